Context: an optimization exercise on an open-source flow, tuned for small area, a short achievable clock period and few clock cycles. The choices shown serve that exercise and are no tape-out recipe.
At most, simulation tests tie the RTL to the original design; equivalence was not proved.
Order is by start time. A run may have started before the one above it ended, and the first run may already hold edits.
Some runs may be left out. An edit can pass the tests and still lose a function that they never use.
For runs 2 and 3, only the layout was checked, not whether the RTL still works.

--- design.v ---
`timescale 1ns / 1ps
`default_nettype none
package bsi_pkg;
    localparam logic [1:0] OP_PUSH_LEFT  = 2'd0;
    localparam logic [1:0] OP_PUSH_RIGHT = 2'd1;
    localparam logic [1:0] OP_RUN        = 2'd2;
    typedef struct packed {
        logic push_left;
        logic push_right;
        logic run_start;
        logic skip_adv;
        logic trim_dec;
        logic rd_trim;
        logic merge_i;
        logic merge_j;
        logic ld_elem;
        logic ld_sum;
    } t_cmd;
    typedef struct packed {
        logic j_lt_rend;
        logic i_lt_lcnt;
        logic r_lt_lo;
        logic r_gt_hi;
        logic a_lt_b;
        logic b_lt_a;
        logic out_free;
    } t_status;
endpackage
`default_nettype wire
`timescale 1ns / 1ps
`default_nettype none
module bsi_ram #(
    parameter int WIDTH = 32,
    parameter int DEPTH = 32
) (
    input  wire logic                     i_clk,
    input  wire logic                     i_we,
    input  wire logic [$clog2(DEPTH)-1:0] i_waddr,
    input  wire logic [WIDTH-1:0]         i_wdata,
    input  wire logic [$clog2(DEPTH)-1:0] i_raddr,
    output      logic [WIDTH-1:0]         o_rdata
);
    logic [WIDTH-1:0] r_mem [DEPTH];
    always_ff @(posedge i_clk) begin
        if (i_we) begin
            r_mem[i_waddr] <= i_wdata;
        end
        o_rdata <= r_mem[i_raddr];
    end
endmodule
`default_nettype wire
`timescale 1ns / 1ps
`default_nettype none
module bsi_ctrl (
    input  wire logic             i_clk,
    input  wire logic             i_rst_n,
    input  wire logic             i_valid,
    output      logic             o_ready,
    input  wire logic [1:0]       i_operation,
    input  wire bsi_pkg::t_status i_status,
    output      bsi_pkg::t_cmd    o_cmd
);
    localparam logic [2:0] S_IDLE  = 3'd0;
    localparam logic [2:0] S_SKIP  = 3'd1;
    localparam logic [2:0] S_TRIM  = 3'd2;
    localparam logic [2:0] S_MERGE = 3'd3;
    localparam logic [2:0] S_SUM   = 3'd4;
    logic [2:0] r_state, n_state;
    always_comb begin
        n_state = r_state;
        o_cmd   = '0;
        o_ready = 1'b0;
        case (r_state)
            S_IDLE: begin
                o_ready = 1'b1;
                if (i_valid) begin
                    case (i_operation)
                        bsi_pkg::OP_PUSH_LEFT:  o_cmd.push_left  = 1'b1;
                        bsi_pkg::OP_PUSH_RIGHT: o_cmd.push_right = 1'b1;
                        bsi_pkg::OP_RUN: begin
                            o_cmd.run_start = 1'b1;
                            n_state         = S_SKIP;
                        end
                        default: ;
                    endcase
                end
            end
            S_SKIP: begin
                if (i_status.j_lt_rend && i_status.r_lt_lo) begin
                    o_cmd.skip_adv = 1'b1;
                end else begin
                    o_cmd.rd_trim = 1'b1;
                    n_state       = S_TRIM;
                end
            end
            S_TRIM: begin
                if (i_status.j_lt_rend && i_status.r_gt_hi) begin
                    o_cmd.trim_dec = 1'b1;
                    o_cmd.rd_trim  = 1'b1;
                end else begin
                    n_state = S_MERGE;
                end
            end
            S_MERGE: begin
                if (!(i_status.i_lt_lcnt && i_status.j_lt_rend)) begin
                    n_state = S_SUM;
                end else if (i_status.a_lt_b) begin
                    o_cmd.merge_i = 1'b1;
                end else if (i_status.b_lt_a) begin
                    o_cmd.merge_j = 1'b1;
                end else if (i_status.out_free) begin
                    o_cmd.ld_elem = 1'b1;
                    o_cmd.merge_i = 1'b1;
                    o_cmd.merge_j = 1'b1;
                end
            end
            S_SUM: begin
                if (i_status.out_free) begin
                    o_cmd.ld_sum = 1'b1;
                    n_state      = S_IDLE;
                end
            end
            default: n_state = S_IDLE;
        endcase
    end
    always_ff @(posedge i_clk) begin
        if (!i_rst_n) begin
            r_state <= S_IDLE;
        end else begin
            r_state <= n_state;
        end
    end
endmodule
`default_nettype wire
`timescale 1ns / 1ps
`default_nettype none
module bsi_datapath #(
    parameter int LIST_DEPTH = 32,
    parameter int ID_WIDTH   = 32
) (
    input  wire logic            i_clk,
    input  wire logic            i_rst_n,
    input  wire bsi_pkg::t_cmd   i_cmd,
    output      bsi_pkg::t_status o_status,
    input  wire logic [31:0]     i_value,
    input  wire logic [31:0]     i_lower_bound,
    input  wire logic [31:0]     i_upper_bound,
    input  wire logic            i_ready,
    output      logic            o_valid,
    output      logic [31:0]     o_common_value,
    output      logic            o_is_element,
    output      logic [5:0]      o_match_count,
    output      logic            o_last
);
    localparam int SW = (ID_WIDTH < 32) ? ID_WIDTH : 32;
    localparam int AW = $clog2(LIST_DEPTH);
    localparam int CW = $clog2(LIST_DEPTH + 1);
    localparam logic [CW-1:0] FULL = CW'(LIST_DEPTH);
    logic [CW-1:0] r_i, n_i, r_j, n_j, r_rend, n_rend;
    logic [CW-1:0] r_lcnt, n_lcnt, r_rcnt, n_rcnt, r_n, n_n;
    logic [SW-1:0] r_lo, r_hi;
    logic          r_ovalid;
    logic [31:0]   r_ovalue;
    logic          r_oelem;
    logic [5:0]    r_ocnt;
    logic [SW-1:0] w_ldata, w_rdata;
    logic [AW-1:0] w_raddr_r;
    logic [CW-1:0] w_rend_m1;
    logic          w_lwe, w_rwe;
    assign w_lwe = i_cmd.push_left  && (r_lcnt != FULL);
    assign w_rwe = i_cmd.push_right && (r_rcnt != FULL);
    always_comb begin
        n_i    = r_i;
        n_j    = r_j;
        n_rend = r_rend;
        n_lcnt = r_lcnt;
        n_rcnt = r_rcnt;
        n_n    = r_n;
        if (i_cmd.run_start) begin
            n_i    = '0;
            n_j    = '0;
            n_rend = r_rcnt;
            n_n    = '0;
        end
        if (i_cmd.merge_i) begin
            n_i = r_i + 1'b1;
        end
        if (i_cmd.skip_adv || i_cmd.merge_j) begin
            n_j = r_j + 1'b1;
        end
        if (i_cmd.trim_dec) begin
            n_rend = r_rend - 1'b1;
        end
        if (i_cmd.ld_elem) begin
            n_n = r_n + 1'b1;
        end
        if (w_lwe) begin
            n_lcnt = r_lcnt + 1'b1;
        end
        if (w_rwe) begin
            n_rcnt = r_rcnt + 1'b1;
        end
        if (i_cmd.ld_sum) begin
            n_lcnt = '0;
            n_rcnt = '0;
        end
    end
    assign w_rend_m1 = n_rend - 1'b1;
    assign w_raddr_r = i_cmd.rd_trim ? w_rend_m1[AW-1:0] : n_j[AW-1:0];
    bsi_ram #(.WIDTH(SW), .DEPTH(LIST_DEPTH)) u_left_ram (
        .i_clk   (i_clk),
        .i_we    (w_lwe),
        .i_waddr (r_lcnt[AW-1:0]),
        .i_wdata (i_value[SW-1:0]),
        .i_raddr (n_i[AW-1:0]),
        .o_rdata (w_ldata)
    );
    bsi_ram #(.WIDTH(SW), .DEPTH(LIST_DEPTH)) u_right_ram (
        .i_clk   (i_clk),
        .i_we    (w_rwe),
        .i_waddr (r_rcnt[AW-1:0]),
        .i_wdata (i_value[SW-1:0]),
        .i_raddr (w_raddr_r),
        .o_rdata (w_rdata)
    );
    always_ff @(posedge i_clk) begin
        if (!i_rst_n) begin
            r_lcnt   <= '0;
            r_rcnt   <= '0;
            r_ovalid <= 1'b0;
        end else begin
            r_lcnt <= n_lcnt;
            r_rcnt <= n_rcnt;
            if (i_cmd.ld_elem || i_cmd.ld_sum) begin
                r_ovalid <= 1'b1;
            end else if (i_ready) begin
                r_ovalid <= 1'b0;
            end
        end
    end
    always_ff @(posedge i_clk) begin
        r_i    <= n_i;
        r_j    <= n_j;
        r_rend <= n_rend;
        r_n    <= n_n;
        if (i_cmd.run_start) begin
            r_lo <= i_lower_bound[SW-1:0];
            r_hi <= i_upper_bound[SW-1:0];
        end
        if (i_cmd.ld_elem) begin
            r_ovalue <= 32'(w_rdata);
            r_oelem  <= 1'b1;
            r_ocnt   <= '0;
        end else if (i_cmd.ld_sum) begin
            r_ovalue <= '0;
            r_oelem  <= 1'b0;
            r_ocnt   <= 6'(r_n);
        end
    end
    always_comb begin
        o_status.j_lt_rend = r_j < r_rend;
        o_status.i_lt_lcnt = r_i < r_lcnt;
        o_status.r_lt_lo   = w_rdata < r_lo;
        o_status.r_gt_hi   = w_rdata > r_hi;
        o_status.a_lt_b    = w_ldata < w_rdata;
        o_status.b_lt_a    = w_rdata < w_ldata;
        o_status.out_free  = !r_ovalid || i_ready;
    end
    assign o_valid        = r_ovalid;
    assign o_common_value = r_ovalue;
    assign o_is_element   = r_oelem;
    assign o_match_count  = r_ocnt;
    assign o_last         = !r_oelem;
endmodule
`default_nettype wire
`timescale 1ns / 1ps
`default_nettype none
module bounded_sorted_set_intersect #(
    parameter int LIST_DEPTH = 32,
    parameter int ID_WIDTH   = 32
) (
    input  wire logic        i_clk,
    input  wire logic        i_rst_n,
    input  wire logic        i_valid,
    output      logic        o_ready,
    input  wire logic [1:0]  i_operation,
    input  wire logic [31:0] i_value,
    input  wire logic [31:0] i_lower_bound,
    input  wire logic [31:0] i_upper_bound,
    output      logic        o_valid,
    input  wire logic        i_ready,
    output      logic [31:0] o_common_value,
    output      logic        o_is_element,
    output      logic [5:0]  o_match_count,
    output      logic        o_last
);
    bsi_pkg::t_cmd    w_cmd;
    bsi_pkg::t_status w_status;
    bsi_ctrl u_ctrl (
        .i_clk       (i_clk),
        .i_rst_n     (i_rst_n),
        .i_valid     (i_valid),
        .o_ready     (o_ready),
        .i_operation (i_operation),
        .i_status    (w_status),
        .o_cmd       (w_cmd)
    );
    bsi_datapath #(.LIST_DEPTH(LIST_DEPTH), .ID_WIDTH(ID_WIDTH)) u_datapath (
        .i_clk          (i_clk),
        .i_rst_n        (i_rst_n),
        .i_cmd          (w_cmd),
        .o_status       (w_status),
        .i_value        (i_value),
        .i_lower_bound  (i_lower_bound),
        .i_upper_bound  (i_upper_bound),
        .i_ready        (i_ready),
        .o_valid        (o_valid),
        .o_common_value (o_common_value),
        .o_is_element   (o_is_element),
        .o_match_count  (o_match_count),
        .o_last         (o_last)
    );
endmodule
`default_nettype wire
--- run.sh ---
#!/bin/bash
# synth_recipe.tcl (not shown) runs the flow's synth.tcl, then flattens the netlist and writes it again
# the make line also repeats each setting of config.mk as NAME=value (left out here)
make -C /OpenROAD-flow-scripts/flow DESIGN_CONFIG=/design/flow/config.mk WORK_HOME=/design/flow/orfs CLKGATE_MAP_FILE= SYNTH_SCRIPT=/design/flow/synth_recipe.tcl finish
--- config.mk ---
export PLATFORM = sky130hd
export DESIGN_NAME = bounded_sorted_set_intersect
export DESIGN_NICKNAME = bounded_sorted_set_intersect
export VERILOG_FILES = /design/flow/design.v
export SDC_FILE = /design/flow/constraint.sdc
export NUM_CORES = 4
export LEC_CHECK = 0
export CAP_MARGIN = 20
export CORE_MARGIN = 2
export CORE_UTILIZATION = 40
export SLEW_MARGIN = 20
--- constraint.sdc ---
create_clock -name core_clock -period 5.4 [get_ports {i_clk}]
set_input_delay 1.0800 -clock core_clock [delete_from_list [all_inputs] [get_ports {i_clk}]]
set_output_delay 1.0800 -clock core_clock [all_outputs]
set_load 0.01 [all_outputs]
==> results.ini, run 1 <==
[sta]
fin_crit_ps = 5232
grt_setup_unrepaired = no
fin_skew_ps = 32.83
maxSlewHeadroom = 0.2989
report.final.slew_viol_count = 0
finalHoldViolations = 0
finalCritPeriodShare = 0.9689
tightest_slew_ps = 1052
finalSetupViolCount = 0
fmax_mhz = 191.1

[yosys]
synth_cell_type_count = 84
synth_edf_count = 2153
synth_ff_type = edfxtp_1
syn-num-nets = 5732
synthArstFlopShare = 0
syn_area_per_cell_um2 = 16.19
ys_warn_count = 3
syn_inst = 5512
syn_area_mm2 = 0.08925
ys_seq_area_frac = 0.7472
ys_seq_elements = 2255

[routing]
ant_nets = 0
via_count = 50101
dr.pass1.iters = 6
vias_per_cell = 5.484
drc = 0
drt-wirelength-per-cell_um = 27.71
drt-initial-drc-count = 5493
finalWirelength_um = 253100

[global_route]
grt_max_degree = 77
met3_usage = 0.02933
met1_usage = 0.2845
busiest_layer = met2
antenna_found_initial = 18
grtUsageMet2 = 0.3681
grt_pass1_vias = 49584
grt_remaining_overflow = 0
grt_usage = 0.2195
grt_pass1_wl_um = 360800

[layout]
regArea_mm2 = 0.06670
nFillCells = 18834
final_nets = 6180
multi_input_area_mm2 = 0.02120
syn_to_final_growth_pct = 17.82
layout_commonest_cell = edfxtp_1
layout-drive-gt1-share = 0.1758
finalInstanceArea_mm2 = 0.1052
final_cell_mix = edfxtp_1 (2153), nand2_1 (860), nand3_1 (551), mux2i_1 (458), buf_4 (258)

[worst_setup_path]
path_class = register to register
worstPathArrival_ps = 5920
start_kind = register
critPathRequiredTime_ps = 6090
slowest_delay_ps = 610
crit_chain = inv_1 > ha_1 > nand4_1 > nor2_1 > a221o_1 > o31ai_2 > a21oi_4 > a21oi_4 > buf_4 > mux2_2 > a211oi_1 > nor3_2 > buf_4 > nand3_2 > buf_12 > buf_12 > o22ai_1 > nor4b_4
crit_slowest_cell = dfxtp_1
crit_family = compound AO/OA/AOI/OAI gates
crit_path_end_kind = register
cp_num_buf_inv = 5
cp_max_fo = 9

[clock_network]
cts.sinks = 2255
clk_pin_slew_worst_paths_ps = 60
worstSkewPairLatency_ps = 870
cts_tree = built
root_buffer = clkbuf_16
ctsHtreeMaxLevel = 4
max-clock-path-buffers = 3
cts_buffers = 219

[place]
gp_congestion = 0.8650
port_buffers = 143
placed_cell_area_mm2 = 0.09761
dp_hpwl_um = 154900

[floorplanning]
start_util = 0.4019
num_rows = 173
dieHeight_um = 476.4
dieArea_mm2 = 0.2269
die_x_um = 476.4
io_pins = 144
core_area_mm2 = 0.2221

[hold_path]
hp-class = register to register

[run_status]
outcome = timing/DRC/antenna clean

[flow_run]
max_cap_violations = 0

[cell usage after synthesis (14+ instances only)]
cell      number  share of area
a211oi_1     134          0.011
a21oi_1       48         0.0027
buf_2         98         0.0055
buf_4         17         0.0014
buf_6         32         0.0040
clkbuf_1     119         0.0050
dfxtp_1      102          0.023
edfxtp_1    2153           0.72
ha_1         118          0.017
inv_1        121         0.0051
mux2i_1      458          0.051
mux4_2       160          0.040
nand2_1      861          0.036
nand3_1      555          0.031
nand4_1       18         0.0013
nor2_1       149         0.0063
nor4b_2       32         0.0054
o21ai_0       20         0.0011
o22ai_1       68         0.0048
o22ai_2       32         0.0045
or4_1         33         0.0028
xnor2_1       14         0.0014
[kinds of logic after synthesis]
family / share of synthesized area
flops: 0.7472
simple gates: 0.08934
mux: 0.09224
buf+inv: 0.02237
compound gates: 0.03041
fa+ha+maj: 0.01654
xor+xnor: 0.001864
[registers in the layout (all words and copies together) (netlist names), 32 cells and up]
signal,count
u_datapath.u_left_ram.r_mem,1024
u_datapath.r_ovalue,32
u_datapath.r_lo,32
u_datapath.r_hi,32
u_datapath.u_left_ram.o_rdata,32
u_datapath.u_right_ram.r_mem,1024
u_datapath.u_right_ram.o_rdata,32
[path summary, 6_finish.rpt]
check,end,slack [ps],cells past startpoint,startpoint
max,u_datapath.u_right_ram.o_rdata[31]$_DFF_P_,170,18,u_datapath.u_right_ram.o_rdata[8]$_DFF_P_
min reg2reg,u_datapath.r_oelem$_SDFFE_PP1P_,470,2,u_datapath.r_oelem$_SDFFE_PP1P_
max reg2reg,u_datapath.u_right_ram.o_rdata[31]$_DFF_P_,170,18,u_datapath.u_right_ram.o_rdata[8]$_DFF_P_
min,u_datapath.r_oelem$_SDFFE_PP1P_,470,2,u_datapath.r_oelem$_SDFFE_PP1P_
[worst register-to-register path: cells and delay by family (launching register included)]
kind	cells	cell delay (ps)
mux	1	340
flops	1	610
simple gates	5	1170
compound gates	6	1650
fa+ha+maj	1	360
buf+inv	5	940
[layout make-up]
cell class	instances	share of cell area
inverter	125	0.004593
tap	2975	0.03540
antenna	5	0.0001190
clock buffer	290	0.05766
sequential	2255	0.6343
multi-input combinational	2848	0.2016
timing repair buffer	511	0.05287
clock inverter	127	0.01349
[repair_timing]
item | in CTS | in global routing
hold buffers | 0 | 0
setup buffers | 0 | 1
resized for setup | 1 | 7
endpoints found under the setup margin | 1 | 1
pin swaps | 0 | 1
[metrics by stage]
stage	setup TNS, ps	setup WS, ps	instances	hold slack (ps)	util
after floorplan	0	722.8	5512	478.6	-
after global placement	-483.7	-483.7	8713	455.2	0.4395
after detailed placement	-317.7	-317.7	8713	461.5	0.4395
after CTS	0	68.79	9130	471.4	0.4733
after global routing	0	95.15	9135	497.4	0.4735
final	0	168.1	9136	467.8	0.4735
[per-layer routing]
layer  wire [um]  share of wire  up-vias
met5          14       0.000055        -
met4       12000          0.047        2
met3       14490          0.057      401
met2      125500           0.50     1772
met1      101100           0.40    25874
li1            -              -    22052
Testbench counts, summed over its fixed seeds: cycles 21,316.
Power of run 1 is not shown: the default activity estimate is doubtful for this run.
==> run 2: changes to the inputs <==
==> design.v (replaced) <==
`timescale 1ns / 1ps
`default_nettype none
package bsi_pkg;
    localparam logic [1:0] OP_PUSH_LEFT  = 2'd0;
    localparam logic [1:0] OP_PUSH_RIGHT = 2'd1;
    localparam logic [1:0] OP_RUN        = 2'd2;
    typedef struct packed {
        logic push_left;
        logic push_right;
        logic run_start;
        logic skip_adv;
        logic trim_dec;
        logic rd_trim;
        logic merge_i;
        logic merge_j;
        logic ld_elem;
        logic ld_sum;
    } t_cmd;
    typedef struct packed {
        logic j_lt_rend;
        logic i_lt_lcnt;
        logic r_lt_lo;
        logic r_gt_hi;
        logic a_lt_b;
        logic b_lt_a;
        logic out_free;
    } t_status;
endpackage
`default_nettype wire
`timescale 1ns / 1ps
`default_nettype none
module bounded_sorted_set_intersect #(
    parameter int LIST_DEPTH = 32,
    parameter int ID_WIDTH   = 32
) (
    input  wire logic        i_clk,
    input  wire logic        i_rst_n,
    input  wire logic        i_valid,
    output      logic        o_ready,
    input  wire logic [1:0]  i_operation,
    input  wire logic [31:0] i_value,
    input  wire logic [31:0] i_lower_bound,
    input  wire logic [31:0] i_upper_bound,
    output      logic        o_valid,
    input  wire logic        i_ready,
    output      logic [31:0] o_common_value,
    output      logic        o_is_element,
    output      logic [5:0]  o_match_count,
    output      logic        o_last
);
    localparam logic [2:0] F_IDLE  = 3'd0;
    localparam logic [2:0] F_SKIP  = 3'd1;
    localparam logic [2:0] F_TRIM  = 3'd2;
    localparam logic [2:0] F_WINIT = 3'd3;
    localparam logic [2:0] F_WALK  = 3'd4;
    localparam logic [1:0] B_BUB  = 2'd0;
    localparam logic [1:0] B_ELEM = 2'd1;
    localparam logic [1:0] B_END  = 2'd2;
    logic        r_rdy;
    logic        a_v;
    logic [1:0]  a_op;
    logic [31:0] a_val, a_lo, a_hi;
    logic [31:0] lmem [32];
    logic [31:0] rmem [32];
    logic [31:0] matched;
    logic [5:0]  lcnt, rcnt;
    logic        lsorted, rsorted;
    logic [31:0] llast, rlast;
    logic [5:0]  wi, wi1, wj, wj1;
    logic        l_pend, r_pend;
    logic [31:0] hl, hr;
    logic        s_act;
    logic [5:0]  sa, send, scnt;
    logic [31:0] hs;
    logic        ms;
    logic [1:0]  bst;
    logic [31:0] hb;
    logic        mb, bl, bg;
    logic [5:0]  bidx;
    logic [31:0] s_lo, s_hi;
    logic [2:0]  fb;
    logic [5:0]  j0, rend;
    logic        sw_ok, safe;
    logic        r_ov;
    logic [31:0] r_oval;
    logic        r_oel, r_olast;
    logic [5:0]  r_ocnt;
    logic accept, is_l, is_r, is_run, lwe, rwe;
    assign accept = i_valid && r_rdy;
    assign is_l   = a_v && (a_op == bsi_pkg::OP_PUSH_LEFT);
    assign is_r   = a_v && (a_op == bsi_pkg::OP_PUSH_RIGHT);
    assign is_run = a_v && (a_op == bsi_pkg::OP_RUN);
    assign lwe    = is_l && !lcnt[5];
    assign rwe    = is_r && safe && !rcnt[5];
    logic fast_sw, fb_start, fb_fin, sw, drain, hold;
    assign fast_sw  = is_run && sw_ok;
    assign fb_start = is_run && (fb == F_IDLE) && !(lsorted && rsorted) && !s_act;
    assign fb_fin   = (fb == F_WALK) && !(l_pend && r_pend);
    assign sw       = fast_sw || fb_fin;
    assign drain    = is_run ? sw : (is_r ? safe : 1'b1);
    assign hold     = a_v && !drain;
    logic can_step, w_lt, w_gt, adv_i, adv_j, w_match;
    assign can_step = ((fb == F_IDLE) || (fb == F_WALK)) && l_pend && r_pend;
    assign w_lt     = hl < hr;
    assign w_gt     = hr < hl;
    assign adv_i    = can_step && !w_gt;
    assign adv_j    = can_step && !w_lt;
    assign w_match  = can_step && !w_lt && !w_gt;
    logic [4:0]  r_addr;
    logic [31:0] l_rd, r_rd;
    assign r_addr = (fb == F_WINIT) ? j0[4:0] : wj1[4:0];
    assign l_rd   = lmem[wi1[4:0]];
    assign r_rd   = rmem[r_addr];
    logic b_elem, b_end, b_bub, out_free;
    logic s_stop, s_need, s_sum, s_emit, k_go, move, s_start;
    assign b_elem   = (bst == B_ELEM);
    assign b_end    = (bst == B_END);
    assign b_bub    = (bst == B_BUB);
    assign out_free = !r_ov || i_ready;
    assign s_stop   = b_end || (b_elem && bg);
    assign s_need   = b_elem && !bg && mb && !bl;
    assign s_sum    = s_act && s_stop && out_free;
    assign s_emit   = s_act && s_need && out_free;
    assign k_go     = b_bub || (b_elem && bl);
    assign move     = (s_act && !s_stop && (!s_need || out_free))
                   || ((fb == F_SKIP) && k_go)
                   || ((fb == F_TRIM) && !b_end);
    assign s_start  = sw || fb_start;
    logic [5:0] lcnt_n, rcnt_n, wi_n, wj_n, sa_n, rend_n;
    logic       s_act_n, l_pend_n, r_pend_n, lsorted_n, rsorted_n;
    logic [2:0] fb_n;
    logic       a_v_n, sw_ok_n, safe_n, dr_n, rdy_n;
    logic [1:0] op_n;
    logic       last_gt;
    assign last_gt = a_val > (a_op[0] ? rlast : llast);
    always_comb begin
        lcnt_n    = sw ? 6'd0 : (lcnt + {5'd0, lwe});
        rcnt_n    = sw ? 6'd0 : (rcnt + {5'd0, rwe});
        lsorted_n = sw || (lsorted && !(lwe && (lcnt != 6'd0) && !last_gt));
        rsorted_n = sw || (rsorted && !(rwe && (rcnt != 6'd0) && !last_gt));
        if (sw)                 wi_n = 6'd0;
        else if (fb == F_WINIT) wi_n = 6'd0;
        else if (adv_i)         wi_n = wi1;
        else                    wi_n = wi;
        if (sw)                 wj_n = 6'd0;
        else if (fb == F_WINIT) wj_n = j0;
        else if (adv_j)         wj_n = wj1;
        else                    wj_n = wj;
        fb_n = fb;
        case (fb)
            F_IDLE:  if (fb_start) fb_n = F_SKIP;
            F_SKIP:  if (!k_go) fb_n = F_TRIM;
            F_TRIM:  if (b_end) fb_n = F_WINIT;
            F_WINIT: fb_n = F_WALK;
            F_WALK:  if (fb_fin) fb_n = F_IDLE;
            default: fb_n = F_IDLE;
        endcase
        rend_n = rend;
        if (fb == F_SKIP && !k_go) rend_n = bidx;
        if (fb == F_TRIM && b_elem && !bg) rend_n = bidx + 6'd1;
        l_pend_n = wi_n < lcnt_n;
        r_pend_n = wj_n < ((fb_n != F_IDLE) ? rend_n : rcnt_n);
        s_act_n = sw || (s_act && !s_sum);
        sa_n    = s_start ? 6'd0 : (sa + {5'd0, move});
        sw_ok_n = (fb_n == F_IDLE) && lsorted_n && rsorted_n && !(l_pend_n && r_pend_n)
               && !s_act_n;
        safe_n  = !s_act_n || (rcnt_n <= sa_n);
        a_v_n = accept || hold;
        op_n  = accept ? i_operation : a_op;
        if (op_n == bsi_pkg::OP_RUN)             dr_n = sw_ok_n;
        else if (op_n == bsi_pkg::OP_PUSH_RIGHT) dr_n = safe_n;
        else                                     dr_n = 1'b1;
        rdy_n = !a_v_n || dr_n;
    end
    always_ff @(posedge i_clk) begin
        if (accept) begin
            a_op  <= i_operation;
            a_val <= i_value;
            a_lo  <= i_lower_bound;
            a_hi  <= i_upper_bound;
        end
        if (lwe) begin
            lmem[lcnt[4:0]] <= a_val;
            llast <= a_val;
        end
        if (rwe) begin
            rmem[rcnt[4:0]] <= a_val;
            rlast <= a_val;
        end
        if (fb == F_WINIT) hl <= lmem[0];
        else if (adv_i) hl <= (lwe && (lcnt == wi1)) ? a_val : l_rd;
        else if (lwe && (lcnt == wi)) hl <= a_val;
        if (fb == F_WINIT) hr <= r_rd;
        else if (adv_j) hr <= (rwe && (rcnt == wj1)) ? a_val : r_rd;
        else if (rwe && (rcnt == wj)) hr <= a_val;
        wi1 <= wi_n + 6'd1;
        wj1 <= wj_n + 6'd1;
        if (fb == F_WINIT) begin
            matched <= '0;
        end else begin
            if (rwe) matched[rcnt[4:0]] <= 1'b0;
            if (w_match) matched[wj[4:0]] <= 1'b1;
        end
        if (s_start) begin
            hs <= rmem[0];
            ms <= matched[0];
        end else if (move) begin
            hs <= rmem[sa[4:0] + 5'd1];
            ms <= matched[sa[4:0] + 5'd1];
        end
        if (move) begin
            hb   <= hs;
            mb   <= ms;
            bl   <= hs < s_lo;
            bg   <= hs > s_hi;
            bidx <= sa;
        end
        if (fast_sw || fb_start) begin
            s_lo <= a_lo;
            s_hi <= a_hi;
        end else if (fb_fin) begin
            s_lo <= '0;
            s_hi <= '1;
        end
        if (s_start) send <= rcnt;
        if (fb == F_SKIP && !k_go) j0 <= bidx;
        rend <= rend_n;
        if (s_emit) begin
            r_oval  <= hb;
            r_oel   <= 1'b1;
            r_olast <= 1'b0;
            r_ocnt  <= '0;
        end else if (s_sum) begin
            r_oval  <= '0;
            r_oel   <= 1'b0;
            r_olast <= 1'b1;
            r_ocnt  <= scnt;
        end
        if (!i_rst_n) begin
            r_rdy   <= 1'b1;
            a_v     <= 1'b0;
            lcnt    <= '0;
            rcnt    <= '0;
            lsorted <= 1'b1;
            rsorted <= 1'b1;
            wi      <= '0;
            wj      <= '0;
            l_pend  <= 1'b0;
            r_pend  <= 1'b0;
            s_act   <= 1'b0;
            sa      <= '0;
            bst     <= B_BUB;
            scnt    <= '0;
            fb      <= F_IDLE;
            sw_ok   <= 1'b1;
            safe    <= 1'b1;
            r_ov    <= 1'b0;
        end else begin
            r_rdy   <= rdy_n;
            a_v     <= a_v_n;
            lcnt    <= lcnt_n;
            rcnt    <= rcnt_n;
            lsorted <= lsorted_n;
            rsorted <= rsorted_n;
            wi      <= wi_n;
            wj      <= wj_n;
            l_pend  <= l_pend_n;
            r_pend  <= r_pend_n;
            s_act   <= s_act_n;
            sa      <= sa_n;
            fb      <= fb_n;
            sw_ok   <= sw_ok_n;
            safe    <= safe_n;
            if (s_start) bst <= B_BUB;
            else if (move) bst <= (sa < send) ? B_ELEM : B_END;
            if (sw) scnt <= '0;
            else if (s_emit) scnt <= scnt + 6'd1;
            if (s_emit || s_sum) r_ov <= 1'b1;
            else if (i_ready) r_ov <= 1'b0;
        end
    end
    assign o_ready        = r_rdy;
    assign o_valid        = r_ov;
    assign o_common_value = r_oval;
    assign o_is_element   = r_oel;
    assign o_match_count  = r_ocnt;
    assign o_last         = r_olast;
endmodule
`default_nettype wire
==> run 2 against run 1 <==
Flip-flop and latch count is 310 higher; setup slack better by 720 ps; sequential share of layout area fell by 3.4 points; core utilization down 1.1 points; clock skew up 7.5 ps; area after synthesis increased by 23%; first-iteration DRC count rose by 33%; routed wire length is 25% higher; register-to-register slack gained 720 ps; via count is 20% higher; die area rose by 23%.
==> results.ini, run 2 <==
[sta]
finalHoldViolations = 0  ; unchanged
fin_crit_ps = 4515  ; was 5232 ps
finalSetupViolCount = 0  ; unchanged
hold_slack_ps = 435.2  ; was 467.8 ps
fin_skew_ps = 40.33  ; was 32.83 ps
finalCritPeriodShare = 0.8361  ; was 0.9689
maxSlewHeadroom = 0.1498  ; was 0.2989
report.final.slew_viol_count = 0  ; unchanged
grt_setup_unrepaired = no  ; unchanged
fmax_mhz = 221.5  ; was 191.1 MHz
tightest_slew_ps = 1262  ; was 1052 ps
timing.setup.tns_ps = 0  ; unchanged

[yosys]
synth_edf_count = 2454  ; was 2153
ys_warn_count = 1  ; was 3
syn-num-nets = 6036  ; was 5732
ys_seq_area_frac = 0.6915  ; was 0.7472
synth_top_area_frac = 0.6712  ; was 0.7244
synth_ff_type = edfxtp_1  ; unchanged
synthArstFlopShare = 0  ; unchanged
yosysMostFrequentCell = edfxtp_1  ; unchanged
synth.area.top_cells = edfxtp_1 (67%), mux4_2 (19%), dfxtp_1 (2.0%), ha_1 (1.9%), nand2_1 (1.5%)  ; was edfxtp_1 (72%), mux2i_1 (5.1%), mux4_2 (4.0%), nand2_1 (3.6%), nand3_1 (3.1%)
synth.largest_area_cell = edfxtp_1  ; unchanged
syn_area_mm2 = 0.1098  ; was 0.08925 mm2
syn_area_per_cell_um2 = 19.03  ; was 16.19 um2
synth_commonest_cells = edfxtp_1 (2454), mux4_2 (906), nand2_1 (444), nor2_1 (214), clkbuf_1 (180)  ; was edfxtp_1 (2153), nand2_1 (861), nand3_1 (555), mux2i_1 (458), mux4_2 (160)
syn_inst = 5768  ; was 5512
synth_cell_type_count = 76  ; was 84
ys_seq_elements = 2565  ; was 2255

[layout]
layout_commonest_cell = edfxtp_1  ; unchanged
multi_input_area_mm2 = 0.03253  ; was 0.02120 mm2
layout-drive-gt1-share = 0.2679  ; was 0.1758
syn_to_final_growth_pct = 15.28  ; was 17.82%
final_cell_mix = edfxtp_1 (2454), mux4_2 (906), nand2_1 (440), clkbuf_16 (284), buf_4 (228)  ; was edfxtp_1 (2153), nand2_1 (860), nand3_1 (551), mux2i_1 (458), buf_4 (258)
regArea_mm2 = 0.07593  ; was 0.06670 mm2
nFillCells = 22718  ; was 18834
final_nets = 6419  ; was 6180

[global_route]
antenna_found_initial = 21  ; was 18
grt_usage = 0.2244  ; was 0.2195
grt_pass1_vias = 59992  ; was 49584
grt_max_degree = 79  ; was 77
grt_remaining_overflow = 0  ; unchanged
grt_pass1_wl_um = 446700  ; was 360800 um

[routing]
drt-wirelength-per-cell_um = 31.78  ; was 27.71 um
vias_per_cell = 6.031  ; was 5.484
ant_nets = 0  ; unchanged
via_count = 59919  ; was 50101
drc = 0  ; unchanged
drt-initial-drc-count = 7312  ; was 5493
dr.pass1.iters = 5  ; was 6
finalWirelength_um = 315800  ; was 253100 um

[worst_setup_path]
critPathRequiredTime_ps = 6130  ; was 6090 ps
worstPathArrival_ps = 5250  ; was 5920 ps
path_class = register to register  ; unchanged
r2r_cells = 17  ; was 18
worstReg2RegStart = hl[14]$_DFFE_PP_  ; was u_datapath.u_right_ram.o_rdata[8]$_DFF_P_
start_kind = register  ; unchanged
crit_path_end_kind = register  ; unchanged
cp_max_fo = 7  ; was 9
worstReg2RegEnd = r_rdy$_SDFF_PN1_  ; was u_datapath.u_right_ram.o_rdata[31]$_DFF_P_
worst-r2r-setup-slack_ps = 880  ; was 170 ps

[hold_path]
hold_end = mb$_DFFE_PN_  ; was u_datapath.r_oelem$_SDFFE_PP1P_
holdCritStartpoint = ms$_DFFE_PP_  ; was u_datapath.r_oelem$_SDFFE_PP1P_
hold_depth = 0  ; was 2
hp-class = register to register  ; unchanged

[place]
gp_congestion = 0.8638  ; was 0.8650
port_buffers = 143  ; unchanged
dp_hpwl_um = 186300  ; was 154900 um

[floorplanning]
dieHeight_um = 527.9  ; was 476.4 um
io_pins = 144  ; unchanged
die_x_um = 527.9  ; was 476.4 um
dieArea_mm2 = 0.2787  ; was 0.2269 mm2
core_area_mm2 = 0.2734  ; was 0.2221 mm2
start_util = 0.4016  ; was 0.4019
num_rows = 192  ; was 173

[clock_network]
worstSkewPairLatency_ps = 870  ; about the same
clk_pin_slew_worst_paths_ps = 60  ; about the same
cts_tree = built  ; unchanged
cts_buffers = 275  ; was 219
postCtsSetupBuffers = 0  ; unchanged
root_buffer = clkbuf_16  ; unchanged
cts.sinks = 2565  ; was 2255
cts_hold_buf = 0  ; unchanged
max-clock-path-buffers = 4  ; was 3
ctsHtreeMaxLevel = 5  ; was 4
post_cts_resized = 0  ; was 1

[run_status]
outcome = timing/DRC/antenna clean  ; unchanged

[flow_run]
max_cap_violations = 0  ; unchanged

run 2: cell types whose count changed after synthesis, sizes merged, moves of 71 or more:
| cell | change |
|---|---|
| and2 | +71 |
| nand3 | -456 |
| mux2i | -342 |
| edfxtp | +301 |
| mux4 | +746 |
| o22ai | -99 |
| nand2 | -418 |
| a211oi | -125 |
| o21ai | +117 |
run 2: routing by layer:
| metal | part of all wire | track usage | vias to the layer above |
|---|---|---|---|
| li1 | - | - | 24380 |
| met1 | 0.40 | 0.3064 | 31922 |
| met3 | 0.10 | 0.05957 | 524 |
| met5 | 0.000041 | 0 | - |
| met4 | 0.035 | 0.07827 | 2 |
| met2 | 0.46 | 0.3480 | 3091 |
run 2: kinds of logic (layout without fill, tap and decap cells):
family / count (synthesis) / count (layout) / share of synthesized area
compound gates: 431 / 431 / 0.02522
xor+xnor: 56 / 56 / 0.004467
fa+ha+maj: 166 / 166 / 0.01892
buf+inv: 465 / 1040 / 0.01830
flops: 2565 / 2565 / 0.6915
mux: 1025 / 1025 / 0.1967
other cells: 0 / 3 / 0
simple gates: 1060 / 1060 / 0.04489
run 2: per-stage QoR:
step                      setup WS [ps]  cells    util  area (um2)
after floorplan                   120.6   5768       -      109800
after global placement            923.5   9462  0.4316      118000
after detailed placement          933.5   9463  0.4316      118000
after CTS                         932.5   9932  0.4629      126600
after global routing              602.0   9933  0.4629      126600
final                             884.9   9935  0.4630      126600
run 2: worst max-delay path by stage:
stage,depth (start not counted),slack (ps),from,to
2_1_floorplan,4,120,a_op[0]$_DFF_P_,lmem[22][0]$_DFFE_PP_
3_3_place_gp,17,920,i_ready,r_rdy$_SDFF_PN1_
3_5_place_dp,17,930,i_ready,r_rdy$_SDFF_PN1_
4_1_cts,14,930,hr[19]$_DFFE_PP_,r_rdy$_SDFF_PN1_
5_1_grt,14,600,hr[19]$_DFFE_PP_,r_rdy$_SDFF_PN1_
6_report,17,880,hl[14]$_DFFE_PP_,r_rdy$_SDFF_PN1_
run 2: worst max-delay path, cell delays in order (launching register included):
cell and delay (ps):
edfxtp_1 330, inv_1 40, ha_1 310, nand4_1 180, nor4_2 570, nand3_2 270
o311ai_2 200, and3_1 440, mux2i_1 180, a211oi_4 340, ha_1 300, nor2b_1 130
o21ai_0 170, nand2b_1 100, a211oi_1 190, a21oi_1 150, a2111oi_2 390, a211oi_2 80
run 2: final cells by class:
cell class,count,area share
diodes,3,0.00005931
clock buffers,339,0.05826
clock inverters,130,0.009362
inverters,129,0.003846
multi-input cells,2738,0.2570
flip-flops and latches,2565,0.6000
well taps,3589,0.03548
repair buffers,442,0.03602
Power of run 2 is not shown: the default activity estimate is doubtful for this run.
==> run 3: changes to the inputs <==
--- a/config.mk
+++ b/config.mk
@@ -5,7 +5,9 @@
 export SDC_FILE = /design/flow/constraint.sdc
 export NUM_CORES = 4
 export LEC_CHECK = 0
+export ABC_CLOCK_PERIOD_IN_PS = 2800
 export CAP_MARGIN = 20
 export CORE_MARGIN = 2
 export CORE_UTILIZATION = 40
+export SETUP_SLACK_MARGIN = 2.4
 export SLEW_MARGIN = 20
==> run 3 against run 2 <==
Still clean on timing, DRC and antenna; flip-flop and latch count unchanged; clock skew increased by 11 ps; final cell count grew 3.3%; count of clock-buffer cells in the layout grew 4; hold slack worse by 14 ps; cell area is 5.0% higher; maximum frequency rose by 18%; die area did not move; register-to-register slack better by 690 ps; critical path depth shrank 1; highest routed layer unchanged.
==> results.ini, run 3 <==
[floorplanning]
core_area_mm2 = 0.2734  ; unchanged
io_pins = 144  ; unchanged
dieHeight_um = 527.9  ; unchanged
num_rows = 192  ; unchanged
die_x_um = 527.9  ; unchanged
start_util = 0.4016  ; unchanged
dieArea_mm2 = 0.2787  ; unchanged

[clock_network]
cts_hold_buf = 0  ; unchanged
ctsHtreeMaxLevel = 5  ; unchanged
cts.sinks = 2565  ; unchanged
worstSkewPairLatency_ps = 880  ; was 870 ps
cts_tree = built  ; unchanged
clk_pin_slew_worst_paths_ps = 60  ; about the same
cts_buffers = 273  ; was 275
max-clock-path-buffers = 4  ; unchanged
root_buffer = clkbuf_16  ; unchanged

[sta]
fmax_mhz = 261.8  ; was 221.5 MHz
report.final.slew_viol_count = 0  ; unchanged
timing.setup.tns_ps = 0  ; unchanged
fin_crit_ps = 3820  ; was 4515 ps
fin_skew_ps = 51.27  ; was 40.33 ps
finalSetupViolCount = 0  ; unchanged
finalHoldViolations = 0  ; unchanged
grt_setup_unrepaired = yes  ; was no
finalCritPeriodShare = 0.7075  ; was 0.8361
tightest_slew_ps = 1114  ; was 1262 ps
maxSlewHeadroom = 0.2576  ; was 0.1498

[worst_setup_path]
cp_num_buf_inv = 0  ; was 1
worstReg2RegEnd = r_rdy$_SDFF_PN1_  ; unchanged
crit_family = compound AO/OA/AOI/OAI gates  ; was simple AND/OR/NAND/NOR gates
r2r_cells = 16  ; was 17
slowest_delay_ps = 440  ; was 570 ps
start_kind = register  ; unchanged
path_class = register to register  ; unchanged
cp_max_fo = 4  ; was 7
worstPathArrival_ps = 4530  ; was 5250 ps
critPathRequiredTime_ps = 6110  ; was 6130 ps
crit_slowest_cell = nor4_4  ; was nor4_2
worst-r2r-setup-slack_ps = 1580  ; was 880 ps
worstReg2RegStart = hr[11]$_DFFE_PP_  ; was hl[14]$_DFFE_PP_
crit_chain = ha_4 > nand4_1 > nor4_4 > a21boi_4 > o311a_1 > o211ai_1 > a31oi_2 > ha_1 > a21oi_2 > nor2b_4 > o21ai_2 > nand2b_1 > a211oi_2 > a21oi_2 > a2111oi_4 > a211oi_2  ; was inv_1 > ha_1 > nand4_1 > nor4_2 > nand3_2 > o311ai_2 > and3_1 > mux2i_1 > a211oi_4 > ha_1 > nor2b_1 > o21ai_0 > nand2b_1 > a211oi_1 > a21oi_1 > a2111oi_2 > a211oi_2
crit_path_end_kind = register  ; unchanged

[yosys]
synth.largest_area_cell = edfxtp_1  ; unchanged
synthArstFlopShare = 0  ; unchanged
syn_inst = 5768  ; unchanged
synth_edf_count = 2454  ; unchanged
yosysMostFrequentCell = edfxtp_1  ; unchanged
syn_area_mm2 = 0.1098  ; unchanged
ys_warn_count = 1  ; unchanged
synth_cell_type_count = 76  ; unchanged
ys_seq_area_frac = 0.6915  ; unchanged
synth_ff_type = edfxtp_1  ; unchanged
syn_area_per_cell_um2 = 19.03  ; unchanged
synth_commonest_cells = edfxtp_1 (2454), mux4_2 (906), nand2_1 (444), nor2_1 (214), clkbuf_1 (180)  ; unchanged
ys_seq_elements = 2565  ; unchanged
synth_top_area_frac = 0.6712  ; unchanged
syn-num-nets = 6036  ; unchanged
synth.area.top_cells = edfxtp_1 (67%), mux4_2 (19%), dfxtp_1 (2.0%), ha_1 (1.9%), nand2_1 (1.5%)  ; unchanged

[flow_run]
max_cap_violations = 0  ; unchanged

[routing]
drt-initial-drc-count = 8222  ; was 7312
drc = 0  ; unchanged
dr.pass1.iters = 6  ; was 5
drt-wirelength-per-cell_um = 32.77  ; was 31.78 um
vias_per_cell = 6.129  ; was 6.031
via_count = 62913  ; was 59919
finalWirelength_um = 336400  ; was 315800 um
ant_nets = 0  ; unchanged

[place]
port_buffers = 143  ; unchanged
gp_congestion = 0.8445  ; was 0.8638
dp_hpwl_um = 189100  ; was 186300 um
dp_cells = 9460  ; was 9463

[layout]
layout_commonest_cell = edfxtp_1  ; unchanged
stdcell_count = 10265  ; was 9935
final_nets = 6742  ; was 6419
layout-drive-gt1-share = 0.3415  ; was 0.2679
syn_to_final_growth_pct = 21.01  ; was 15.28%
nFillCells = 22196  ; was 22718
final_cell_mix = edfxtp_1 (2454), mux4_2 (906), nand2_1 (416), buf_4 (366), clkbuf_16 (300)  ; was edfxtp_1 (2454), mux4_2 (906), nand2_1 (440), clkbuf_16 (284), buf_4 (228)

[global_route]
grt_max_degree = 72  ; was 79
grt_usage = 0.2352  ; was 0.2244
grt_pass1_vias = 61958  ; was 59992
antenna_found_initial = 13  ; was 21
grt_pass1_wl_um = 467000  ; was 446700 um
grt_remaining_overflow = 0  ; unchanged

[hold_path]
hold_end = mb$_DFFE_PN_  ; unchanged
hold_depth = 0  ; unchanged
holdCritStartpoint = ms$_DFFE_PP_  ; unchanged
hp-class = register to register  ; unchanged

[run_status]
outcome = timing/DRC/antenna clean  ; unchanged

[run 3: worst max-delay path by stage]
stage                     start               end  slack (ps)  depth (start not counted)
2_1_floorplan           i_ready  r_rdy$_SDFF_PN1_        1320                         16
6_report       hr[11]$_DFFE_PP_  r_rdy$_SDFF_PN1_        1580                         16
4_1_cts        hr[10]$_DFFE_PP_  r_rdy$_SDFF_PN1_        1690                         16
3_3_place_gp   hl[14]$_DFFE_PP_  r_rdy$_SDFF_PN1_        1050                         17
3_5_place_dp   hr[27]$_DFFE_PP_  r_rdy$_SDFF_PN1_         980                         16
5_1_grt        hr[30]$_DFFE_PP_  sw_ok$_SDFF_PN1_        1390                         16
[run 3: through the flow]
stage               worst slack (ps)  utilization  cell area [um2]  hold WS, ps
finish                          1580       0.4860           132900        421.4
global route                    1391       0.4859           132900        425.3
floorplan                       1317            -           110000        400.3
CTS                             1687       0.4788           130900        419.5
global placement                1054       0.4305           117700        420.3
detailed placement             983.4       0.4308           117800        405.7
[run 3: final cells by class]
class	instances	area, um2	share of cell area
Antenna cell	6	15.01	0.0001130
Clock buffer	343	7378	0.05554
Clock inverter	128	1112	0.008372
Inverter	129	498.0	0.003748
Multi-Input combinational cell	2741	34370	0.2587
Sequential cell	2565	75960	0.5717
Tap cell	3589	4491	0.03380
Timing Repair Buffer	764	9031	0.06798
[run 3: worst register-to-register path: stages, from the launching register on]
cell and delay (ps):
edfxtp_1 430, ha_4 300, nand4_1 180, nor4_4 440, a21boi_4 300, o311a_1 240, o211ai_1 150, a31oi_2 290
ha_1 320, a21oi_2 190, nor2b_4 50, o21ai_2 100, nand2b_1 90, a211oi_2 220, a21oi_2 120, a2111oi_4 220
a211oi_2 60
[run 3: timing repair]
item                                     CTS  global route
endpoints found under the setup margin  1558           483
setup buffers                            202            73
hold endpoints to repair                   0             0
cloned                                    36            17
pin swaps                                112            70
gates resized for setup                  381           233
[run 3: cell families after synthesis]
| group | after synthesis | synth area share |
|---|---|---|
| AO/OA/AOI/OAI | 431 | 0.02522 |
| XOR/XNOR | 56 | 0.004467 |
| adder cells (fa/ha/maj) | 166 | 0.01892 |
| buffers and inverters | 465 | 0.01830 |
| flip-flops | 2565 | 0.6915 |
| multiplexers | 1025 | 0.1967 |
| AND/OR/NAND/NOR | 1060 | 0.04489 |
[run 3: layer usage]
layer / vias to the layer above / part of all wire / GRT usage
met3: 597 / 0.11 / 0.05899
met1: 33428 / 0.39 / 0.3288
met5: - / 0.000039 / 0
li1: 25105 / - / -
met2: 3781 / 0.46 / 0.3586
met4: 2 / 0.038 / 0.08338
Power of run 3 is not shown: the default activity estimate is doubtful for this run.
==> run 4: changes to the inputs <==
--- a/design.v
+++ b/design.v
@@ -29,6 +29,63 @@
 `default_nettype wire
 `timescale 1ns / 1ps
 `default_nettype none
+module bsi_rdport (
+    input  wire logic [1023:0] i_data,
+    input  wire logic [4:0]    i_addr,
+    output      logic [31:0]   o_data
+);
+    logic [31:0] sel;
+    always_comb begin
+        for (int k = 0; k < 32; k++) sel[k] = (i_addr == 5'(k));
+        o_data = '0;
+        for (int k = 0; k < 32; k++) o_data = o_data | (i_data[32*k +: 32] & {32{sel[k]}});
+    end
+endmodule
+`default_nettype wire
+`timescale 1ns / 1ps
+`default_nettype none
+module bsi_cmp (
+    input  wire logic [31:0] i_a,
+    input  wire logic [31:0] i_b,
+    output      logic        o_gt,
+    output      logic        o_lt
+);
+    logic [31:0] g1, l1, e1;
+    logic [15:0] g2, l2, e2;
+    logic [7:0]  g3, l3, e3;
+    logic [3:0]  g4, l4, e4;
+    logic [1:0]  g5, l5, e5;
+    always_comb begin
+        g1 = i_a & ~i_b;
+        l1 = ~i_a & i_b;
+        e1 = ~(i_a ^ i_b);
+        for (int k = 0; k < 16; k++) begin
+            g2[k] = g1[2*k+1] | (e1[2*k+1] & g1[2*k]);
+            l2[k] = l1[2*k+1] | (e1[2*k+1] & l1[2*k]);
+            e2[k] = e1[2*k+1] & e1[2*k];
+        end
+        for (int k = 0; k < 8; k++) begin
+            g3[k] = g2[2*k+1] | (e2[2*k+1] & g2[2*k]);
+            l3[k] = l2[2*k+1] | (e2[2*k+1] & l2[2*k]);
+            e3[k] = e2[2*k+1] & e2[2*k];
+        end
+        for (int k = 0; k < 4; k++) begin
+            g4[k] = g3[2*k+1] | (e3[2*k+1] & g3[2*k]);
+            l4[k] = l3[2*k+1] | (e3[2*k+1] & l3[2*k]);
+            e4[k] = e3[2*k+1] & e3[2*k];
+        end
+        for (int k = 0; k < 2; k++) begin
+            g5[k] = g4[2*k+1] | (e4[2*k+1] & g4[2*k]);
+            l5[k] = l4[2*k+1] | (e4[2*k+1] & l4[2*k]);
+            e5[k] = e4[2*k+1] & e4[2*k];
+        end
+        o_gt = g5[1] | (e5[1] & g5[0]);
+        o_lt = l5[1] | (e5[1] & l5[0]);
+    end
+endmodule
+`default_nettype wire
+`timescale 1ns / 1ps
+`default_nettype none
 module bounded_sorted_set_intersect #(
     parameter int LIST_DEPTH = 32,
     parameter int ID_WIDTH   = 32
@@ -60,6 +117,7 @@
     logic        a_v;
     logic [1:0]  a_op;
     logic [31:0] a_val, a_lo, a_hi;
+    logic        a_gt;           
     logic [31:0] lmem [32];
     logic [31:0] rmem [32];
     logic [31:0] matched;
@@ -69,8 +127,11 @@
     logic [5:0]  wi, wi1, wj, wj1;
     logic        l_pend, r_pend;
     logic [31:0] hl, hr;
+    logic [5:0]  mlim;           
+    logic        dw, rl;         
+    logic [5:0]  lim_l, lim_r;   
     logic        s_act;
-    logic [5:0]  sa, send, scnt;
+    logic [5:0]  sa, sa1, send, scnt;
     logic [31:0] hs;
     logic        ms;
     logic [1:0]  bst;
@@ -80,7 +141,7 @@
     logic [31:0] s_lo, s_hi;
     logic [2:0]  fb;
     logic [5:0]  j0, rend;
-    logic        sw_ok, safe;
+    logic        sw_ok, safe, safe_l;
     logic        r_ov;
     logic [31:0] r_oval;
     logic        r_oel, r_olast;
@@ -90,29 +151,42 @@
     assign is_l   = a_v && (a_op == bsi_pkg::OP_PUSH_LEFT);
     assign is_r   = a_v && (a_op == bsi_pkg::OP_PUSH_RIGHT);
     assign is_run = a_v && (a_op == bsi_pkg::OP_RUN);
-    assign lwe    = is_l && !lcnt[5];
+    assign lwe    = is_l && safe_l && !lcnt[5];
     assign rwe    = is_r && safe && !rcnt[5];
-    logic fast_sw, fb_start, fb_fin, sw, drain, hold;
+    logic fast_sw, busy, d_sw, n_sw, ep_sw, dw_done, fb_start, fb_fin;
+    logic drain, hold, f_winit, f_tend;
+    assign busy     = l_pend && r_pend;
     assign fast_sw  = is_run && sw_ok;
-    assign fb_start = is_run && (fb == F_IDLE) && !(lsorted && rsorted) && !s_act;
-    assign fb_fin   = (fb == F_WALK) && !(l_pend && r_pend);
-    assign sw       = fast_sw || fb_fin;
-    assign drain    = is_run ? sw : (is_r ? safe : 1'b1);
+    assign d_sw     = fast_sw && busy;
+    assign fb_start = is_run && (fb == F_IDLE) && !(lsorted && rsorted) && !s_act && !dw && !rl;
+    assign fb_fin   = (fb == F_WALK) && !busy;
+    assign n_sw     = (fast_sw && !busy) || fb_fin;
+    assign ep_sw    = fast_sw || fb_fin;
+    assign dw_done  = dw && !busy;
+    assign drain    = is_run ? ep_sw : (is_r ? safe : (is_l ? safe_l : 1'b1));
     assign hold     = a_v && !drain;
-    logic can_step, w_lt, w_gt, adv_i, adv_j, w_match;
-    assign can_step = ((fb == F_IDLE) || (fb == F_WALK)) && l_pend && r_pend;
-    assign w_lt     = hl < hr;
-    assign w_gt     = hr < hl;
+    assign f_winit  = (fb == F_WINIT);
+    logic can_step, w_lt, w_gt, adv_i, adv_j, w_match, ld_l, ld_r;
+    assign can_step = ((fb == F_IDLE) || (fb == F_WALK)) && busy;
+    bsi_cmp u_wcmp (.i_a(hl), .i_b(hr), .o_gt(w_gt), .o_lt(w_lt));
     assign adv_i    = can_step && !w_gt;
     assign adv_j    = can_step && !w_lt;
     assign w_match  = can_step && !w_lt && !w_gt;
-    logic [4:0]  r_addr;
-    logic [31:0] l_rd, r_rd;
-    assign r_addr = (fb == F_WINIT) ? j0[4:0] : wj1[4:0];
-    assign l_rd   = lmem[wi1[4:0]];
-    assign r_rd   = rmem[r_addr];
+    assign ld_l     = f_winit || rl || adv_i;
+    assign ld_r     = f_winit || rl || adv_j;
+    logic [1023:0] lflat, rflat;
+    always_comb begin
+        for (int k = 0; k < 32; k++) begin
+            lflat[32*k +: 32] = lmem[k];
+            rflat[32*k +: 32] = rmem[k];
+        end
+    end
+    logic [31:0] l_rd, r_rd, s_rd;
+    bsi_rdport u_lport (.i_data(lflat), .i_addr(wi1[4:0]), .o_data(l_rd));
+    bsi_rdport u_rport (.i_data(rflat), .i_addr(wj1[4:0]), .o_data(r_rd));
+    bsi_rdport u_sport (.i_data(rflat), .i_addr(sa1[4:0]), .o_data(s_rd));
     logic b_elem, b_end, b_bub, out_free;
-    logic s_stop, s_need, s_sum, s_emit, k_go, move, s_start;
+    logic s_stop, s_need, s_sum, s_emit, k_go, move, s_start, s_go;
     assign b_elem   = (bst == B_ELEM);
     assign b_end    = (bst == B_END);
     assign b_bub    = (bst == B_BUB);
@@ -125,27 +199,30 @@
     assign move     = (s_act && !s_stop && (!s_need || out_free))
                    || ((fb == F_SKIP) && k_go)
                    || ((fb == F_TRIM) && !b_end);
-    assign s_start  = sw || fb_start;
+    assign s_go     = n_sw || dw_done;
+    assign s_start  = s_go || fb_start;
+    assign f_tend   = (fb == F_TRIM) && b_end;
+    logic h_lt_lo, h_gt_hi, h_unused0, h_unused1;
+    bsi_cmp u_locmp (.i_a(hs), .i_b(s_lo), .o_gt(h_unused0), .o_lt(h_lt_lo));
+    bsi_cmp u_hicmp (.i_a(hs), .i_b(s_hi), .o_gt(h_gt_hi), .o_lt(h_unused1));
     logic [5:0] lcnt_n, rcnt_n, wi_n, wj_n, sa_n, rend_n;
-    logic       s_act_n, l_pend_n, r_pend_n, lsorted_n, rsorted_n;
+    logic       s_act_n, l_pend_n, r_pend_n, lsorted_n, rsorted_n, dw_n, rl_n;
     logic [2:0] fb_n;
-    logic       a_v_n, sw_ok_n, safe_n, dr_n, rdy_n;
+    logic       a_v_n, sw_ok_n, safe_n, safe_l_n, dr_n, rdy_n;
     logic [1:0] op_n;
-    logic       last_gt;
-    assign last_gt = a_val > (a_op[0] ? rlast : llast);
+    logic       lp_h, lp_a, rp_h, rp_a;
     always_comb begin
-        lcnt_n    = sw ? 6'd0 : (lcnt + {5'd0, lwe});
-        rcnt_n    = sw ? 6'd0 : (rcnt + {5'd0, rwe});
-        lsorted_n = sw || (lsorted && !(lwe && (lcnt != 6'd0) && !last_gt));
-        rsorted_n = sw || (rsorted && !(rwe && (rcnt != 6'd0) && !last_gt));
-        if (sw)                 wi_n = 6'd0;
-        else if (fb == F_WINIT) wi_n = 6'd0;
-        else if (adv_i)         wi_n = wi1;
-        else                    wi_n = wi;
-        if (sw)                 wj_n = 6'd0;
-        else if (fb == F_WINIT) wj_n = j0;
-        else if (adv_j)         wj_n = wj1;
-        else                    wj_n = wj;
+        lcnt_n    = ep_sw ? 6'd0 : (lcnt + {5'd0, lwe});
+        rcnt_n    = ep_sw ? 6'd0 : (rcnt + {5'd0, rwe});
+        lsorted_n = ep_sw || (lsorted && !(lwe && (lcnt != 6'd0) && !a_gt));
+        rsorted_n = ep_sw || (rsorted && !(rwe && (rcnt != 6'd0) && !a_gt));
+        if (n_sw || dw_done || f_winit) wi_n = 6'd0;
+        else if (adv_i)                 wi_n = wi1;
+        else                            wi_n = wi;
+        if (n_sw || dw_done)            wj_n = 6'd0;
+        else if (f_winit)               wj_n = j0;
+        else if (adv_j)                 wj_n = wj1;
+        else                            wj_n = wj;
         fb_n = fb;
         case (fb)
             F_IDLE:  if (fb_start) fb_n = F_SKIP;
@@ -158,26 +235,67 @@
         rend_n = rend;
         if (fb == F_SKIP && !k_go) rend_n = bidx;
         if (fb == F_TRIM && b_elem && !bg) rend_n = bidx + 6'd1;
-        l_pend_n = wi_n < lcnt_n;
-        r_pend_n = wj_n < ((fb_n != F_IDLE) ? rend_n : rcnt_n);
-        s_act_n = sw || (s_act && !s_sum);
-        sa_n    = s_start ? 6'd0 : (sa + {5'd0, move});
-        sw_ok_n = (fb_n == F_IDLE) && lsorted_n && rsorted_n && !(l_pend_n && r_pend_n)
-               && !s_act_n;
-        safe_n  = !s_act_n || (rcnt_n <= sa_n);
+        if (dw) begin
+            lp_h = wi  < lim_l;
+            lp_a = wi1 < lim_l;
+            rp_h = wj  < lim_r;
+            rp_a = wj1 < lim_r;
+        end else begin
+            lp_h = lwe ? (wi  <= lcnt) : (wi  < lcnt);
+            lp_a = lwe ? (wi1 <= lcnt) : (wi1 < lcnt);
+            if (fb == F_WALK) begin
+                rp_h = wj  < rend;
+                rp_a = wj1 < rend;
+            end else begin
+                rp_h = rwe ? (wj  <= rcnt) : (wj  < rcnt);
+                rp_a = rwe ? (wj1 <= rcnt) : (wj1 < rcnt);
+            end
+        end
+        if (n_sw || dw_done) begin
+            l_pend_n = 1'b0;
+            r_pend_n = 1'b0;
+        end else if (f_winit) begin
+            l_pend_n = (lcnt != 6'd0);
+            r_pend_n = (j0 < rend);
+        end else if (!can_step) begin
+            l_pend_n = lp_h;
+            r_pend_n = rp_h;
+        end else begin
+            l_pend_n = w_gt ? lp_h : lp_a;
+            r_pend_n = w_lt ? rp_h : rp_a;
+        end
+        dw_n    = dw ? !dw_done : d_sw;
+        rl_n    = dw_done;
+        s_act_n = s_go || (s_act && !s_sum);
+        sa_n    = s_start ? 6'd0 : (move ? sa1 : sa);
+        sw_ok_n = (fb_n == F_IDLE) && lsorted_n && rsorted_n && !s_act_n && !dw_n && !rl_n;
+        if (dw_n)                   safe_n = 1'b0;
+        else if (s_go || !s_act_n)  safe_n = 1'b1;
+        else if (move)              safe_n = rwe ? (rcnt < sa1) : (rcnt <= sa1);
+        else                        safe_n = rwe ? (rcnt < sa) : (rcnt <= sa);
+        if (!dw_n || d_sw)          safe_l_n = 1'b1;
+        else                        safe_l_n = lwe ? (lcnt < wi) : (lcnt <= wi);
         a_v_n = accept || hold;
         op_n  = accept ? i_operation : a_op;
-        if (op_n == bsi_pkg::OP_RUN)             dr_n = sw_ok_n;
-        else if (op_n == bsi_pkg::OP_PUSH_RIGHT) dr_n = safe_n;
-        else                                     dr_n = 1'b1;
+        case (op_n)
+            bsi_pkg::OP_RUN:        dr_n = sw_ok_n;
+            bsi_pkg::OP_PUSH_RIGHT: dr_n = safe_n;
+            bsi_pkg::OP_PUSH_LEFT:  dr_n = safe_l_n;
+            default:                dr_n = 1'b1;
+        endcase
         rdy_n = !a_v_n || dr_n;
     end
+    logic [31:0] last_eff;
+    logic        in_gt, in_unused;
+    assign last_eff = i_operation[0] ? (rwe ? a_val : rlast) : (lwe ? a_val : llast);
+    bsi_cmp u_ocmp (.i_a(i_value), .i_b(last_eff), .o_gt(in_gt), .o_lt(in_unused));
     always_ff @(posedge i_clk) begin
         if (accept) begin
             a_op  <= i_operation;
             a_val <= i_value;
             a_lo  <= i_lower_bound;
             a_hi  <= i_upper_bound;
+            a_gt  <= in_gt;
         end
         if (lwe) begin
             lmem[lcnt[4:0]] <= a_val;
@@ -187,15 +305,28 @@
             rmem[rcnt[4:0]] <= a_val;
             rlast <= a_val;
         end
-        if (fb == F_WINIT) hl <= lmem[0];
-        else if (adv_i) hl <= (lwe && (lcnt == wi1)) ? a_val : l_rd;
-        else if (lwe && (lcnt == wi)) hl <= a_val;
-        if (fb == F_WINIT) hr <= r_rd;
-        else if (adv_j) hr <= (rwe && (rcnt == wj1)) ? a_val : r_rd;
-        else if (rwe && (rcnt == wj)) hr <= a_val;
-        wi1 <= wi_n + 6'd1;
-        wj1 <= wj_n + 6'd1;
-        if (fb == F_WINIT) begin
+        if (ld_l) hl <= (!dw && lwe && (lcnt == wi1)) ? a_val : l_rd;
+        else if (!dw && lwe && (lcnt == wi)) hl <= a_val;
+        if (ld_r) hr <= (!dw && rwe && (rcnt == wj1)) ? a_val : r_rd;
+        else if (!dw && rwe && (rcnt == wj)) hr <= a_val;
+        if (n_sw) begin
+            wi1 <= 6'd1;
+            wj1 <= 6'd1;
+        end else if (dw_done) begin
+            wi1 <= 6'd0;
+            wj1 <= 6'd0;
+        end else if (f_tend) begin
+            wi1 <= 6'd0;
+            wj1 <= j0;
+        end else begin
+            if (ld_l) wi1 <= wi1 + 6'd1;
+            if (ld_r) wj1 <= wj1 + 6'd1;
+        end
+        if (d_sw) begin
+            lim_l <= lcnt;
+            lim_r <= rcnt;
+        end
+        if (f_winit) begin
             matched <= '0;
         end else begin
             if (rwe) matched[rcnt[4:0]] <= 1'b0;
@@ -205,16 +336,18 @@
             hs <= rmem[0];
             ms <= matched[0];
         end else if (move) begin
-            hs <= rmem[sa[4:0] + 5'd1];
-            ms <= matched[sa[4:0] + 5'd1];
+            hs <= s_rd;
+            ms <= matched[sa1[4:0]];
         end
         if (move) begin
             hb   <= hs;
             mb   <= ms;
-            bl   <= hs < s_lo;
-            bg   <= hs > s_hi;
+            bl   <= h_lt_lo;
+            bg   <= h_gt_hi;
             bidx <= sa;
         end
+        if (s_start) sa1 <= 6'd1;
+        else if (move) sa1 <= sa1 + 6'd1;
         if (fast_sw || fb_start) begin
             s_lo <= a_lo;
             s_hi <= a_hi;
@@ -222,7 +355,8 @@
             s_lo <= '0;
             s_hi <= '1;
         end
-        if (s_start) send <= rcnt;
+        if (fb_start) send <= rcnt;
+        else if (s_go) send <= mlim;
         if (fb == F_SKIP && !k_go) j0 <= bidx;
         rend <= rend_n;
         if (s_emit) begin
@@ -245,8 +379,13 @@
             rsorted <= 1'b1;
             wi      <= '0;
             wj      <= '0;
+            wi1     <= 6'd1;
+            wj1     <= 6'd1;
+            mlim    <= '0;
             l_pend  <= 1'b0;
             r_pend  <= 1'b0;
+            dw      <= 1'b0;
+            rl      <= 1'b0;
             s_act   <= 1'b0;
             sa      <= '0;
             bst     <= B_BUB;
@@ -254,6 +393,7 @@
             fb      <= F_IDLE;
             sw_ok   <= 1'b1;
             safe    <= 1'b1;
+            safe_l  <= 1'b1;
             r_ov    <= 1'b0;
         end else begin
             r_rdy   <= rdy_n;
@@ -266,14 +406,19 @@
             wj      <= wj_n;
             l_pend  <= l_pend_n;
             r_pend  <= r_pend_n;
+            dw      <= dw_n;
+            rl      <= rl_n;
             s_act   <= s_act_n;
             sa      <= sa_n;
             fb      <= fb_n;
             sw_ok   <= sw_ok_n;
             safe    <= safe_n;
+            safe_l  <= safe_l_n;
+            if (n_sw || dw_done || f_winit) mlim <= 6'd0;
+            else if (w_match) mlim <= wj1;
             if (s_start) bst <= B_BUB;
             else if (move) bst <= (sa < send) ? B_ELEM : B_END;
-            if (sw) scnt <= '0;
+            if (s_go) scnt <= '0;
             else if (s_emit) scnt <= scnt + 6'd1;
             if (s_emit || s_sum) r_ov <= 1'b1;
             else if (i_ready) r_ov <= 1'b0;
--- a/config.mk
+++ b/config.mk
@@ -5,9 +5,9 @@
 export SDC_FILE = /design/flow/constraint.sdc
 export NUM_CORES = 4
 export LEC_CHECK = 0
-export ABC_CLOCK_PERIOD_IN_PS = 2800
 export CAP_MARGIN = 20
 export CORE_MARGIN = 2
-export CORE_UTILIZATION = 40
+export CORE_UTILIZATION = 55
+export CTS_BUF_LIST = sky130_fd_sc_hd__clkbuf_4 sky130_fd_sc_hd__clkbuf_8
 export SETUP_SLACK_MARGIN = 2.4
 export SLEW_MARGIN = 20
==> run 4 against run 3 <==
Sequential share of layout area up 4.1 points; via count up 25%; critical endpoint is now a_gt$_DFFE_PP_; highest routed layer unchanged; count of clock-buffer cells in the layout up 197.
==> results.ini, run 4 <==
[run_status]
outcome = timing/DRC/antenna clean  ; unchanged

[routing]
ant_nets = 0  ; unchanged
finalWirelength_um = 442100  ; was 336400 um
drt-initial-drc-count = 19004  ; was 8222
drc = 0  ; unchanged
via_count = 78738  ; was 62913
dr.pass1.iters = 30  ; was 6
vias_per_cell = 7.572  ; was 6.129
drt-wirelength-per-cell_um = 42.52  ; was 32.77 um

[layout]
finalInstanceArea_mm2 = 0.1242  ; was 0.1329 mm2
final_util = 0.6543  ; was 0.4860
layout_commonest_cell = edfxtp_1  ; unchanged
final_cell_mix = edfxtp_1 (2409), a22oi_1 (886), clkbuf_8 (439), buf_4 (417), nand4_1 (318)  ; was edfxtp_1 (2454), mux4_2 (906), nand2_1 (416), buf_4 (366), clkbuf_16 (300)
stdcell_count = 10399  ; was 10265
nFillCells = 13479  ; was 22196
syn_to_final_growth_pct = 18.54  ; was 21.01%
final_nets = 7913  ; was 6742
multi_input_area_mm2 = 0.02881  ; was 0.03437 mm2
regArea_mm2 = 0.07607  ; was 0.07596 mm2
layout-drive-gt1-share = 0.2125  ; was 0.3415

[yosys]
syn_area_per_cell_um2 = 15.42  ; was 19.03 um2
synth_commonest_cells = edfxtp_1 (2409), a22oi_1 (886), nand4_1 (318), nand2_1 (302), clkbuf_1 (290)  ; was edfxtp_1 (2454), mux4_2 (906), nand2_1 (444), nor2_1 (214), clkbuf_1 (180)
synth_adder_area_share = 0.03141  ; was 0.01892
synth.largest_area_cell = edfxtp_1  ; unchanged
synth_edf_count = 2409  ; was 2454
ys_seq_area_frac = 0.7258  ; was 0.6915
ys_seq_elements = 2593  ; was 2565
syn_inst = 6794  ; was 5768
synth_ff_type = edfxtp_1  ; unchanged
synth_xor_area_frac = 0.002425  ; was 0.004467
yosysMostFrequentCell = edfxtp_1  ; unchanged
synth_mux_area_frac = 0.01163  ; was 0.1967
synth_cell_type_count = 84  ; was 76
synthArstFlopShare = 0  ; unchanged
syn_area_mm2 = 0.1047  ; was 0.1098 mm2
synth.area.top_cells = edfxtp_1 (69%), a22oi_1 (6.3%), dfxtp_1 (3.5%), ha_1 (3.1%), nand4_1 (1.9%)  ; was edfxtp_1 (67%), mux4_2 (19%), dfxtp_1 (2.0%), ha_1 (1.9%), nand2_1 (1.5%)
synth_compound_area_frac = 0.1425  ; was 0.02522
ys_warn_count = 3  ; was 1
synth_top_area_frac = 0.6906  ; was 0.6712
synth_comb_area_leader = compound AO/OA/AOI/OAI gates  ; was multiplexers
synthSimpleGateAreaFrac = 0.06362  ; was 0.04489
syn-num-nets = 7159  ; was 6036

[floorplanning]
core_area_mm2 = 0.1898  ; was 0.2734 mm2
dieHeight_um = 440.4  ; was 527.9 um
dieArea_mm2 = 0.1940  ; was 0.2787 mm2
die_x_um = 440.4  ; was 527.9 um
io_pins = 144  ; unchanged
start_util = 0.5519  ; was 0.4016
num_rows = 160  ; was 192

[sta]
finalCritPeriodShare = 0.6483  ; was 0.7075
grt_setup_unrepaired = yes  ; unchanged
timing.setup.tns_ps = 0  ; unchanged
tightest_slew_ps = 1158  ; was 1114 ps
maxSlewHeadroom = 0.2279  ; was 0.2576
finalHoldViolations = 0  ; unchanged
fin_skew_ps = 76.93  ; was 51.27 ps
fin_crit_ps = 3501  ; was 3820 ps
report.final.slew_viol_count = 0  ; unchanged
fmax_mhz = 285.7  ; was 261.8 MHz
finalSetupViolCount = 0  ; unchanged

[worst_setup_path]
path_class = register to register  ; unchanged
slowest_delay_ps = 400  ; was 440 ps
crit_slowest_cell = or3b_4  ; was nor4_4
cp_max_fo = 9  ; was 4
start_kind = register  ; unchanged
r2r_cells = 14  ; was 16
worstReg2RegStart = rcnt[5]$_SDFF_PP0_  ; was hr[11]$_DFFE_PP_
crit_path_end_kind = register  ; unchanged
critPathRequiredTime_ps = 6260  ; was 6110 ps
worstReg2RegEnd = a_gt$_DFFE_PP_  ; was r_rdy$_SDFF_PN1_
startpoint = rcnt[5]$_SDFF_PP0_  ; was hr[11]$_DFFE_PP_
crit_chain = or3b_4 > or2_4 > buf_12 > buf_12 > nand2_1 > nand2_1 > mux2i_1 > ha_1 > and4_1 > a221o_1 > a221oi_2 > o21ai_1 > a41o_1 > a211o_1  ; was ha_4 > nand4_1 > nor4_4 > a21boi_4 > o311a_1 > o211ai_1 > a31oi_2 > ha_1 > a21oi_2 > nor2b_4 > o21ai_2 > nand2b_1 > a211oi_2 > a21oi_2 > a2111oi_4 > a211oi_2
worst-r2r-setup-slack_ps = 1900  ; was 1580 ps
worstPathArrival_ps = 4360  ; was 4530 ps
endpoint = a_gt$_DFFE_PP_  ; was r_rdy$_SDFF_PN1_

[clock_network]
root_buffer = clkbuf_8  ; was clkbuf_16
ctsHtreeMaxLevel = 5  ; unchanged
cts_buffers = 422  ; was 273
cts_tree = built  ; unchanged
max-clock-path-buffers = 4  ; unchanged
clk_pin_slew_worst_paths_ps = 60  ; about the same
worstSkewPairLatency_ps = 1140  ; was 880 ps
cts_hold_buf = 0  ; unchanged
cts.sinks = 2593  ; was 2565

[global_route]
grt_usage = 0.4439  ; was 0.2352
grt_pass1_vias = 71818  ; was 61958
grt_remaining_overflow = 0  ; unchanged
grt_max_degree = 69  ; was 72
grt_pass1_wl_um = 586700  ; was 467000 um
antenna_found_initial = 23  ; was 13

[hold_path]
hp-class = register to register  ; unchanged

[place]
placed_cell_area_mm2 = 0.1119  ; was 0.1178 mm2
gp_congestion = 0.9838  ; was 0.8445
port_buffers = 143  ; unchanged
dp_hpwl_um = 247500  ; was 189100 um
dp_cells = 9392  ; was 9460

[flow_run]
max_cap_violations = 0  ; unchanged

run 4: per-layer routing:
metal | vias to the layer above | track usage | part of all wire
met4 | 30 | 0.2078 | 0.065
met1 | 38431 | 0.6018 | 0.35
met3 | 2019 | 0.2309 | 0.19
met2 | 8544 | 0.5857 | 0.39
li1 | 29714 | - | -
met5 | - | 0.01092 | 0.0015
run 4: layout make-up:
class / instances / share of cell area
clock buffer: 540 / 0.05462
tap: 2511 / 0.02530
timing repair buffer: 721 / 0.05872
sequential: 2593 / 0.6126
clock inverter: 200 / 0.009905
antenna: 24 / 0.0004837
multi-input combinational: 3608 / 0.2320
inverter: 202 / 0.006368
run 4: kinds of logic (layout without fill, tap and decap cells):
kind of cell,after synthesis,after routing
AOI/OAI and AO/OA,1930,1931
xor gates and xnor gates,29,29
adders and majority gates,263,263
buffers and inverters,597,1663
DFF,2593,2593
muxes,103,103
other,0,24
and+or+nand+nor,1279,1282
run 4: worst min path at each step:
stage	startpoint	to	slack [ps]	cells past startpoint
final	r_olast$_SDFFE_PP0P_	r_olast$_SDFFE_PP0P_	440	2
after global routing	r_oel$_SDFFE_PP1P_	r_oel$_SDFFE_PP1P_	450	1
after CTS	rlast[22]$_DFF_P_	rlast[22]$_DFF_P_	450	2
after detailed placement	llast[4]$_DFF_P_	llast[4]$_DFF_P_	430	2
after global placement	llast[30]$_DFF_P_	llast[30]$_DFF_P_	430	2
after floorplan	ms$_DFFE_PP_	mb$_DFFE_PP_	400	0
run 4: through the flow:
| stage | hold slack (ps) | worst slack [ps] |
|---|---|---|
| global route | 454.8 | 1768 |
| floorplan | 400.3 | 1887 |
| global placement | 428.1 | 1356 |
| detailed placement | 430.9 | 1386 |
| CTS | 446.7 | 1811 |
| finish | 442.8 | 1899 |
run 4: repair_timing:
item | 4_1_cts | 5_1_grt
gates resized for setup | 299 | 141
cloned | 8 | 4
setup endpoints to repair | 2123 | 627
pin swaps | 75 | 59
setup buffers | 162 | 68
run 4: worst max-delay path: cells and delay by family (launching register included):
family	cells	cell delay (ps)
fa+ha+maj	1	260
flops	1	370
buf+inv	2	320
simple gates	5	1040
compound gates	5	1120
mux	1	150
Testbench counts for the RTL of run 4, summed over its fixed seeds: cycles 13,159.
Power of run 4 is not shown: the default activity estimate is doubtful for this run.
==> run 5: changes to the inputs <==
--- a/design.v
+++ b/design.v
@@ -29,21 +29,6 @@
 `default_nettype wire
 `timescale 1ns / 1ps
 `default_nettype none
-module bsi_rdport (
-    input  wire logic [1023:0] i_data,
-    input  wire logic [4:0]    i_addr,
-    output      logic [31:0]   o_data
-);
-    logic [31:0] sel;
-    always_comb begin
-        for (int k = 0; k < 32; k++) sel[k] = (i_addr == 5'(k));
-        o_data = '0;
-        for (int k = 0; k < 32; k++) o_data = o_data | (i_data[32*k +: 32] & {32{sel[k]}});
-    end
-endmodule
-`default_nettype wire
-`timescale 1ns / 1ps
-`default_nettype none
 module bsi_cmp (
     input  wire logic [31:0] i_a,
     input  wire logic [31:0] i_b,
@@ -116,8 +101,7 @@
     logic        r_rdy;
     logic        a_v;
     logic [1:0]  a_op;
-    logic [31:0] a_val, a_lo, a_hi;
-    logic        a_gt;           
+    logic [31:0] a_val, a_hi;       
     logic [31:0] lmem [32];
     logic [31:0] rmem [32];
     logic [31:0] matched;
@@ -133,7 +117,7 @@
     logic        s_act;
     logic [5:0]  sa, sa1, send, scnt;
     logic [31:0] hs;
-    logic        ms;
+    logic        ms, a_ok;        
     logic [1:0]  bst;
     logic [31:0] hb;
     logic        mb, bl, bg;
@@ -174,17 +158,15 @@
     assign w_match  = can_step && !w_lt && !w_gt;
     assign ld_l     = f_winit || rl || adv_i;
     assign ld_r     = f_winit || rl || adv_j;
-    logic [1023:0] lflat, rflat;
-    always_comb begin
-        for (int k = 0; k < 32; k++) begin
-            lflat[32*k +: 32] = lmem[k];
-            rflat[32*k +: 32] = rmem[k];
-        end
-    end
+    logic hl_w0, hl_w1, hr_w0, hr_w1;
+    assign hl_w0 = !dw && lwe && (lcnt == wi);
+    assign hl_w1 = !dw && lwe && (lcnt == wi1);
+    assign hr_w0 = !dw && rwe && (rcnt == wj);
+    assign hr_w1 = !dw && rwe && (rcnt == wj1);
     logic [31:0] l_rd, r_rd, s_rd;
-    bsi_rdport u_lport (.i_data(lflat), .i_addr(wi1[4:0]), .o_data(l_rd));
-    bsi_rdport u_rport (.i_data(rflat), .i_addr(wj1[4:0]), .o_data(r_rd));
-    bsi_rdport u_sport (.i_data(rflat), .i_addr(sa1[4:0]), .o_data(s_rd));
+    assign l_rd = lmem[wi1[4:0]];
+    assign r_rd = rmem[wj1[4:0]];
+    assign s_rd = rmem[sa1[4:0]];
     logic b_elem, b_end, b_bub, out_free;
     logic s_stop, s_need, s_sum, s_emit, k_go, move, s_start, s_go;
     assign b_elem   = (bst == B_ELEM);
@@ -196,10 +178,10 @@
     assign s_sum    = s_act && s_stop && out_free;
     assign s_emit   = s_act && s_need && out_free;
     assign k_go     = b_bub || (b_elem && bl);
-    assign move     = (s_act && !s_stop && (!s_need || out_free))
+    assign move     = (s_act && !s_stop && (!s_need || out_free) && (!dw || (sa1 < wj)))
                    || ((fb == F_SKIP) && k_go)
                    || ((fb == F_TRIM) && !b_end);
-    assign s_go     = n_sw || dw_done;
+    assign s_go     = n_sw || d_sw;
     assign s_start  = s_go || fb_start;
     assign f_tend   = (fb == F_TRIM) && b_end;
     logic h_lt_lo, h_gt_hi, h_unused0, h_unused1;
@@ -211,6 +193,8 @@
     logic       a_v_n, sw_ok_n, safe_n, safe_l_n, dr_n, rdy_n;
     logic [1:0] op_n;
     logic       lp_h, lp_a, rp_h, rp_a;
+    logic a_gt, a_unused;
+    bsi_cmp u_ocmp (.i_a(a_val), .i_b(a_op[0] ? rlast : llast), .o_gt(a_gt), .o_lt(a_unused));
     always_comb begin
         lcnt_n    = ep_sw ? 6'd0 : (lcnt + {5'd0, lwe});
         rcnt_n    = ep_sw ? 6'd0 : (rcnt + {5'd0, rwe});
@@ -269,10 +253,10 @@
         s_act_n = s_go || (s_act && !s_sum);
         sa_n    = s_start ? 6'd0 : (move ? sa1 : sa);
         sw_ok_n = (fb_n == F_IDLE) && lsorted_n && rsorted_n && !s_act_n && !dw_n && !rl_n;
-        if (dw_n)                   safe_n = 1'b0;
-        else if (s_go || !s_act_n)  safe_n = 1'b1;
+        if (!s_act_n || n_sw)       safe_n = 1'b1;
+        else if (d_sw)              safe_n = 1'b0;
         else if (move)              safe_n = rwe ? (rcnt < sa1) : (rcnt <= sa1);
-        else                        safe_n = rwe ? (rcnt < sa) : (rcnt <= sa);
+        else                        safe_n = rwe ? (rcnt + 6'd1 < sa1) : (rcnt < sa1);
         if (!dw_n || d_sw)          safe_l_n = 1'b1;
         else                        safe_l_n = lwe ? (lcnt < wi) : (lcnt <= wi);
         a_v_n = accept || hold;
@@ -285,17 +269,11 @@
         endcase
         rdy_n = !a_v_n || dr_n;
     end
-    logic [31:0] last_eff;
-    logic        in_gt, in_unused;
-    assign last_eff = i_operation[0] ? (rwe ? a_val : rlast) : (lwe ? a_val : llast);
-    bsi_cmp u_ocmp (.i_a(i_value), .i_b(last_eff), .o_gt(in_gt), .o_lt(in_unused));
     always_ff @(posedge i_clk) begin
         if (accept) begin
             a_op  <= i_operation;
-            a_val <= i_value;
-            a_lo  <= i_lower_bound;
+            a_val <= (i_operation == bsi_pkg::OP_RUN) ? i_lower_bound : i_value;
             a_hi  <= i_upper_bound;
-            a_gt  <= in_gt;
         end
         if (lwe) begin
             lmem[lcnt[4:0]] <= a_val;
@@ -305,10 +283,8 @@
             rmem[rcnt[4:0]] <= a_val;
             rlast <= a_val;
         end
-        if (ld_l) hl <= (!dw && lwe && (lcnt == wi1)) ? a_val : l_rd;
-        else if (!dw && lwe && (lcnt == wi)) hl <= a_val;
-        if (ld_r) hr <= (!dw && rwe && (rcnt == wj1)) ? a_val : r_rd;
-        else if (!dw && rwe && (rcnt == wj)) hr <= a_val;
+        if (ld_l || hl_w0) hl <= (hl_w1 || (hl_w0 && !f_winit && !rl)) ? a_val : l_rd;
+        if (ld_r || hr_w0) hr <= (hr_w1 || (hr_w0 && !f_winit && !rl)) ? a_val : r_rd;
         if (n_sw) begin
             wi1 <= 6'd1;
             wj1 <= 6'd1;
@@ -332,7 +308,7 @@
             if (rwe) matched[rcnt[4:0]] <= 1'b0;
             if (w_match) matched[wj[4:0]] <= 1'b1;
         end
-        if (s_start) begin
+        if (n_sw || fb_start) begin
             hs <= rmem[0];
             ms <= matched[0];
         end else if (move) begin
@@ -346,17 +322,21 @@
             bg   <= h_gt_hi;
             bidx <= sa;
         end
-        if (s_start) sa1 <= 6'd1;
+        if (n_sw || fb_start) sa1 <= 6'd1;
+        else if (d_sw) sa1 <= 6'd0;
         else if (move) sa1 <= sa1 + 6'd1;
+        if (n_sw || fb_start || move) a_ok <= 1'b1;
+        else if (d_sw) a_ok <= 1'b0;
         if (fast_sw || fb_start) begin
-            s_lo <= a_lo;
+            s_lo <= a_val;
             s_hi <= a_hi;
         end else if (fb_fin) begin
             s_lo <= '0;
             s_hi <= '1;
         end
         if (fb_start) send <= rcnt;
-        else if (s_go) send <= mlim;
+        else if (d_sw) send <= rcnt;
+        else if (n_sw || dw_done) send <= mlim;
         if (fb == F_SKIP && !k_go) j0 <= bidx;
         rend <= rend_n;
         if (s_emit) begin
@@ -417,7 +397,7 @@
             if (n_sw || dw_done || f_winit) mlim <= 6'd0;
             else if (w_match) mlim <= wj1;
             if (s_start) bst <= B_BUB;
-            else if (move) bst <= (sa < send) ? B_ELEM : B_END;
+            else if (move) bst <= !a_ok ? B_BUB : ((sa < send) ? B_ELEM : B_END);
             if (s_go) scnt <= '0;
             else if (s_emit) scnt <= scnt + 6'd1;
             if (s_emit || s_sum) r_ov <= 1'b1;
--- a/config.mk
+++ b/config.mk
@@ -7,7 +7,7 @@
 export LEC_CHECK = 0
 export CAP_MARGIN = 20
 export CORE_MARGIN = 2
-export CORE_UTILIZATION = 55
+export CORE_UTILIZATION = 50
 export CTS_BUF_LIST = sky130_fd_sc_hd__clkbuf_4 sky130_fd_sc_hd__clkbuf_8
 export SETUP_SLACK_MARGIN = 2.4
 export SLEW_MARGIN = 20
==> run 5 against run 4 <==
Count of clock-buffer cells in the layout rose by 43; hold slack got worse by 17 ps; first-iteration DRC count shrank 61%; critical path type unchanged; critical endpoint is now lmem[13][12]$_DFFE_PP_.
==> results.ini, run 5 <==
[run_status]
outcome = timing/DRC/antenna clean  ; unchanged

[sta]
tightest_slew_ps = 1353  ; was 1158 ps
finalCritPeriodShare = 0.5573  ; was 0.6483
fmax_mhz = 332.3  ; was 285.7 MHz
report.final.slew_viol_count = 0  ; unchanged
fin_skew_ps = 74.34  ; was 76.93 ps
timing.setup.tns_ps = 0  ; unchanged
grt_setup_unrepaired = yes  ; unchanged
finalHoldViolations = 0  ; unchanged
maxSlewHeadroom = 0.09799  ; was 0.2279
fin_crit_ps = 3009  ; was 3501 ps
finalSetupViolCount = 0  ; unchanged

[worst_setup_path]
cp_max_fo = 32  ; was 9
critPathRequiredTime_ps = 6060  ; was 6260 ps
crit_path_end_kind = register  ; unchanged
worst-r2r-setup-slack_ps = 2390  ; was 1900 ps
worstReg2RegEnd = lmem[13][12]$_DFFE_PP_  ; was a_gt$_DFFE_PP_
r2r_cells = 9  ; was 14
path_class = register to register  ; unchanged
worstPathArrival_ps = 3660  ; was 4360 ps
worstReg2RegStart = a_op[0]$_DFF_P_  ; was rcnt[5]$_SDFF_PP0_
start_kind = register  ; unchanged

[hold_path]
holdCritStartpoint = ms$_DFFE_PP_  ; was r_olast$_SDFFE_PP0P_
hold_end = mb$_DFFE_PP_  ; was r_olast$_SDFFE_PP0P_
hold_depth = 0  ; was 2
hp-class = register to register  ; unchanged

[clock_network]
worstSkewPairLatency_ps = 1090  ; was 1140 ps
cts_tree = built  ; unchanged
root_buffer = clkbuf_8  ; unchanged
max-clock-path-buffers = 4  ; unchanged
clk_pin_slew_worst_paths_ps = 60  ; about the same
cts_buffers = 428  ; was 422
ctsHtreeMaxLevel = 5  ; unchanged
cts_hold_buf = 0  ; unchanged
cts.sinks = 2561  ; was 2593

[floorplanning]
dieHeight_um = 475.6  ; was 440.4 um
core_area_mm2 = 0.2217  ; was 0.1898 mm2
num_rows = 173  ; was 160
io_pins = 144  ; unchanged
dieArea_mm2 = 0.2262  ; was 0.1940 mm2
start_util = 0.5016  ; was 0.5519
die_x_um = 475.6  ; was 440.4 um

[place]
gp_congestion = 0.8503  ; was 0.9838
port_buffers = 143  ; unchanged
dp_hpwl_um = 177600  ; was 247500 um
dp_cells = 8692  ; was 9392

[yosys]
synth.area.top_cells = edfxtp_1 (66%), mux4_2 (20%), ha_1 (2.8%), dfxtp_1 (2.2%), mux2i_1 (1.4%)  ; was edfxtp_1 (69%), a22oi_1 (6.3%), dfxtp_1 (3.5%), ha_1 (3.1%), nand4_1 (1.9%)
synth_adder_area_share = 0.02847  ; was 0.03141
synth_ff_type = edfxtp_1  ; unchanged
synth_top_area_frac = 0.6590  ; was 0.6906
syn_area_per_cell_um2 = 19.61  ; was 15.42 um2
synthSimpleGateAreaFrac = 0.02945  ; was 0.06362
synthArstFlopShare = 0  ; unchanged
synth_edf_count = 2440  ; was 2409
ys_warn_count = 2  ; was 3
syn_area_mm2 = 0.1112  ; was 0.1047 mm2
synth.largest_area_cell = edfxtp_1  ; unchanged
synth_mux_area_frac = 0.2145  ; was 0.01163
synth_xor_area_frac = 0.002836  ; was 0.002425
syn_inst = 5669  ; was 6794
synth_comb_area_leader = multiplexers  ; was compound AO/OA/AOI/OAI gates
ys_seq_elements = 2561  ; was 2593
synth_cell_type_count = 75  ; was 84
ys_seq_area_frac = 0.6807  ; was 0.7258
yosysMostFrequentCell = edfxtp_1  ; unchanged
syn-num-nets = 6024  ; was 7159
synth_compound_area_frac = 0.02631  ; was 0.1425
synth_commonest_cells = edfxtp_1 (2440), mux4_2 (970), ha_1 (253), nor2_1 (210), clkbuf_1 (196)  ; was edfxtp_1 (2409), a22oi_1 (886), nand4_1 (318), nand2_1 (302), clkbuf_1 (290)

[routing]
drc = 0  ; unchanged
vias_per_cell = 6.328  ; was 7.572
dr.pass1.iters = 6  ; was 30
ant_nets = 0  ; unchanged
finalWirelength_um = 316100  ; was 442100 um
drt-initial-drc-count = 7418  ; was 19004
drt-wirelength-per-cell_um = 32.94  ; was 42.52 um
via_count = 60719  ; was 78738

[layout]
syn_to_final_growth_pct = 15.15  ; was 18.54%
final_cell_mix = edfxtp_1 (2440), mux4_2 (970), clkbuf_8 (441), ha_1 (246), buf_4 (223)  ; was edfxtp_1 (2409), a22oi_1 (886), clkbuf_8 (439), buf_4 (417), nand4_1 (318)
layout-drive-gt1-share = 0.3370  ; was 0.2125
layout_commonest_cell = edfxtp_1  ; unchanged
final_nets = 6652  ; was 7913
stdcell_count = 9596  ; was 10399

[global_route]
grt_pass1_vias = 61027  ; was 71818
grt_remaining_overflow = 0  ; unchanged
grt_pass1_wl_um = 446800  ; was 586700 um
grt_max_degree = 135  ; was 69
grt_usage = 0.2793  ; was 0.4439
antenna_found_initial = 11  ; was 23

[flow_run]
max_cap_violations = 0  ; unchanged

run 5: changes by cell type in the layout (fill, tap and decap cells not counted), moves of 171 or more:
| cell | change |
|---|---|
| a22o_1 | -181 |
| nand4_1 | -288 |
| a221oi_1 | -171 |
| mux4_2 | +960 |
| buf_4 | -194 |
| a22oi_1 | -886 |
| a222oi_1 | -192 |
run 5: layout make-up:
type / instances / area, um2
fillers: 16569 / 93610
flip-flops and latches: 2561 / 75760
multi-input cells: 2614 / 34540
clock buffers: 583 / 7117
repair buffers: 492 / 5251
well taps: 2975 / 3722
clock inverters: 167 / 880.8
inverters: 200 / 760.7
diodes: 4 / 10.01
run 5: worst max path at each step:
stage                                start                     end  slack, ps  depth (start not counted)
final                      a_op[0]$_DFF_P_  lmem[13][12]$_DFFE_PP_       2390                          9
after global routing      hl[17]$_DFFE_PP_        hl[29]$_DFFE_PP_       2320                         12
after CTS                 hl[17]$_DFFE_PP_        hl[24]$_DFFE_PP_       2260                         11
after detailed placement  hl[31]$_DFFE_PP_    mlim[5]$_SDFFE_PP0P_        930                          9
after global placement    hr[31]$_DFFE_PP_    mlim[4]$_SDFFE_PP0P_        890                          8
after floorplan            a_op[0]$_DFF_P_   rmem[13][0]$_DFFE_PP_       1790                          7
run 5: what timing repair did:
action                                  4_1_cts  5_1_grt
endpoints found under the hold margin         0        0
cloned                                       11        8
pin swaps                                    30       20
endpoints found under the setup margin     1923      811
setup buffers                               107       24
gates resized for setup                     165       55
run 5: worst max-delay path, stage by stage (launching register included):
cell and delay [ps]:
dfxtp_4 410, inv_1 120, nand2_1 90, nor2_2 300, nand2_1 240, clkinv_1 290, nand3_1 130, buf_4 240
nor2_4 120, buf_4 580
run 5: cells by family after synthesis:
logic type | Yosys count
compound gates | 464
xor+xnor | 36
fa+ha+maj | 253
buf+inv | 503
flops | 2561
mux | 1165
simple gates | 687
run 5: metal layers:
layer,share of wire,GRT usage,up-vias
met4,0.027,0.08079,8
met1,0.40,0.3894,32382
met5,0.00016,0,-
met3,0.081,0.04568,549
li1,-,-,24840
met2,0.49,0.4579,2940
run 5: per-stage QoR:
stage               worst slack (ps)  cell area (um2)    util  hold WS, ps
detailed placement             930.7           117600  0.5306        420.3
global placement               890.4           117600  0.5306        401.5
finish                          2391           128000  0.5777        425.4
global route                    2317           128000  0.5777        434.5
CTS                             2260           127500  0.5751        428.2
floorplan                       1790           111200       -        400.3
Testbench counts for the RTL of run 5, summed over its fixed seeds: cycles 12,978.
Power of run 5 is not shown: the default activity estimate is doubtful for this run.
==> run 6: changes to the inputs <==
--- a/config.mk
+++ b/config.mk
@@ -8,6 +8,8 @@
 export CAP_MARGIN = 20
 export CORE_MARGIN = 2
 export CORE_UTILIZATION = 50
-export CTS_BUF_LIST = sky130_fd_sc_hd__clkbuf_4 sky130_fd_sc_hd__clkbuf_8
+export CTS_BUF_LIST = sky130_fd_sc_hd__clkbuf_4 sky130_fd_sc_hd__clkbuf_8 sky130_fd_sc_hd__clkbuf_16
+export CTS_CLUSTER_DIAMETER = 100
+export CTS_CLUSTER_SIZE = 30
 export SETUP_SLACK_MARGIN = 2.4
 export SLEW_MARGIN = 20
==> run 6 against run 5 <==
Highest routed layer unchanged; non-clock buffer count rose by 2; setup slack lost 170 ps; via count decreased by 3.9%; cell area is 3.6% lower; count of clock-buffer cells in the layout decreased by 466; area after synthesis unchanged; maximum frequency decreased by 5.5%; core utilization down 2.1 points; critical endpoint is now hr[31]$_DFFE_PP_.
==> results.ini, run 6 <==
[clock_network]
clk_pin_slew_worst_paths_ps = 110  ; was 60 ps
cts_buffers = 105  ; was 428
ctsHtreeMaxLevel = 3  ; was 5
worstSkewPairLatency_ps = 830  ; was 1090 ps
cts.sinks = 2561  ; unchanged
max-clock-path-buffers = 3  ; was 4
root_buffer = clkbuf_16  ; was clkbuf_8
cts_tree = built  ; unchanged
cts_hold_buf = 0  ; unchanged

[floorplanning]
num_rows = 173  ; unchanged
io_pins = 144  ; unchanged
dieArea_mm2 = 0.2262  ; unchanged
core_area_mm2 = 0.2217  ; unchanged
die_x_um = 475.6  ; unchanged
dieHeight_um = 475.6  ; unchanged
start_util = 0.5016  ; unchanged

[place]
dp_hpwl_um = 177600  ; unchanged
gp_congestion = 0.8503  ; unchanged
placed_cell_area_mm2 = 0.1176  ; unchanged
port_buffers = 143  ; unchanged

[routing]
vias_per_cell = 6.476  ; was 6.328
finalWirelength_um = 309000  ; was 316100 um
dr.pass1.iters = 6  ; unchanged
ant_nets = 0  ; unchanged
drc = 0  ; unchanged
drt-initial-drc-count = 7602  ; was 7418
drt-wirelength-per-cell_um = 34.30  ; was 32.94 um
via_count = 58357  ; was 60719

[hold_path]
hold_end = mb$_DFFE_PP_  ; unchanged
hold_depth = 0  ; unchanged
hp-class = register to register  ; unchanged
holdCritStartpoint = ms$_DFFE_PP_  ; unchanged

[layout]
layout-drive-gt1-share = 0.2912  ; was 0.3370
syn_to_final_growth_pct = 11.02  ; was 15.15%
nFillCells = 16764  ; was 16569
layout_commonest_cell = edfxtp_1  ; unchanged
finalInstanceArea_mm2 = 0.1234  ; was 0.1280 mm2
final_nets = 6330  ; was 6652
final_cell_mix = edfxtp_1 (2440), mux4_2 (970), ha_1 (244), buf_4 (226), inv_1 (186)  ; was edfxtp_1 (2440), mux4_2 (970), clkbuf_8 (441), ha_1 (246), buf_4 (223)

[sta]
fin_skew_ps = 46.37  ; was 74.34 ps
finalSetupViolCount = 0  ; unchanged
report.final.slew_viol_count = 0  ; unchanged
grt_setup_unrepaired = yes  ; unchanged
timing.setup.tns_ps = 0  ; unchanged
tightest_slew_ps = 1382  ; was 1353 ps
maxSlewHeadroom = 0.07879  ; was 0.09799
finalCritPeriodShare = 0.5897  ; was 0.5573
finalHoldViolations = 0  ; unchanged
fin_crit_ps = 3184  ; was 3009 ps
fmax_mhz = 314.0  ; was 332.3 MHz

[worst_setup_path]
start_kind = register  ; unchanged
worst-r2r-setup-slack_ps = 2220  ; was 2390 ps
crit_slowest_cell = edfxtp_1  ; was buf_4
cp_num_buf_inv = 5  ; was 4
r2r_cells = 13  ; was 9
crit_family = compound AO/OA/AOI/OAI gates  ; was buffers and inverters
worstPathArrival_ps = 3710  ; was 3660 ps
crit_chain = ha_4 > and4_4 > and3_4 > a2111oi_4 > o211ai_1 > a21oi_4 > buf_6 > buf_6 > nor2_4 > o21ai_4 > buf_12 > buf_12 > buf_16  ; was inv_1 > nand2_1 > nor2_2 > nand2_1 > clkinv_1 > nand3_1 > buf_4 > nor2_4 > buf_4
cp_max_fo = 8  ; was 32
worstReg2RegEnd = hr[31]$_DFFE_PP_  ; was lmem[13][12]$_DFFE_PP_
critPathRequiredTime_ps = 5920  ; was 6060 ps
path_class = register to register  ; unchanged
worstReg2RegStart = hr[28]$_DFFE_PP_  ; was a_op[0]$_DFF_P_
crit_path_end_kind = register  ; unchanged
slowest_delay_ps = 470  ; was 580 ps
worstSetupPathDepth = 13  ; was 9

[yosys]
synth_cell_type_count = 75  ; unchanged
synth_edf_count = 2440  ; unchanged
ys_warn_count = 2  ; unchanged
syn_area_mm2 = 0.1112  ; unchanged
synth.largest_area_cell = edfxtp_1  ; unchanged
synth_commonest_cells = edfxtp_1 (2440), mux4_2 (970), ha_1 (253), nor2_1 (210), clkbuf_1 (196)  ; unchanged
ys_seq_elements = 2561  ; unchanged
synth_ff_type = edfxtp_1  ; unchanged
syn_area_per_cell_um2 = 19.61  ; unchanged
ys_seq_area_frac = 0.6807  ; unchanged
synth.area.top_cells = edfxtp_1 (66%), mux4_2 (20%), ha_1 (2.8%), dfxtp_1 (2.2%), mux2i_1 (1.4%)  ; unchanged
synthArstFlopShare = 0  ; unchanged
yosysMostFrequentCell = edfxtp_1  ; unchanged
syn-num-nets = 6024  ; unchanged
synth_top_area_frac = 0.6590  ; unchanged
syn_inst = 5669  ; unchanged

[run_status]
outcome = timing/DRC/antenna clean  ; unchanged

[global_route]
grt_pass1_wl_um = 436500  ; was 446800 um
grt_pass1_vias = 57915  ; was 61027
grt_remaining_overflow = 0  ; unchanged
grt_usage = 0.2729  ; was 0.2793
grt_max_degree = 135  ; unchanged
antenna_found_initial = 15  ; was 11

[flow_run]
max_cap_violations = 0  ; unchanged

==> run 6: cell types whose count changed in the layout (fill, tap and decap cells not counted), sizes merged <==
cell	change
clkbuf	-468
diode	+1
and4b	-2
clkdlybuf4s50	+42
clkinv	-133
inv	+18
bufinv	-4
nor2	+1
buf	+4
dlygate4sd2	-42
clkinvlp	-2
==> run 6: stage by stage <==
step	worst slack (ps)	hold slack, ps	instances	util
CTS	2322	437.6	8969	0.5538
detailed placement	930.7	420.3	8692	0.5306
global route	2253	447.9	9007	0.5569
floorplan	1790	400.3	5669	-
finish	2216	434.4	9011	0.5569
global placement	890.4	401.5	8692	0.5306
==> run 6: final cells by class <==
class                           count  area [um2]  area share
Clock buffer                      117        2770     0.02244
Multi-Input combinational cell   2613       34540      0.2798
Timing Repair Buffer              494        5361     0.04343
Sequential cell                  2561       75750      0.6137
Tap cell                         2975        3722     0.03015
Inverter                          200       760.7    0.006163
Clock inverter                     46       520.5    0.004217
Antenna cell                        5       12.51   0.0001014
==> run 6: timing repair <==
item,4_1_cts,5_1_grt
pin swaps,32,26
cloned,12,8
resized for setup,109,69
endpoints found under the setup margin,1882,775
hold endpoints to repair,0,0
setup buffers,102,29
==> run 6: cells by family after synthesis <==
logic type,share of synthesized area
fa+ha+maj,0.02847
xor+xnor,0.002836
compound gates,0.02631
simple gates,0.02945
mux,0.2145
flops,0.6807
buf+inv,0.01769
==> run 6: how the worst max path moves through the flow <==
stage	start	endpoint	slack, ps
2_1_floorplan	a_op[0]$_DFF_P_	rmem[13][0]$_DFFE_PP_	1790
3_3_place_gp	hr[31]$_DFFE_PP_	mlim[4]$_SDFFE_PP0P_	890
3_5_place_dp	hl[31]$_DFFE_PP_	mlim[5]$_SDFFE_PP0P_	930
4_1_cts	hl[27]$_DFFE_PP_	hr[29]$_DFFE_PP_	2320
5_1_grt	hl[28]$_DFFE_PP_	hr[29]$_DFFE_PP_	2250
6_report	hr[28]$_DFFE_PP_	hr[31]$_DFFE_PP_	2220
==> run 6: routing by layer <==
metal / wire (um) / vias to the layer above / GRT usage
met5: 61 / - / 0
met4: 6730 / 10 / 0.05198
met3: 23750 / 335 / 0.03560
met2: 154100 / 2444 / 0.4575
met1: 124400 / 31645 / 0.3890
li1: - / 23923 / -
Power of run 6 is not shown: the default activity estimate is doubtful for this run.
==> run 7: changes to the inputs <==
--- a/config.mk
+++ b/config.mk
@@ -9,7 +9,7 @@
 export CORE_MARGIN = 2
 export CORE_UTILIZATION = 50
 export CTS_BUF_LIST = sky130_fd_sc_hd__clkbuf_4 sky130_fd_sc_hd__clkbuf_8 sky130_fd_sc_hd__clkbuf_16
-export CTS_CLUSTER_DIAMETER = 100
-export CTS_CLUSTER_SIZE = 30
-export SETUP_SLACK_MARGIN = 2.4
+export CTS_CLUSTER_DIAMETER = 80
+export CTS_CLUSTER_SIZE = 20
+export SETUP_SLACK_MARGIN = 2.6
 export SLEW_MARGIN = 20
==> run 7 against run 6 <==
Critical path depth shrank 2; area after synthesis is the same; core utilization grew 1.1 points; clock skew shrank 6.7 ps; register-to-register slack gained 300 ps; routed wire length grew 3.0%; flip-flop and latch count is the same; maximum frequency grew 11%; sequential share of layout area shrank 1.1 points; non-clock buffer count grew 18; highest routed layer unchanged.
==> results.ini, run 7 <==
[run_status]
outcome = timing/DRC/antenna clean  ; unchanged

[place]
port_buffers = 143  ; unchanged
gp_congestion = 0.8498  ; was 0.8503
placed_cell_area_mm2 = 0.1175  ; was 0.1176 mm2
dp_hpwl_um = 177500  ; was 177600 um

[clock_network]
ctsHtreeMaxLevel = 4  ; was 3
root_buffer = clkbuf_16  ; unchanged
max-clock-path-buffers = 3  ; unchanged
clk_pin_slew_worst_paths_ps = 80  ; was 110 ps
worstSkewPairLatency_ps = 840  ; was 830 ps
cts.sinks = 2561  ; unchanged
cts_tree = built  ; unchanged
cts_buffers = 152  ; was 105

[yosys]
syn_area_per_cell_um2 = 19.61  ; unchanged
synth_edf_count = 2440  ; unchanged
syn-num-nets = 6024  ; unchanged
synth.area.top_cells = edfxtp_1 (66%), mux4_2 (20%), ha_1 (2.8%), dfxtp_1 (2.2%), mux2i_1 (1.4%)  ; unchanged
synth_commonest_cells = edfxtp_1 (2440), mux4_2 (970), ha_1 (253), nor2_1 (210), clkbuf_1 (196)  ; unchanged
synth_ff_type = edfxtp_1  ; unchanged
synth_cell_type_count = 75  ; unchanged
syn_area_mm2 = 0.1112  ; unchanged
synth.largest_area_cell = edfxtp_1  ; unchanged
synth_top_area_frac = 0.6590  ; unchanged
syn_inst = 5669  ; unchanged
yosysMostFrequentCell = edfxtp_1  ; unchanged
ys_seq_elements = 2561  ; unchanged
ys_seq_area_frac = 0.6807  ; unchanged
synthArstFlopShare = 0  ; unchanged
ys_warn_count = 2  ; unchanged

[global_route]
grt_pass1_wl_um = 445400  ; was 436500 um
grt_max_degree = 71  ; was 135
grt_pass1_vias = 58877  ; was 57915
grt_usage = 0.2811  ; was 0.2729
met3_usage = 0.03917  ; was 0.03560
antenna_found_initial = 10  ; was 15
grt_remaining_overflow = 0  ; unchanged
met1_usage = 0.3965  ; was 0.3890
busiest_layer = met2  ; unchanged
grtUsageMet2 = 0.4607  ; was 0.4575

[layout]
final_util = 0.5674  ; was 0.5569
layout-drive-gt1-share = 0.3101  ; was 0.2912
finalInstanceArea_mm2 = 0.1258  ; was 0.1234 mm2
syn_to_final_growth_pct = 13.12  ; was 11.02%
layout_commonest_cell = edfxtp_1  ; unchanged
final_nets = 6403  ; was 6330
final_cell_mix = edfxtp_1 (2440), mux4_2 (970), ha_1 (239), buf_4 (205), inv_1 (187)  ; was edfxtp_1 (2440), mux4_2 (970), ha_1 (244), buf_4 (226), inv_1 (186)

[sta]
report.final.slew_viol_count = 0  ; unchanged
fmax_mhz = 347.2  ; was 314.0 MHz
maxSlewHeadroom = 0.2598  ; was 0.07879
timing.setup.tns_ps = 0  ; unchanged
fin_skew_ps = 39.71  ; was 46.37 ps
fin_crit_ps = 2880  ; was 3184 ps
grt_setup_unrepaired = yes  ; unchanged
finalHoldViolations = 0  ; unchanged
finalCritPeriodShare = 0.5334  ; was 0.5897
tightest_slew_ps = 1110  ; was 1382 ps
finalSetupViolCount = 0  ; unchanged

[hold_path]
hold_depth = 1  ; was 0
hold_end = r_oel$_SDFFE_PP1P_  ; was mb$_DFFE_PP_
hp-class = register to register  ; unchanged
holdCritStartpoint = r_oel$_SDFFE_PP1P_  ; was ms$_DFFE_PP_

[worst_setup_path]
crit_slowest_cell = edfxtp_1  ; unchanged
crit_path_end_kind = register  ; unchanged
crit_family = compound AO/OA/AOI/OAI gates  ; unchanged
worstReg2RegEnd = r_pend$_SDFF_PP0_  ; was hr[31]$_DFFE_PP_
r2r_cells = 11  ; was 13
critPathRequiredTime_ps = 6160  ; was 5920 ps
worstPathArrival_ps = 3640  ; was 3710 ps
path_class = register to register  ; unchanged
worstReg2RegStart = hr[25]$_DFFE_PP_  ; was hr[28]$_DFFE_PP_
worstSetupPathDepth = 11  ; was 13
cp_num_buf_inv = 2  ; was 5
worst-r2r-setup-slack_ps = 2520  ; was 2220 ps
start_kind = register  ; unchanged
crit_chain = ha_1 > and3_4 > and3_4 > a2111oi_4 > o211ai_1 > a21oi_2 > buf_6 > buf_8 > mux2_4 > a221o_1 > a21oi_1  ; was ha_4 > and4_4 > and3_4 > a2111oi_4 > o211ai_1 > a21oi_4 > buf_6 > buf_6 > nor2_4 > o21ai_4 > buf_12 > buf_12 > buf_16
crit_top_cell = and3_4
slowest_delay_ps = 470  ; about the same
cp_max_fo = 5  ; was 8

[routing]
drt-initial-drc-count = 7493  ; was 7602
dr.pass1.iters = 6  ; unchanged
ant_nets = 0  ; unchanged
vias_per_cell = 6.532  ; was 6.476
finalWirelength_um = 318200  ; was 309000 um
drc = 0  ; unchanged
drt-wirelength-per-cell_um = 35.06  ; was 34.30 um
via_count = 59291  ; was 58357

[flow_run]
max_cap_violations = 0  ; unchanged

[floorplanning]
num_rows = 173  ; unchanged
io_pins = 144  ; unchanged
core_area_mm2 = 0.2217  ; unchanged
dieArea_mm2 = 0.2262  ; unchanged
start_util = 0.5016  ; unchanged
dieHeight_um = 475.6  ; unchanged
die_x_um = 475.6  ; unchanged

-- run 7: cell count changes in the layout (fill, tap and decap cells not counted), sizes merged, moves of 3 or more --
cell	before	now
clkbuf	121	180
clkdlybuf4s50	143	101
bufbuf	1	10
clkinv	20	17
and4b	7	10
dlygate4sd2	0	42
buf	346	353
inv	217	208
-- run 7: cell families (layout without fill, tap and decap cells) --
logic type | count (synthesis) | in the layout | synth area share
and+or+nand+nor | 687 | 701 | 0.02945
AOI/OAI and AO/OA | 464 | 464 | 0.02631
xor gates and xnor gates | 36 | 36 | 0.002836
buffers and inverters | 503 | 918 | 0.01769
muxes | 1165 | 1165 | 0.2145
DFF | 2561 | 2561 | 0.6807
adders and majority gates | 253 | 253 | 0.02847
other | 0 | 4 | 0
-- run 7: metal layers --
metal / wire length [um] / up-vias
li1: - / 24115
met1: 127000 / 32025
met2: 156700 / 2724
met3: 24370 / 423
met4: 10070 / 4
met5: 23 / -
-- run 7: layout make-up --
type | instances | area [um2]
sequential | 2561 | 75760
timing repair inverter | 2 | 13.76
timing repair buffer | 512 | 6025
tap | 2975 | 3722
inverter | 200 | 784.5
antenna | 4 | 10.01
fill | 16606 | 95880
clock inverter | 30 | 295.3
multi-input combinational | 2619 | 35110
clock buffer | 174 | 4058
-- run 7: worst max-delay path by stage --
stage	startpoint	endpoint	slack [ps]
final	hr[25]$_DFFE_PP_	r_pend$_SDFF_PP0_	2520
after global routing	hl[29]$_DFFE_PP_	r_pend$_SDFF_PP0_	2470
after CTS	hr[25]$_DFFE_PP_	r_pend$_SDFF_PP0_	2530
after detailed placement	hr[30]$_DFFE_PP_	hl[8]$_DFFE_PP_	1360
after global placement	hr[30]$_DFFE_PP_	hl[8]$_DFFE_PP_	1370
after floorplan	hl[17]$_DFFE_PP_	hl[0]$_DFFE_PP_	2310
-- run 7: timing repair --
action / 4_1_cts / 5_1_grt
pin swaps: 48 / 25
endpoints found under the setup margin: 2354 / 570
gates resized for setup: 276 / 104
hold buffers: 0 / 0
setup buffers: 118 / 32
gates cloned: 35 / 9
-- run 7: stage by stage --
stage	hold slack [ps]	worst slack (ps)	instances
CTS	450.8	2532	9031
detailed placement	419.5	1360	8674
finish	450.4	2520	9077
global route	463.8	2465	9076
global placement	402.3	1367	8674
floorplan	400.3	2314	5669
Power of run 7 is not shown: the default activity estimate is doubtful for this run.
==> run 8: changes to the inputs <==
--- a/design.v
+++ b/design.v
@@ -130,13 +130,13 @@
     logic [31:0] r_oval;
     logic        r_oel, r_olast;
     logic [5:0]  r_ocnt;
-    logic accept, is_l, is_r, is_run, lwe, rwe;
+    logic accept, is_l, is_r, is_run, lwe, rwe, r_lwe, r_rwe;
     assign accept = i_valid && r_rdy;
     assign is_l   = a_v && (a_op == bsi_pkg::OP_PUSH_LEFT);
     assign is_r   = a_v && (a_op == bsi_pkg::OP_PUSH_RIGHT);
     assign is_run = a_v && (a_op == bsi_pkg::OP_RUN);
-    assign lwe    = is_l && safe_l && !lcnt[5];
-    assign rwe    = is_r && safe && !rcnt[5];
+    assign lwe    = r_lwe;
+    assign rwe    = r_rwe;
     logic fast_sw, busy, d_sw, n_sw, ep_sw, dw_done, fb_start, fb_fin;
     logic drain, hold, f_winit, f_tend;
     assign busy     = l_pend && r_pend;
@@ -190,7 +190,7 @@
     logic [5:0] lcnt_n, rcnt_n, wi_n, wj_n, sa_n, rend_n;
     logic       s_act_n, l_pend_n, r_pend_n, lsorted_n, rsorted_n, dw_n, rl_n;
     logic [2:0] fb_n;
-    logic       a_v_n, sw_ok_n, safe_n, safe_l_n, dr_n, rdy_n;
+    logic       a_v_n, sw_ok_n, safe_n, safe_l_n, dr_n, rdy_n, lwe_n, rwe_n;
     logic [1:0] op_n;
     logic       lp_h, lp_a, rp_h, rp_a;
     logic a_gt, a_unused;
@@ -268,6 +268,8 @@
             default:                dr_n = 1'b1;
         endcase
         rdy_n = !a_v_n || dr_n;
+        lwe_n = a_v_n && (op_n == bsi_pkg::OP_PUSH_LEFT) && safe_l_n && !lcnt_n[5];
+        rwe_n = a_v_n && (op_n == bsi_pkg::OP_PUSH_RIGHT) && safe_n && !rcnt_n[5];
     end
     always_ff @(posedge i_clk) begin
         if (accept) begin
@@ -352,6 +354,8 @@
         end
         if (!i_rst_n) begin
             r_rdy   <= 1'b1;
+            r_lwe   <= 1'b0;
+            r_rwe   <= 1'b0;
             a_v     <= 1'b0;
             lcnt    <= '0;
             rcnt    <= '0;
@@ -377,6 +381,8 @@
             r_ov    <= 1'b0;
         end else begin
             r_rdy   <= rdy_n;
+            r_lwe   <= lwe_n;
+            r_rwe   <= rwe_n;
             a_v     <= a_v_n;
             lcnt    <= lcnt_n;
             rcnt    <= rcnt_n;
==> run 8 against run 7 <==
Via count is essentially flat; flip-flop and latch count grew 2; hold slack lost 26 ps; register-to-register slack lost 250 ps; setup slack lost 250 ps; critical path depth grew 2; die area is essentially flat; maximum frequency shrank 8.1%; largest cell class unchanged; highest routed layer unchanged.
==> results.ini, run 8 <==
[layout]
final_nets = 6459  ; was 6403
layout-drive-gt1-share = 0.3040  ; was 0.3101
layout_commonest_cell = edfxtp_1  ; unchanged
nFillCells = 16718  ; was 16606
finalInstanceArea_mm2 = 0.1255  ; was 0.1258 mm2
syn_to_final_growth_pct = 12.93  ; was 13.12%
final_cell_mix = edfxtp_1 (2440), mux4_2 (970), buf_4 (258), ha_1 (241), nand2_1 (228)  ; was edfxtp_1 (2440), mux4_2 (970), ha_1 (239), buf_4 (205), inv_1 (187)

[clock_network]
root_buffer = clkbuf_16  ; unchanged
clk_pin_slew_worst_paths_ps = 80  ; about the same
worstSkewPairLatency_ps = 840  ; about the same
max-clock-path-buffers = 3  ; unchanged
cts.sinks = 2563  ; was 2561
cts_hold_buf = 0  ; unchanged
cts_tree = built  ; unchanged
ctsHtreeMaxLevel = 4  ; unchanged
cts_buffers = 153  ; was 152

[yosys]
syn_inst = 5727  ; was 5669
synth_commonest_cells = edfxtp_1 (2440), mux4_2 (970), nor2_1 (266), ha_1 (254), nand2_1 (234)  ; was edfxtp_1 (2440), mux4_2 (970), ha_1 (253), nor2_1 (210), clkbuf_1 (196)
ys_seq_elements = 2563  ; was 2561
syn_area_mm2 = 0.1111  ; was 0.1112 mm2
ys_warn_count = 2  ; unchanged
syn-num-nets = 6083  ; was 6024
synth.largest_area_cell = edfxtp_1  ; unchanged
synth_top_area_frac = 0.6595  ; was 0.6590
synth.area.top_cells = edfxtp_1 (66%), mux4_2 (20%), ha_1 (2.9%), dfxtp_1 (2.2%), nor2_1 (0.90%)  ; was edfxtp_1 (66%), mux4_2 (20%), ha_1 (2.8%), dfxtp_1 (2.2%), mux2i_1 (1.4%)
syn_area_per_cell_um2 = 19.40  ; was 19.61 um2
synthArstFlopShare = 0  ; unchanged
synth_cell_type_count = 84  ; was 75
yosysMostFrequentCell = edfxtp_1  ; unchanged
ys_seq_area_frac = 0.6817  ; was 0.6807
synth_edf_count = 2440  ; unchanged
synth_ff_type = edfxtp_1  ; unchanged

[global_route]
grt_usage = 0.2781  ; was 0.2811
antenna_found_initial = 14  ; was 10
grt_remaining_overflow = 0  ; unchanged
grt_max_degree = 84  ; was 71
grt_pass1_wl_um = 442600  ; was 445400 um
grt_pass1_vias = 59017  ; was 58877

[routing]
vias_per_cell = 6.474  ; was 6.532
met2WireLength_um = 153700  ; was 156700 um
drt-wirelength-per-cell_um = 34.40  ; was 35.06 um
wl_met3_um = 26020  ; was 24370 um
drt-initial-drc-count = 7390  ; was 7493
top_layer_used = met5  ; unchanged
ant_nets = 0  ; unchanged
finalWirelength_um = 314800  ; was 318200 um
drc = 0  ; unchanged
dr.pass1.iters = 5  ; was 6
drt-met1-wl_um = 125400  ; was 127000 um
via_count = 59249  ; was 59291

[floorplanning]
io_pins = 144  ; unchanged
core_area_mm2 = 0.2217  ; unchanged
start_util = 0.5012  ; was 0.5016
die_x_um = 475.4  ; was 475.6 um
dieHeight_um = 475.4  ; was 475.6 um
num_rows = 173  ; unchanged
dieArea_mm2 = 0.2260  ; was 0.2262 mm2

[worst_setup_path]
crit_path_end_kind = register  ; unchanged
critPathRequiredTime_ps = 6000  ; was 6160 ps
path_class = register to register  ; unchanged
worstPathArrival_ps = 3730  ; was 3640 ps
start_kind = register  ; unchanged
r2r_cells = 13  ; was 11
cp_max_fo = 8  ; was 5

[place]
gp_congestion = 0.8542  ; was 0.8498
dp_hpwl_um = 184000  ; was 177500 um
placed_cell_area_mm2 = 0.1175  ; about the same
port_buffers = 143  ; unchanged

[sta]
timing.setup.tns_ps = 0  ; unchanged
maxSlewHeadroom = 0.3214  ; was 0.2598
fin_skew_ps = 30.99  ; was 39.71 ps
report.final.slew_viol_count = 0  ; unchanged
tightest_slew_ps = 1018  ; was 1110 ps
finalSetupViolCount = 0  ; unchanged
grt_setup_unrepaired = yes  ; unchanged
fin_crit_ps = 3134  ; was 2880 ps
finalCritPeriodShare = 0.5804  ; was 0.5334
finalHoldViolations = 0  ; unchanged
fmax_mhz = 319.1  ; was 347.2 MHz

[hold_path]
hold_depth = 0  ; was 1
hp-class = register to register  ; unchanged

[run_status]
outcome = timing/DRC/antenna clean  ; unchanged

[flow_run]
max_cap_violations = 0  ; unchanged

==> run 8: layer usage <==
metal,vias to the layer above,global-route usage
met5,-,0
met4,6,0.08012
met3,456,0.04060
met2,2777,0.4552
met1,31782,0.3926
li1,24228,-
==> run 8: final cells by class <==
type | count | area [um2] | area share
Antenna cell | 6 | 15.01 | 0.0001197
Clock buffer | 191 | 4190 | 0.03340
Clock inverter | 32 | 354.1 | 0.002822
Inverter | 198 | 774.5 | 0.006173
Multi-Input combinational cell | 2663 | 34900 | 0.2782
Sequential cell | 2563 | 75810 | 0.6043
Tap cell | 2975 | 3722 | 0.02967
Timing Repair Buffer | 524 | 5685 | 0.04532
==> run 8: repair_timing <==
action,4_1_cts,5_1_grt
endpoints found under the hold margin,0,0
setup buffers,105,46
cloned,19,5
pin swaps,59,51
setup endpoints to repair,1368,394
resized for setup,213,138
==> run 8: worst paths after layout <==
kind,from,end,slack [ps]
max,hr[6]$_DFFE_PP_,hr[16]$_DFFE_PP_,2270
min,ms$_DFFE_PP_,mb$_DFFE_PP_,420
max reg2reg,hr[6]$_DFFE_PP_,hr[16]$_DFFE_PP_,2270
min reg2reg,ms$_DFFE_PP_,mb$_DFFE_PP_,420
==> run 8: stage by stage <==
| stage | std cells | worst slack [ps] | utilization | hold slack [ps] |
|---|---|---|---|---|
| 5_1_grt | 9151 | 2267 | 0.5660 | 437.9 |
| 4_1_cts | 9094 | 2300 | 0.5610 | 425.0 |
| 6_report | 9152 | 2266 | 0.5660 | 424.2 |
| 3_5_place_dp | 8747 | 1550 | 0.5301 | 405.7 |
| 3_3_place_gp | 8745 | 1448 | 0.5299 | 408.9 |
| 2_1_floorplan | 5727 | 1944 | - | 400.3 |
==> run 8: logic make-up after synthesis <==
group	after synthesis	share of synthesized area
fa+ha+maj	254	0.02861
flops	2563	0.6817
xor+xnor	41	0.003232
mux	1104	0.2092
compound gates	433	0.02434
simple gates	823	0.03470
buf+inv	509	0.01826
==> run 8: critical path, stage by stage (launching register included) <==
cell,delay (ps)
edfxtp_1,530
ha_4,330
nand4_1,220
nor4_4,290
o2111ai_2,260
a31oi_4,280
a211oi_2,70
buf_6,150
buf_6,110
nor2_4,110
o21ai_4,80
buf_12,150
buf_16,150
buf_8,130
Testbench counts for the RTL of run 8, summed over its fixed seeds: cycles 12,978.
Power of run 8 is not shown: the default activity estimate is doubtful for this run.
==> run 9: changes to the inputs <==
--- a/config.mk
+++ b/config.mk
@@ -11,5 +11,5 @@
 export CTS_BUF_LIST = sky130_fd_sc_hd__clkbuf_4 sky130_fd_sc_hd__clkbuf_8 sky130_fd_sc_hd__clkbuf_16
 export CTS_CLUSTER_DIAMETER = 80
 export CTS_CLUSTER_SIZE = 20
-export SETUP_SLACK_MARGIN = 2.6
+export SETUP_SLACK_MARGIN = 2.8
 export SLEW_MARGIN = 20
==> run 9 against run 8 <==
Still clean; maximum frequency increased by 5.6%; core utilization increased by 2.0 points; critical path depth decreased by 1; final cell count increased by 2.3%; count of clock-buffer cells in the layout decreased by 27; setup slack improved by 170 ps; non-clock buffer count increased by 217; critical endpoint is now hr[26]$_DFFE_PP_; highest routed layer unchanged.
==> results.ini, run 9 <==
[run_status]
outcome = timing/DRC/antenna clean  ; unchanged

[routing]
finalWirelength_um = 331600  ; was 314800 um
dr.pass1.iters = 5  ; unchanged
drc = 0  ; unchanged
ant_nets = 0  ; unchanged
drt-initial-drc-count = 8040  ; was 7390
via_count = 61035  ; was 59249
drt-wirelength-per-cell_um = 35.44  ; was 34.40 um
vias_per_cell = 6.522  ; was 6.474

[global_route]
antenna_found_initial = 8  ; was 14
grt_pass1_wl_um = 462000  ; was 442600 um
grt_remaining_overflow = 0  ; unchanged
grt_usage = 0.2922  ; was 0.2781
grt_max_degree = 94  ; was 84
grt_pass1_vias = 60348  ; was 59017

[layout]
nFillCells = 16286  ; was 16718
layout-drive-gt1-share = 0.3522  ; was 0.3040
layout_commonest_cell = edfxtp_1  ; unchanged
final_cell_mix = edfxtp_1 (2440), mux4_2 (970), buf_4 (341), ha_1 (240)  ; was edfxtp_1 (2440), mux4_2 (970), buf_4 (258), ha_1 (241), nand2_1 (228)
syn_to_final_growth_pct = 16.95  ; was 12.93%
final_nets = 6691  ; was 6459
stdcell_count = 9359  ; was 9152

[sta]
finalCritPeriodShare = 0.5497  ; was 0.5804
tightest_slew_ps = 1041  ; was 1018 ps
report.final.slew_viol_count = 0  ; unchanged
maxSlewHeadroom = 0.3049  ; was 0.3214
fmax_mhz = 336.9  ; was 319.1 MHz
fin_skew_ps = 29.70  ; was 30.99 ps
timing.setup.tns_ps = 0  ; unchanged
finalSetupViolCount = 0  ; unchanged
fin_crit_ps = 2968  ; was 3134 ps
grt_setup_unrepaired = yes  ; unchanged
finalHoldViolations = 0  ; unchanged

[floorplanning]
die_x_um = 475.4  ; unchanged
start_util = 0.5012  ; unchanged
dieArea_mm2 = 0.2260  ; unchanged
dieHeight_um = 475.4  ; unchanged
num_rows = 173  ; unchanged
io_pins = 144  ; unchanged
core_area_mm2 = 0.2217  ; unchanged

[worst_setup_path]
cp_max_fo = 8  ; unchanged
slowest_delay_ps = 450  ; was 530 ps
crit_path_end_kind = register  ; unchanged
r2r_cells = 12  ; was 13
worstPathArrival_ps = 3510  ; was 3730 ps
critPathRequiredTime_ps = 5940  ; was 6000 ps
start_kind = register  ; unchanged
path_class = register to register  ; unchanged
crit_chain = inv_2 > ha_4 > buf_6 > buf_6 > a2111oi_4 > or3_4 > a31oi_4 > a211oi_4 > buf_6 > nor2_4 > o21ai_4 > clkbuf_16  ; was ha_4 > nand4_1 > nor4_4 > o2111ai_2 > a31oi_4 > a211oi_2 > buf_6 > buf_6 > nor2_4 > o21ai_4 > buf_12 > buf_16 > buf_8
crit_slowest_cell = edfxtp_1  ; unchanged
crit_top_cell = buf_6  ; unchanged

[yosys]
syn_inst = 5727  ; unchanged
synthArstFlopShare = 0  ; unchanged
syn_area_per_cell_um2 = 19.40  ; unchanged
synth_cell_type_count = 84  ; unchanged
synth_edf_count = 2440  ; unchanged
ys_warn_count = 2  ; unchanged
synth_commonest_cells = edfxtp_1 (2440), mux4_2 (970), nor2_1 (266), ha_1 (254), nand2_1 (234)  ; unchanged
synth_top_area_frac = 0.6595  ; unchanged
synth_ff_type = edfxtp_1  ; unchanged
synth.largest_area_cell = edfxtp_1  ; unchanged
yosysMostFrequentCell = edfxtp_1  ; unchanged
synth.area.top_cells = edfxtp_1 (66%), mux4_2 (20%), ha_1 (2.9%), dfxtp_1 (2.2%), nor2_1 (0.90%)  ; unchanged
ys_seq_elements = 2563  ; unchanged
syn_area_mm2 = 0.1111  ; unchanged
ys_seq_area_frac = 0.6817  ; unchanged
syn-num-nets = 6083  ; unchanged

[place]
dp_hpwl_um = 182800  ; was 184000 um
port_buffers = 143  ; unchanged
gp_congestion = 0.8306  ; was 0.8542
dp_cells = 8743  ; was 8747

[clock_network]
cts.sinks = 2563  ; unchanged
ctsHtreeMaxLevel = 4  ; unchanged
max-clock-path-buffers = 3  ; unchanged
cts_buffers = 153  ; unchanged
root_buffer = clkbuf_16  ; unchanged
clk_pin_slew_worst_paths_ps = 90  ; was 80 ps
worstSkewPairLatency_ps = 850  ; was 840 ps
cts_hold_buf = 0  ; unchanged
cts_tree = built  ; unchanged

[flow_run]
max_cap_violations = 0  ; unchanged

[hold_path]
hold_depth = 0  ; unchanged
hp-class = register to register  ; unchanged

## run 9: cell counts after synthesis
Identical to the previous run, type by type.
## run 9: critical path: cells and delay by family (launching register included)
kind                       cells  cell delay [ps]
DFF                            1              450
buffers and inverters          5              790
and+or+nand+nor                2              260
adders and majority gates      1              210
AOI/OAI and AO/OA              4              920
## run 9: routing by layer
metal | routed length, um | vias up | global-route usage
met5 | 7 | - | 0
met4 | 11290 | 2 | 0.08804
met3 | 26600 | 462 | 0.04137
met2 | 165200 | 3073 | 0.4871
met1 | 128600 | 32742 | 0.4034
li1 | - | 24756 | -
## run 9: path summary, 6_finish.rpt
check	start	endpoint	slack (ps)
worst max-delay path	hl[11]$_DFFE_PP_	hr[26]$_DFFE_PP_	2430
worst min-delay path	ms$_DFFE_PP_	mb$_DFFE_PP_	430
worst min register to register	ms$_DFFE_PP_	mb$_DFFE_PP_	430
worst max register to register	hl[11]$_DFFE_PP_	hr[26]$_DFFE_PP_	2430
## run 9: area by class of cell
class | instances | area (um2) | share of cell area
Sequential cell | 2563 | 75820 | 0.5836
Multi-Input combinational cell | 2677 | 36040 | 0.2774
Timing Repair Buffer | 741 | 9156 | 0.07048
Clock buffer | 164 | 3959 | 0.03047
Tap cell | 2975 | 3722 | 0.02865
Inverter | 198 | 790.8 | 0.006086
Clock inverter | 38 | 420.4 | 0.003236
Timing Repair inverter | 1 | 5.005 | 0.00003852
Antenna cell | 2 | 5.005 | 0.00003852
## run 9: cells by family (layout without fill, tap and decap cells)
kind of cell             Yosys count  after routing  synth area share
other                              0              2                 0
XOR/XNOR                          41             41          0.003232
AO/OA/AOI/OAI                    433            434           0.02434
flip-flops                      2563           2563            0.6817
buffers and inverters            509           1142           0.01826
adder cells (fa/ha/maj)          254            254           0.02861
AND/OR/NAND/NOR                  823            844           0.03470
multiplexers                    1104           1104            0.2092
## run 9: metrics by stage
step	area [um2]	util	hold WS (ps)	worst slack, ps
after floorplan	111600	-	400.3	2562
after global placement	117500	0.5301	406.7	1650
after detailed placement	117600	0.5304	406.2	1552
after CTS	128400	0.5791	427.4	2465
after global routing	129900	0.5862	432.0	2372
final	129900	0.5862	428.6	2432
## run 9: repair_timing
item | CTS | global route
setup buffers | 260 | 66
gates cloned | 71 | 15
gates resized for setup | 564 | 181
setup endpoints to repair | 2481 | 520
pin swaps | 119 | 79
hold endpoints to repair | 0 | 0
Power of run 9 is not shown: the default activity estimate is doubtful for this run.
==> run 10: changes to the inputs <==
--- a/design.v
+++ b/design.v
@@ -192,7 +192,7 @@
     logic [2:0] fb_n;
     logic       a_v_n, sw_ok_n, safe_n, safe_l_n, dr_n, rdy_n, lwe_n, rwe_n;
     logic [1:0] op_n;
-    logic       lp_h, lp_a, rp_h, rp_a;
+    logic       lp_h, lp_a, rp_h, rp_a, lpn_hold, lpn_step, rpn_hold, rpn_step;
     logic a_gt, a_unused;
     bsi_cmp u_ocmp (.i_a(a_val), .i_b(a_op[0] ? rlast : llast), .o_gt(a_gt), .o_lt(a_unused));
     always_comb begin
@@ -236,18 +236,23 @@
             end
         end
         if (n_sw || dw_done) begin
-            l_pend_n = 1'b0;
-            r_pend_n = 1'b0;
+            lpn_hold = 1'b0;
+            lpn_step = 1'b0;
+            rpn_hold = 1'b0;
+            rpn_step = 1'b0;
         end else if (f_winit) begin
-            l_pend_n = (lcnt != 6'd0);
-            r_pend_n = (j0 < rend);
-        end else if (!can_step) begin
-            l_pend_n = lp_h;
-            r_pend_n = rp_h;
+            lpn_hold = (lcnt != 6'd0);
+            lpn_step = (lcnt != 6'd0);
+            rpn_hold = (j0 < rend);
+            rpn_step = (j0 < rend);
         end else begin
-            l_pend_n = w_gt ? lp_h : lp_a;
-            r_pend_n = w_lt ? rp_h : rp_a;
+            lpn_hold = lp_h;
+            lpn_step = can_step ? lp_a : lp_h;
+            rpn_hold = rp_h;
+            rpn_step = can_step ? rp_a : rp_h;
         end
+        l_pend_n = w_gt ? lpn_hold : lpn_step;
+        r_pend_n = w_lt ? rpn_hold : rpn_step;
         dw_n    = dw ? !dw_done : d_sw;
         rl_n    = dw_done;
         s_act_n = s_go || (s_act && !s_sum);
--- a/config.mk
+++ b/config.mk
@@ -11,5 +11,5 @@
 export CTS_BUF_LIST = sky130_fd_sc_hd__clkbuf_4 sky130_fd_sc_hd__clkbuf_8 sky130_fd_sc_hd__clkbuf_16
 export CTS_CLUSTER_DIAMETER = 80
 export CTS_CLUSTER_SIZE = 20
-export SETUP_SLACK_MARGIN = 2.8
+export SETUP_SLACK_MARGIN = 2.6
 export SLEW_MARGIN = 20
==> run 10 against run 9 <==
Critical endpoint is now r_rdy$_SDFF_PN1_; critical path depth fell by 1; first-iteration DRC count rose by 2.7%; cell area fell by 2.4%; maximum frequency fell by 0.88%; via count fell by 1.4%; count of clock-buffer cells in the layout rose by 9; hold slack improved by 20 ps; register-to-register slack got worse by 30 ps; routed wire length fell by 1.9%.
==> results.ini, run 10 <==
[floorplanning]
die_x_um = 475.2  ; was 475.4 um
start_util = 0.5042  ; was 0.5012
core_area_mm2 = 0.2202  ; was 0.2217 mm2
num_rows = 172  ; was 173
dieHeight_um = 475.2  ; was 475.4 um
dieArea_mm2 = 0.2258  ; was 0.2260 mm2
io_pins = 144  ; unchanged

[sta]
grt_setup_unrepaired = yes  ; unchanged
timing.setup.tns_ps = 0  ; unchanged
maxSlewHeadroom = 0.2625  ; was 0.3049
report.final.slew_viol_count = 0  ; unchanged
finalSetupViolCount = 0  ; unchanged
finalCritPeriodShare = 0.5546  ; was 0.5497
tightest_slew_ps = 1106  ; was 1041 ps
final.setup.worst_slack_ps = 2405  ; was 2432 ps
fmax_mhz = 333.9  ; was 336.9 MHz
finalHoldViolations = 0  ; unchanged
fin_skew_ps = 43.52  ; was 29.70 ps
fin_crit_ps = 2995  ; was 2968 ps

[yosys]
synth.largest_area_cell = edfxtp_1  ; unchanged
synth_commonest_cells = edfxtp_1 (2440), mux4_2 (970), nor2_1 (286), ha_1 (254), clkbuf_1 (205)  ; was edfxtp_1 (2440), mux4_2 (970), nor2_1 (266), ha_1 (254), nand2_1 (234)
synth_top_area_frac = 0.6600  ; was 0.6595
yosysMostFrequentCell = edfxtp_1  ; unchanged
syn_area_mm2 = 0.1110  ; was 0.1111 mm2
syn_area_per_cell_um2 = 19.51  ; was 19.40 um2
ys_warn_count = 2  ; unchanged
syn_inst = 5689  ; was 5727
synth_edf_count = 2440  ; unchanged
ys_seq_elements = 2563  ; unchanged
syn-num-nets = 6045  ; was 6083
synth_cell_type_count = 74  ; was 84
synth_ff_type = edfxtp_1  ; unchanged
synth.area.top_cells = edfxtp_1 (66%), mux4_2 (20%), ha_1 (2.9%), dfxtp_1 (2.2%), mux2i_1 (1.1%)  ; was edfxtp_1 (66%), mux4_2 (20%), ha_1 (2.9%), dfxtp_1 (2.2%), nor2_1 (0.90%)
ys_seq_area_frac = 0.6822  ; was 0.6817
synthArstFlopShare = 0  ; unchanged

[worst_setup_path]
cp_max_fo = 8  ; unchanged
path_class = register to register  ; unchanged
crit_path_end_kind = register  ; unchanged
worstPathArrival_ps = 3710  ; was 3510 ps
critPathRequiredTime_ps = 6110  ; was 5940 ps
start_kind = register  ; unchanged

[layout]
layout-drive-gt1-share = 0.3179  ; was 0.3522
nFillCells = 16203  ; was 16286
final_cell_mix = edfxtp_1 (2440), mux4_2 (970), buf_4 (298), ha_1 (244), nor2_1 (213)  ; was edfxtp_1 (2440), mux4_2 (970), buf_4 (341), ha_1 (240)
syn_to_final_growth_pct = 14.26  ; was 16.95%
final_nets = 6514  ; was 6691
layout_commonest_cell = edfxtp_1  ; unchanged

[routing]
drc = 0  ; unchanged
met2WireLength_um = 149200  ; was 165200 um
drt-met1-wl_um = 133900  ; was 128600 um
top_layer_used = met5  ; unchanged
drt-wirelength-per-cell_um = 35.48  ; was 35.44 um
wl_met3_um = 31820  ; was 26600 um
vias_per_cell = 6.559  ; was 6.522
drt-initial-drc-count = 8255  ; was 8040
finalWirelength_um = 325500  ; was 331600 um
via_count = 60168  ; was 61035
dr.pass1.iters = 5  ; unchanged
ant_nets = 0  ; unchanged

[place]
place_ws_ps = 1755  ; was 1552 ps
dp_hpwl_um = 196800  ; was 182800 um
gp_congestion = 0.8744  ; was 0.8306
port_buffers = 143  ; unchanged

[run_status]
outcome = timing/DRC/antenna clean  ; unchanged

[global_route]
grt_usage = 0.2876  ; was 0.2922
grt_max_degree = 78  ; was 94
grt_pass1_wl_um = 452400  ; was 462000 um
grt_remaining_overflow = 0  ; unchanged
grt_pass1_vias = 58685  ; was 60348
antenna_found_initial = 16  ; was 8

[flow_run]
max_cap_violations = 0  ; unchanged

[clock_network]
root_buffer = clkbuf_16  ; unchanged
cts.sinks = 2563  ; unchanged
ctsHtreeMaxLevel = 4  ; unchanged
worstSkewPairLatency_ps = 850  ; about the same
cts_tree = built  ; unchanged
cts_buffers = 153  ; unchanged
max-clock-path-buffers = 3  ; unchanged
clk_pin_slew_worst_paths_ps = 90  ; about the same

[hold_path]
hp-class = register to register  ; unchanged

==> run 10: critical path, cell delays in order, from the launching register on <==
cell and delay (ps):
dfxtp_4 440, buf_12 170, mux2i_1 200, ha_1 280, a21oi_2 160, o21ai_1 110
a2111oi_2 400, o21ai_2 130, a221o_1 400, o2111a_1 290, o31ai_2 170, o211ai_1 100
==> run 10: logic make-up after synthesis <==
family,share of synthesized area
adders and majority gates,0.02863
and+or+nand+nor,0.03236
xor gates and xnor gates,0.003077
buffers and inverters,0.01783
AOI/OAI and AO/OA,0.02441
DFF,0.6822
muxes,0.2115
==> run 10: final timing paths <==
path | slack, ps | from | cells past startpoint | to
worst min register to register | 450 | r_olast$_SDFFE_PP0P_ | 2 | r_olast$_SDFFE_PP0P_
worst min-delay path | 450 | r_olast$_SDFFE_PP0P_ | 2 | r_olast$_SDFFE_PP0P_
worst max-delay path | 2410 | a_op[0]$_DFF_P_ | 11 | r_rdy$_SDFF_PN1_
worst max register to register | 2410 | a_op[0]$_DFF_P_ | 11 | r_rdy$_SDFF_PN1_
==> run 10: cell type report <==
class | instances | area, um2 | share of cell area
repair buffers | 621 | 7251 | 0.05717
clock buffers | 173 | 4020 | 0.03169
inverters | 192 | 733.2 | 0.005781
clock inverters | 37 | 518.0 | 0.004084
well taps | 2958 | 3701 | 0.02918
flip-flops and latches | 2563 | 75810 | 0.5977
diodes | 3 | 7.507 | 0.00005919
multi-input cells | 2627 | 34800 | 0.2744
==> run 10: metrics by stage <==
step	cell area [um2]	hold WS, ps	cells	utilization
after floorplan	111200	400.3	5689	-
after global placement	117600	412.1	8703	0.5342
after detailed placement	118000	434.7	8718	0.5359
final	126800	448.2	9174	0.5761
after global routing	126800	473.8	9172	0.5761
after CTS	125300	450.7	9091	0.5693
==> run 10: what timing repair did <==
action,CTS,global route
hold buffers,0,0
endpoints found under the setup margin,1676,454
gates cloned,16,15
pin swaps,52,74
setup buffers,147,65
gates resized for setup,232,144
==> run 10: routing by layer <==
layer  GRT usage  vias up
li1            -    24298
met1      0.4253    32382
met2      0.4352     3044
met3     0.05765      442
met4     0.08865        2
met5           0        -
Testbench counts for the RTL of run 10, summed over its fixed seeds: cycles 12,978.
Power of run 10 is not shown: the default activity estimate is doubtful for this run.
==> run 11: changes to the inputs <==
--- a/config.mk
+++ b/config.mk
@@ -7,7 +7,7 @@
 export LEC_CHECK = 0
 export CAP_MARGIN = 20
 export CORE_MARGIN = 2
-export CORE_UTILIZATION = 50
+export CORE_UTILIZATION = 65
 export CTS_BUF_LIST = sky130_fd_sc_hd__clkbuf_4 sky130_fd_sc_hd__clkbuf_8 sky130_fd_sc_hd__clkbuf_16
 export CTS_CLUSTER_DIAMETER = 80
 export CTS_CLUSTER_SIZE = 20
==> run 11 against run 10 <==
Synthesized cell count stayed put; count of clock-buffer cells in the layout increased by 3; final cell count shrank 8.8%; routed wire length decreased by 7.6%; via count increased by 1.0%; critical path depth is the same; die area decreased by 23%; still clean; global-route usage increased by 6.0 points; highest routed layer unchanged; non-clock buffer count shrank 60; setup slack worse by 250 ps; core utilization increased by 16 points; area after synthesis unchanged.
==> results.ini, run 11 <==
[run_status]
outcome = timing/DRC/antenna clean  ; unchanged

[yosys]
ys_seq_area_frac = 0.6822  ; unchanged
yosysMostFrequentCell = edfxtp_1  ; unchanged
syn_inst = 5689  ; unchanged
synth.area.top_cells = edfxtp_1 (66%), mux4_2 (20%), ha_1 (2.9%), dfxtp_1 (2.2%), mux2i_1 (1.1%)  ; unchanged
synthArstFlopShare = 0  ; unchanged
synth_xor_area_frac = 0.003077  ; unchanged
synth.largest_area_cell = edfxtp_1  ; unchanged
ys_seq_elements = 2563  ; unchanged
synth_top_area_frac = 0.6600  ; unchanged
synth_commonest_cells = edfxtp_1 (2440), mux4_2 (970), nor2_1 (286), ha_1 (254), clkbuf_1 (205)  ; unchanged
ys_warn_count = 2  ; unchanged
synth_cell_type_count = 74  ; unchanged
synth_compound_area_frac = 0.02441  ; unchanged
syn_area_mm2 = 0.1110  ; unchanged
synth_comb_area_leader = multiplexers  ; unchanged
syn_area_per_cell_um2 = 19.51  ; unchanged
synth_edf_count = 2440  ; unchanged
synth_ff_type = edfxtp_1  ; unchanged
synthSimpleGateAreaFrac = 0.03236  ; unchanged
synth_adder_area_share = 0.02863  ; unchanged
synth_mux_area_frac = 0.2115  ; unchanged
syn-num-nets = 6045  ; unchanged

[sta]
fin_skew_ps = 33.38  ; was 43.52 ps
finalSetupViolCount = 0  ; unchanged
maxSlewHeadroom = 0.1964  ; was 0.2625
timing.setup.tns_ps = 0  ; unchanged
grt_setup_unrepaired = yes  ; unchanged
fmax_mhz = 308.4  ; was 333.9 MHz
final.setup.worst_slack_ps = 2158  ; was 2405 ps
tightest_slew_ps = 1202  ; was 1106 ps
fin_crit_ps = 3242  ; was 2995 ps
finalHoldViolations = 0  ; unchanged
report.final.slew_viol_count = 0  ; unchanged
finalCritPeriodShare = 0.6004  ; was 0.5546

[routing]
finalWirelength_um = 300600  ; was 325500 um
ant_nets = 0  ; unchanged
via_count = 60773  ; was 60168
drc = 0  ; unchanged
dr.pass1.iters = 6  ; was 5
vias_per_cell = 7.260  ; was 6.559
drt-initial-drc-count = 9674  ; was 8255
drt-wirelength-per-cell_um = 35.91  ; was 35.48 um

[place]
dp_hpwl_um = 173300  ; was 196800 um
placed_cell_area_mm2 = 0.1165  ; was 0.1180 mm2
gp_congestion = 0.8735  ; was 0.8744
port_buffers = 143  ; unchanged
place_ws_ps = 1167  ; was 1755 ps

[floorplanning]
io_pins = 144  ; unchanged
die_x_um = 417.3  ; was 475.2 um
dieHeight_um = 417.3  ; was 475.2 um
dieArea_mm2 = 0.1741  ; was 0.2258 mm2
start_util = 0.6550  ; was 0.5042
num_rows = 151  ; was 172
core_area_mm2 = 0.1695  ; was 0.2202 mm2

[clock_network]
cts.sinks = 2563  ; unchanged
worstSkewPairLatency_ps = 850  ; about the same
clk_pin_slew_worst_paths_ps = 80  ; was 90 ps
cts_hold_buf = 0  ; unchanged
root_buffer = clkbuf_16  ; unchanged
ctsHtreeMaxLevel = 4  ; unchanged
cts_tree = built  ; unchanged
max-clock-path-buffers = 3  ; unchanged
cts_buffers = 150  ; was 153

[worst_setup_path]
crit_path_end_kind = register  ; unchanged
cp_max_fo = 6  ; was 8
start_kind = register  ; unchanged
worstPathArrival_ps = 3950  ; was 3710 ps
path_class = register to register  ; unchanged
slowest_delay_ps = 550  ; was 440 ps
crit_chain = buf_12 > buf_12 > mux2i_4 > ha_4 > a21o_1 > a21o_1 > a221o_1 > a221o_4 > o2111a_1 > o31ai_2 > o211ai_1  ; was buf_12 > mux2i_1 > ha_1 > a21oi_2 > o21ai_1 > a2111oi_2 > o21ai_2 > a221o_1 > o2111a_1 > o31ai_2 > o211ai_1
crit_slowest_cell = a221o_4  ; was dfxtp_4
critPathRequiredTime_ps = 6110  ; about the same

[global_route]
grt_max_degree = 72  ; was 78
grt_pass1_vias = 59277  ; was 58685
grt_usage = 0.3477  ; was 0.2876
grt_pass1_wl_um = 425200  ; was 452400 um
antenna_found_initial = 13  ; was 16
grt_remaining_overflow = 0  ; unchanged

[layout]
final_util = 0.7408  ; was 0.5761
layout_commonest_cell = edfxtp_1  ; unchanged
final_cell_mix = edfxtp_1 (2440), mux4_2 (970), buf_4 (246), ha_1 (242), nor2_1 (212)  ; was edfxtp_1 (2440), mux4_2 (970), buf_4 (298), ha_1 (244), nor2_1 (213)
layout-drive-gt1-share = 0.3186  ; was 0.3179
final_nets = 6455  ; was 6514
syn_to_final_growth_pct = 13.09  ; was 14.26%
finalInstanceArea_mm2 = 0.1255  ; was 0.1268 mm2

[flow_run]
max_cap_violations = 0  ; unchanged

[hold_path]
hp-class = register to register  ; unchanged

[run 11: cell counts after synthesis]
Identical to the previous run, type by type.
[run 11: path summary, 6_finish.rpt]
path | endpoint | startpoint | slack (ps) | depth (start not counted)
setup / recovery | r_rdy$_SDFF_PN1_ | a_op[0]$_DFF_P_ | 2160 | 11
setup reg to reg | r_rdy$_SDFF_PN1_ | a_op[0]$_DFF_P_ | 2160 | 11
hold reg to reg | mb$_DFFE_PP_ | ms$_DFFE_PP_ | 430 | 0
hold / removal | mb$_DFFE_PP_ | ms$_DFFE_PP_ | 430 | 0
[run 11: cell families (layout without fill, tap and decap cells)]
family,after synthesis,in the layout
AND/OR/NAND/NOR,768,773
flip-flops,2563,2563
multiplexers,1128,1128
buffers and inverters,500,958
XOR/XNOR,39,39
adder cells (fa/ha/maj),254,254
AO/OA/AOI/OAI,437,437
other,0,1
[run 11: through the flow]
step	cells	hold slack [ps]
4_1_cts	8284	425.2
3_3_place_gp	7951	403.2
3_5_place_dp	7952	415.8
6_report	8371	428.4
2_1_floorplan	5689	400.3
5_1_grt	8370	439.8
[run 11: cell type report]
| class | count | area (um2) |
|---|---|---|
| diodes | 1 | 2.502 |
| clock buffers | 176 | 3990 |
| clock inverters | 29 | 426.7 |
| fillers | 9684 | 43930 |
| inverters | 192 | 742.0 |
| multi-input cells | 2631 | 35150 |
| flip-flops and latches | 2563 | 75810 |
| well taps | 2218 | 2775 |
| repair buffers | 561 | 6646 |
[run 11: metal layers]
metal  GRT usage  share of wire
met1      0.5174           0.37
met2      0.5251           0.47
met3     0.08472           0.13
met4     0.09930          0.030
met5           0        0.00075
[run 11: critical path, delay by kind of cell (launching register included)]
family	cells	cell delay [ps]
compound gates	7	1840
flops	1	390
buf+inv	2	320
mux	1	260
fa+ha+maj	1	240
[run 11: what timing repair did]
item,in CTS,in global routing
pin swaps,41,64
setup buffers,98,71
endpoints found under the setup margin,677,519
resized for setup,258,200
gates cloned,29,15
Power of run 11 is not shown: the default activity estimate is doubtful for this run.

## re-timing with driven ports
The flow's constraints put no driver on any port. The routed layouts listed below were extracted and timed again, unchanged, in two steps.
Step 1 sets driving cells, clkbuf_16 on the clock port and buf_2 on the other inputs (assumed; they add their load-dependent delay and slew).
Step 2 also shifts input and output timing later by t, the mid clock arrival at the registers, as if the neighbouring blocks saw the same clock.
a / b / c = no drivers / after step 1 / after step 2; a / b = the first two.
run | t, ns | setup WS [ns] | hold slack, ns | worst setup path after step 2 | worst slew at a driven data input, ns
run 1 | 0.953 | 0.168 / 0.168 / -0.047 | 0.468 / 0.468 / 0.468 | input to register | 0.22
run 2 | 0.955 | 0.885 / 0.885 / 0.885 | 0.435 / 0.435 / 0.435 | register to register | 0.09
run 3 | 0.956 | 1.580 / 1.580 / 1.198 | 0.421 / 0.421 / 0.421 | input to register | 0.08
run 4 | 1.200 | 1.899 / 1.899 / 1.425 | 0.443 / 0.443 / 0.443 | input to register | 0.14
run 5 | 1.159 | 2.391 / 2.391 / 1.607 | 0.425 / 0.425 / 0.425 | input to register | 0.07
run 6 | 0.899 | 2.216 / 2.216 / 1.674 | 0.434 / 0.434 / 0.434 | input to register | 0.08
run 7 | 0.911 | 2.520 / 2.520 / 1.884 | 0.450 / 0.450 / 0.450 | input to register | 0.09
run 8 | 0.915 | 2.266 / 2.266 / 2.017 | 0.424 / 0.424 / 0.424 | input to register | 0.05
run 9 | 0.928 | 2.432 / 2.432 / 2.010 | 0.429 / 0.429 / 0.429 | input to register | 0.08
run 10 | 0.915 | 2.405 / 2.405 / 1.914 | 0.448 / 0.448 / 0.448 | input to register | 0.08
run 11 | 0.927 | 2.158 / 2.158 / 2.051 | 0.428 / 0.428 / 0.428 | input to register | 0.04
Met with ideal ports but missed after step 2: setup timing in run 1. For run 5, which loses most, drivers alone change the setup slack by 0.000 ns; drivers and shift together by -0.784 ns.
